From an optimization exercise on the open Yosys and OpenROAD flow, aimed at small area; shortcuts taken in it are not production practice.
Where RTL was checked, it was by simulation tests only, not by an equivalence proof against the original.
Runs are listed by start time; runs that overlapped did not see each other's results, and the first one shown may already differ from the original design.
The series may have gaps, and a smaller design here may also do less where the tests do not look.
The RTL of run 2 was laid out without a check of its function.
Power figures rest on the tool's default switching activity, not on a simulated workload.

File: design/flow/config.mk
export PLATFORM = sky130hd
export DESIGN_NAME = csr_file_top
export DESIGN_NICKNAME = csr_file_top
export VERILOG_FILES = /design/flow/design.v
export SDC_FILE = /design/flow/constraint.sdc
export NUM_CORES = 4
export LEC_CHECK = 0
export CAP_MARGIN = 20
export CORE_MARGIN = 2
export CORE_UTILIZATION = 40
export SLEW_MARGIN = 20
File: design/flow/run.sh
#!/bin/bash
# synth_recipe.tcl (not shown) runs the flow's synth.tcl, then flattens the netlist and writes it again
# the make line also repeats each setting of config.mk as NAME=value (left out here)
make -C /OpenROAD-flow-scripts/flow DESIGN_CONFIG=/design/flow/config.mk WORK_HOME=/design/flow/orfs CLKGATE_MAP_FILE= SYNTH_SCRIPT=/design/flow/synth_recipe.tcl finish
File: design/flow/design.v
package csr_pkg;
  localparam int xlen       = 32;
  localparam int csr_addr_w = 12;
  localparam int cause_w    = 4;
  localparam int cnt_w      = 64;   
  localparam int n_ext_irq  = 8;
  typedef logic [xlen-1:0] csr_data_t;
  typedef enum logic [csr_addr_w-1:0] {
    addr_mstatus   = 12'h300,
    addr_misa      = 12'h301,
    addr_mie       = 12'h304,
    addr_mtvec     = 12'h305,
    addr_mscratch  = 12'h340,
    addr_mepc      = 12'h341,
    addr_mcause    = 12'h342,
    addr_mtval     = 12'h343,
    addr_mip       = 12'h344,
    addr_mcycle    = 12'hB00,
    addr_minstret  = 12'hB02,
    addr_mcycleh   = 12'hB80,
    addr_minstreth = 12'hB82,
    addr_cycle     = 12'hC00,
    addr_instret   = 12'hC02,
    addr_cycleh    = 12'hC80,
    addr_instreth  = 12'hC82,
    addr_mvendorid = 12'hF11,
    addr_marchid   = 12'hF12,
    addr_mimpid    = 12'hF13,
    addr_mhartid   = 12'hF14
  } csr_addr_e;
  typedef enum logic [2:0] {
    cmd_idle  = 3'b000,
    cmd_read  = 3'b100,
    cmd_write = 3'b101,
    cmd_set   = 3'b110,
    cmd_clear = 3'b111
  } csr_cmd_e;
  typedef enum logic [1:0] {
    priv_user    = 2'b00,
    priv_machine = 2'b11
  } priv_e;
  typedef enum logic [cause_w:0] {
    cause_inst_misaligned  = 5'h00,
    cause_inst_fault       = 5'h01,
    cause_illegal_inst     = 5'h02,
    cause_breakpoint       = 5'h03,
    cause_load_misaligned  = 5'h04,
    cause_load_fault       = 5'h05,
    cause_store_misaligned = 5'h06,
    cause_store_fault      = 5'h07,
    irq_software           = 5'h13,
    irq_timer              = 5'h17,
    irq_external           = 5'h1B
  } mcause_e;
  typedef struct packed {
    csr_cmd_e              cmd;
    logic [csr_addr_w-1:0] addr;
    csr_data_t             wdata;
  } csr_req_t;
  typedef struct packed {
    logic               exception;
    logic               is_int;
    logic [cause_w-1:0] code;
    csr_data_t          pc;
    csr_data_t          mem_addr;
    csr_data_t          inst;
  } trap_req_t;
  typedef struct packed {
    logic                  wen;
    logic [csr_addr_w-1:0] addr;
    csr_data_t             data;
  } csr_wr_t;
  localparam int mstatus_mie  = 3;
  localparam int mstatus_mpie = 7;
  localparam int mstatus_mpp  = 11;
  localparam int mip_msip     = 3;
  localparam int mip_mtip     = 7;
  localparam int mip_meip     = 11;
  localparam csr_data_t mtvec_reset = 32'h8000_0000;
  localparam csr_data_t mepc_reset  = 32'h0000_0080;
  localparam csr_data_t vendor_id  = 32'd0;
  localparam csr_data_t arch_id    = 32'd31;
  localparam csr_data_t impl_id    = 32'd1;
  localparam csr_data_t hart_id    = 32'd0;
  localparam csr_data_t misa_value = 32'h4010_1100;   
endpackage
module csr_access_ctrl (
  input  csr_pkg::csr_req_t  csr_req,
  input  csr_pkg::priv_e     prv,
  input  csr_pkg::csr_data_t rdata,
  input  logic               defined,
  output logic               illegal_access,
  output csr_pkg::csr_wr_t   csr_wr
);
  logic               is_access;
  logic               is_write;
  logic               ro_region;
  logic               priv_low;
  csr_pkg::csr_data_t wr_data;
  assign is_access = (csr_req.cmd != csr_pkg::cmd_idle);
  assign is_write  = (csr_req.cmd == csr_pkg::cmd_write) || (csr_req.cmd == csr_pkg::cmd_set) ||
                     (csr_req.cmd == csr_pkg::cmd_clear);
  assign ro_region = (csr_req.addr[11:10] == 2'b11);    
  assign priv_low  = (csr_req.addr[9:8] > prv);         
  assign illegal_access = is_access && (!defined || (is_write && ro_region) || priv_low);
  always_comb begin
    case (csr_req.cmd)
      csr_pkg::cmd_set:   wr_data = rdata | csr_req.wdata;
      csr_pkg::cmd_clear: wr_data = rdata & ~csr_req.wdata;
      default:            wr_data = csr_req.wdata;
    endcase
  end
  assign csr_wr.wen  = is_write && !illegal_access;
  assign csr_wr.addr = csr_req.addr;
  assign csr_wr.data = wr_data;
endmodule
module csr_trap_unit (
  input  logic               clk,
  input  logic               nreset,
  input  csr_pkg::csr_wr_t   csr_wr,
  input  csr_pkg::trap_req_t trap,
  input  logic               mret,
  output csr_pkg::priv_e     prv,
  output csr_pkg::csr_data_t mstatus,
  output logic               mie_bit,
  output csr_pkg::csr_data_t mtvec,
  output csr_pkg::csr_data_t mscratch,
  output csr_pkg::csr_data_t mepc,
  output csr_pkg::csr_data_t mcause,
  output csr_pkg::csr_data_t mtval,
  output csr_pkg::csr_data_t handler_pc
);
  csr_pkg::priv_e   mpp;
  logic             mpie;
  logic             wr_mstatus;
  csr_pkg::mcause_e trap_cause;
  assign wr_mstatus = csr_wr.wen && (csr_wr.addr == csr_pkg::addr_mstatus);
  assign trap_cause = csr_pkg::mcause_e'({trap.is_int, trap.code});
  assign handler_pc = mtvec;
  always_comb begin
    mstatus                                 = '0;
    mstatus[csr_pkg::mstatus_mpp +: 2]      = mpp;
    mstatus[csr_pkg::mstatus_mpie]          = mpie;
    mstatus[csr_pkg::mstatus_mie]           = mie_bit;
  end
  always_ff @(posedge clk or negedge nreset) begin
    if (!nreset) begin
      prv     <= csr_pkg::priv_machine;
      mpp     <= csr_pkg::priv_user;
      mpie    <= 1'b0;
      mie_bit <= 1'b0;
    end else if (wr_mstatus) begin
      if (csr_wr.data[csr_pkg::mstatus_mpp +: 2] != 2'b10) begin   
        mpp <= csr_pkg::priv_e'(csr_wr.data[csr_pkg::mstatus_mpp +: 2]);
      end
      mpie    <= csr_wr.data[csr_pkg::mstatus_mpie];
      mie_bit <= csr_wr.data[csr_pkg::mstatus_mie];
    end else if (trap.exception) begin
      prv     <= csr_pkg::priv_machine;
      mpp     <= prv;
      mpie    <= mie_bit;
      mie_bit <= 1'b0;
    end else if (mret) begin
      prv     <= mpp;
      mpp     <= csr_pkg::priv_user;
      mie_bit <= mpie;
      mpie    <= 1'b1;
    end
  end
  always_ff @(posedge clk or negedge nreset) begin
    if (!nreset) begin
      mtvec    <= csr_pkg::mtvec_reset;
      mscratch <= '0;
      mepc     <= csr_pkg::mepc_reset;
      mcause   <= '0;
      mtval    <= '0;
    end else begin
      if (trap.exception) begin
        mepc   <= {trap.pc[csr_pkg::xlen-1:1], 1'b0};
        mcause <= {trap.is_int, {(csr_pkg::xlen-csr_pkg::cause_w-1){1'b0}}, trap.code};
        case (trap_cause)
          csr_pkg::cause_inst_misaligned,
          csr_pkg::cause_inst_fault:       mtval <= trap.pc;
          csr_pkg::cause_load_misaligned,
          csr_pkg::cause_load_fault,
          csr_pkg::cause_store_misaligned,
          csr_pkg::cause_store_fault:      mtval <= trap.mem_addr;
          csr_pkg::cause_illegal_inst:     mtval <= trap.inst;
          default: ;                                   
        endcase
      end
      if (csr_wr.wen) begin
        case (csr_wr.addr)
          csr_pkg::addr_mtvec:    mtvec    <= {csr_wr.data[csr_pkg::xlen-1:2], 2'b00};
          csr_pkg::addr_mscratch: mscratch <= csr_wr.data;
          csr_pkg::addr_mepc:     mepc     <= csr_wr.data;
          csr_pkg::addr_mcause:   mcause   <= csr_wr.data;
          csr_pkg::addr_mtval:    mtval    <= csr_wr.data;
          default: ;
        endcase
      end
    end
  end
endmodule
module csr_counters (
  input  logic                      clk,
  input  logic                      nreset,
  input  csr_pkg::csr_wr_t          csr_wr,
  input  logic                      retire,
  output logic [csr_pkg::cnt_w-1:0] cycle,
  output logic [csr_pkg::cnt_w-1:0] instret
);
  logic [csr_pkg::cnt_w-1:0] count [2];   
  logic [1:0]                step;
  assign step    = {retire, 1'b1};        
  assign cycle   = count[0];
  assign instret = count[1];
  for (genvar i = 0; i < 2; i++) begin : g_count
    localparam csr_pkg::csr_addr_e lo_addr =
      (i == 0) ? csr_pkg::addr_mcycle : csr_pkg::addr_minstret;
    localparam csr_pkg::csr_addr_e hi_addr =
      (i == 0) ? csr_pkg::addr_mcycleh : csr_pkg::addr_minstreth;
    logic wr_lo;
    logic wr_hi;
    assign wr_lo = csr_wr.wen && (csr_wr.addr == lo_addr);
    assign wr_hi = csr_wr.wen && (csr_wr.addr == hi_addr);
    always_ff @(posedge clk or negedge nreset) begin
      if (!nreset) begin
        count[i] <= '0;
      end else if (wr_lo) begin
        count[i][csr_pkg::xlen-1:0] <= csr_wr.data;
      end else if (wr_hi) begin
        count[i][csr_pkg::cnt_w-1:csr_pkg::xlen] <= csr_wr.data;
      end else if (step[i]) begin
        count[i] <= count[i] + 1'b1;
      end
    end
  end
endmodule
module csr_irq_ctrl (
  input  logic                          clk,
  input  logic                          nreset,
  input  csr_pkg::csr_wr_t              csr_wr,
  input  logic                          timer_tick,
  input  logic [csr_pkg::n_ext_irq-1:0] ext_irq,
  input  csr_pkg::priv_e                prv,
  input  logic                          mie_bit,
  output csr_pkg::csr_data_t            mip,
  output logic                          interrupt_pending,
  output logic                          interrupt_taken,
  output csr_pkg::mcause_e              interrupt_code
);
  logic msip;    
  logic mtip;
  logic meip;
  always_ff @(posedge clk or negedge nreset) begin
    if (!nreset) begin
      msip <= 1'b0;
      mtip <= 1'b0;
      meip <= 1'b0;
    end else if (csr_wr.wen && (csr_wr.addr == csr_pkg::addr_mip)) begin
      msip <= csr_wr.data[csr_pkg::mip_msip];   
    end else begin
      mtip <= timer_tick;
      meip <= |ext_irq;
    end
  end
  always_comb begin
    mip                    = '0;
    mip[csr_pkg::mip_msip] = msip;
    mip[csr_pkg::mip_mtip] = mtip;
    mip[csr_pkg::mip_meip] = meip;
  end
  assign interrupt_pending = |mip;
  always_comb begin
    case (prv)
      csr_pkg::priv_user:    interrupt_taken = interrupt_pending;
      csr_pkg::priv_machine: interrupt_taken = interrupt_pending && mie_bit;
      default:               interrupt_taken = 1'b0;
    endcase
  end
  assign interrupt_code = mtip ? csr_pkg::irq_timer    :
                          meip ? csr_pkg::irq_external : csr_pkg::irq_software;
endmodule
module csr_read_mux (
  input  logic [csr_pkg::csr_addr_w-1:0] addr,
  input  csr_pkg::csr_data_t             mstatus,
  input  csr_pkg::csr_data_t             mtvec,
  input  csr_pkg::csr_data_t             mscratch,
  input  csr_pkg::csr_data_t             mepc,
  input  csr_pkg::csr_data_t             mcause,
  input  csr_pkg::csr_data_t             mtval,
  input  csr_pkg::csr_data_t             mip,
  input  logic [csr_pkg::cnt_w-1:0]      cycle,
  input  logic [csr_pkg::cnt_w-1:0]      instret,
  output csr_pkg::csr_data_t             rdata,
  output logic                           defined
);
  localparam int lo = csr_pkg::xlen;   
  always_comb begin
    rdata   = '0;
    defined = 1'b1;
    case (addr)
      csr_pkg::addr_mstatus:   rdata = mstatus;
      csr_pkg::addr_misa:      rdata = csr_pkg::misa_value;
      csr_pkg::addr_mie:       rdata = '0;    
      csr_pkg::addr_mtvec:     rdata = mtvec;
      csr_pkg::addr_mscratch:  rdata = mscratch;
      csr_pkg::addr_mepc:      rdata = mepc;
      csr_pkg::addr_mcause:    rdata = mcause;
      csr_pkg::addr_mtval:     rdata = mtval;
      csr_pkg::addr_mip:       rdata = mip;
      csr_pkg::addr_mcycle,
      csr_pkg::addr_cycle:     rdata = cycle[lo-1:0];
      csr_pkg::addr_mcycleh,
      csr_pkg::addr_cycleh:    rdata = cycle[csr_pkg::cnt_w-1:lo];
      csr_pkg::addr_minstret,
      csr_pkg::addr_instret:   rdata = instret[lo-1:0];
      csr_pkg::addr_minstreth,
      csr_pkg::addr_instreth:  rdata = instret[csr_pkg::cnt_w-1:lo];
      csr_pkg::addr_mvendorid: rdata = csr_pkg::vendor_id;
      csr_pkg::addr_marchid:   rdata = csr_pkg::arch_id;
      csr_pkg::addr_mimpid:    rdata = csr_pkg::impl_id;
      csr_pkg::addr_mhartid:   rdata = csr_pkg::hart_id;
      default:                 defined = 1'b0;
    endcase
  end
endmodule
module csr_file_top (
  input  logic                            clk,
  input  logic                            nreset,
  input  logic [2:0]                      csr_cmd,
  input  logic [csr_pkg::csr_addr_w-1:0]  csr_addr,
  input  logic [csr_pkg::xlen-1:0]        csr_wdata,
  input  logic                            trap_exception,
  input  logic                            trap_is_int,
  input  logic [csr_pkg::cause_w-1:0]     trap_code,
  input  logic [csr_pkg::xlen-1:0]        trap_pc,
  input  logic [csr_pkg::xlen-1:0]        trap_mem_addr,
  input  logic [csr_pkg::xlen-1:0]        trap_inst,
  input  logic                            mret,
  input  logic                            retire,
  input  logic                            timer_tick,
  input  logic [csr_pkg::n_ext_irq-1:0]   ext_irq,
  output logic [csr_pkg::xlen-1:0]        rdata,
  output logic                            illegal_access,
  output logic [1:0]                      prv,
  output logic [csr_pkg::xlen-1:0]        handler_pc,
  output logic [csr_pkg::xlen-1:0]        mepc,
  output logic                            interrupt_pending,
  output logic                            interrupt_taken,
  output logic [csr_pkg::cause_w:0]       interrupt_code
);
  csr_pkg::csr_req_t         csr_req;
  csr_pkg::trap_req_t        trap;
  csr_pkg::priv_e            prv_e;
  csr_pkg::mcause_e          interrupt_code_e;
  assign csr_req.cmd   = csr_pkg::csr_cmd_e'(csr_cmd);
  assign csr_req.addr  = csr_addr;
  assign csr_req.wdata = csr_wdata;
  assign trap.exception = trap_exception;
  assign trap.is_int    = trap_is_int;
  assign trap.code      = trap_code;
  assign trap.pc        = trap_pc;
  assign trap.mem_addr  = trap_mem_addr;
  assign trap.inst      = trap_inst;
  assign prv            = prv_e;
  assign interrupt_code = interrupt_code_e;
  logic                      defined;
  csr_pkg::csr_wr_t          csr_wr;       
  csr_pkg::csr_data_t        mstatus;
  logic                      mie_bit;
  csr_pkg::csr_data_t        mtvec;
  csr_pkg::csr_data_t        mscratch;
  csr_pkg::csr_data_t        mcause;
  csr_pkg::csr_data_t        mtval;
  csr_pkg::csr_data_t        mip;
  logic [csr_pkg::cnt_w-1:0] cycle;
  logic [csr_pkg::cnt_w-1:0] instret;
  csr_access_ctrl csr_access_ctrl_i (
    .csr_req        (csr_req),
    .prv            (prv_e),
    .rdata          (rdata),
    .defined        (defined),
    .illegal_access (illegal_access),
    .csr_wr         (csr_wr)
  );
  csr_trap_unit csr_trap_unit_i (
    .clk        (clk),
    .nreset     (nreset),
    .csr_wr     (csr_wr),
    .trap       (trap),
    .mret       (mret),
    .prv        (prv_e),
    .mstatus    (mstatus),
    .mie_bit    (mie_bit),
    .mtvec      (mtvec),
    .mscratch   (mscratch),
    .mepc       (mepc),
    .mcause     (mcause),
    .mtval      (mtval),
    .handler_pc (handler_pc)
  );
  csr_counters csr_counters_i (
    .clk     (clk),
    .nreset  (nreset),
    .csr_wr  (csr_wr),
    .retire  (retire),
    .cycle   (cycle),
    .instret (instret)
  );
  csr_irq_ctrl csr_irq_ctrl_i (
    .clk               (clk),
    .nreset            (nreset),
    .csr_wr            (csr_wr),
    .timer_tick        (timer_tick),
    .ext_irq           (ext_irq),
    .prv               (prv_e),
    .mie_bit           (mie_bit),
    .mip               (mip),
    .interrupt_pending (interrupt_pending),
    .interrupt_taken   (interrupt_taken),
    .interrupt_code    (interrupt_code_e)
  );
  csr_read_mux csr_read_mux_i (
    .addr     (csr_req.addr),
    .mstatus  (mstatus),
    .mtvec    (mtvec),
    .mscratch (mscratch),
    .mepc     (mepc),
    .mcause   (mcause),
    .mtval    (mtval),
    .mip      (mip),
    .cycle    (cycle),
    .instret  (instret),
    .rdata    (rdata),
    .defined  (defined)
  );
endmodule
File: design/flow/constraint.sdc
create_clock -name core_clock -period 7.0 [get_ports {clk}]
set_input_delay 1.4000 -clock core_clock [delete_from_list [all_inputs] [get_ports {clk}]]
set_output_delay 1.4000 -clock core_clock [all_outputs]
set_load 0.01 [all_outputs]
==> results.ini, run 1 <==
[status]
status = complete, no violations

[cts]
cts_setup_buffers = 0
post_cts_resized = 0
clock_latency_on_the_worst_skew_pair_ps = 550
clkSinkCount = 295
numCtsBuffers = 36
clkTransAtPathRegs_ps = 60
clock_path_buffers = 3
htree_num_levels = 2
ctsHoldBuffers = 0
clk_root_buffer_cell = sky130_fd_sc_hd__clkbuf_16
clock_tree_from_tritoncts = built

[timing]
setup_repair_after_global_routing_missed_its_margin = false
slew_viol_final = 0
max-slew-margin-rel_pct = 25.3
tns_ps = 0
clock_skew_ps = 17.9
final_min_period_over_clock_period_pct = 88.1
transition_at_the_pin_with_the_smallest_max_transition_slack_ps = 1120
clock.fmax_ghz = 0.162
final_hold_viol_count = 0
final_period_minus_worst_setup_slack_ps = 6170
setup_viol = 0

[yosys]
prevailing_post_synth_register_cell = sky130_fd_sc_hd__dfrtp_1
yosys.area.top_type_share_pct = 40.3
synthesis.instances = 2038
synth.ff_latch_count = 295
asyncSetResetFlopFracSynth_pct = 100
avgSynthCellArea_um2 = 8.87
yosysSeqAreaShare_pct = 40.9
ys_top_cells_by_area = sky130_fd_sc_hd__dfrtp_1, sky130_fd_sc_hd__o21ai_0, sky130_fd_sc_hd__mux2i_1
number_of_synthesized_flops_with_an_enable_pin = 0
synth_cell_type_count = 80
netlist.top_cell.by_area = sky130_fd_sc_hd__dfrtp_1
post_synth_instance_area_um2 = 18100
warnings_from_yosys = 6

[worst_setup_path]
worstPathRequired_ps = 5600
timing_worst_setup_path_type = input pin to output port
arrival_ps = 4770
cp-start-kind = input pin
cp_endpoint_kind = output port
critical_path_peak_fanout = 9

[grt]
gr-usage-all-layers_pct = 36.1
grt_first_pass_wirelength_mm = 124
grt_overflow_total = 0
grt_antenna_before_repair = 2
grt_pass1_vias = 17600
maximum_number_of_pins_on_one_net_before_global_route_repair = 98

[floorplan]
dieHeight_um = 217
dieArea_um2 = 46900
die_x_um = 217
core_area_um2 = 44400
initial_core_util_pct = 40.7
io_pins = 268
rows = 77

[route]
top_layer = met5
ant_nets = 0
drt_first_iter_violations = 2847
met2WireLength_mm = 37.5
dr_wl_met3_mm = 8.58
dr_vias = 18700
post_drt_via_cell_ratio = 6.54
route.detailed.drc = 0
wl_per_cell_um = 29.9
finalWirelength_mm = 85.7
drt_pass1_iterations = 6
wl_met1_mm = 36.6

[power_and_ir_drop]
power.density_cell_area_nw_per_um2 = 204
ir_drop_v = 0.000136
leakagePower_uw = 0.00939
post-layout-total-power_uw = 4610

[placed_design]
port-buffer-count = 262
post-dp-hpwl_mm = 63.6
finalWeightedCongestion = 0.978

[final_layout]
syn2layout_area_growth_pct = 25.1
n_fill_cell = 4216
sequential_cell_area_um2 = 7390
drive_gt1_share_pct = 7.84
postLayoutCoreUtil_pct = 50.9
nNetsFinal = 2411
multi_input_area_um2 = 9870

[flow_run]
max_cap_viol_count = 0

[worst_hold_path]
hold_path_class = flip-flop to flip-flop

final cells by class:
| cell class | instances | area share (%) |
|---|---|---|
| multi-input combinational | 1523 | 43.6 |
| sequential | 295 | 32.7 |
| timing repair buffer | 330 | 13.9 |
| clock buffer | 51 | 4.63 |
| tap | 592 | 3.28 |
| clock inverter | 14 | 0.946 |
| inverter | 57 | 0.946 |
| antenna | 2 | 0.0221 |
critical path, stage by stage:
cell and delay [ps]:
sky130_fd_sc_hd__clkdlybuf4s50_1 620, sky130_fd_sc_hd__or4b_1 840, sky130_fd_sc_hd__a211oi_4 620, sky130_fd_sc_hd__a222oi_1 340
sky130_fd_sc_hd__and4b_1 340, sky130_fd_sc_hd__inv_1 80, sky130_fd_sc_hd__clkdlybuf4s50_1 530
cells in the mapped netlist, types with 9 or more instances:
library cell,instances
sky130_fd_sc_hd__and3_1,50
sky130_fd_sc_hd__a211oi_1,38
sky130_fd_sc_hd__o211ai_1,55
sky130_fd_sc_hd__o21ai_1,18
sky130_fd_sc_hd__nor3_1,43
sky130_fd_sc_hd__xnor2_1,29
sky130_fd_sc_hd__or4_1,10
sky130_fd_sc_hd__and2_1,9
sky130_fd_sc_hd__xor2_1,29
sky130_fd_sc_hd__nor2b_1,37
sky130_fd_sc_hd__and4_1,17
sky130_fd_sc_hd__a31oi_1,17
sky130_fd_sc_hd__buf_2,30
sky130_fd_sc_hd__inv_1,57
sky130_fd_sc_hd__buf_4,13
sky130_fd_sc_hd__clkbuf_1,115
sky130_fd_sc_hd__o31a_1,31
sky130_fd_sc_hd__dfrtp_1,291
sky130_fd_sc_hd__o221ai_1,11
sky130_fd_sc_hd__a221oi_1,12
sky130_fd_sc_hd__nand2b_1,30
sky130_fd_sc_hd__o22ai_1,13
sky130_fd_sc_hd__o21ai_0,188
sky130_fd_sc_hd__nor2_1,61
sky130_fd_sc_hd__a222oi_1,59
sky130_fd_sc_hd__mux2i_1,92
sky130_fd_sc_hd__nand2_1,244
sky130_fd_sc_hd__nor4_1,31
sky130_fd_sc_hd__a22oi_1,51
sky130_fd_sc_hd__nand3_1,75
sky130_fd_sc_hd__a21oi_1,91
sky130_fd_sc_hd__or3_1,12
sky130_fd_sc_hd__nand4_1,43
placed cells by master (no fill, tap or decap), types with 30 or more instances in the layout:
master	instances
sky130_fd_sc_hd__a21oi_1	91
sky130_fd_sc_hd__nor2_1	61
sky130_fd_sc_hd__inv_1	57
sky130_fd_sc_hd__a211oi_1	38
sky130_fd_sc_hd__nand3_1	75
sky130_fd_sc_hd__nor2b_1	37
sky130_fd_sc_hd__buf_4	69
sky130_fd_sc_hd__mux2i_1	92
sky130_fd_sc_hd__o31a_1	30
sky130_fd_sc_hd__clkbuf_16	36
sky130_fd_sc_hd__a22oi_1	51
sky130_fd_sc_hd__o21ai_0	188
sky130_fd_sc_hd__nand2b_1	30
sky130_fd_sc_hd__nor3_1	40
sky130_fd_sc_hd__nand4_1	43
sky130_fd_sc_hd__and3_1	49
sky130_fd_sc_hd__dfrtp_1	291
sky130_fd_sc_hd__o211ai_1	55
sky130_fd_sc_hd__clkdlybuf4s50_1	260
sky130_fd_sc_hd__nand2_1	241
sky130_fd_sc_hd__a222oi_1	59
registers in the layout, indices dropped and copies added, names as in the netlist:
register and flops:
csr_trap_unit_i.mepc 32, csr_trap_unit_i.prv 2, csr_irq_ctrl_i.mtip 1, csr_counters_i.count 128
csr_irq_ctrl_i.meip 1, csr_irq_ctrl_i.msip 1, csr_trap_unit_i.mtval 32, csr_trap_unit_i.mpie 1
csr_trap_unit_i.mpp 2, csr_trap_unit_i.mie_bit 1, csr_trap_unit_i.mcause 32, csr_trap_unit_i.mtvec 30
csr_trap_unit_i.mscratch 32
per-stage QoR:
stage	std cells	hold WS, ps	cell area (µm²)	setup WS (ps)
after detailed placement	2797	471	21300	903
after global placement	2797	458	21300	854
final	2864	482	22600	833
after floorplan	2041	445	18100	2510
after global routing	2862	501	22600	811
after CTS	2862	484	22600	884
where the power goes:
group | internal (µW) | switching [µW] | total (µW)
sequential | 1810 | 170 | 1980
clock | 1230 | 782 | 2010
combinational | 264 | 346 | 611
total | 3310 | 1300 | 4610
final timing paths:
check	startpoint	end	slack, ps	cells past startpoint
setup reg to reg	csr_trap_unit_i.prv[1]$_DFFE_PN1P_	csr_trap_unit_i.mcause[27]$_DFF_PN0_	2990	9
setup / recovery	csr_addr[2]	rdata[11]	830	7
min in group asynchronous	nreset	csr_trap_unit_i.mtvec[6]$_DFFE_PN0P_	830	1
max in group asynchronous	nreset	csr_trap_unit_i.mtval[1]$_DFF_PN0_	4700	2
hold reg to reg	csr_trap_unit_i.mscratch[0]$_DFFE_PN0P_	csr_trap_unit_i.mscratch[0]$_DFFE_PN0P_	480	2
hold / removal	csr_trap_unit_i.mscratch[0]$_DFFE_PN0P_	csr_trap_unit_i.mscratch[0]$_DFFE_PN0P_	480	2
routing by layer:
metal / track usage [%] / vias to the layer above
li1: - / 8147
met1: 51.3 / 9253
met2: 54.6 / 1148
met5: 0 / -
met4: 12.7 / 2
met3: 7.33 / 167
cells by family after synthesis:
group                      count (synthesis)  synth area share, %
other                                      2               0.0415
AOI/OAI and AO/OA                        649                 24.5
muxes                                    101                 5.78
buffers and inverters                    223                 5.19
DFF                                      295                 40.9
adders and majority gates                  6                0.415
and+or+nand+nor                          704                 20.4
xor gates and xnor gates                  58                 2.81
==> run 2: changes to the inputs <==
--- a/design/flow/design.v
+++ b/design/flow/design.v
@@ -98,8 +98,7 @@
   logic               priv_low;
   csr_pkg::csr_data_t wr_data;
   assign is_access = (csr_req.cmd != csr_pkg::cmd_idle);
-  assign is_write  = (csr_req.cmd == csr_pkg::cmd_write) || (csr_req.cmd == csr_pkg::cmd_set) ||
-                     (csr_req.cmd == csr_pkg::cmd_clear);
+  assign is_write  = csr_req.cmd[2] && (csr_req.cmd[1:0] != 2'b00);
   assign ro_region = (csr_req.addr[11:10] == 2'b11);    
   assign priv_low  = (csr_req.addr[9:8] > prv);         
   assign illegal_access = is_access && (!defined || (is_write && ro_region) || priv_low);
@@ -117,6 +116,7 @@
 module csr_trap_unit (
   input  logic               clk,
   input  logic               nreset,
+  input  logic               live,
   input  csr_pkg::csr_wr_t   csr_wr,
   input  csr_pkg::trap_req_t trap,
   input  logic               mret,
@@ -130,12 +130,22 @@
   output csr_pkg::csr_data_t mtval,
   output csr_pkg::csr_data_t handler_pc
 );
-  csr_pkg::priv_e   mpp;
-  logic             mpie;
-  logic             wr_mstatus;
-  csr_pkg::mcause_e trap_cause;
-  assign wr_mstatus = csr_wr.wen && (csr_wr.addr == csr_pkg::addr_mstatus);
-  assign trap_cause = csr_pkg::mcause_e'({trap.is_int, trap.code});
+  csr_pkg::priv_e     mpp;
+  logic               mpie;
+  logic               wr_mstatus;
+  logic               wr_mtvec, wr_mscratch, wr_mepc, wr_mcause, wr_mtval;
+  logic               tval_pc, tval_mem, tval_inst;
+  logic [29:0]        mtvec_q;
+  assign wr_mstatus  = csr_wr.wen && (csr_wr.addr == csr_pkg::addr_mstatus);
+  assign wr_mtvec    = csr_wr.wen && (csr_wr.addr == csr_pkg::addr_mtvec);
+  assign wr_mscratch = csr_wr.wen && (csr_wr.addr == csr_pkg::addr_mscratch);
+  assign wr_mepc     = csr_wr.wen && (csr_wr.addr == csr_pkg::addr_mepc);
+  assign wr_mcause   = csr_wr.wen && (csr_wr.addr == csr_pkg::addr_mcause);
+  assign wr_mtval    = csr_wr.wen && (csr_wr.addr == csr_pkg::addr_mtval);
+  assign tval_pc   = !trap.is_int && (trap.code[3:1] == 3'b000);
+  assign tval_mem  = !trap.is_int && (trap.code[3:2] == 2'b01);
+  assign tval_inst = !trap.is_int && (trap.code == 4'd2);
+  assign mtvec      = {mtvec_q, 2'b00};
   assign handler_pc = mtvec;
   always_comb begin
     mstatus                                 = '0;
@@ -169,47 +179,52 @@
   end
   always_ff @(posedge clk or negedge nreset) begin
     if (!nreset) begin
-      mtvec    <= csr_pkg::mtvec_reset;
-      mscratch <= '0;
-      mepc     <= csr_pkg::mepc_reset;
-      mcause   <= '0;
-      mtval    <= '0;
+      mtvec_q <= csr_pkg::mtvec_reset[csr_pkg::xlen-1:2];
+      mepc    <= csr_pkg::mepc_reset;
     end else begin
-      if (trap.exception) begin
-        mepc   <= {trap.pc[csr_pkg::xlen-1:1], 1'b0};
-        mcause <= {trap.is_int, {(csr_pkg::xlen-csr_pkg::cause_w-1){1'b0}}, trap.code};
-        case (trap_cause)
-          csr_pkg::cause_inst_misaligned,
-          csr_pkg::cause_inst_fault:       mtval <= trap.pc;
-          csr_pkg::cause_load_misaligned,
-          csr_pkg::cause_load_fault,
-          csr_pkg::cause_store_misaligned,
-          csr_pkg::cause_store_fault:      mtval <= trap.mem_addr;
-          csr_pkg::cause_illegal_inst:     mtval <= trap.inst;
-          default: ;                                   
-        endcase
+      if (wr_mtvec) begin
+        mtvec_q <= csr_wr.data[csr_pkg::xlen-1:2];
       end
-      if (csr_wr.wen) begin
-        case (csr_wr.addr)
-          csr_pkg::addr_mtvec:    mtvec    <= {csr_wr.data[csr_pkg::xlen-1:2], 2'b00};
-          csr_pkg::addr_mscratch: mscratch <= csr_wr.data;
-          csr_pkg::addr_mepc:     mepc     <= csr_wr.data;
-          csr_pkg::addr_mcause:   mcause   <= csr_wr.data;
-          csr_pkg::addr_mtval:    mtval    <= csr_wr.data;
-          default: ;
-        endcase
+      if (wr_mepc) begin
+        mepc <= csr_wr.data;
+      end else if (trap.exception) begin
+        mepc <= {trap.pc[csr_pkg::xlen-1:1], 1'b0};
       end
     end
   end
+  logic hold_mscratch, hold_mcause, hold_mtval;
+  logic set_mcause, set_pc, set_mem, set_inst;
+  assign hold_mscratch = live && !wr_mscratch;
+  assign hold_mcause   = live && !wr_mcause && !trap.exception;
+  assign set_mcause    = !wr_mcause && trap.exception;
+  assign hold_mtval    = live && !wr_mtval && !(trap.exception && (tval_pc || tval_mem || tval_inst));
+  assign set_pc        = !wr_mtval && trap.exception && tval_pc;
+  assign set_mem       = !wr_mtval && trap.exception && tval_mem;
+  assign set_inst      = !wr_mtval && trap.exception && tval_inst;
+  always_ff @(posedge clk) begin
+    mscratch <= ({csr_pkg::xlen{wr_mscratch}}   & csr_wr.data) |
+                ({csr_pkg::xlen{hold_mscratch}} & mscratch);
+    mcause   <= ({csr_pkg::xlen{wr_mcause}}     & csr_wr.data) |
+                ({csr_pkg::xlen{hold_mcause}}   & mcause)      |
+                ({csr_pkg::xlen{set_mcause}}    & {trap.is_int,
+                                                   {(csr_pkg::xlen-csr_pkg::cause_w-1){1'b0}},
+                                                   trap.code});
+    mtval    <= ({csr_pkg::xlen{wr_mtval}}      & csr_wr.data)   |
+                ({csr_pkg::xlen{hold_mtval}}    & mtval)         |
+                ({csr_pkg::xlen{set_pc}}        & trap.pc)       |
+                ({csr_pkg::xlen{set_mem}}       & trap.mem_addr) |
+                ({csr_pkg::xlen{set_inst}}      & trap.inst);
+  end
 endmodule
 module csr_counters (
   input  logic                      clk,
-  input  logic                      nreset,
+  input  logic                      live,
   input  csr_pkg::csr_wr_t          csr_wr,
   input  logic                      retire,
   output logic [csr_pkg::cnt_w-1:0] cycle,
   output logic [csr_pkg::cnt_w-1:0] instret
 );
+  localparam int lo = csr_pkg::xlen;
   logic [csr_pkg::cnt_w-1:0] count [2];   
   logic [1:0]                step;
   assign step    = {retire, 1'b1};        
@@ -220,20 +235,35 @@
       (i == 0) ? csr_pkg::addr_mcycle : csr_pkg::addr_minstret;
     localparam csr_pkg::csr_addr_e hi_addr =
       (i == 0) ? csr_pkg::addr_mcycleh : csr_pkg::addr_minstreth;
-    logic wr_lo;
-    logic wr_hi;
+    logic                      wr_lo;
+    logic                      wr_hi;
+    logic                      keep_lo;
+    logic                      keep_hi;
+    logic                      cnt_lo;
+    logic                      cnt_hi;
+    logic [csr_pkg::cnt_w-1:0] inc;
+    logic [csr_pkg::cnt_w:0]   carry;
     assign wr_lo = csr_wr.wen && (csr_wr.addr == lo_addr);
     assign wr_hi = csr_wr.wen && (csr_wr.addr == hi_addr);
-    always_ff @(posedge clk or negedge nreset) begin
-      if (!nreset) begin
-        count[i] <= '0;
-      end else if (wr_lo) begin
-        count[i][csr_pkg::xlen-1:0] <= csr_wr.data;
-      end else if (wr_hi) begin
-        count[i][csr_pkg::cnt_w-1:csr_pkg::xlen] <= csr_wr.data;
-      end else if (step[i]) begin
-        count[i] <= count[i] + 1'b1;
-      end
+    assign keep_lo = live && wr_hi;
+    assign keep_hi = live && wr_lo;
+    assign cnt_lo  = live && !wr_lo && !wr_hi;
+    assign cnt_hi  = cnt_lo;
+    assign carry[0] = step[i];
+    assign inc[0]   = (live & count[i][0]) ^ carry[0];
+    assign carry[1] = carry[0] & count[i][0];
+    for (genvar b = 1; b < csr_pkg::cnt_w; b++) begin : g_bit
+      assign inc[b]     = count[i][b] ^ carry[b];
+      assign carry[b+1] = carry[b] & count[i][b];
+    end
+    always_ff @(posedge clk) begin
+      count[i][lo-1:0] <= ({lo{wr_lo}}   & csr_wr.data)     |
+                          ({lo{keep_lo}} & count[i][lo-1:0]) |
+                          ({lo{cnt_lo}}  & inc[lo-1:0])      |
+                          {{(lo-1){1'b0}}, !live && !wr_lo && !wr_hi && inc[0]};
+      count[i][csr_pkg::cnt_w-1:lo] <= ({lo{wr_hi}}   & csr_wr.data)                   |
+                                       ({lo{keep_hi}} & count[i][csr_pkg::cnt_w-1:lo]) |
+                                       ({lo{cnt_hi}}  & inc[csr_pkg::cnt_w-1:lo]);
     end
   end
 endmodule
@@ -284,6 +314,7 @@
 endmodule
 module csr_read_mux (
   input  logic [csr_pkg::csr_addr_w-1:0] addr,
+  input  logic                           live,
   input  csr_pkg::csr_data_t             mstatus,
   input  csr_pkg::csr_data_t             mtvec,
   input  csr_pkg::csr_data_t             mscratch,
@@ -297,33 +328,48 @@
   output logic                           defined
 );
   localparam int lo = csr_pkg::xlen;   
+  logic s_mstatus, s_misa, s_mie, s_mtvec, s_mscratch, s_mepc, s_mcause, s_mtval, s_mip;
+  logic s_cyc_lo, s_cyc_hi, s_ins_lo, s_ins_hi;
+  logic s_vendor, s_arch, s_impl, s_hart;
+  logic cnt_page;
+  assign s_mstatus  = (addr == csr_pkg::addr_mstatus);
+  assign s_misa     = (addr == csr_pkg::addr_misa);
+  assign s_mie      = (addr == csr_pkg::addr_mie);
+  assign s_mtvec    = (addr == csr_pkg::addr_mtvec);
+  assign s_mscratch = (addr == csr_pkg::addr_mscratch);
+  assign s_mepc     = (addr == csr_pkg::addr_mepc);
+  assign s_mcause   = (addr == csr_pkg::addr_mcause);
+  assign s_mtval    = (addr == csr_pkg::addr_mtval);
+  assign s_mip      = (addr == csr_pkg::addr_mip);
+  assign cnt_page = (addr[11:8] == 4'hB) || (addr[11:8] == 4'hC);
+  assign s_cyc_lo = cnt_page && (addr[7:0] == 8'h00);
+  assign s_cyc_hi = cnt_page && (addr[7:0] == 8'h80);
+  assign s_ins_lo = cnt_page && (addr[7:0] == 8'h02);
+  assign s_ins_hi = cnt_page && (addr[7:0] == 8'h82);
+  assign s_vendor = (addr == csr_pkg::addr_mvendorid);
+  assign s_arch   = (addr == csr_pkg::addr_marchid);
+  assign s_impl   = (addr == csr_pkg::addr_mimpid);
+  assign s_hart   = (addr == csr_pkg::addr_mhartid);
+  assign defined = s_mstatus | s_misa | s_mie | s_mtvec | s_mscratch | s_mepc | s_mcause |
+                   s_mtval | s_mip | s_cyc_lo | s_cyc_hi | s_ins_lo | s_ins_hi |
+                   s_vendor | s_arch | s_impl | s_hart;
   always_comb begin
-    rdata   = '0;
-    defined = 1'b1;
-    case (addr)
-      csr_pkg::addr_mstatus:   rdata = mstatus;
-      csr_pkg::addr_misa:      rdata = csr_pkg::misa_value;
-      csr_pkg::addr_mie:       rdata = '0;    
-      csr_pkg::addr_mtvec:     rdata = mtvec;
-      csr_pkg::addr_mscratch:  rdata = mscratch;
-      csr_pkg::addr_mepc:      rdata = mepc;
-      csr_pkg::addr_mcause:    rdata = mcause;
-      csr_pkg::addr_mtval:     rdata = mtval;
-      csr_pkg::addr_mip:       rdata = mip;
-      csr_pkg::addr_mcycle,
-      csr_pkg::addr_cycle:     rdata = cycle[lo-1:0];
-      csr_pkg::addr_mcycleh,
-      csr_pkg::addr_cycleh:    rdata = cycle[csr_pkg::cnt_w-1:lo];
-      csr_pkg::addr_minstret,
-      csr_pkg::addr_instret:   rdata = instret[lo-1:0];
-      csr_pkg::addr_minstreth,
-      csr_pkg::addr_instreth:  rdata = instret[csr_pkg::cnt_w-1:lo];
-      csr_pkg::addr_mvendorid: rdata = csr_pkg::vendor_id;
-      csr_pkg::addr_marchid:   rdata = csr_pkg::arch_id;
-      csr_pkg::addr_mimpid:    rdata = csr_pkg::impl_id;
-      csr_pkg::addr_mhartid:   rdata = csr_pkg::hart_id;
-      default:                 defined = 1'b0;
-    endcase
+    rdata = ({32{s_mstatus}}           & mstatus)                     |
+            ({32{s_misa}}              & csr_pkg::misa_value)         |
+            ({32{s_mtvec}}             & mtvec)                       |
+            ({32{s_mscratch && live}}  & mscratch)                    |
+            ({32{s_mepc}}              & mepc)                        |
+            ({32{s_mcause && live}}    & mcause)                      |
+            ({32{s_mtval && live}}     & mtval)                       |
+            ({32{s_mip}}               & mip)                         |
+            ({32{s_cyc_lo && live}}    & cycle[lo-1:0])               |
+            ({32{s_cyc_hi && live}}    & cycle[csr_pkg::cnt_w-1:lo])  |
+            ({32{s_ins_lo && live}}    & instret[lo-1:0])             |
+            ({32{s_ins_hi && live}}    & instret[csr_pkg::cnt_w-1:lo])|
+            ({32{s_vendor}}            & csr_pkg::vendor_id)          |
+            ({32{s_arch}}              & csr_pkg::arch_id)            |
+            ({32{s_impl}}              & csr_pkg::impl_id)            |
+            ({32{s_hart}}              & csr_pkg::hart_id);
   end
 endmodule
 module csr_file_top (
@@ -377,6 +423,11 @@
   csr_pkg::csr_data_t        mip;
   logic [csr_pkg::cnt_w-1:0] cycle;
   logic [csr_pkg::cnt_w-1:0] instret;
+  logic                      live;         
+  always_ff @(posedge clk or negedge nreset) begin
+    if (!nreset) live <= 1'b0;
+    else         live <= 1'b1;
+  end
   csr_access_ctrl csr_access_ctrl_i (
     .csr_req        (csr_req),
     .prv            (prv_e),
@@ -388,6 +439,7 @@
   csr_trap_unit csr_trap_unit_i (
     .clk        (clk),
     .nreset     (nreset),
+    .live       (live),
     .csr_wr     (csr_wr),
     .trap       (trap),
     .mret       (mret),
@@ -403,7 +455,7 @@
   );
   csr_counters csr_counters_i (
     .clk     (clk),
-    .nreset  (nreset),
+    .live    (live),
     .csr_wr  (csr_wr),
     .retire  (retire),
     .cycle   (cycle),
@@ -424,6 +476,7 @@
   );
   csr_read_mux csr_read_mux_i (
     .addr     (csr_req.addr),
+    .live     (live),
     .mstatus  (mstatus),
     .mtvec    (mtvec),
     .mscratch (mscratch),
==> run 2 against run 1 <==
Against the previous run: the layout now fails its checks (negative setup slack); register-to-register slack worse by 6600 ps; count of clock-buffer cells in the layout up 4; wire length down 19%; design area up 2.8%; non-clock buffer count up 44; final cell count down 6.2%; worst setup slack worse by 5000 ps; critical path type is now input pin to flip-flop; largest cell class unchanged; highest routed layer is now met4.
==> results.ini, run 2 <==
[final_layout]
registers.top_by_ff_count = csr_counters_i.count
postLayoutCoreUtil_pct = 56.5  ; +5.6 points
number_of_flip_flops_under_the_largest_register_name = 128  ; unchanged
final_design_area_no_fill_um2 = 23200  ; +2.8%
leading_cell_type_in_the_layout_fill_and_taps_excluded = sky130_fd_sc_hd__clkdlybuf4s50_1
mostFrequentLayoutCells = sky130_fd_sc_hd__clkdlybuf4s50_1, sky130_fd_sc_hd__dfxtp_1, sky130_fd_sc_hd__a21oi_1, sky130_fd_sc_hd__o22ai_1, sky130_fd_sc_hd__ha_4
drive_gt1_share_pct = 19.9  ; +12 points
syn2layout_area_growth_pct = 38.8
nNetsFinal = 2416  ; +0.21%
n_fill_cell = 3654  ; -13%

[status]
status = complete, but fails checks
so.violations = negative setup slack

[worst_setup_path]
worstReg2RegStart = csr_counters_i.count[0][0]$_DFF_P_
critical_path_peak_fanout = 2  ; -7
timing_worst_setup_path_type = input pin to flip-flop
critical-path-top-cell-by-count = sky130_fd_sc_hd__ha_4
max_stage_delay_ps = 170  ; -670 ps
arrival_ps = 11540  ; +6770 ps
cp-start-kind = input pin
crit_path_start = retire
worstPathRequired_ps = 7380  ; +1780 ps
reg2reg_setup_slack_ps = -3570  ; -6560 ps
cp_slowest_cell = sky130_fd_sc_hd__ha_4
cp_endpoint_kind = flip-flop

[worst_hold_path]
hold_path_class = flip-flop to flip-flop
hp-start = csr_trap_unit_i.mcause[22]$_DFF_P_

[flow_run]
max_cap_viol_count = 0  ; unchanged

[yosys]
synth.ff_latch_count = 296  ; +0.34%
synth_cell_type_count = 80  ; unchanged
netlist.top_cell.by_area = sky130_fd_sc_hd__dfxtp_1
synth_commonest_cells = sky130_fd_sc_hd__dfxtp_1, sky130_fd_sc_hd__a22oi_1, sky130_fd_sc_hd__a21oi_1, sky130_fd_sc_hd__o22ai_1, sky130_fd_sc_hd__ha_1
yosysSeqAreaShare_pct = 37.6  ; -3.3 points
prevailing_post_synth_register_cell = sky130_fd_sc_hd__dfxtp_1
yosys.area.top_type_share_pct = 26.8  ; -14 points
avgSynthCellArea_um2 = 8.87  ; about the same
number_of_synthesized_flops_with_an_enable_pin = 0  ; unchanged
post_synth_instance_area_um2 = 16700  ; -7.4%
asyncSetResetFlopFracSynth_pct = 24.3  ; -76 points
synthesis.instances = 1887  ; -7.4%
yosysMostFrequentCell = sky130_fd_sc_hd__dfxtp_1
warnings_from_yosys = 7  ; +1
ys_top_cells_by_area = sky130_fd_sc_hd__dfxtp_1, sky130_fd_sc_hd__dfrtp_1, sky130_fd_sc_hd__ha_1

[route]
drt_pass1_iterations = 7  ; +1
dr_vias = 16900  ; -9.7%
drt_first_iter_violations = 1508  ; -47%
post_drt_via_cell_ratio = 6.29  ; -3.8%
finalWirelength_mm = 69.5  ; -19%
route.detailed.drc = 0  ; unchanged
ant_nets = 0  ; unchanged
wl_per_cell_um = 25.9  ; -14%

[grt]
grt_first_pass_wirelength_mm = 103  ; -17%
grt_pass1_vias = 16500  ; -6.3%
grt_antenna_before_repair = 1  ; -1
grt_overflow_total = 0  ; unchanged
maximum_number_of_pins_on_one_net_before_global_route_repair = 89  ; -9.2%
gr-usage-all-layers_pct = 31.1  ; -5.0 points

[cts]
htree_num_levels = 2  ; unchanged
clock_latency_on_the_worst_skew_pair_ps = 550  ; about the same
clock_path_buffers = 3  ; unchanged
clock_tree_from_tritoncts = built
numCtsBuffers = 36  ; unchanged
clkTransAtPathRegs_ps = 60  ; about the same
ctsHoldBuffers = 0  ; unchanged
clk_root_buffer_cell = sky130_fd_sc_hd__clkbuf_16
clkSinkCount = 296  ; +0.34%

[timing]
slew_viol_final = 0  ; unchanged
clock.fmax_ghz = 0.0896  ; -45%
setup_viol = 51  ; +51
setup_repair_after_global_routing_missed_its_margin = true
tns_ps = -103540  ; -103540 ps
setup_slack_ps = -4170  ; -5000 ps
final_min_period_over_clock_period_pct = 160  ; +71 points
final_period_minus_worst_setup_slack_ps = 11170  ; +5000 ps
transition_at_the_pin_with_the_smallest_max_transition_slack_ps = 1100  ; -18.5 ps
clock_skew_ps = 31.7  ; +13.8 ps
final_hold_viol_count = 0  ; unchanged
max-slew-margin-rel_pct = 26.5  ; +1.2 points

[floorplan]
die_x_um = 209  ; -3.7%
io_pins = 268  ; unchanged
dieArea_um2 = 43500  ; -7.2%
initial_core_util_pct = 40.7  ; about the same
rows = 74  ; -3.9%
dieHeight_um = 209  ; -3.7%
core_area_um2 = 41100  ; -7.4%

[placed_design]
post-dp-hpwl_mm = 50.5  ; -21%
dpl-instance-area_um2 = 21700  ; +2.0%
port-buffer-count = 262  ; unchanged
preCtsSetupSlack_ps = -5130  ; -6030 ps
finalWeightedCongestion = 0.876  ; -11%

[power_and_ir_drop]
internal_power_uw = 3050  ; -7.8%
leakagePower_uw = 0.00824  ; -12%
power_frac_seq_pct = 42.7  ; -0.4 points
combPwrFrac_pct = 11.6  ; -1.6 points
post-layout-total-power_uw = 4140  ; -10%
power.density_cell_area_nw_per_um2 = 178  ; -13%
switching_share_pct = 26.2  ; -1.9 points
ir_drop_v = 0.000122  ; -10%
net-switching-power_uw = 1090  ; -16%
share_clk_of_total_power_pct = 45.7  ; +2.0 points

## run 2: cell count changes in the layout (fill, tap and decap cells not counted), sizes merged, moves of 52 or more
cell	change
o211ai	-52
nand2	-155
ha	+122
a22oi	+111
o21ai	-95
o22ai	+120
nor2	+64
mux2i	-76
dfxtp	+224
dfrtp	-223
a21oi	+71
## run 2: through the flow
stage	std cells	hold WS [ps]
2_1_floorplan	1891	441
3_5_place_dp	2620	454
5_1_grt	2687	477
6_report	2687	460
3_3_place_gp	2619	447
4_1_cts	2686	461
## run 2: logic make-up after synthesis
group,count (synthesis),share of synthesized area (%)
AO/OA/AOI/OAI,758,30.5
XOR/XNOR,2,0.105
adder cells (fa/ha/maj),129,9.62
buffers and inverters,203,5.39
flip-flops,296,37.6
multiplexers,24,1.49
other,2,0.0448
AND/OR/NAND/NOR,473,15.3
## run 2: final timing paths
kind	to	cells after the start
worst max-delay path	csr_counters_i.count[1][63]$_DFF_P_	67
worst max register to register	csr_counters_i.count[0][63]$_DFF_P_	65
min in group asynchronous	csr_trap_unit_i.mepc[24]$_DFFE_PN0P_	1
max in group asynchronous	live$_DFF_PN0_	2
worst min register to register	csr_trap_unit_i.mcause[22]$_DFF_P_	2
worst min-delay path	csr_trap_unit_i.mcause[22]$_DFF_P_	2
## run 2: metal layers
metal,GRT usage (%),share of wire [%]
met1,39.0,40
met2,51.3,47
met3,7.08,8.4
met4,13.8,4.6
met5,0,0
## run 2: cell type report
cell class	instances	area, µm²	area share, %
diodes	1	2.50	0.0108
clock buffers	55	1080	4.66
clock inverters	11	110	0.474
inverters	26	98.8	0.425
multi-input cells	1392	11500	49.5
flip-flops and latches	296	6290	27.1
well taps	532	666	2.86
repair buffers	374	3470	14.9
## run 2: worst max-delay path: cells and delay by family
family          cells  cell delay (ps)
fa+ha+maj          62             9440
simple gates        2              250
compound gates      2              220
buf+inv             1               90
## run 2: what timing repair did
action	4_1_cts	5_1_grt
resized for setup	58	5
endpoints found under the hold margin	0	0
pin swaps	7	1
setup endpoints to repair	55	54
setup buffers	0	0
## run 2: power groups by stage
stage	logic (µW)	registers (µW)	clock network (µW)
after floorplan	215	1790	0
after global placement	470	1800	0
after detailed placement	475	1800	0
after CTS	478	1770	1910
after global routing	512	1770	1980
final	481	1770	1890
==> run 3: changes to the inputs <==
--- a/design/flow/design.v
+++ b/design/flow/design.v
@@ -177,20 +177,22 @@
       mpie    <= 1'b1;
     end
   end
-  always_ff @(posedge clk or negedge nreset) begin
-    if (!nreset) begin
-      mtvec_q <= csr_pkg::mtvec_reset[csr_pkg::xlen-1:2];
-      mepc    <= csr_pkg::mepc_reset;
-    end else begin
-      if (wr_mtvec) begin
-        mtvec_q <= csr_wr.data[csr_pkg::xlen-1:2];
-      end
-      if (wr_mepc) begin
-        mepc <= csr_wr.data;
-      end else if (trap.exception) begin
-        mepc <= {trap.pc[csr_pkg::xlen-1:1], 1'b0};
-      end
-    end
+  logic [29:0]        mtvec_n;
+  csr_pkg::csr_data_t mepc_n;
+  logic [29:0]        mtvec_nxt;
+  csr_pkg::csr_data_t mepc_nxt;
+  assign mtvec_q = live ? ~mtvec_n : csr_pkg::mtvec_reset[csr_pkg::xlen-1:2];
+  assign mepc    = live ? ~mepc_n  : csr_pkg::mepc_reset;
+  always_comb begin
+    mtvec_nxt = mtvec_q;
+    if (wr_mtvec) mtvec_nxt = csr_wr.data[csr_pkg::xlen-1:2];
+    mepc_nxt = mepc;
+    if (wr_mepc)             mepc_nxt = csr_wr.data;
+    else if (trap.exception) mepc_nxt = {trap.pc[csr_pkg::xlen-1:1], 1'b0};
+  end
+  always_ff @(posedge clk) begin
+    mtvec_n <= ~mtvec_nxt;
+    mepc_n  <= ~mepc_nxt;
   end
   logic hold_mscratch, hold_mcause, hold_mtval;
   logic set_mcause, set_pc, set_mem, set_inst;
@@ -237,33 +239,39 @@
       (i == 0) ? csr_pkg::addr_mcycleh : csr_pkg::addr_minstreth;
     logic                      wr_lo;
     logic                      wr_hi;
-    logic                      keep_lo;
-    logic                      keep_hi;
-    logic                      cnt_lo;
-    logic                      cnt_hi;
     logic [csr_pkg::cnt_w-1:0] inc;
-    logic [csr_pkg::cnt_w:0]   carry;
+    logic [csr_pkg::cnt_w-1:0] carry;
+    logic [csr_pkg::cnt_w-1:0] wr_mask;
+    logic [csr_pkg::cnt_w-1:0] inc_mask;
     assign wr_lo = csr_wr.wen && (csr_wr.addr == lo_addr);
     assign wr_hi = csr_wr.wen && (csr_wr.addr == hi_addr);
-    assign keep_lo = live && wr_hi;
-    assign keep_hi = live && wr_lo;
-    assign cnt_lo  = live && !wr_lo && !wr_hi;
-    assign cnt_hi  = cnt_lo;
-    assign carry[0] = step[i];
-    assign inc[0]   = (live & count[i][0]) ^ carry[0];
-    assign carry[1] = carry[0] & count[i][0];
-    for (genvar b = 1; b < csr_pkg::cnt_w; b++) begin : g_bit
-      assign inc[b]     = count[i][b] ^ carry[b];
-      assign carry[b+1] = carry[b] & count[i][b];
+    localparam int blk  = 8;
+    localparam int nblk = csr_pkg::cnt_w / blk;
+    logic           cin;
+    logic [nblk-1:0] ones;       
+    logic [nblk:0]   ones_pre;   
+    assign cin         = step[i] && !wr_lo && !wr_hi;
+    assign ones_pre[0] = 1'b1;
+    for (genvar k = 0; k < nblk; k++) begin : g_blk
+      assign ones[k]       = &count[i][k*blk +: blk];
+      assign ones_pre[k+1] = ones_pre[k] & ones[k];
+      assign carry[k*blk]  = cin & ones_pre[k];
+      for (genvar j = 0; j < blk; j++) begin : g_bit
+        localparam int b = k*blk + j;
+        if (b == 0) begin : g_b0
+          assign inc[b] = (live & count[i][b]) ^ carry[b];
+        end else begin : g_bn
+          assign inc[b] = count[i][b] ^ carry[b];
+        end
+        if (j < blk-1) begin : g_c
+          assign carry[b+1] = carry[b] & count[i][b];
+        end
+      end
     end
+    assign wr_mask  = {{lo{wr_hi}}, {lo{wr_lo}}};
+    assign inc_mask = {{lo{live && !wr_hi}}, {(lo-1){live && !wr_lo}}, !wr_lo};
     always_ff @(posedge clk) begin
-      count[i][lo-1:0] <= ({lo{wr_lo}}   & csr_wr.data)     |
-                          ({lo{keep_lo}} & count[i][lo-1:0]) |
-                          ({lo{cnt_lo}}  & inc[lo-1:0])      |
-                          {{(lo-1){1'b0}}, !live && !wr_lo && !wr_hi && inc[0]};
-      count[i][csr_pkg::cnt_w-1:lo] <= ({lo{wr_hi}}   & csr_wr.data)                   |
-                                       ({lo{keep_hi}} & count[i][csr_pkg::cnt_w-1:lo]) |
-                                       ({lo{cnt_hi}}  & inc[csr_pkg::cnt_w-1:lo]);
+      count[i] <= (wr_mask & {2{csr_wr.data}}) | (inc_mask & inc);
     end
   end
 endmodule
==> run 3 against run 2 <==
Against the previous run: area after synthesis about the same; critical path type is now input pin to output port; final cell count increased by 2.8%; total power increased by 5.9%; register-to-register slack improved by 5900 ps; critical path depth decreased by 61; non-clock buffer count decreased by 49; the run now finishes clean; fmax increased by 73%; wire length increased by 15%; global-route usage increased by 4.6 points; die area about the same; sequential power about the same.
==> results.ini, run 3 <==
[grt]
grt_first_pass_wirelength_mm = 116  ; +12%
maximum_number_of_pins_on_one_net_before_global_route_repair = 104  ; +17%
grt_antenna_before_repair = 4  ; +3
gr-usage-all-layers_pct = 35.7  ; +4.6 points
gr_peak_layer = met2
use_met3_pct = 7.28  ; +0.20 points
grt_pass1_vias = 16800  ; +1.9%
grtUsageMet1_pct = 46.7  ; +7.7 points
groute.layer.met2.usage_pct = 56.0  ; +4.8 points
grt_overflow_total = 0  ; unchanged

[cts]
numCtsBuffers = 35  ; -2.8%
clock_path_buffers = 3  ; unchanged
cts_setup_buffers = 0  ; unchanged
ctsHoldBuffers = 0  ; unchanged
clock_latency_on_the_worst_skew_pair_ps = 560  ; about the same
htree_num_levels = 2  ; unchanged
clk_root_buffer_cell = sky130_fd_sc_hd__clkbuf_16
clkSinkCount = 296  ; unchanged
clkTransAtPathRegs_ps = 60  ; about the same
clock_tree_from_tritoncts = built
post_cts_resized = 0  ; -100%

[yosys]
yosysMostFrequentCell = sky130_fd_sc_hd__dfxtp_1
yosysSeqAreaShare_pct = 35.7  ; -1.9 points
netlist.top_cell.by_area = sky130_fd_sc_hd__dfxtp_1
post_synth_instance_area_um2 = 16700  ; about the same
prevailing_post_synth_register_cell = sky130_fd_sc_hd__dfxtp_1
yosys.area.top_type_share_pct = 34.2  ; +7.4 points
number_of_synthesized_flops_with_an_enable_pin = 0  ; unchanged
ys_top_cells_by_area = sky130_fd_sc_hd__dfxtp_1, sky130_fd_sc_hd__ha_1, sky130_fd_sc_hd__nand3_1
synth_cell_type_count = 88  ; +10%
synth_commonest_cells = sky130_fd_sc_hd__dfxtp_1, sky130_fd_sc_hd__nand3_1, sky130_fd_sc_hd__o21ai_0, sky130_fd_sc_hd__nand2_1, sky130_fd_sc_hd__clkbuf_1
avgSynthCellArea_um2 = 8.31  ; -6.3%
asyncSetResetFlopFracSynth_pct = 3.38  ; -21 points
warnings_from_yosys = 7  ; unchanged
synth.ff_latch_count = 296  ; unchanged
synthesis.instances = 2013  ; +6.7%

[timing]
setup_repair_after_global_routing_missed_its_margin = false
final_min_period_over_clock_period_pct = 92.3  ; -67 points
final_hold_viol_count = 0  ; unchanged
fin_worst_hold_slack_ps = 469  ; +9.58 ps
setup_viol = 0  ; -100%
transition_at_the_pin_with_the_smallest_max_transition_slack_ps = 1140  ; +36.4 ps
max-slew-margin-rel_pct = 23.4  ; -3.1 points
clock_skew_ps = 19.9  ; -11.8 ps
slew_viol_final = 0  ; unchanged
final_period_minus_worst_setup_slack_ps = 6460  ; -4710 ps
clock.fmax_ghz = 0.155  ; +73%
tns_ps = 0  ; +103540 ps

[worst_setup_path]
worstReg2RegStart = csr_trap_unit_i.prv[1]$_DFFE_PN1P_
cp_endpoint_kind = output port
cp-start-kind = input pin
cp_slowest_cell = sky130_fd_sc_hd__nor4_1
endpoint = rdata[29]
max_stage_delay_ps = 960  ; +790 ps
worstPathRequired_ps = 5600  ; -1780 ps
timing_worst_setup_path_type = input pin to output port
crit_path_start = csr_addr[0]
critical-path-top-cell-by-count = sky130_fd_sc_hd__clkdlybuf4s50_1
arrival_ps = 5060  ; -6480 ps
reg2reg_setup_slack_ps = 2310  ; +5880 ps
crit_path_cell_trace = clkdlybuf4s50_1 -> or4b_2 -> nor4_1 -> a221oi_1 -> nand3_1 -> clkdlybuf4s50_1
critical_path_peak_fanout = 17  ; +15
timing.rr.end = csr_counters_i.count[0][63]$_DFF_P_
reg2reg_depth = 19  ; -71%

[power_and_ir_drop]
leakagePower_uw = 0.00862  ; +4.6%
power.density_cell_area_nw_per_um2 = 207  ; +16%
ir_drop_v = 0.000186  ; +53%

[status]
status = complete, no violations

[route]
wl_per_cell_um = 28.9  ; +12%
dr_vias = 17600  ; +4.3%
post_drt_via_cell_ratio = 6.38  ; +1.4%
finalWirelength_mm = 79.9  ; +15%
drt_pass1_iterations = 8  ; +1
ant_nets = 0  ; unchanged
drt_first_iter_violations = 2157  ; +43%
route.detailed.drc = 0  ; unchanged

[floorplan]
dieArea_um2 = 43500  ; about the same
initial_core_util_pct = 40.7  ; about the same
io_pins = 268  ; unchanged
rows = 74  ; unchanged
die_x_um = 209  ; about the same
core_area_um2 = 41100  ; unchanged
dieHeight_um = 209  ; about the same

[worst_hold_path]
hold_path_class = flip-flop to flip-flop
worst_hold_path.num_cells = 2  ; unchanged

[final_layout]
n_fill_cell = 3925  ; +7.4%
mostFrequentLayoutCells = sky130_fd_sc_hd__dfxtp_1, sky130_fd_sc_hd__clkdlybuf4s50_1, sky130_fd_sc_hd__nand3_1, sky130_fd_sc_hd__o21ai_0, sky130_fd_sc_hd__nand2_1
registers.top_by_ff_count = csr_counters_i.count
nNetsFinal = 2476  ; +2.5%
number_of_flip_flops_under_the_largest_register_name = 128  ; unchanged
drive_gt1_share_pct = 8.08  ; -12 points
syn2layout_area_growth_pct = 26.5
leading_cell_type_in_the_layout_fill_and_taps_excluded = sky130_fd_sc_hd__dfxtp_1

[placed_design]
post-dp-hpwl_mm = 59.1  ; +17%
finalWeightedCongestion = 1.01  ; +16%
port-buffer-count = 262  ; unchanged

[flow_run]
max_cap_viol_count = 0  ; unchanged

run 3: cell count changes after synthesis, sizes merged, moves of 52 or more:
cell,before,now
o21ai,111,243
dfrtp,68,8
o22ai,133,16
nand2,89,176
a22oi,162,40
a211oi,73,14
nand3,77,220
a21oi,162,59
dfxtp,224,286
nor2b,68,16
run 3: logic make-up after synthesis:
logic type,after synthesis,share of synthesized area [%]
simple gates,707,21.6
compound gates,602,24.3
flops,296,35.7
buf+inv,221,5.50
fa+ha+maj,114,8.52
mux,53,3.41
xor+xnor,18,0.942
other cells,2,0.0449
run 3: critical path, delay by kind of cell:
family	cells	cell delay (ps)
AOI/OAI and AO/OA	1	100
and+or+nand+nor	3	2100
buffers and inverters	2	1440
run 3: routing by layer:
metal / up-vias / part of all wire [%]
li1: 7925 / -
met1: 8496 / 41
met2: 998 / 44
met3: 194 / 9.5
met4: 2 / 4.9
met5: - / 0.015
run 3: metrics by stage:
| stage | instance area (µm²) | worst slack (ps) | total power [µW] | cells | utilization, % |
|---|---|---|---|---|---|
| floorplan | 16800 | 2290 | 1990 | 2017 | - |
| global placement | 19800 | 742 | 2260 | 2693 | 48.2 |
| detailed placement | 19800 | 717 | 2260 | 2695 | 48.2 |
| CTS | 21100 | 739 | 4380 | 2759 | 51.4 |
| global route | 21200 | 579 | 4470 | 2760 | 51.5 |
| finish | 21200 | 540 | 4380 | 2763 | 51.5 |
run 3: worst min-delay path by stage:
stage | start | endpoint | slack (ps)
floorplan | csr_trap_unit_i.mcause[15]$_DFF_P_ | csr_trap_unit_i.mcause[15]$_DFF_P_ | 440
CTS | csr_trap_unit_i.mcause[28]$_DFF_P_ | csr_trap_unit_i.mcause[28]$_DFF_P_ | 470
detailed placement | csr_trap_unit_i.mcause[15]$_DFF_P_ | csr_trap_unit_i.mcause[15]$_DFF_P_ | 450
global placement | csr_trap_unit_i.mcause[15]$_DFF_P_ | csr_trap_unit_i.mcause[15]$_DFF_P_ | 450
global route | csr_trap_unit_i.mcause[8]$_DFF_P_ | csr_trap_unit_i.mcause[8]$_DFF_P_ | 490
finish | csr_trap_unit_i.mcause[18]$_DFF_P_ | csr_trap_unit_i.mcause[18]$_DFF_P_ | 470
run 3: final cells by class:
class                           instances  area (µm²)  area share (%)
Clock inverter                         19         363            1.71
Timing Repair Buffer                  325        3090            14.6
Sequential cell                       296        5980            28.3
Inverter                               42         158           0.745
Multi-Input combinational cell       1500        9930            46.9
Tap cell                              532         666            3.14
Antenna cell                            4        10.0          0.0473
Clock buffer                           45         965            4.56
run 3: power by group:
group	total [µW]	leakage (µW)	internal (µW)	switching [µW]
registers	1760	0.00244	1720	40.4
clock network	2140	0.000649	1350	791
logic	478	0.00553	191	286
total	4380	0.00862	3260	1120
==> run 4: changes to the inputs <==
==> design/flow/flow/run.sh (new file) <==
#!/bin/bash
# The standard layout (standard.sh) with two changes:
#  - synthesis maps the logic with an area-oriented ABC script (flow/synth_area.tcl);
#    the flip-flops and their names are the standard synthesis's;
#  - the port buffers that global placement adds to every input and output are the
#    smallest buffer cell instead of the clkdlybuf4s50_1 that buffer_ports picks.
# Each tool's full output is in orfs/logs/; make's own output is in flow_make.log.
set -euo pipefail
here=$(pwd)
echo 'export BUFFER_PORTS_ARGS = -buffer_cell sky130_fd_sc_hd__buf_1' >> config.mk
sed "s#SYNTH_SCRIPT=[^ ]*#SYNTH_SCRIPT=$here/flow/synth_area.tcl#" standard.sh > area_standard.sh
grep -q "SYNTH_SCRIPT=$here/flow/synth_area.tcl" area_standard.sh
bash area_standard.sh > flow_make.log 2>&1
==> design/flow/flow/abc_area.script (new file) <==
&get -n
&st
&dch
&nf -R 1000 -E 100
&put
==> design/flow/flow/synth_area.tcl (new file) <==
# The standard synthesis script (synth_recipe.tcl), with one change: ABC maps the
# logic with flow/abc_area.script, an area-oriented mapping, instead of ORFS's speed
# script. Everything else, flip-flop mapping included, is the standard synthesis.
set area_script [file join [file dirname [file normalize [info script]]] abc_area.script]
proc synth {args} { yosys synth -nofsm -noshare {*}$args }
proc abc {args} {
  set i [lsearch -exact $args -script]
  if {$i >= 0} {
    set args [lreplace $args [expr {$i+1}] [expr {$i+1}] $::area_script]
  }
  yosys abc {*}$args
}
source $::env(SCRIPTS_DIR)/synth.tcl
# left out here: clear keep_hierarchy, flatten, clean up, hide names made inside functions, write 1_2_yosys.v
==> design/flow/standard.sh (new file) <==
#!/bin/bash
# synth_recipe.tcl (not shown) runs the flow's synth.tcl, then flattens the netlist and writes it again
# the make line also repeats each setting of config.mk as NAME=value (left out here)
make -C /OpenROAD-flow-scripts/flow DESIGN_CONFIG=/design/flow/config.mk WORK_HOME=/design/flow/orfs CLKGATE_MAP_FILE= SYNTH_SCRIPT=/design/flow/synth_recipe.tcl "${@:-finish}"
--- a/design/flow/config.mk
+++ b/design/flow/config.mk
@@ -7,5 +7,9 @@
 export LEC_CHECK = 0
 export CAP_MARGIN = 20
 export CORE_MARGIN = 2
-export CORE_UTILIZATION = 40
+export CORE_UTILIZATION = 65
+export CTS_BUF_LIST = sky130_fd_sc_hd__clkbuf_16
+export CTS_CLUSTER_DIAMETER = 80
+export CTS_CLUSTER_SIZE = 25
 export SLEW_MARGIN = 20
+export BUFFER_PORTS_ARGS = -buffer_cell sky130_fd_sc_hd__buf_1
removed: design/flow/run.sh
==> run 4 against run 3 <==
Against the previous run: area after synthesis decreased by 16%; first-iteration DRC count decreased by 15%; non-clock buffer count decreased by 14; design area decreased by 23%; largest cell class unchanged; wire length decreased by 38%; critical path type is now input pin to flip-flop; sequential power about the same; still clean; combinational power decreased by 45%; largest power group is now registers; global-route usage increased by 6.2 points; count of clock-buffer cells in the layout decreased by 28; synthesized cell count decreased by 22%.
==> results.ini, run 4 <==
[worst_setup_path]
reg2reg_setup_slack_ps = 1740  ; -570 ps
worstPathRequired_ps = 7370  ; +1770 ps
crit_buf_inv = 3  ; +1
cp-start-kind = input pin
critical-path-top-cell-by-count = sky130_fd_sc_hd__ha_1
timing_worst_setup_path_type = input pin to flip-flop
cp_slowest_cell = sky130_fd_sc_hd__or4_1
critical-path-top-delay-family = simple AND/OR/NAND/NOR gates
critical_path_peak_fanout = 11  ; -6
cp_endpoint_kind = flip-flop
arrival_ps = 6880  ; +1820 ps
max_stage_delay_ps = 600  ; -360 ps

[yosys]
post_synth_instance_area_um2 = 14000  ; -16%
avgSynthCellArea_um2 = 8.93  ; +7.4%
synth_cell_type_count = 47  ; -47%
warnings_from_yosys = 7  ; unchanged
ys_top_cells_by_area = sky130_fd_sc_hd__dfxtp_1, sky130_fd_sc_hd__ha_1, sky130_fd_sc_hd__nand2_1
yosys.area.top_type_share_pct = 40.9  ; +6.7 points
yosysMostFrequentCell = sky130_fd_sc_hd__nand2_1
netlist.top_cell.by_area = sky130_fd_sc_hd__dfxtp_1
prevailing_post_synth_register_cell = sky130_fd_sc_hd__dfxtp_1
yosysSeqAreaShare_pct = 42.7  ; +7.0 points
synth_commonest_cells = sky130_fd_sc_hd__nand2_1, sky130_fd_sc_hd__dfxtp_1, sky130_fd_sc_hd__o21ai_0, sky130_fd_sc_hd__nor2_1, sky130_fd_sc_hd__ha_1
number_of_synthesized_flops_with_an_enable_pin = 0  ; unchanged
synthesis.instances = 1569  ; -22%
synth.ff_latch_count = 296  ; unchanged
asyncSetResetFlopFracSynth_pct = 3.38  ; unchanged

[cts]
clock_latency_on_the_worst_skew_pair_ps = 520  ; -40 ps
clock_tree_from_tritoncts = built
clk_root_buffer_cell = sky130_fd_sc_hd__clkbuf_16
cts_setup_buffers = 0  ; unchanged
clock_path_buffers = 3  ; unchanged
htree_num_levels = 1  ; -1
clkSinkCount = 296  ; unchanged
post_cts_resized = 0  ; unchanged
numCtsBuffers = 16  ; -54%
clkTransAtPathRegs_ps = 100  ; +40 ps
ctsHoldBuffers = 0  ; unchanged

[final_layout]
syn2layout_area_growth_pct = 16.1
number_of_flip_flops_under_the_largest_register_name = 128  ; unchanged
nNetsFinal = 2172  ; -12%
n_diodes = 0  ; -4
registers.top_by_ff_count = csr_counters_i.count
leading_cell_type_in_the_layout_fill_and_taps_excluded = sky130_fd_sc_hd__nand2_1
drive_gt1_share_pct = 4.90  ; -3.2 points
mostFrequentLayoutCells = sky130_fd_sc_hd__nand2_1, sky130_fd_sc_hd__dfxtp_1, sky130_fd_sc_hd__buf_1, sky130_fd_sc_hd__o21ai_0, sky130_fd_sc_hd__nor2_1

[power_and_ir_drop]
power.density_cell_area_nw_per_um2 = 186  ; -9.9%
leakagePower_uw = 0.00642  ; -25%
internal_power_uw = 2260  ; -31%
combPwrFrac_pct = 8.7  ; -2.2 points
post-layout-total-power_uw = 3030  ; -31%
power_frac_seq_pct = 57.6  ; +17 points
switching_share_pct = 25.5  ; about the same
net-switching-power_uw = 775  ; -31%
ir_drop_v = 0.000216  ; +16%
share_clk_of_total_power_pct = 33.7  ; -15 points

[timing]
final_min_period_over_clock_period_pct = 92.9  ; +0.60 points
setup_viol = 0  ; unchanged
final_hold_viol_count = 0  ; unchanged
final_period_minus_worst_setup_slack_ps = 6500  ; +41.7 ps
clock.fmax_ghz = 0.154  ; -0.64%
transition_at_the_pin_with_the_smallest_max_transition_slack_ps = 1160  ; +18.4 ps
setup_repair_after_global_routing_missed_its_margin = false
max-slew-margin-rel_pct = 22.7  ; -0.64 points
slew_viol_final = 0  ; unchanged
tns_ps = 0  ; unchanged
setup_slack_ps = 498  ; -41.7 ps
clock_skew_ps = 28.6  ; +8.66 ps

[worst_hold_path]
hold_path_class = flip-flop to flip-flop

[floorplan]
core_area_um2 = 21100  ; -49%
io_pins = 268  ; unchanged
dieHeight_um = 151  ; -28%
initial_core_util_pct = 66.4  ; +26 points
die_x_um = 151  ; -28%
dieArea_um2 = 22700  ; -48%
rows = 53  ; -28%

[placed_design]
finalWeightedCongestion = 0.928  ; -8.3%
preCtsSetupSlack_ps = 63.3  ; -653 ps
post-dp-hpwl_mm = 34.0  ; -42%
port-buffer-count = 262  ; unchanged

[route]
ant_nets = 0  ; unchanged
post_drt_via_cell_ratio = 6.74  ; +5.8%
drt_first_iter_violations = 1836  ; -15%
route.detailed.drc = 0  ; unchanged
dr_vias = 14700  ; -17%
drt_pass1_iterations = 9  ; +1
wl_per_cell_um = 22.7  ; -21%
finalWirelength_mm = 49.4  ; -38%

[grt]
grt_pass1_vias = 13600  ; -19%
maximum_number_of_pins_on_one_net_before_global_route_repair = 39  ; -63%
grt_overflow_total = 0  ; unchanged
grt_antenna_before_repair = 1  ; -3
gr-usage-all-layers_pct = 41.9  ; +6.2 points
grt_first_pass_wirelength_mm = 73.7  ; -36%

[status]
status = complete, no violations

[flow_run]
max_cap_viol_count = 0  ; unchanged

==> run 4: cell count changes after synthesis, moves of 33 or more <==
cell,delta
sky130_fd_sc_hd__clkbuf_1,-138
sky130_fd_sc_hd__nand3_1,-205
sky130_fd_sc_hd__nor2_1,+40
sky130_fd_sc_hd__o21ai_1,-50
sky130_fd_sc_hd__nand2_1,+113
sky130_fd_sc_hd__inv_1,-41
sky130_fd_sc_hd__mux2_1,+33
==> run 4: cells by family (layout without fill, tap and decap cells) <==
family,Yosys count,count (layout),synth area share (%)
xor+xnor,18,18,1.13
compound gates,477,477,22.9
buf+inv,36,361,1.13
flops,296,296,42.7
other cells,2,6,0.0536
simple gates,563,563,17.2
fa+ha+maj,114,114,10.2
mux,63,63,4.80
==> run 4: worst paths after layout <==
check,startpoint,endpoint,cells past startpoint
min in group asynchronous,nreset,csr_trap_unit_i.mie_bit$_DFFE_PN0P_,1
max reg2reg,csr_trap_unit_i.prv[1]$_DFFE_PN1P_,csr_counters_i.count[0][62]$_DFF_P_,25
max,csr_addr[8],csr_counters_i.count[0][62]$_DFF_P_,32
min reg2reg,csr_trap_unit_i.mcause[27]$_DFF_P_,csr_trap_unit_i.mcause[27]$_DFF_P_,2
max in group asynchronous,nreset,csr_irq_ctrl_i.msip$_DFFE_PN0P_,1
min,csr_trap_unit_i.mcause[27]$_DFF_P_,csr_trap_unit_i.mcause[27]$_DFF_P_,2
==> run 4: power by group through the flow <==
stage	registers (µW)	logic, µW	clock network (µW)
floorplan	1780	131	0
global placement	1780	248	0
detailed placement	1780	254	0
CTS	1750	255	1020
global route	1750	284	1080
finish	1750	264	1020
==> run 4: metal layers <==
layer  routed length [µm]  track usage [%]  vias to the layer above
met5                   11                0                        -
met4                 2680             20.5                        2
met3                 5840             7.80                      197
met2                22300             68.6                     1004
met1                18600             53.3                     6839
li1                     -                -                     6611
==> run 4: area by class of cell <==
| class | instances | area (µm²) |
|---|---|---|
| clock buffers | 17 | 425 |
| clock inverters | 3 | 42.5 |
| fillers | 1615 | 4820 |
| inverters | 30 | 113 |
| multi-input cells | 1241 | 7990 |
| flip-flops and latches | 296 | 5980 |
| well taps | 275 | 344 |
| repair buffers | 311 | 1370 |
==> run 4: per-stage QoR <==
step | cells | utilization [%] | hold WS, ps | area (µm²)
floorplan | 1573 | - | 424 | 14000
global placement | 2152 | 74.7 | 433 | 15800
detailed placement | 2152 | 74.7 | 442 | 15800
CTS | 2172 | 77.0 | 464 | 16200
global route | 2173 | 77.1 | 491 | 16300
finish | 2173 | 77.1 | 463 | 16300
==> run 4: worst min-delay path, cell delays in order (launching register included) <==
cell and delay (ps):
sky130_fd_sc_hd__dfxtp_1 340, sky130_fd_sc_hd__nand2_1 40, sky130_fd_sc_hd__o21ai_0 60
==> run 5: changes to the inputs <==
--- a/design/flow/design.v
+++ b/design/flow/design.v
@@ -183,13 +183,15 @@
   csr_pkg::csr_data_t mepc_nxt;
   assign mtvec_q = live ? ~mtvec_n : csr_pkg::mtvec_reset[csr_pkg::xlen-1:2];
   assign mepc    = live ? ~mepc_n  : csr_pkg::mepc_reset;
-  always_comb begin
-    mtvec_nxt = mtvec_q;
-    if (wr_mtvec) mtvec_nxt = csr_wr.data[csr_pkg::xlen-1:2];
-    mepc_nxt = mepc;
-    if (wr_mepc)             mepc_nxt = csr_wr.data;
-    else if (trap.exception) mepc_nxt = {trap.pc[csr_pkg::xlen-1:1], 1'b0};
-  end
+  logic keep_mtvec, keep_mepc, trap_mepc;
+  assign keep_mtvec = !wr_mtvec;
+  assign keep_mepc  = !wr_mepc && !trap.exception;
+  assign trap_mepc  = !wr_mepc && trap.exception;
+  assign mtvec_nxt = ({30{wr_mtvec}}   & csr_wr.data[csr_pkg::xlen-1:2]) |
+                     ({30{keep_mtvec}} & mtvec_q);
+  assign mepc_nxt  = ({csr_pkg::xlen{wr_mepc}}   & csr_wr.data)                          |
+                     ({csr_pkg::xlen{trap_mepc}} & {trap.pc[csr_pkg::xlen-1:1], 1'b0}) |
+                     ({csr_pkg::xlen{keep_mepc}} & mepc);
   always_ff @(posedge clk) begin
     mtvec_n <= ~mtvec_nxt;
     mepc_n  <= ~mepc_nxt;
==> run 5 against run 4 <==
Against the previous run: still clean on timing, DRC and antenna; clock skew fell by 10 ps; wire length rose by 3.6%; non-clock buffer count fell by 4; critical path depth fell by 2; fmax fell by 1.0%; worst setup slack got worse by 67 ps; sequential power barely moved; synthesized cell count rose by 1.1%; design area fell by 1.4%; largest cell class unchanged; largest power group unchanged; highest routed layer unchanged.
==> results.ini, run 5 <==
[floorplan]
initial_core_util_pct = 66.0  ; -0.42 points
dieHeight_um = 150  ; -0.76%
rows = 53  ; unchanged
dieArea_um2 = 22400  ; -1.5%
io_pins = 268  ; unchanged
die_x_um = 150  ; -0.76%
core_area_um2 = 20900  ; -0.94%

[yosys]
prevailing_post_synth_register_cell = sky130_fd_sc_hd__dfxtp_1
asyncSetResetFlopFracSynth_pct = 3.38  ; unchanged
post_synth_instance_area_um2 = 13800  ; -1.6%
yosysMostFrequentCell = sky130_fd_sc_hd__nand2_1
synth_cell_type_count = 49  ; +4.3%
synth_commonest_cells = sky130_fd_sc_hd__nand2_1, sky130_fd_sc_hd__dfxtp_1, sky130_fd_sc_hd__o21ai_0, sky130_fd_sc_hd__nor2_1, sky130_fd_sc_hd__ha_1
yosys.area.top_type_share_pct = 41.5  ; +0.65 points
number_of_synthesized_flops_with_an_enable_pin = 0  ; unchanged
yosysSeqAreaShare_pct = 43.4  ; +0.68 points
synthesis.instances = 1586  ; +1.1%
synth.ff_latch_count = 296  ; unchanged
avgSynthCellArea_um2 = 8.69  ; -2.6%
ys_top_cells_by_area = sky130_fd_sc_hd__dfxtp_1, sky130_fd_sc_hd__ha_1, sky130_fd_sc_hd__nand2_1
netlist.top_cell.by_area = sky130_fd_sc_hd__dfxtp_1
warnings_from_yosys = 7  ; unchanged

[power_and_ir_drop]
share_clk_of_total_power_pct = 33.7  ; about the same
power_frac_seq_pct = 57.8  ; +0.2 points
leakagePower_uw = 0.00624  ; -2.9%
internal_power_uw = 2250  ; -0.39%
net-switching-power_uw = 775  ; about the same
switching_share_pct = 25.6  ; +0.083 points
power.density_cell_area_nw_per_um2 = 189  ; +1.2%
ir_drop_v = 0.000206  ; -4.5%
combPwrFrac_pct = 8.5  ; -0.2 points

[timing]
setup_repair_after_global_routing_missed_its_margin = false
setup_viol = 0  ; unchanged
clock_skew_ps = 18.5  ; -10.1 ps
final_min_period_over_clock_period_pct = 93.8  ; +0.96 points
transition_at_the_pin_with_the_smallest_max_transition_slack_ps = 1150  ; -7.66 ps
tns_ps = 0  ; unchanged
slew_viol_final = 0  ; unchanged
final_hold_viol_count = 0  ; unchanged
clock.fmax_ghz = 0.152  ; -1.0%
max-slew-margin-rel_pct = 23.2  ; +0.44 points
final_period_minus_worst_setup_slack_ps = 6570  ; +67.2 ps

[cts]
htree_num_levels = 1  ; unchanged
cts_setup_buffers = 0  ; unchanged
ctsHoldBuffers = 0  ; unchanged
clock_tree_from_tritoncts = built
numCtsBuffers = 16  ; unchanged
clkSinkCount = 296  ; unchanged
clock_latency_on_the_worst_skew_pair_ps = 510  ; about the same
clkTransAtPathRegs_ps = 100  ; about the same
clk_root_buffer_cell = sky130_fd_sc_hd__clkbuf_16
clock_path_buffers = 3  ; unchanged
post_cts_resized = 0  ; unchanged

[grt]
maximum_number_of_pins_on_one_net_before_global_route_repair = 47  ; +21%
grt_first_pass_wirelength_mm = 77.9  ; +5.6%
gr-usage-all-layers_pct = 45.0  ; +3.1 points
grt_antenna_before_repair = 1  ; unchanged
grt_overflow_total = 0  ; unchanged
grt_pass1_vias = 14200  ; +4.0%

[route]
ant_nets = 0  ; unchanged
post_drt_via_cell_ratio = 6.75  ; +0.14%
drt_pass1_iterations = 8  ; -1
wl_per_cell_um = 23.4  ; +2.9%
finalWirelength_mm = 51.1  ; +3.6%
drt_first_iter_violations = 1705  ; -7.1%
route.detailed.drc = 0  ; unchanged
dr_vias = 14800  ; +0.78%

[placed_design]
port-buffer-count = 262  ; unchanged
post-dp-hpwl_mm = 34.2  ; +0.52%
dpl-instance-area_um2 = 15500  ; -1.4%
finalWeightedCongestion = 0.937  ; +0.97%

[final_layout]
final_design_area_no_fill_um2 = 16000  ; -1.4%
registers.top_by_ff_count = csr_counters_i.count
n_diodes = 0  ; unchanged
mostFrequentLayoutCells = sky130_fd_sc_hd__nand2_1, sky130_fd_sc_hd__dfxtp_1, sky130_fd_sc_hd__buf_1, sky130_fd_sc_hd__o21ai_0, sky130_fd_sc_hd__nor2_1
number_of_flip_flops_under_the_largest_register_name = 128  ; unchanged
drive_gt1_share_pct = 4.60  ; -0.30 points
nNetsFinal = 2185  ; +0.60%
n_fill_cell = 1651  ; +2.2%
syn2layout_area_growth_pct = 16.3
leading_cell_type_in_the_layout_fill_and_taps_excluded = sky130_fd_sc_hd__nand2_1

[worst_setup_path]
cp-start-kind = input pin
cp_slowest_cell = sky130_fd_sc_hd__or4_1
critical_path_peak_fanout = 8  ; -3
timing_worst_setup_path_type = input pin to flip-flop
cp_endpoint_kind = flip-flop
critical-path-top-cell-by-count = sky130_fd_sc_hd__ha_1
worstPathRequired_ps = 7370  ; about the same
arrival_ps = 6940  ; +60 ps
max_stage_delay_ps = 590  ; about the same

[worst_hold_path]
hold_path_class = flip-flop to flip-flop

[status]
status = complete, no violations

[flow_run]
max_cap_viol_count = 0  ; unchanged

==> run 5: cell count changes after synthesis, moves of 7 or more <==
| cell | change |
|---|---|
| sky130_fd_sc_hd__nand3_1 | +11 |
| sky130_fd_sc_hd__a221oi_1 | +18 |
| sky130_fd_sc_hd__mux2i_1 | -30 |
| sky130_fd_sc_hd__o21ai_0 | +17 |
| sky130_fd_sc_hd__o211ai_1 | -7 |
| sky130_fd_sc_hd__nor2_1 | +16 |
| sky130_fd_sc_hd__mux2_1 | -31 |
==> run 5: final cells by class <==
cell class	instances	area, µm²	share of cell area (%)
Clock buffer	17	425	2.65
Clock inverter	4	40.0	0.250
Inverter	35	131	0.819
Multi-Input combinational cell	1253	7760	48.4
Sequential cell	296	5980	37.3
Tap cell	275	344	2.15
Timing Repair Buffer	307	1350	8.44
==> run 5: layer usage <==
metal	GRT usage, %	wire (µm)	part of all wire [%]	up-vias
li1	-	-	-	6660
met1	55.9	18100	35	6806
met2	70.4	23000	45	1085
met3	11.3	6860	13	215
met4	27.3	3110	6.1	2
met5	0	13	0.025	-
==> run 5: power groups by stage <==
| stage | combinational [µW] | clock [µW] | sequential (µW) |
|---|---|---|---|
| floorplan | 124 | 0 | 1770 |
| global placement | 240 | 0 | 1780 |
| detailed placement | 246 | 0 | 1780 |
| CTS | 247 | 1020 | 1740 |
| global route | 278 | 1080 | 1750 |
| finish | 258 | 1020 | 1750 |
==> run 5: worst paths after layout <==
kind / slack (ps) / end / from / cells past startpoint
min in group asynchronous: 860 / live$_DFF_PN0_ / nreset / 1
max in group asynchronous: 5740 / csr_irq_ctrl_i.mtip$_DFFE_PN0N_ / nreset / 1
worst min register to register: 460 / csr_trap_unit_i.mscratch[21]$_DFF_P_ / csr_trap_unit_i.mscratch[21]$_DFF_P_ / 2
worst max register to register: 1870 / csr_counters_i.count[0][62]$_DFF_P_ / csr_trap_unit_i.prv[1]$_DFFE_PN1P_ / 23
worst min-delay path: 460 / csr_trap_unit_i.mscratch[21]$_DFF_P_ / csr_trap_unit_i.mscratch[21]$_DFF_P_ / 2
worst max-delay path: 430 / csr_counters_i.count[0][62]$_DFF_P_ / csr_addr[9] / 30
==> run 5: cells by family (layout without fill, tap and decap cells) <==
kind of cell | count (synthesis) | after routing | synth area share (%)
flops | 296 | 296 | 43.4
buf+inv | 41 | 363 | 1.28
mux | 2 | 2 | 0.163
fa+ha+maj | 114 | 114 | 10.3
xor+xnor | 18 | 18 | 1.14
simple gates | 596 | 596 | 18.5
compound gates | 517 | 517 | 25.1
other cells | 2 | 6 | 0.0545
==> run 5: critical path: cells and delay by family <==
family / cells / cell delay [ps]
AO/OA/AOI/OAI: 5 / 580
adder cells (fa/ha/maj): 7 / 1110
buffers and inverters: 2 / 210
AND/OR/NAND/NOR: 16 / 3630
==> run 5: metrics by stage <==
stage | total power, µW | cells | utilization [%] | setup WS, ps | hold WS (ps)
after floorplan | 1900 | 1590 | - | 340 | 421
after global placement | 2020 | 2165 | 74.4 | 208 | 432
after detailed placement | 2030 | 2165 | 74.4 | 27.8 | 442
after CTS | 3010 | 2186 | 76.6 | 523 | 465
after global routing | 3110 | 2187 | 76.8 | 14.1 | 484
final | 3020 | 2187 | 76.8 | 431 | 463
==> run 6: changes to the inputs <==
==> design/flow/flow/abc_area.script (replaced) <==
&get -n
&st
&dc2
&st
&dch
&nf -R 1000 -E 100 -C 32 -F 8
&put
==> design/flow/flow/synth_area.tcl (replaced) <==
# The standard synthesis script (synth_recipe.tcl), with one change: ABC maps the
# logic with flow/abc_area.script, an area-oriented mapping, instead of ORFS's speed
# script, and the adders are left to ABC rather than mapped to half/full adder cells
# first (ADDER_MAP_FILE unset). Everything else, flip-flop mapping included, is the
# standard synthesis.
set area_script [file join [file dirname [file normalize [info script]]] abc_area.script]
proc synth {args} { yosys synth -nofsm -noshare {*}$args }
proc abc {args} {
  set i [lsearch -exact $args -script]
  if {$i >= 0} {
    set args [lreplace $args [expr {$i+1}] [expr {$i+1}] $::area_script]
  }
  yosys abc {*}$args
}
if {[info exists ::env(ADDER_MAP_FILE)]} { unset ::env(ADDER_MAP_FILE) }
source $::env(SCRIPTS_DIR)/synth.tcl
# left out here: clear keep_hierarchy, flatten, clean up, hide names made inside functions, write 1_2_yosys.v
==> run 6 against run 5 <==
Against the previous run: still clean; design area fell by 2.2%; register-to-register slack got worse by 70 ps; sequential share of layout area is 0.86 points higher; clock power hardly changed; critical endpoint is now csr_counters_i.count[0][63]$_DFF_P_; largest cell class unchanged; largest power group unchanged; highest routed layer is now met4.
==> results.ini, run 6 <==
[status]
status = complete, no violations

[yosys]
synth-compound-area-share_pct = 32.8  ; +7.7 points
yosysSeqAreaShare_pct = 44.8  ; +1.4 points
post_synth_xor_area_fraction_pct = 0.328  ; -0.82 points
asyncSetResetFlopFracSynth_pct = 3.38  ; unchanged
synth-simple-area-share_pct = 20.0  ; +1.5 points
avgSynthCellArea_um2 = 8.82  ; +1.5%
synth_commonest_cells = sky130_fd_sc_hd__dfxtp_1, sky130_fd_sc_hd__o21ai_0, sky130_fd_sc_hd__nor2_1, sky130_fd_sc_hd__nand2_1, sky130_fd_sc_hd__a21oi_1
synth-adder-area-share_pct = 0  ; -10 points
ys_top_cells_by_area = sky130_fd_sc_hd__dfxtp_1, sky130_fd_sc_hd__a222oi_1, sky130_fd_sc_hd__o21ai_0
warnings_from_yosys = 7  ; unchanged
number_of_synthesized_flops_with_an_enable_pin = 0  ; unchanged
muxShareOfSynthArea_pct = 0.253  ; +0.090 points
synth_cell_type_count = 45  ; -8.2%
post_synth_instance_area_um2 = 13300  ; -3.2%
yosysMostFrequentCell = sky130_fd_sc_hd__dfxtp_1
netlist.top_cell.by_area = sky130_fd_sc_hd__dfxtp_1
synth.ff_latch_count = 296  ; unchanged
synthesis.instances = 1513  ; -4.6%
prevailing_post_synth_register_cell = sky130_fd_sc_hd__dfxtp_1
synth_comb_area_leader = compound AO/OA/AOI/OAI gates
yosys.area.top_type_share_pct = 42.9  ; +1.4 points

[route]
dr_vias = 15500  ; +4.9%
finalWirelength_mm = 51.1  ; about the same
post_drt_via_cell_ratio = 7.29  ; +7.9%
drt_pass1_iterations = 9  ; +1
ant_nets = 0  ; unchanged
wl_per_cell_um = 24.0  ; +2.9%
drt_first_iter_violations = 2339  ; +37%
route.detailed.drc = 0  ; unchanged

[timing]
final_min_period_over_clock_period_pct = 94.7  ; +0.88 points
setup_viol = 0  ; unchanged
clock_skew_ps = 25.3  ; +6.87 ps
clock.fmax_ghz = 0.151  ; -0.93%
setup_slack_ps = 370  ; -61.3 ps
max-slew-margin-rel_pct = 23.7  ; +0.51 points
transition_at_the_pin_with_the_smallest_max_transition_slack_ps = 1140  ; -4.89 ps
slew_viol_final = 0  ; unchanged
setup_repair_after_global_routing_missed_its_margin = false
final_hold_viol_count = 0  ; unchanged
final_period_minus_worst_setup_slack_ps = 6630  ; +61.3 ps

[worst_setup_path]
timing_worst_setup_path_type = input pin to flip-flop
reg2reg_setup_slack_ps = 1800  ; -70 ps
arrival_ps = 7010  ; +70 ps
cp_endpoint_kind = flip-flop
cp_slowest_cell = sky130_fd_sc_hd__nor3_1
worstReg2RegStart = csr_trap_unit_i.prv[1]$_DFFE_PN1P_
critical_path_peak_fanout = 5  ; -3
worstPathRequired_ps = 7380  ; about the same
timing.rr.end = csr_counters_i.count[0][63]$_DFF_P_
max_stage_delay_ps = 390  ; -200 ps
reg2reg_depth = 28  ; +22%
cp-start-kind = input pin

[final_layout]
number_of_flip_flops_under_the_largest_register_name = 128  ; unchanged
syn2layout_area_growth_pct = 17.5
nNetsFinal = 2015  ; -7.8%
n_diodes = 0  ; unchanged
layout.cells.non_filler = 2126  ; -2.8%
mostFrequentLayoutCells = sky130_fd_sc_hd__dfxtp_1, sky130_fd_sc_hd__buf_1, sky130_fd_sc_hd__o21ai_0, sky130_fd_sc_hd__nor2_1, sky130_fd_sc_hd__nand2_1
n_fill_cell = 1504  ; -8.9%
drive_gt1_share_pct = 5.66  ; +1.1 points
leading_cell_type_in_the_layout_fill_and_taps_excluded = sky130_fd_sc_hd__dfxtp_1
postLayoutCoreUtil_pct = 77.7  ; +0.97 points
registers.top_by_ff_count = csr_counters_i.count

[grt]
grt_pass1_vias = 14200  ; +0.17%
groute.layer.met2.usage_pct = 71.4  ; +0.99 points
maximum_number_of_pins_on_one_net_before_global_route_repair = 42  ; -11%
grt_first_pass_wirelength_mm = 77.2  ; -0.89%
grtUsageMet1_pct = 56.4  ; +0.46 points
grt_overflow_total = 0  ; unchanged
grt_antenna_before_repair = 0  ; -1
gr-usage-all-layers_pct = 44.7  ; -0.23 points
use_met3_pct = 11.5  ; +0.21 points
gr_peak_layer = met2

[placed_design]
finalWeightedCongestion = 0.975  ; +4.0%
preCtsSetupSlack_ps = -20.3  ; -48.0 ps
port-buffer-count = 262  ; unchanged
placedCellCount = 2105  ; -2.8%
post-dp-hpwl_mm = 34.5  ; +0.88%

[cts]
clkSinkCount = 296  ; unchanged
htree_num_levels = 1  ; unchanged
clkTransAtPathRegs_ps = 100  ; about the same
clock_latency_on_the_worst_skew_pair_ps = 520  ; about the same
numCtsBuffers = 16  ; unchanged
clk_root_buffer_cell = sky130_fd_sc_hd__clkbuf_16
clock_tree_from_tritoncts = built
clock_path_buffers = 3  ; unchanged
cts_setup_buffers = 0  ; unchanged

[worst_hold_path]
worst_hold_path.num_cells = 2  ; unchanged
hp-start = csr_trap_unit_i.mcause[25]$_DFF_P_
min_to = csr_trap_unit_i.mcause[25]$_DFF_P_
hold_path_class = flip-flop to flip-flop

[floorplan]
rows = 52  ; -1.9%
io_pins = 268  ; unchanged
core_area_um2 = 20200  ; -3.4%
initial_core_util_pct = 66.2  ; +0.17 points
dieArea_um2 = 21700  ; -3.1%
die_x_um = 147  ; -1.6%
dieHeight_um = 147  ; -1.6%

[power_and_ir_drop]
power.density_cell_area_nw_per_um2 = 194  ; +2.9%
leakagePower_uw = 0.00535  ; -14%
ir_drop_v = 0.000232  ; +13%

[flow_run]
max_cap_viol_count = 0  ; unchanged

## run 6: final cells by class
class / instances / area, µm² / share of cell area (%)
clock buffer: 17 / 425 / 2.71
clock inverter: 4 / 38.8 / 0.247
inverter: 51 / 191 / 1.22
multi-input combinational: 1164 / 7250 / 46.3
sequential: 296 / 5980 / 38.1
tap: 270 / 338 / 2.15
timing repair buffer: 324 / 1450 / 9.24
## run 6: critical path, delay by kind of cell
family	cells	cell delay [ps]
AO/OA/AOI/OAI	5	800
AND/OR/NAND/NOR	22	4190
buffers and inverters	5	630
## run 6: power by group
part           switching [µW]  internal, µW
Combinational             175          90.9
Clock                     580           450
Sequential               26.5          1720
Total                     782          2260
## run 6: logic make-up (layout without fill, tap and decap cells)
kind of cell,count (synthesis),after routing
AOI/OAI and AO/OA,612,612
and+or+nand+nor,538,538
DFF,296,296
buffers and inverters,57,396
xor gates and xnor gates,5,5
muxes,3,3
other,2,6
## run 6: layer usage
layer | share of wire [%] | wire length (µm) | vias up
met4 | 5.6 | 2860 | 0
met5 | 0 | 0 | -
li1 | - | - | 6760
met3 | 14 | 7410 | 255
met2 | 45 | 22800 | 1321
met1 | 35 | 18000 | 7159
## run 6: metrics by stage
step                      hold WS (ps)  cell area [µm²]  setup TNS, ps  total power [µW]
after global placement             433            15200              0              2030
final                              468            15700              0              3040
after global routing               486            15700              0              3110
after detailed placement           443            15200          -20.3              2040
after floorplan                    424            13400           -127              1910
after CTS                          466            15700              0              3010
## run 6: how the worst max path moves through the flow
stage	to	slack, ps	start	cells after the start
after floorplan	csr_counters_i.count[0][63]$_DFF_P_	-120	csr_addr[8]	30
after global placement	csr_counters_i.count[0][63]$_DFF_P_	120	csr_addr[8]	32
after detailed placement	csr_counters_i.count[1][63]$_DFF_P_	-20	csr_addr[8]	28
after CTS	csr_counters_i.count[1][63]$_DFF_P_	440	csr_addr[8]	28
after global routing	csr_counters_i.count[1][63]$_DFF_P_	40	csr_addr[8]	28
final	csr_counters_i.count[0][63]$_DFF_P_	370	csr_addr[8]	32
## run 6: what timing repair did
item / in CTS / in global routing
resized for setup: 0 / 1
endpoints found under the hold margin: 0 / 0
setup endpoints to repair: 0 / 3
hold buffers: 0 / 0
==> run 7: changes to the inputs <==
--- a/design/flow/design.v
+++ b/design/flow/design.v
@@ -247,7 +247,7 @@
     logic [csr_pkg::cnt_w-1:0] inc_mask;
     assign wr_lo = csr_wr.wen && (csr_wr.addr == lo_addr);
     assign wr_hi = csr_wr.wen && (csr_wr.addr == hi_addr);
-    localparam int blk  = 8;
+    localparam int blk  = 4;
     localparam int nblk = csr_pkg::cnt_w / blk;
     logic           cin;
     logic [nblk-1:0] ones;       
==> run 7 against run 6 <==
Against the previous run: sequential share of layout area is 0.67 points higher; die area is 2.1% lower; largest cell class unchanged; critical endpoint is now csr_counters_i.count[1][63]$_DFF_P_; design area fell by 1.7%.
==> results.ini, run 7 <==
[final_layout]
final_design_area_no_fill_um2 = 15400  ; -1.7%
drive_gt1_share_pct = 6.16  ; +0.50 points
syn2layout_area_growth_pct = 18.0
mostFrequentLayoutCells = sky130_fd_sc_hd__dfxtp_1, sky130_fd_sc_hd__buf_1, sky130_fd_sc_hd__o21ai_0, sky130_fd_sc_hd__nor2_1, sky130_fd_sc_hd__nand2_1
leading_cell_type_in_the_layout_fill_and_taps_excluded = sky130_fd_sc_hd__dfxtp_1
registers.top_by_ff_count = csr_counters_i.count
postLayoutCoreUtil_pct = 78.6  ; +0.91 points
nNetsFinal = 2012  ; -0.15%
number_of_flip_flops_under_the_largest_register_name = 128  ; unchanged

[route]
wl_per_cell_um = 24.7  ; +2.7%
route.detailed.drc = 0  ; unchanged
dr_vias = 15800  ; +2.0%
drt_first_iter_violations = 2570  ; +9.9%
post_drt_via_cell_ratio = 7.47  ; +2.4%
finalWirelength_mm = 52.3  ; +2.2%
drt_pass1_iterations = 10  ; +1
ant_nets = 0  ; unchanged

[power_and_ir_drop]
ir_drop_v = 0.000216  ; -7.0%
leakagePower_uw = 0.00535  ; about the same
power.density_cell_area_nw_per_um2 = 190  ; -1.9%
post-layout-total-power_uw = 2930  ; -3.6%

[timing]
clock.fmax_ghz = 0.154  ; +2.3%
max-slew-margin-rel_pct = 25.6  ; +1.9 points
final_min_period_over_clock_period_pct = 92.6  ; -2.1 points
final_period_minus_worst_setup_slack_ps = 6480  ; -146 ps
setup_repair_after_global_routing_missed_its_margin = false
transition_at_the_pin_with_the_smallest_max_transition_slack_ps = 1120  ; -28.6 ps
slew_viol_final = 0  ; unchanged
setup_viol = 0  ; unchanged
clock_skew_ps = 18.4  ; -6.98 ps
tns_ps = 0  ; unchanged
fin_worst_hold_slack_ps = 466  ; -1.91 ps
final_hold_viol_count = 0  ; unchanged

[grt]
gr-usage-all-layers_pct = 46.4  ; +1.7 points
grt_first_pass_wirelength_mm = 79.4  ; +2.8%
grt_pass1_vias = 14900  ; +4.8%
grt_antenna_before_repair = 0  ; unchanged
maximum_number_of_pins_on_one_net_before_global_route_repair = 61  ; +45%
grt_overflow_total = 0  ; unchanged

[cts]
clock_tree_from_tritoncts = built
clkSinkCount = 296  ; unchanged
clk_root_buffer_cell = sky130_fd_sc_hd__clkbuf_16
clkTransAtPathRegs_ps = 100  ; about the same
numCtsBuffers = 15  ; -1
clock_latency_on_the_worst_skew_pair_ps = 510  ; about the same
clock_path_buffers = 3  ; unchanged
htree_num_levels = 1  ; unchanged

[yosys]
synth-adder-area-share_pct = 0  ; unchanged
netlist.top_cell.by_area = sky130_fd_sc_hd__dfxtp_1
asyncSetResetFlopFracSynth_pct = 3.38  ; unchanged
synth-simple-area-share_pct = 19.9  ; -0.068 points
synth_comb_area_leader = compound AO/OA/AOI/OAI gates
post_synth_xor_area_fraction_pct = 0.134  ; -0.19 points
avgSynthCellArea_um2 = 8.67  ; -1.7%
prevailing_post_synth_register_cell = sky130_fd_sc_hd__dfxtp_1
synth_commonest_cells = sky130_fd_sc_hd__dfxtp_1, sky130_fd_sc_hd__o21ai_0, sky130_fd_sc_hd__nor2_1, sky130_fd_sc_hd__nand2_1, sky130_fd_sc_hd__a21oi_1
synth_cell_type_count = 48  ; +6.7%
synth-compound-area-share_pct = 33.0  ; +0.19 points
post_synth_instance_area_um2 = 13100  ; -2.2%
number_of_synthesized_flops_with_an_enable_pin = 0  ; unchanged
ys_top_cells_by_area = sky130_fd_sc_hd__dfxtp_1, sky130_fd_sc_hd__o21ai_0, sky130_fd_sc_hd__a222oi_1
yosysMostFrequentCell = sky130_fd_sc_hd__dfxtp_1
yosys.area.top_type_share_pct = 43.8  ; +0.95 points
muxShareOfSynthArea_pct = 0.163  ; -0.090 points
yosysSeqAreaShare_pct = 45.8  ; +0.99 points
warnings_from_yosys = 7  ; unchanged
synth.ff_latch_count = 296  ; unchanged
synthesis.instances = 1506  ; -0.46%

[status]
status = complete, no violations

[worst_setup_path]
timing.rr.end = csr_counters_i.count[1][63]$_DFF_P_
critical-path-top-cell-by-count = sky130_fd_sc_hd__and3_1
arrival_ps = 6860  ; -150 ps
worstReg2RegStart = csr_trap_unit_i.prv[1]$_DFFE_PN1P_
cp_slowest_cell = sky130_fd_sc_hd__nor4_4
critical_path_peak_fanout = 7  ; +2
reg2reg_setup_slack_ps = 2030  ; +230 ps
cp-start-kind = input pin
reg2reg_depth = 24  ; -14%
cp_endpoint_kind = flip-flop
crit_path_start = csr_addr[9]
worstPathRequired_ps = 7370  ; about the same
timing_worst_setup_path_type = input pin to flip-flop
max_stage_delay_ps = 340  ; -50 ps

[worst_hold_path]
hp-start = csr_trap_unit_i.mscratch[8]$_DFF_P_
min_to = csr_trap_unit_i.mscratch[8]$_DFF_P_
hold_path_class = flip-flop to flip-flop
worst_hold_path.num_cells = 2  ; unchanged

[placed_design]
post-dp-hpwl_mm = 34.7  ; +0.70%
dpl-instance-area_um2 = 15000  ; -1.4%
port-buffer-count = 262  ; unchanged
finalWeightedCongestion = 0.969  ; -0.55%

[floorplan]
dieHeight_um = 146  ; -1.1%
initial_core_util_pct = 66.7  ; +0.49 points
core_area_um2 = 19600  ; -2.9%
dieArea_um2 = 21200  ; -2.1%
rows = 51  ; -1.9%
io_pins = 268  ; unchanged
die_x_um = 146  ; -1.1%

[flow_run]
max_cap_viol_count = 0  ; unchanged

-- run 7: worst max-delay path by stage --
stage,to
6_report,csr_counters_i.count[1][63]$_DFF_P_
5_1_grt,csr_counters_i.count[1][63]$_DFF_P_
3_3_place_gp,csr_counters_i.count[0][63]$_DFF_P_
2_1_floorplan,csr_counters_i.count[0][63]$_DFF_P_
3_5_place_dp,csr_counters_i.count[0][63]$_DFF_P_
4_1_cts,csr_counters_i.count[1][63]$_DFF_P_
-- run 7: layout make-up --
class	count	area [µm²]
multi-input combinational	1187	7130
clock inverter	3	16.3
clock buffer	15	375
fill	1458	4190
inverter	21	78.8
sequential	296	5980
antenna	1	2.50
timing repair buffer	329	1490
tap	265	332
-- run 7: per-layer routing --
| metal | global-route usage (%) | up-vias | share of wire (%) |
|---|---|---|---|
| li1 | - | 6725 | - |
| met1 | 58.2 | 7248 | 34 |
| met2 | 73.9 | 1472 | 44 |
| met3 | 10.5 | 360 | 15 |
| met4 | 26.8 | 0 | 6.8 |
| met5 | 0 | - | 0 |
-- run 7: per-stage QoR --
stage | instances | worst slack, ps
2_1_floorplan | 1510 | 15.4
3_3_place_gp | 2098 | 293
3_5_place_dp | 2098 | 91.4
4_1_cts | 2116 | 492
5_1_grt | 2116 | 37.9
6_report | 2117 | 516
-- run 7: logic make-up (layout without fill, tap and decap cells) --
kind of cell,count (synthesis),in the layout
compound gates,612,612
simple gates,565,565
flops,296,296
buf+inv,27,368
other cells,2,7
xor+xnor,2,2
mux,2,2
-- run 7: power breakdown --
part / switching [µW] / internal [µW] / leakage, µW / total, µW
registers: 22.6 / 1720 / 0.00244 / 1740
clock network: 542 / 392 / 0.000193 / 934
logic: 176 / 80.0 / 0.00272 / 256
-- run 7: what timing repair did --
item,in CTS,in global routing
setup buffers,0,0
hold buffers,0,0
endpoints found under the setup margin,0,1
resized for setup,0,2
-- run 7: worst max-delay path, delay by kind of cell --
kind                   cells  cell delay (ps)
AND/OR/NAND/NOR           22             4340
AO/OA/AOI/OAI              5              800
buffers and inverters      2              270
==> run 8: changes to the inputs <==
--- a/design/flow/config.mk
+++ b/design/flow/config.mk
@@ -7,9 +7,9 @@
 export LEC_CHECK = 0
 export CAP_MARGIN = 20
 export CORE_MARGIN = 2
-export CORE_UTILIZATION = 65
+export CORE_UTILIZATION = 75
 export CTS_BUF_LIST = sky130_fd_sc_hd__clkbuf_16
-export CTS_CLUSTER_DIAMETER = 80
+export CTS_CLUSTER_DIAMETER = 100
 export CTS_CLUSTER_SIZE = 25
 export SLEW_MARGIN = 20
 export BUFFER_PORTS_ARGS = -buffer_cell sky130_fd_sc_hd__buf_1
==> run 8 against run 7 <==
Against the previous run: still clean on timing, DRC and antenna; wire length increased by 2.4%; register-to-register slack got worse by 290 ps; non-clock buffer count decreased by 11; critical path depth increased by 1; sequential power about the same; combinational power increased by 3%; first-iteration DRC count increased by 38%; fmax decreased by 3.4%; final cell count decreased by 2.5%; die area decreased by 13%; clock skew decreased by 6.8 ps; area after synthesis unchanged; critical path type unchanged; largest power group unchanged.
==> results.ini, run 8 <==
[yosys]
synth_commonest_cells = sky130_fd_sc_hd__dfxtp_1, sky130_fd_sc_hd__o21ai_0, sky130_fd_sc_hd__nor2_1, sky130_fd_sc_hd__nand2_1, sky130_fd_sc_hd__a21oi_1
prevailing_post_synth_register_cell = sky130_fd_sc_hd__dfxtp_1
yosysSeqAreaShare_pct = 45.8  ; unchanged
yosysMostFrequentCell = sky130_fd_sc_hd__dfxtp_1
asyncSetResetFlopFracSynth_pct = 3.38  ; unchanged
ys_top_cells_by_area = sky130_fd_sc_hd__dfxtp_1, sky130_fd_sc_hd__o21ai_0, sky130_fd_sc_hd__a222oi_1
number_of_synthesized_flops_with_an_enable_pin = 0  ; unchanged
post_synth_instance_area_um2 = 13100  ; unchanged
warnings_from_yosys = 7  ; unchanged
synth_cell_type_count = 48  ; unchanged
netlist.top_cell.by_area = sky130_fd_sc_hd__dfxtp_1
synthesis.instances = 1506  ; unchanged
yosys.area.top_type_share_pct = 43.8  ; unchanged
synth.ff_latch_count = 296  ; unchanged
avgSynthCellArea_um2 = 8.67  ; unchanged

[power_and_ir_drop]
leakagePower_uw = 0.00529  ; -1.0%
power.density_cell_area_nw_per_um2 = 193  ; +1.6%
power_frac_seq_pct = 58.9  ; -0.5 points
internal_power_uw = 2210  ; +0.86%
ir_drop_v = 0.000227  ; +5.1%
combPwrFrac_pct = 8.9  ; +0.2 points
share_clk_of_total_power_pct = 32.2  ; +0.4 points
switching_share_pct = 25.3  ; about the same
net-switching-power_uw = 748  ; +0.95%

[cts]
htree_num_levels = 1  ; unchanged
clock_latency_on_the_worst_skew_pair_ps = 500  ; about the same
post_cts_resized = 0  ; unchanged
clk_root_buffer_cell = sky130_fd_sc_hd__clkbuf_16
clkTransAtPathRegs_ps = 100  ; about the same
clock_path_buffers = 3  ; unchanged
numCtsBuffers = 15  ; unchanged
clkSinkCount = 296  ; unchanged
cts_setup_buffers = 0  ; unchanged
ctsHoldBuffers = 0  ; unchanged
clock_tree_from_tritoncts = built

[worst_hold_path]
worst_hold_path.num_cells = 2  ; unchanged
hold_path_class = flip-flop to flip-flop
min_to = csr_trap_unit_i.mcause[8]$_DFF_P_
hp-start = csr_trap_unit_i.mcause[8]$_DFF_P_

[worst_setup_path]
max_stage_delay_ps = 450  ; +110 ps
cp-start-kind = input pin
cp_slowest_cell = sky130_fd_sc_hd__nor3_4
crit_path_start = csr_addr[3]
worstReg2RegStart = csr_trap_unit_i.prv[1]$_DFFE_PN1P_
timing.rr.end = csr_counters_i.count[0][63]$_DFF_P_
critical_path_peak_fanout = 6  ; -1
cp_endpoint_kind = flip-flop
critical-path-top-cell-by-count = sky130_fd_sc_hd__and3_1
arrival_ps = 7140  ; +280 ps
timing_worst_setup_path_type = input pin to flip-flop
worstPathRequired_ps = 7420  ; +50 ps
reg2reg_depth = 24  ; unchanged
reg2reg_setup_slack_ps = 1740  ; -290 ps

[route]
post_drt_via_cell_ratio = 7.95  ; +6.4%
finalWirelength_mm = 53.5  ; +2.4%
dr_vias = 16400  ; +3.8%
ant_nets = 0  ; unchanged
route.detailed.drc = 0  ; unchanged
drt_pass1_iterations = 11  ; +1
drt_first_iter_violations = 3547  ; +38%
wl_per_cell_um = 25.9  ; +5.1%

[timing]
final_period_minus_worst_setup_slack_ps = 6710  ; +229 ps
setup_repair_after_global_routing_missed_its_margin = false
final_min_period_over_clock_period_pct = 95.9  ; +3.3 points
setup_viol = 0  ; unchanged
clock_skew_ps = 11.5  ; -6.83 ps
setup_slack_ps = 287  ; -229 ps
clock.fmax_ghz = 0.149  ; -3.4%
transition_at_the_pin_with_the_smallest_max_transition_slack_ps = 1250  ; +135 ps
slew_viol_final = 0  ; unchanged
fin_worst_hold_slack_ps = 464  ; -2.32 ps
tns_ps = 0  ; unchanged
max-slew-margin-rel_pct = 16.4  ; -9.2 points
final_hold_viol_count = 0  ; unchanged

[final_layout]
number_of_flip_flops_under_the_largest_register_name = 128  ; unchanged
n_diodes = 0  ; -1
syn2layout_area_growth_pct = 17.2
drive_gt1_share_pct = 5.76  ; -0.39 points
registers.top_by_ff_count = csr_counters_i.count
leading_cell_type_in_the_layout_fill_and_taps_excluded = sky130_fd_sc_hd__dfxtp_1
mostFrequentLayoutCells = sky130_fd_sc_hd__dfxtp_1, sky130_fd_sc_hd__buf_1, sky130_fd_sc_hd__o21ai_0, sky130_fd_sc_hd__nor2_1, sky130_fd_sc_hd__nand2_1
nNetsFinal = 2001  ; -0.55%
n_fill_cell = 906  ; -38%

[placed_design]
preCtsSetupSlack_ps = -176  ; -268 ps
finalWeightedCongestion = 1.12  ; +16%
post-dp-hpwl_mm = 33.0  ; -4.9%
port-buffer-count = 262  ; unchanged

[flow_run]
max_cap_viol_count = 0  ; unchanged

[status]
status = complete, no violations

[floorplan]
dieHeight_um = 136  ; -6.7%
die_x_um = 136  ; -6.7%
rows = 48  ; -5.9%
dieArea_um2 = 18500  ; -13%
initial_core_util_pct = 76.0  ; +9.4 points
io_pins = 268  ; unchanged
core_area_um2 = 17200  ; -12%

[grt]
grt_antenna_before_repair = 1  ; +1
grt_first_pass_wirelength_mm = 79.8  ; +0.62%
maximum_number_of_pins_on_one_net_before_global_route_repair = 61  ; unchanged
grt_pass1_vias = 15500  ; +4.2%
grt_overflow_total = 0  ; unchanged
gr-usage-all-layers_pct = 55.4  ; +8.9 points

-- run 8: cell counts after synthesis --
Identical to the previous run, type by type.
-- run 8: layer usage --
metal | GRT usage, % | share of wire, % | wire length, µm | vias up
met2 | 84.1 | 42 | 22500 | 1829
met3 | 20.4 | 18 | 9670 | 571
met4 | 40.1 | 9.4 | 5040 | 0
li1 | - | - | - | 6699
met5 | 0 | 0 | 0 | -
met1 | 64.3 | 31 | 16300 | 7301
-- run 8: power by group through the flow --
stage / clock [µW] / sequential [µW] / combinational [µW]
CTS: 928 / 1740 / 245
detailed placement: 0 / 1780 / 243
floorplan: 0 / 1770 / 127
finish: 954 / 1740 / 263
global placement: 0 / 1780 / 234
global route: 992 / 1750 / 273
-- run 8: area by class of cell --
type	instances	area, µm²	share of cell area (%)
Clock buffer	16	400	2.62
Clock inverter	1	3.75	0.0245
Inverter	21	78.8	0.515
Multi-Input combinational cell	1187	7150	46.7
Sequential cell	296	5980	39.1
Tap cell	225	282	1.84
Timing Repair Buffer	318	1410	9.23
-- run 8: how the worst max path moves through the flow --
stage | endpoint | slack (ps) | depth (start not counted)
3_3_place_gp | csr_counters_i.count[0][63]$_DFF_P_ | 100 | 28
3_5_place_dp | csr_counters_i.count[0][63]$_DFF_P_ | -180 | 28
6_report | csr_counters_i.count[0][63]$_DFF_P_ | 290 | 30
5_1_grt | csr_counters_i.count[0][63]$_DFF_P_ | 60 | 29
2_1_floorplan | csr_counters_i.count[0][63]$_DFF_P_ | 20 | 28
4_1_cts | csr_counters_i.count[0][63]$_DFF_P_ | 230 | 28
-- run 8: logic make-up after synthesis --
family                 share of synthesized area, %
AO/OA/AOI/OAI                                  33.0
flip-flops                                     45.8
AND/OR/NAND/NOR                                19.9
buffers and inverters                         0.949
other                                        0.0575
XOR/XNOR                                      0.134
multiplexers                                  0.163
-- run 8: through the flow --
| step | instances | instance area (µm²) | utilization [%] | power (µW) |
|---|---|---|---|---|
| finish | 2064 | 15300 | 89.1 | 2960 |
| global route | 2064 | 15300 | 89.1 | 3010 |
| CTS | 2063 | 15200 | 88.8 | 2910 |
| detailed placement | 2046 | 14800 | 86.4 | 2020 |
| global placement | 2046 | 14800 | 86.4 | 2010 |
| floorplan | 1510 | 13200 | - | 1900 |
-- run 8: worst max-delay path, delay by kind of cell --
kind                   cells  cell delay [ps]
and+or+nand+nor           25             5020
AOI/OAI and AO/OA          4              610
buffers and inverters      1              110
==> run 9: changes to the inputs <==
==> design/flow/flow/abc_area.script (replaced) <==
&get -n
&st
&dc2
&st
&dch
&nf -E 100 -C 32 -F 8
&put
--- a/design/flow/config.mk
+++ b/design/flow/config.mk
@@ -7,9 +7,9 @@
 export LEC_CHECK = 0
 export CAP_MARGIN = 20
 export CORE_MARGIN = 2
-export CORE_UTILIZATION = 75
+export CORE_UTILIZATION = 65
 export CTS_BUF_LIST = sky130_fd_sc_hd__clkbuf_16
-export CTS_CLUSTER_DIAMETER = 100
+export CTS_CLUSTER_DIAMETER = 80
 export CTS_CLUSTER_SIZE = 25
 export SLEW_MARGIN = 20
 export BUFFER_PORTS_ARGS = -buffer_cell sky130_fd_sc_hd__buf_1
==> run 9 against run 8 <==
Against the previous run: count of clock-buffer cells in the layout did not move; design area rose by 0.93%; global-route usage shrank 8.1 points; total power grew 2.1%; largest power group unchanged; area after synthesis increased by 1.4%; final cell count up 2.8%; still clean; worst setup slack better by 540 ps; critical path type unchanged.
==> results.ini, run 9 <==
[status]
status = complete, no violations

[route]
post_drt_via_cell_ratio = 7.43  ; -6.5%
dr_vias = 15800  ; -3.9%
drt_pass1_iterations = 7  ; -4
drt_first_iter_violations = 2559  ; -28%
wl_per_cell_um = 24.9  ; -3.9%
route.detailed.drc = 0  ; unchanged
finalWirelength_mm = 52.9  ; -1.2%
ant_nets = 0  ; unchanged

[yosys]
yosys.area.top_type_share_pct = 43.2  ; -0.60 points
asyncSetResetFlopFracSynth_pct = 3.38  ; unchanged
synth_cell_type_count = 49  ; +2.1%
synthesis.instances = 1521  ; +1.0%
ys_top_cells_by_area = sky130_fd_sc_hd__dfxtp_1, sky130_fd_sc_hd__o21ai_0, sky130_fd_sc_hd__a222oi_1
synth.ff_latch_count = 296  ; unchanged
prevailing_post_synth_register_cell = sky130_fd_sc_hd__dfxtp_1
avgSynthCellArea_um2 = 8.70  ; +0.39%
netlist.top_cell.by_area = sky130_fd_sc_hd__dfxtp_1
number_of_synthesized_flops_with_an_enable_pin = 0  ; unchanged
post_synth_instance_area_um2 = 13200  ; +1.4%
yosysMostFrequentCell = sky130_fd_sc_hd__dfxtp_1
synth_commonest_cells = sky130_fd_sc_hd__dfxtp_1, sky130_fd_sc_hd__o21ai_0, sky130_fd_sc_hd__nor2_1, sky130_fd_sc_hd__nand2_1, sky130_fd_sc_hd__a21oi_1
warnings_from_yosys = 7  ; unchanged
yosysSeqAreaShare_pct = 45.2  ; -0.63 points

[floorplan]
initial_core_util_pct = 65.9  ; -10 points
rows = 52  ; +8.3%
die_x_um = 147  ; +7.9%
core_area_um2 = 20100  ; +17%
io_pins = 268  ; unchanged
dieHeight_um = 147  ; +7.9%
dieArea_um2 = 21500  ; +16%

[cts]
clock_path_buffers = 3  ; unchanged
cts_setup_buffers = 0  ; unchanged
post_cts_resized = 0  ; unchanged
clock_tree_from_tritoncts = built
clkSinkCount = 296  ; unchanged
clk_root_buffer_cell = sky130_fd_sc_hd__clkbuf_16
ctsHoldBuffers = 0  ; unchanged
htree_num_levels = 1  ; unchanged
clkTransAtPathRegs_ps = 90  ; about the same
clock_latency_on_the_worst_skew_pair_ps = 530  ; +30 ps
numCtsBuffers = 16  ; +1

[power_and_ir_drop]
ir_drop_v = 0.000182  ; -20%
power.density_cell_area_nw_per_um2 = 196  ; +1.2%
leakagePower_uw = 0.00517  ; -2.4%

[final_layout]
nNetsFinal = 2009  ; +0.40%
leading_cell_type_in_the_layout_fill_and_taps_excluded = sky130_fd_sc_hd__dfxtp_1
syn2layout_area_growth_pct = 16.7
postLayoutCoreUtil_pct = 76.8  ; -12 points
number_of_flip_flops_under_the_largest_register_name = 128  ; unchanged
mostFrequentLayoutCells = sky130_fd_sc_hd__dfxtp_1, sky130_fd_sc_hd__buf_1, sky130_fd_sc_hd__o21ai_0, sky130_fd_sc_hd__nor2_1, sky130_fd_sc_hd__nand2_1
drive_gt1_share_pct = 4.91  ; -0.85 points
layout.cells.non_filler = 2122  ; +2.8%
final_design_area_no_fill_um2 = 15400  ; +0.93%
registers.top_by_ff_count = csr_counters_i.count
n_fill_cell = 1514  ; +67%
n_diodes = 0  ; unchanged

[worst_setup_path]
critical_path_peak_fanout = 9  ; +3
critical-path-top-delay-family = simple AND/OR/NAND/NOR gates
cp_endpoint_kind = flip-flop
timing_worst_setup_path_type = input pin to flip-flop
worstPathRequired_ps = 7460  ; +40 ps
max_stage_delay_ps = 840  ; +390 ps
crit_path_cell_trace = buf_1 -> and4b_1 -> o211ai_1 -> o2111ai_1 -> o311a_1 -> a31oi_1 -> nand4_1 -> nor4_1 -> and4_1 -> buf_4 -> and4_1 -> nand4_1 -> nor4_1 -> nand4_1 -> a21o_1 -> o22ai_1
critical-path-top-cell-by-count = sky130_fd_sc_hd__nand4_1
cp_slowest_cell = sky130_fd_sc_hd__nor4_1
crit_buf_inv = 2  ; +1
arrival_ps = 6630  ; -510 ps
cp-start-kind = input pin

[timing]
final_hold_viol_count = 0  ; unchanged
clock.fmax_ghz = 0.162  ; +8.7%
final_min_period_over_clock_period_pct = 88.2  ; -7.7 points
final_period_minus_worst_setup_slack_ps = 6180  ; -537 ps
max-slew-margin-rel_pct = 24.6  ; +8.2 points
setup_viol = 0  ; unchanged
setup_repair_after_global_routing_missed_its_margin = false
tns_ps = 0  ; unchanged
transition_at_the_pin_with_the_smallest_max_transition_slack_ps = 1130  ; -122 ps
slew_viol_final = 0  ; unchanged
clock_skew_ps = 35.0  ; +23.4 ps
setup_slack_ps = 824  ; +537 ps

[placed_design]
preCtsSetupSlack_ps = 494  ; +670 ps
post-dp-hpwl_mm = 35.0  ; +6.1%
placedCellCount = 2099  ; +2.6%
port-buffer-count = 262  ; unchanged
finalWeightedCongestion = 0.980  ; -13%
dpl-instance-area_um2 = 15000  ; +0.82%

[grt]
maximum_number_of_pins_on_one_net_before_global_route_repair = 61  ; unchanged
grt_overflow_total = 0  ; unchanged
grt_antenna_before_repair = 0  ; -1
grt_first_pass_wirelength_mm = 80.7  ; +1.0%
grt_pass1_vias = 14800  ; -4.8%
gr-usage-all-layers_pct = 47.2  ; -8.1 points

[worst_hold_path]
hold_path_class = flip-flop to flip-flop

[flow_run]
max_cap_viol_count = 0  ; unchanged

run 9: stage by stage:
stage | total power, µW | hold WS [ps]
after floorplan | 1900 | 424
after global placement | 2020 | 433
after detailed placement | 2030 | 442
after CTS | 3000 | 464
after global routing | 3080 | 484
final | 3020 | 464
run 9: worst paths after layout:
path,start,to,slack (ps),cells after the start
worst max-delay path,csr_addr[9],csr_counters_i.count[0][63]$_DFF_P_,820,16
worst min-delay path,csr_trap_unit_i.mscratch[30]$_DFF_P_,csr_trap_unit_i.mscratch[30]$_DFF_P_,460,2
worst max register to register,csr_trap_unit_i.prv[0]$_DFFE_PN1P_,csr_counters_i.count[0][63]$_DFF_P_,2300,15
worst min register to register,csr_trap_unit_i.mscratch[30]$_DFF_P_,csr_trap_unit_i.mscratch[30]$_DFF_P_,460,2
max in group asynchronous,nreset,csr_trap_unit_i.mpp[1]$_DFFE_PN0P_,5710,1
min in group asynchronous,nreset,live$_DFF_PN0_,860,1
run 9: area by class of cell:
class	count	area (µm²)	share of cell area, %
Clock inverter	7	60.1	0.389
Tap cell	270	338	2.19
Sequential cell	296	5980	38.7
Clock buffer	16	400	2.59
Timing Repair Buffer	310	1340	8.70
Multi-Input combinational cell	1197	7230	46.8
Inverter	26	97.6	0.632
run 9: power breakdown:
group / switching (µW) / internal, µW
registers: 21.5 / 1720
logic: 183 / 82.7
clock network: 585 / 430
run 9: kinds of logic after synthesis:
group,after synthesis,synth area share (%)
flip-flops,296,45.2
other,2,0.0567
multiplexers,1,0.0850
XOR/XNOR,2,0.132
adder cells (fa/ha/maj),1,0.0756
AO/OA/AOI/OAI,619,32.8
buffers and inverters,32,1.08
AND/OR/NAND/NOR,568,20.6
run 9: routing by layer:
| metal | track usage, % | vias to the layer above | routed length (µm) |
|---|---|---|---|
| li1 | - | 6817 | - |
| met1 | 59.3 | 7267 | 18500 |
| met2 | 73.3 | 1367 | 22500 |
| met3 | 12.7 | 308 | 8100 |
| met4 | 28.1 | 0 | 3810 |
| met5 | 0 | - | 0 |
run 9: worst min-delay path, stage by stage (launching register included):
cell and delay [ps]:
sky130_fd_sc_hd__dfxtp_1 340, sky130_fd_sc_hd__nand2_1 40, sky130_fd_sc_hd__o21ai_0 60
==> run 10: changes to the inputs <==
--- a/design/flow/design.v
+++ b/design/flow/design.v
@@ -109,7 +109,7 @@
       default:            wr_data = csr_req.wdata;
     endcase
   end
-  assign csr_wr.wen  = is_write && !illegal_access;
+  assign csr_wr.wen  = is_write && (prv == csr_pkg::priv_machine);
   assign csr_wr.addr = csr_req.addr;
   assign csr_wr.data = wr_data;
 endmodule
==> design/flow/flow/abc_area.script (replaced) <==
&get -n
&st
&dc2
&st
&dch
&nf -R 1000 -E 100 -C 32 -F 8
&put
--- a/design/flow/config.mk
+++ b/design/flow/config.mk
@@ -7,9 +7,9 @@
 export LEC_CHECK = 0
 export CAP_MARGIN = 20
 export CORE_MARGIN = 2
-export CORE_UTILIZATION = 65
+export CORE_UTILIZATION = 75
 export CTS_BUF_LIST = sky130_fd_sc_hd__clkbuf_16
-export CTS_CLUSTER_DIAMETER = 80
+export CTS_CLUSTER_DIAMETER = 100
 export CTS_CLUSTER_SIZE = 25
 export SLEW_MARGIN = 20
 export BUFFER_PORTS_ARGS = -buffer_cell sky130_fd_sc_hd__buf_1
==> run 10 against run 9 <==
Against the previous run: largest cell class unchanged; core utilization is 11 points higher; still clean on timing, DRC and antenna; non-clock buffer count shrank 11; via count rose by 1.3%; wire length shrank 4.5%; combinational power is 3% lower; worst setup slack worse by 380 ps; sequential power about the same.
==> results.ini, run 10 <==
[yosys]
avgSynthCellArea_um2 = 8.67  ; -0.43%
netlist.top_cell.by_area = sky130_fd_sc_hd__dfxtp_1
prevailing_post_synth_register_cell = sky130_fd_sc_hd__dfxtp_1
synthesis.instances = 1505  ; -1.1%
warnings_from_yosys = 7  ; unchanged
yosysSeqAreaShare_pct = 45.8  ; +0.68 points
yosysMostFrequentCell = sky130_fd_sc_hd__dfxtp_1
ys_top_cells_by_area = sky130_fd_sc_hd__dfxtp_1, sky130_fd_sc_hd__o21ai_0, sky130_fd_sc_hd__a222oi_1
synth_commonest_cells = sky130_fd_sc_hd__dfxtp_1, sky130_fd_sc_hd__nor2_1, sky130_fd_sc_hd__nand2_1, sky130_fd_sc_hd__o21ai_0, sky130_fd_sc_hd__a21oi_1
asyncSetResetFlopFracSynth_pct = 3.38  ; unchanged
post_synth_instance_area_um2 = 13000  ; -1.5%
yosys.area.top_type_share_pct = 43.9  ; +0.65 points
number_of_synthesized_flops_with_an_enable_pin = 0  ; unchanged
synth.ff_latch_count = 296  ; unchanged
synth_cell_type_count = 46  ; -6.1%

[final_layout]
n_fill_cell = 989  ; -35%
registers.top_by_ff_count = csr_counters_i.count
leading_cell_type_in_the_layout_fill_and_taps_excluded = sky130_fd_sc_hd__dfxtp_1
layout.cells.non_filler = 2045  ; -3.6%
nNetsFinal = 1981  ; -1.4%
mostFrequentLayoutCells = sky130_fd_sc_hd__dfxtp_1, sky130_fd_sc_hd__buf_1, sky130_fd_sc_hd__nor2_1, sky130_fd_sc_hd__o21ai_0, sky130_fd_sc_hd__nand2_1
number_of_flip_flops_under_the_largest_register_name = 128  ; unchanged
drive_gt1_share_pct = 4.23  ; -0.68 points
syn2layout_area_growth_pct = 15.7
n_diodes = 0  ; unchanged

[route]
finalWirelength_mm = 50.5  ; -4.5%
drt_pass1_iterations = 13  ; +6
post_drt_via_cell_ratio = 7.81  ; +5.1%
ant_nets = 0  ; unchanged
dr_vias = 16000  ; +1.3%
wl_per_cell_um = 24.7  ; -0.86%
drt_first_iter_violations = 2928  ; +14%
route.detailed.drc = 0  ; unchanged

[cts]
clock_path_buffers = 3  ; unchanged
clkTransAtPathRegs_ps = 100  ; about the same
numCtsBuffers = 15  ; -1
htree_num_levels = 1  ; unchanged
clkSinkCount = 296  ; unchanged
clock_latency_on_the_worst_skew_pair_ps = 500  ; -30 ps
post_cts_resized = 0  ; unchanged
ctsHoldBuffers = 0  ; unchanged
clock_tree_from_tritoncts = built
clk_root_buffer_cell = sky130_fd_sc_hd__clkbuf_16
cts_setup_buffers = 0  ; unchanged

[worst_setup_path]
critical-path-top-cell-by-count = sky130_fd_sc_hd__and3_1
cp-start-kind = input pin
max_stage_delay_ps = 400  ; -440 ps
cp_slowest_cell = sky130_fd_sc_hd__nor3_1
worstReg2RegStart = csr_trap_unit_i.prv[0]$_DFFE_PN1P_
worst-path-stages = 26  ; +10
worstPathRequired_ps = 7350  ; -110 ps
cp_endpoint_kind = flip-flop
crit_buf_inv = 4  ; +2
endpoint = csr_counters_i.count[1][63]$_DFF_P_
timing_worst_setup_path_type = input pin to flip-flop
timing.rr.end = csr_counters_i.count[1][63]$_DFF_P_
critical-path-top-delay-family = simple AND/OR/NAND/NOR gates
critical_path_peak_fanout = 6  ; -3
reg2reg_depth = 24  ; +9
arrival_ps = 6900  ; +270 ps
crit_path_start = csr_cmd[1]
reg2reg_setup_slack_ps = 1270  ; -1030 ps

[grt]
gr-usage-all-layers_pct = 52.7  ; +5.5 points
grt_antenna_before_repair = 0  ; unchanged
grt_overflow_total = 0  ; unchanged
maximum_number_of_pins_on_one_net_before_global_route_repair = 61  ; unchanged
grt_first_pass_wirelength_mm = 77.0  ; -4.6%
grt_pass1_vias = 15200  ; +2.9%

[floorplan]
core_area_um2 = 17200  ; -15%
dieArea_um2 = 18500  ; -14%
rows = 48  ; -7.7%
initial_core_util_pct = 75.9  ; +10 points
die_x_um = 136  ; -7.4%
dieHeight_um = 136  ; -7.4%
io_pins = 268  ; unchanged

[timing]
tns_ps = 0  ; unchanged
slew_viol_final = 0  ; unchanged
final_period_minus_worst_setup_slack_ps = 6550  ; +376 ps
setup_repair_after_global_routing_missed_its_margin = false
final_hold_viol_count = 0  ; unchanged
max-slew-margin-rel_pct = 17.2  ; -7.3 points
clock.fmax_ghz = 0.153  ; -5.7%
transition_at_the_pin_with_the_smallest_max_transition_slack_ps = 1240  ; +110 ps
clock_skew_ps = 13.9  ; -21.1 ps
setup_viol = 0  ; unchanged
final_min_period_over_clock_period_pct = 93.6  ; +5.4 points

[power_and_ir_drop]
power.density_cell_area_nw_per_um2 = 196  ; +0.33%
leakagePower_uw = 0.00499  ; -3.4%
ir_drop_v = 0.000202  ; +11%

[placed_design]
finalWeightedCongestion = 1.03  ; +5.3%
placedCellCount = 2026  ; -3.5%
port-buffer-count = 262  ; unchanged
post-dp-hpwl_mm = 31.8  ; -9.2%

[status]
status = complete, no violations

[worst_hold_path]
hp-start = csr_trap_unit_i.mcause[15]$_DFF_P_
worst_hold_path.num_cells = 2  ; unchanged
hold_path_class = flip-flop to flip-flop

[flow_run]
max_cap_viol_count = 0  ; unchanged

run 10: changes by cell type after synthesis, moves of 6 or more:
cell | before | now
sky130_fd_sc_hd__nand2_1 | 169 | 177
sky130_fd_sc_hd__and4_1 | 23 | 8
sky130_fd_sc_hd__o21ai_0 | 187 | 177
sky130_fd_sc_hd__a221o_1 | 11 | 3
sky130_fd_sc_hd__and3_1 | 51 | 62
sky130_fd_sc_hd__nor2_1 | 184 | 190
sky130_fd_sc_hd__and2_0 | 35 | 27
sky130_fd_sc_hd__nor4b_1 | 7 | 0
sky130_fd_sc_hd__nand3_1 | 14 | 21
sky130_fd_sc_hd__o211ai_1 | 24 | 33
run 10: how the worst min path moves through the flow:
stage	to	slack, ps
global route	csr_trap_unit_i.mscratch[22]$_DFF_P_	490
global placement	csr_trap_unit_i.mscratch[21]$_DFF_P_	430
finish	csr_trap_unit_i.mcause[15]$_DFF_P_	470
detailed placement	csr_trap_unit_i.mscratch[2]$_DFF_P_	440
floorplan	csr_trap_unit_i.mscratch[11]$_DFF_P_	420
CTS	csr_trap_unit_i.mscratch[2]$_DFF_P_	460
run 10: cell families (layout without fill, tap and decap cells):
kind of cell,Yosys count,after routing,synth area share (%)
other cells,2,6,0.0576
flops,296,296,45.8
fa+ha+maj,1,1,0.0767
buf+inv,27,338,0.950
compound gates,602,602,32.5
simple gates,572,572,20.2
mux,3,3,0.240
xor+xnor,2,2,0.134
run 10: worst reg2reg max path, cell delays in order, from the launching register on:
cell and delay (ps):
sky130_fd_sc_hd__dfstp_2 410, sky130_fd_sc_hd__and3_1 180, sky130_fd_sc_hd__and3_1 240, sky130_fd_sc_hd__nand2_2 100, sky130_fd_sc_hd__nand4_1 170, sky130_fd_sc_hd__nor2_1 290, sky130_fd_sc_hd__and3_1 260, sky130_fd_sc_hd__and3_1 220
sky130_fd_sc_hd__and3_1 250, sky130_fd_sc_hd__and3_1 200, sky130_fd_sc_hd__nand3_1 190, sky130_fd_sc_hd__nor4_1 360, sky130_fd_sc_hd__buf_4 210, sky130_fd_sc_hd__clkinv_1 80, sky130_fd_sc_hd__nor3_1 200, sky130_fd_sc_hd__buf_4 180
sky130_fd_sc_hd__nand3_1 220, sky130_fd_sc_hd__nor3_4 380, sky130_fd_sc_hd__nand3_1 210, sky130_fd_sc_hd__nor3_1 400, sky130_fd_sc_hd__and3_1 270, sky130_fd_sc_hd__and2_0 220, sky130_fd_sc_hd__a21oi_1 90, sky130_fd_sc_hd__o21ai_0 120
sky130_fd_sc_hd__o21ai_0 120
run 10: layer usage:
metal / wire length, µm / GRT usage [%]
met4: 3810 / 34.5
met2: 21600 / 80.5
met5: 0 / 0
met1: 16500 / 64.5
met3: 8570 / 16.3
run 10: stage by stage:
step / setup WS (ps) / cell area (µm²) / hold WS, ps / total power (µW) / util (%)
floorplan: 120 / 13100 / 424 / 1900 / -
detailed placement: -137 / 14600 / 441 / 2020 / 85.2
CTS: 269 / 15000 / 464 / 2920 / 87.6
global route: 54.3 / 15100 / 487 / 3000 / 87.9
finish: 449 / 15100 / 467 / 2960 / 87.9
global placement: 339 / 14600 / 432 / 2010 / 85.2
run 10: report_power, final:
group          internal [µW]  switching [µW]  leakage, µW
clock                    413             549     0.000208
combinational           80.0             176      0.00235
sequential              1720            24.3      0.00244
total                   2210             749      0.00499
run 10: area by class of cell:
type                       instances  area, µm²  area share (%)
multi-input combinational       1186       7070            46.8
sequential                       296       5980            39.6
timing repair buffer             299       1280            8.49
clock buffer                      16        400            2.65
tap                              225        282            1.87
inverter                          21       78.8           0.522
clock inverter                     2       7.51          0.0497
==> run 11: changes to the inputs <==
--- a/design/flow/config.mk
+++ b/design/flow/config.mk
@@ -10,6 +10,6 @@
 export CORE_UTILIZATION = 75
 export CTS_BUF_LIST = sky130_fd_sc_hd__clkbuf_16
 export CTS_CLUSTER_DIAMETER = 100
-export CTS_CLUSTER_SIZE = 25
+export CTS_CLUSTER_SIZE = 30
 export SLEW_MARGIN = 20
 export BUFFER_PORTS_ARGS = -buffer_cell sky130_fd_sc_hd__buf_1
==> run 11 against run 10 <==
Against the previous run: non-clock buffer count rose by 2; highest routed layer unchanged; die area did not move; core utilization fell by 0.12 points; area after synthesis did not move; fmax fell by 1.4%; critical path depth did not move; worst hold slack improved by 3.9 ps; critical endpoint unchanged; largest power group unchanged; clock skew rose by 6.3 ps.
==> results.ini, run 11 <==
[status]
status = complete, no violations

[final_layout]
n_diodes = 0  ; unchanged
syn2layout_area_growth_pct = 15.5
drive_gt1_share_pct = 4.18  ; -0.053 points
registers.top_by_ff_count = csr_counters_i.count
leading_cell_type_in_the_layout_fill_and_taps_excluded = sky130_fd_sc_hd__dfxtp_1
nNetsFinal = 1981  ; unchanged
n_fill_cell = 1000  ; +1.1%
number_of_flip_flops_under_the_largest_register_name = 128  ; unchanged
multi_input_area_um2 = 7060  ; -0.12%
mostFrequentLayoutCells = sky130_fd_sc_hd__dfxtp_1, sky130_fd_sc_hd__buf_1, sky130_fd_sc_hd__nor2_1, sky130_fd_sc_hd__o21ai_0, sky130_fd_sc_hd__nand2_1
sequential_cell_area_um2 = 5980  ; unchanged

[timing]
final_min_period_over_clock_period_pct = 94.9  ; +1.3 points
clock.fmax_ghz = 0.151  ; -1.4%
final_hold_viol_count = 0  ; unchanged
setup_viol = 0  ; unchanged
max-slew-margin-rel_pct = 22.3  ; +5.0 points
transition_at_the_pin_with_the_smallest_max_transition_slack_ps = 1170  ; -72.9 ps
setup_repair_after_global_routing_missed_its_margin = false
clock_skew_ps = 20.2  ; +6.32 ps
final_period_minus_worst_setup_slack_ps = 6640  ; +90.9 ps
slew_viol_final = 0  ; unchanged
setup_slack_ps = 358  ; -90.9 ps
tns_ps = 0  ; unchanged

[power_and_ir_drop]
power.density_cell_area_nw_per_um2 = 192  ; -2.0%
ir_drop_v = 0.000217  ; +7.0%
leakagePower_uw = 0.00497  ; -0.53%

[cts]
clock_tree_from_tritoncts = built
clock_latency_on_the_worst_skew_pair_ps = 500  ; about the same
clock_path_buffers = 3  ; unchanged
numCtsBuffers = 13  ; -2
ctsHoldBuffers = 0  ; unchanged
clkTransAtPathRegs_ps = 120  ; +20 ps
htree_num_levels = 1  ; unchanged
clkSinkCount = 296  ; unchanged
clk_root_buffer_cell = sky130_fd_sc_hd__clkbuf_16

[yosys]
number_of_synthesized_flops_with_an_enable_pin = 0  ; unchanged
ys_top_cells_by_area = sky130_fd_sc_hd__dfxtp_1, sky130_fd_sc_hd__o21ai_0, sky130_fd_sc_hd__a222oi_1
asyncSetResetFlopFracSynth_pct = 3.38  ; unchanged
yosysSeqAreaShare_pct = 45.8  ; unchanged
avgSynthCellArea_um2 = 8.67  ; unchanged
synth.ff_latch_count = 296  ; unchanged
prevailing_post_synth_register_cell = sky130_fd_sc_hd__dfxtp_1
warnings_from_yosys = 7  ; unchanged
post_synth_instance_area_um2 = 13000  ; unchanged
yosysMostFrequentCell = sky130_fd_sc_hd__dfxtp_1
synth_cell_type_count = 46  ; unchanged
synth_commonest_cells = sky130_fd_sc_hd__dfxtp_1, sky130_fd_sc_hd__nor2_1, sky130_fd_sc_hd__nand2_1, sky130_fd_sc_hd__o21ai_0, sky130_fd_sc_hd__a21oi_1
synthesis.instances = 1505  ; unchanged
yosys.area.top_type_share_pct = 43.9  ; unchanged
netlist.top_cell.by_area = sky130_fd_sc_hd__dfxtp_1

[floorplan]
rows = 48  ; unchanged
die_x_um = 136  ; unchanged
initial_core_util_pct = 75.9  ; unchanged
io_pins = 268  ; unchanged
dieHeight_um = 136  ; unchanged
core_area_um2 = 17200  ; unchanged
dieArea_um2 = 18500  ; unchanged

[grt]
grt_pass1_vias = 15000  ; -1.1%
grt_antenna_before_repair = 0  ; unchanged
gr-usage-all-layers_pct = 53.1  ; +0.40 points
grt_overflow_total = 0  ; unchanged
maximum_number_of_pins_on_one_net_before_global_route_repair = 61  ; unchanged
grt_first_pass_wirelength_mm = 77.4  ; +0.54%

[worst_setup_path]
max_stage_delay_ps = 440  ; +40 ps
endpoint = csr_counters_i.count[1][63]$_DFF_P_
timing.rr.end = csr_counters_i.count[1][63]$_DFF_P_
reg2reg_setup_slack_ps = 1170  ; -100 ps
reg2reg_depth = 24  ; unchanged
worstPathRequired_ps = 7360  ; about the same
cp_slowest_cell = sky130_fd_sc_hd__nor3_2
timing_worst_setup_path_type = input pin to flip-flop
cp_endpoint_kind = flip-flop
crit_path_start = csr_cmd[1]
cp-start-kind = input pin
arrival_ps = 7000  ; +100 ps
critical_path_peak_fanout = 6  ; unchanged
worstReg2RegStart = csr_trap_unit_i.prv[0]$_DFFE_PN1P_
critical-path-top-cell-by-count = sky130_fd_sc_hd__and3_1

[placed_design]
port-buffer-count = 262  ; unchanged
post-dp-hpwl_mm = 31.8  ; unchanged
finalWeightedCongestion = 1.03  ; unchanged
preCtsSetupSlack_ps = -137  ; unchanged

[route]
finalWirelength_mm = 50.8  ; +0.46%
post_drt_via_cell_ratio = 7.82  ; +0.16%
dr_vias = 16000  ; +0.11%
wl_per_cell_um = 24.8  ; +0.51%
ant_nets = 0  ; unchanged
drt_first_iter_violations = 3290  ; +12%
route.detailed.drc = 0  ; unchanged
drt_pass1_iterations = 14  ; +1

[flow_run]
max_cap_viol_count = 0  ; unchanged

[worst_hold_path]
hold_path_class = flip-flop to flip-flop

-- run 11: cell counts after synthesis --
Identical to the previous run, type by type.
-- run 11: power breakdown --
group	internal (µW)	switching, µW
logic	82.7	177
registers	1720	24.3
clock network	364	532
-- run 11: area by class of cell --
type	count	share of cell area, %
clock buffer	14	2.32
clock inverter	1	0.0249
inverter	21	0.523
multi-input combinational	1186	46.8
sequential	296	39.7
tap	225	1.87
timing repair buffer	301	8.78
-- run 11: kinds of logic after synthesis --
logic type               share of synthesized area (%)
other                                           0.0576
XOR/XNOR                                         0.134
buffers and inverters                            0.950
flip-flops                                        45.8
multiplexers                                     0.240
adder cells (fa/ha/maj)                         0.0767
AO/OA/AOI/OAI                                     32.5
AND/OR/NAND/NOR                                   20.2
-- run 11: critical path: cells and delay by family --
family                 cells  cell delay, ps
AOI/OAI and AO/OA          4             530
and+or+nand+nor           18            4480
buffers and inverters      4             590
-- run 11: per-layer routing --
| layer | GRT usage, % | vias up | share of wire, % |
|---|---|---|---|
| met2 | 80.0 | 1767 | 43 |
| met4 | 34.2 | 0 | 7.7 |
| li1 | - | 6667 | - |
| met5 | 0 | - | 0 |
| met1 | 66.4 | 7132 | 33 |
| met3 | 16.1 | 419 | 17 |
-- run 11: how the worst min path moves through the flow --
| stage | startpoint | to | slack [ps] | cells past startpoint |
|---|---|---|---|---|
| after floorplan | csr_trap_unit_i.mscratch[11]$_DFF_P_ | csr_trap_unit_i.mscratch[11]$_DFF_P_ | 420 | 2 |
| after global placement | csr_trap_unit_i.mscratch[21]$_DFF_P_ | csr_trap_unit_i.mscratch[21]$_DFF_P_ | 430 | 2 |
| after detailed placement | csr_trap_unit_i.mscratch[2]$_DFF_P_ | csr_trap_unit_i.mscratch[2]$_DFF_P_ | 440 | 2 |
| after CTS | csr_trap_unit_i.mscratch[2]$_DFF_P_ | csr_trap_unit_i.mscratch[2]$_DFF_P_ | 470 | 2 |
| after global routing | csr_trap_unit_i.mcause[28]$_DFF_P_ | csr_trap_unit_i.mcause[28]$_DFF_P_ | 490 | 2 |
| final | csr_trap_unit_i.mcause[25]$_DFF_P_ | csr_trap_unit_i.mcause[25]$_DFF_P_ | 470 | 2 |
-- run 11: stage by stage --
| step | instance area [µm²] | util [%] | hold WS [ps] | cells | total power, µW |
|---|---|---|---|---|---|
| 2_1_floorplan | 13100 | - | 424 | 1509 | 1900 |
| 3_3_place_gp | 14600 | 85.2 | 432 | 2026 | 2010 |
| 6_report | 15100 | 87.8 | 471 | 2044 | 2900 |
| 3_5_place_dp | 14600 | 85.2 | 441 | 2026 | 2020 |
| 5_1_grt | 15100 | 87.8 | 490 | 2044 | 2950 |
| 4_1_cts | 15000 | 87.3 | 467 | 2041 | 2860 |
-- run 11: timing repair --
action	in CTS	in global routing
setup buffers	0	0
endpoints found under the setup margin	0	1
gates resized for setup	0	1

==> separate check: timing with driven ports <==
No port has a modelled driver above. Below, the same layouts with a new extraction and two added sets of constraints. Step 1: set_driving_cell puts a clkbuf_16 on clk and a buf_2 on each other input, an assumption about the parent block. Step 2 adds t to the input delays and takes it off the output delays; t is the mean of the earliest and latest rising clock arrival at the registers after step 1. Input paths then give back, and output paths get back, about the clock's delay inside the block. Slacks: ideal / step 1 / step 2; pairs: ideal / step 1.
| run | t (ns) | setup slack, ns | worst register clock-pin slew, ns | pins driven straight from the clock port |
|---|---|---|---|---|
| run 1 | 0.606 | 0.833 / 0.804 / 0.804 | 0.06 / 0.06 | 1 |
| run 2 | 0.599 | -4.165 / -4.136 / -4.735 | 0.06 / 0.06 | 1 |
| run 3 | 0.609 | 0.540 / 0.508 / 0.508 | 0.07 / 0.07 | 1 |
| run 4 | 0.550 | 0.498 / 0.526 / -0.025 | 0.11 / 0.11 | 1 |
| run 5 | 0.554 | 0.431 / 0.462 / -0.092 | 0.10 / 0.10 | 1 |
| run 6 | 0.555 | 0.370 / 0.399 / -0.156 | 0.10 / 0.10 | 1 |
| run 7 | 0.551 | 0.516 / 0.540 / -0.011 | 0.10 / 0.10 | 1 |
| run 8 | 0.543 | 0.287 / 0.314 / -0.229 | 0.10 / 0.10 | 1 |
| run 9 | 0.565 | 0.824 / 0.838 / 0.274 | 0.10 / 0.10 | 1 |
| run 10 | 0.546 | 0.449 / 0.479 / -0.066 | 0.10 / 0.10 | 1 |
| run 11 | 0.541 | 0.358 / 0.385 / -0.156 | 0.12 / 0.12 | 1 |
Met with ideal ports but missed after step 2: setup timing in 7 of these runs. The setup slack of run 2, which loses most, moves by +0.029 ns with the drivers and by -0.570 ns with both steps.
